From an optimization exercise on the open Yosys and OpenROAD flow, aimed at small area, a short achievable clock period and few clock cycles per item; shortcuts taken in it are not production practice.
The RTL was checked by simulation tests, not by an equivalence proof against the original design.
Runs are listed by start time; runs that overlapped did not see each other's results, and the first one shown may already differ from the original design.
Not every run is shown, and edits may drop behaviour that the tests do not exercise.
Power figures rest on the tool's default switching activity, not on a simulated workload.

==> flow/design.v <==
module fir_high #(
    parameter int NTAPS = 1021
) (
    input  logic               clk,
    input  logic               rst_n,
    input  logic               sequencing,
    input  logic signed [15:0] lft_in,
    input  logic signed [15:0] rght_in,
    input  logic signed [15:0] coef,
    output logic        [9:0]  coef_addr,
    output logic signed [15:0] lft_out,
    output logic signed [15:0] rght_out,
    output logic               valid
);
    typedef enum logic [1:0] {
        IDLE  = 2'd0,
        ACCUM = 2'd1,
        DONE  = 2'd2
    } state_t;
    localparam logic [9:0]  LAST_ADDR  = 10'(NTAPS - 1);
    localparam logic [9:0]  FIRST_ADDR = (NTAPS > 1) ? 10'd1 : 10'd0;
    localparam logic [10:0] NTAPS_CNT  = 11'(NTAPS);
    state_t             state_r;
    logic signed [31:0] acc_lft_r;
    logic signed [31:0] acc_rght_r;
    logic        [10:0] mac_cnt_r;
    logic               seq_d_r;
    logic signed [15:0] smpl_lft_r;
    logic signed [15:0] smpl_rght_r;
    logic signed [31:0] prod_lft_s;
    logic signed [31:0] prod_rght_s;
    function automatic logic signed [15:0] scale_result(input logic signed [31:0] acc);
        scale_result = acc[30:15];
    endfunction
    always_comb begin
        prod_lft_s  = 32'(smpl_lft_r) * 32'(coef);
        prod_rght_s = 32'(smpl_rght_r) * 32'(coef);
    end
    always_ff @(posedge clk or negedge rst_n) begin
        if (!rst_n) begin
            state_r     <= IDLE;
            coef_addr   <= 10'd0;
            lft_out     <= 16'sd0;
            rght_out    <= 16'sd0;
            valid       <= 1'b0;
            acc_lft_r   <= 32'sd0;
            acc_rght_r  <= 32'sd0;
            mac_cnt_r   <= 11'd0;
            seq_d_r     <= 1'b0;
            smpl_lft_r  <= 16'sd0;
            smpl_rght_r <= 16'sd0;
        end else begin
            seq_d_r     <= sequencing;
            smpl_lft_r  <= lft_in;
            smpl_rght_r <= rght_in;
            valid       <= 1'b0;
            case (state_r)
                IDLE: begin
                    if (sequencing) begin
                        state_r    <= ACCUM;
                        acc_lft_r  <= 32'sd0;
                        acc_rght_r <= 32'sd0;
                        mac_cnt_r  <= 11'd0;
                        coef_addr  <= FIRST_ADDR;
                    end else begin
                        coef_addr  <= 10'd0;
                    end
                end
                ACCUM: begin
                    if (sequencing && (coef_addr != LAST_ADDR)) begin
                        coef_addr <= coef_addr + 10'd1;
                    end else begin
                        coef_addr <= coef_addr;
                    end
                    if (seq_d_r) begin
                        if (mac_cnt_r < NTAPS_CNT) begin
                            acc_lft_r  <= acc_lft_r + prod_lft_s;
                            acc_rght_r <= acc_rght_r + prod_rght_s;
                            mac_cnt_r  <= mac_cnt_r + 11'd1;
                        end else begin
                            mac_cnt_r  <= mac_cnt_r;
                        end
                    end else begin
                        state_r  <= DONE;
                        lft_out  <= scale_result(acc_lft_r);
                        rght_out <= scale_result(acc_rght_r);
                        valid    <= 1'b1;
                    end
                end
                DONE: begin
                    state_r   <= IDLE;
                    coef_addr <= 10'd0;
                    mac_cnt_r <= 11'd0;
                end
                default: begin
                    state_r   <= IDLE;
                    coef_addr <= 10'd0;
                    mac_cnt_r <= 11'd0;
                end
            endcase
        end
    end
endmodule
==> flow/run.sh <==
#!/bin/bash
# synth_recipe.tcl (not shown) runs the flow's synth.tcl, then flattens the netlist and writes it again
# the make line also repeats each setting of config.mk as NAME=value (left out here)
make -C /OpenROAD-flow-scripts/flow DESIGN_CONFIG=/design/flow/config.mk WORK_HOME=/design/flow/orfs CLKGATE_MAP_FILE= SYNTH_SCRIPT=/design/flow/synth_recipe.tcl finish
==> flow/config.mk <==
export PLATFORM = sky130hd
export DESIGN_NAME = fir_high
export DESIGN_NICKNAME = fir_high
export VERILOG_FILES = /design/flow/design.v
export SDC_FILE = /design/flow/constraint.sdc
export NUM_CORES = 4
export LEC_CHECK = 0
export CAP_MARGIN = 20
export CORE_MARGIN = 2
export CORE_UTILIZATION = 40
export SLEW_MARGIN = 20
==> flow/constraint.sdc <==
create_clock -name core_clock -period 8.0 [get_ports {clk}]
set_input_delay 1.6000 -clock core_clock [delete_from_list [all_inputs] [get_ports {clk}]]
set_output_delay 1.6000 -clock core_clock [all_outputs]
set_load 0.01 [all_outputs]
==> tab_implementation.tex, run 1 <==
\begin{tabular}{lr}
\hline
Metric & Value \\
\hline
\multicolumn{2}{l}{\textbf{Placement}} \\
Final HPWL DP & 48090 um \\
Setup WS pre-CTS & -0.02053 ns \\
Buffers on Ports & 93 \\
Final weighted congestion of routability-driven global placement & 0.8644 \\
Placed instance count & 3624 \\
Dpl cell area & 28690 um\^{}2 \\
\multicolumn{2}{l}{\textbf{Global route}} \\
Vias in the first global route & 20670 \\
Number of antenna violations at the first check in global routing & 1 \\
GR Overflow Total & 0 \\
Gr usage total & 19.55\% \\
Largest net degree at the start of global routing & 63 \\
First-pass GRT wire length & 104800 um \\
\multicolumn{2}{l}{\textbf{Worst setup path}} \\
FF-to-FF setup slack & 1.34 ns \\
Timing endpoint of the critical path & acc\_lft\_r[29] \\
Cell depth of the worst flop-to-flop path & 19 \\
Data required time of the critical path & 8.43 ns \\
CP Launch Point & coef[7] \\
Max Fanout on Critical Path & 32 \\
Critical Path End Type & flop \\
Reg2reg start & smpl\_lft\_r[10] \\
Terminus of the critical flop-to-flop path & acc\_lft\_r[29] \\
Critical path start-end classification & in -> reg \\
Critical Path Start Type & input port \\
Crit path DAT & 8.08 ns \\
\multicolumn{2}{l}{\textbf{Min path}} \\
Min-Delay Path Class & reg -> reg \\
\multicolumn{2}{l}{\textbf{Route}} \\
Wire length on met1 & 25490 um \\
Vias after detailed routing & 18350 \\
Metal3 WL & 3115 um \\
Antenna-violating nets left & 0 \\
Routed vias/inst & 5.019 \\
Metal2 WL & 30570 um \\
Total length of routed wires & 60710 um \\
1st-iter DRT viols & 1047 \\
Top metal layer carrying routed signals & met5 \\
Post-detailed-route DRC marker count & 0 \\
1st-pass router iterations & 7 \\
Mean routed wirelength per cell & 16.61 um \\
\multicolumn{2}{l}{\textbf{Die}} \\
Die Footprint & 68370 um\^{}2 \\
Core Region & 65750 um\^{}2 \\
Die W & 261.5 um \\
Initial Util & 40.33\% \\
Site Rows & 94 \\
IO Count & 94 \\
Vertical die dimension & 261.5 um \\
\multicolumn{2}{l}{\textbf{Logic synthesis}} \\
Number of enable-type register cells in the synthesized netlist & 0 \\
Leading register cell type out of synthesis & dfrtp\_1 \\
Mapped Nets & 3536 \\
Yosys warning count & 1 \\
Average size of a mapped cell & 9.742 um\^{}2 \\
Sequential-to-total area share from yosys stat & 14.25\% \\
Synthesized netlist cell count & 2722 \\
Unique cell type count in the Yosys netlist & 66 \\
Summed instance area of the synthesized netlist & 26520 um\^{}2 \\
Async set-reset flop share out of synthesis & 100.0\% \\
\#FFs+latches synth & 151 \\
\multicolumn{2}{l}{\textbf{Clock tree}} \\
Quantity of hold-fixing buffers added after cts & 0 \\
Number of buffers created by CTS & 17 \\
TritonCTS clock tree & built \\
Maximum buffer depth of the clock tree & 2 \\
Post-CTS Setup Repair Bufs & 0 \\
Clock latency reported for the late side of the worst-skew pair & 0.50 ns \\
Cell chosen for the clock root & clkbuf\_16 \\
H-Tree Level Count & 4 \\
Post-CTS clock slew at the launch and capture registers of the worst setup and hold paths & 0.07 ns \\
Clock Sinks & 151 \\
Quantity of gates resized following cts & 0 \\
\multicolumn{2}{l}{\textbf{STA}} \\
Worst setup slack after layout & 0.3520 ns \\
RSZ-0062 raised after global routing & no \\
Time the final worst path needs with I/O delays and setup & 7.648 ns \\
Hold slack final & 0.5028 ns \\
Final count of negative-setup-slack endpoints & 0 \\
Maximum clock frequency & 130.8 MHz \\
Max-slew violations & 0 \\
Maximum clock skew at final layout & 0.01143 ns \\
Worst Tran Pin Value & 0.8987 ns \\
Max\_slew headroom & 39.54\% \\
Final period util & 95.60\% \\
Final Hold Vio Count & 0 \\
\multicolumn{2}{l}{\textbf{Finish}} \\
Net total in the final layout & 3593 \\
Combined flip-flop and latch cell area & 3779 um\^{}2 \\
Area taken by multi-input logic gates & 19890 um\^{}2 \\
Share of cells above drive strength 1 & 4.764\% \\
Layout filler cell count & 6271 \\
Post-route cell area & 29320 um\^{}2 \\
Area added between synthesis and finish & 10.56\% \\
Antenna Cells & 0 \\
Final cell count without fillers & 3656 \\
\multicolumn{2}{l}{\textbf{Flow run}} \\
Max-cap check violation count & 0 \\
\multicolumn{2}{l}{\textbf{Run status}} \\
Outcome & no timing/DRC/antenna violations \\
\hline
\end{tabular}
-- cell type report --
class,instances,share of cell area (%)
multi-input combinational,1809,67.86
sequential,151,12.89
inverter,660,8.450
timing repair buffer,140,4.980
tap,864,3.687
clock buffer,17,1.451
clock inverter,15,0.6871
-- worst max-delay path, stage by stage --
cell             delay (ns)
clkdlybuf4s50_1        0.51
buf_12                 0.21
nand2_1                0.11
fa_1                   0.55
inv_1                  0.05
fa_1                   0.50
inv_1                  0.05
fa_1                   0.52
inv_1                  0.05
fa_1                   0.47
fa_1                   0.50
inv_1                  0.05
fa_1                   0.48
inv_1                  0.04
ha_1                   0.35
nand2_1                0.14
nor4_1                 0.79
o31ai_2                0.16
buf_4                  0.19
o221ai_1               0.26
a21oi_2                0.12
mux2_2                 0.28
nand3_1                0.08
-- layout by cell type (no fill, tap or decap), drive strengths merged, types with 7 or more instances in the layout --
master         count
nor2              77
buf               48
nand3             14
dfrtp            151
and2             233
nand2            315
ha               193
a21o              20
xor2              39
clkbuf            17
nand4             11
a21oi             53
clkdlybuf4s50     92
a211oi             7
and3               9
o21bai             7
inv              668
nor3               7
nand2b            17
a22o              14
mux2              33
o21ai             63
xnor2             50
or3                9
fa               570
-- worst min-delay path by stage --
stage	startpoint	endpoint	slack (ns)	cells past startpoint
after floorplan	acc_rght_r[7]	acc_rght_r[7]	0.46	2
after global placement	acc_lft_r[0]	acc_lft_r[0]	0.49	1
after detailed placement	acc_lft_r[13]	acc_lft_r[13]	0.49	2
after CTS	state_r[1]	state_r[0]	0.51	1
after global routing	acc_rght_r[0]	acc_rght_r[0]	0.53	1
final	acc_lft_r[13]	acc_lft_r[13]	0.50	2
-- registers in the layout, summed over array words and instances (netlist names), 2 cells and up --
signal	cells
smpl_lft_r	16
lft_out	16
rght_out	16
mac_cnt_r	11
state_r	2
acc_rght_r	31
smpl_rght_r	16
coef_addr	10
acc_lft_r	31
-- synth_stat cells (19+ instances only) --
cell / instances / area [um^2]
fa_1: 570 / 11410
xnor2_1: 50 / 437.9
dfrtp_1: 151 / 3779
o21ai_0: 59 / 295.3
inv_1: 660 / 2477
a21oi_1: 51 / 255.2
ha_1: 193 / 2415
nor2_1: 77 / 289.0
a21o_1: 19 / 142.6
xor2_1: 39 / 341.6
and2_1: 232 / 1451
mux2_2: 33 / 371.6
clkbuf_1: 99 / 371.6
nand2_1: 315 / 1182
-- layer usage --
layer / vias up / global-route usage, %
li1: 8161 / -
met1: 9628 / 25.28
met2: 479 / 33.70
met3: 81 / 2.865
met4: 2 / 6.455
met5: - / 0
-- per-stage QoR --
step	setup TNS (ns)	utilization [%]
detailed placement	-0.02962	43.64
global placement	0	43.64
finish	0	44.59
global route	0	44.59
CTS	0	44.59
floorplan	0	-
-- cells by family (layout without fill, tap and decap cells) --
family	Yosys count	count (layout)	synth area share (%)
AO/OA/AOI/OAI	208	208	5.209
flip-flops	151	151	14.25
adder cells (fa/ha/maj)	763	763	52.14
XOR/XNOR	89	89	2.940
buffers and inverters	762	832	10.80
AND/OR/NAND/NOR	715	715	13.22
multiplexers	34	34	1.439
Testbench counts, summed over its fixed seeds: cycles 49,152, runs 48.
Power of run 1 is not shown: default switching activity piles up to over one toggle a cycle in this logic, so the estimate is an artifact.
==> run 2, diff against run 1 <==
==> flow/design.v (replaced) <==
module fir_high #(
    parameter int NTAPS = 1021
) (
    input  logic               clk,
    input  logic               rst_n,
    input  logic               sequencing,
    input  logic signed [15:0] lft_in,
    input  logic signed [15:0] rght_in,
    input  logic signed [15:0] coef,
    output logic        [9:0]  coef_addr,
    output logic signed [15:0] lft_out,
    output logic signed [15:0] rght_out,
    output logic               valid
);
    localparam logic [9:0]  LAST_ADDR = 10'(NTAPS);
    localparam logic [30:0] BMASK = 31'h5557fffe;
    logic       sq1_r, sq2_r;       
    logic       a1_r, a2_r;         
    logic       f1_r, f2_r;         
    logic       act_r;              
    logic [15:0] s1_l_r, s1_r_r, s2_l_r, s2_r_r;
    logic [7:0]  one_r, two_r, neg_r;
    logic [30:0] a_l_r, b_l_r, a_r_r, b_r_r;
    logic [30:0] a_l_n, b_l_n, a_r_n, b_r_n;
    logic [7:0]  one_d, two_d, neg_d;
    logic        done_s;
    always_comb begin
        for (int i = 0; i < 8; i++) begin
            logic hi, mid, lo;
            hi  = coef[2*i+1];
            mid = coef[2*i];
            lo  = (i == 0) ? 1'b0 : coef[2*i-1];
            one_d[i] = a1_r & (mid ^ lo);
            two_d[i] = a1_r & ((hi & ~mid & ~lo) | (~hi & mid & lo));
            neg_d[i] = a1_r & hi & ~(mid & lo);
        end
    end
    assign done_s = ~|((a_l_r & b_l_r & BMASK) | (a_r_r & b_r_r & BMASK)) & 1'b1;
    always_ff @(posedge clk or negedge rst_n) begin
        if (!rst_n) begin
            coef_addr <= 10'd0;
            sq1_r     <= 1'b0;
            sq2_r     <= 1'b0;
            a1_r      <= 1'b0;
            a2_r      <= 1'b0;
            f1_r      <= 1'b0;
            f2_r      <= 1'b0;
            act_r     <= 1'b0;
            valid     <= 1'b0;
        end else begin
            if (!sequencing)
                coef_addr <= 10'd0;
            else if (coef_addr != LAST_ADDR)
                coef_addr <= coef_addr + 10'd1;
            sq1_r <= sequencing;
            sq2_r <= sq1_r;
            a1_r  <= sequencing && (coef_addr != LAST_ADDR);
            a2_r  <= a1_r;
            f1_r  <= sequencing && !sq1_r;
            f2_r  <= f1_r;
            act_r <= sequencing || (act_r && !valid);
            valid <= act_r && !valid && !sq1_r && !sq2_r && done_s;
        end
    end
    always_ff @(posedge clk) begin
        s1_l_r <= lft_in;
        s1_r_r <= rght_in;
        s2_l_r <= s1_l_r;
        s2_r_r <= s1_r_r;
        one_r  <= one_d;
        two_r  <= two_d;
        neg_r  <= neg_d;
        a_l_r  <= a_l_n;
        b_l_r  <= b_l_n;
        a_r_r  <= a_r_n;
        b_r_r  <= b_r_n;
    end
    fir_high_csa u_csa_l (
        .x(s2_l_r), .one(one_r), .two(two_r), .neg(neg_r), .en(a2_r),
        .keep(act_r && !f2_r), .a(a_l_r), .b(b_l_r & BMASK), .a_n(a_l_n), .b_n(b_l_n)
    );
    fir_high_csa u_csa_r (
        .x(s2_r_r), .one(one_r), .two(two_r), .neg(neg_r), .en(a2_r),
        .keep(act_r && !f2_r), .a(a_r_r), .b(b_r_r & BMASK), .a_n(a_r_n), .b_n(b_r_n)
    );
    assign lft_out  = a_l_r[30:15];
    assign rght_out = a_r_r[30:15];
endmodule
module fir_high_csa (
    input  logic [15:0] x,
    input  logic [7:0]  one,
    input  logic [7:0]  two,
    input  logic [7:0]  neg,
    input  logic        en,
    input  logic        keep,
    input  logic [30:0] a,
    input  logic [30:0] b,
    output logic [30:0] a_n,
    output logic [30:0] b_n
);
    logic [30:0] ae;
    logic [15:0] pp [8];
    logic [7:0]  sgn;
    logic [7:0]  ext;
    assign ae = a & {31{keep}};
    always_comb begin
        for (int i = 0; i < 8; i++) begin
            for (int j = 0; j < 16; j++)
                pp[i][j] = ((one[i] & x[j]) | (two[i] & ((j == 0) ? 1'b0 : x[j-1]))) ^ neg[i];
            sgn[i] = ((one[i] | two[i]) & x[15]) ^ neg[i];
            ext[i] = en & ~sgn[i];
        end
    end
    wire s0 = neg[0] ^ ae[0] ^ pp[0][0];
    wire c0 = (neg[0] & ae[0]) | (neg[0] & pp[0][0]) | (ae[0] & pp[0][0]);
    wire s1 = ae[1] ^ b[1] ^ pp[0][1];
    wire c1 = (ae[1] & b[1]) | (ae[1] & pp[0][1]) | (b[1] & pp[0][1]);
    wire s2 = ae[2] ^ b[2] ^ neg[1];
    wire c2 = (ae[2] & b[2]) | (ae[2] & neg[1]) | (b[2] & neg[1]);
    wire s3 = s2 ^ pp[0][2] ^ pp[1][0];
    wire c3 = (s2 & pp[0][2]) | (s2 & pp[1][0]) | (pp[0][2] & pp[1][0]);
    wire s4 = ae[3] ^ b[3] ^ c2;
    wire c4 = (ae[3] & b[3]) | (ae[3] & c2) | (b[3] & c2);
    wire s5 = pp[0][3] ^ pp[1][1] ^ s4;
    wire c5 = (pp[0][3] & pp[1][1]) | (pp[0][3] & s4) | (pp[1][1] & s4);
    wire s6 = ae[4] ^ b[4] ^ neg[2];
    wire c6 = (ae[4] & b[4]) | (ae[4] & neg[2]) | (b[4] & neg[2]);
    wire s7 = s6 ^ pp[0][4] ^ pp[1][2];
    wire c7 = (s6 & pp[0][4]) | (s6 & pp[1][2]) | (pp[0][4] & pp[1][2]);
    wire s8 = pp[2][0] ^ c4 ^ s7;
    wire c8 = (pp[2][0] & c4) | (pp[2][0] & s7) | (c4 & s7);
    wire s9 = ae[5] ^ b[5] ^ c6;
    wire c9 = (ae[5] & b[5]) | (ae[5] & c6) | (b[5] & c6);
    wire s10 = pp[0][5] ^ pp[1][3] ^ pp[2][1];
    wire c10 = (pp[0][5] & pp[1][3]) | (pp[0][5] & pp[2][1]) | (pp[1][3] & pp[2][1]);
    wire s11 = s9 ^ c7 ^ s10;
    wire c11 = (s9 & c7) | (s9 & s10) | (c7 & s10);
    wire s12 = ae[6] ^ b[6] ^ neg[3];
    wire c12 = (ae[6] & b[6]) | (ae[6] & neg[3]) | (b[6] & neg[3]);
    wire s13 = s12 ^ pp[0][6] ^ pp[1][4];
    wire c13 = (s12 & pp[0][6]) | (s12 & pp[1][4]) | (pp[0][6] & pp[1][4]);
    wire s14 = pp[2][2] ^ pp[3][0] ^ c9;
    wire c14 = (pp[2][2] & pp[3][0]) | (pp[2][2] & c9) | (pp[3][0] & c9);
    wire s15 = c10 ^ s13 ^ s14;
    wire c15 = (c10 & s13) | (c10 & s14) | (s13 & s14);
    wire s16 = ae[7] ^ b[7] ^ c12;
    wire c16 = (ae[7] & b[7]) | (ae[7] & c12) | (b[7] & c12);
    wire s17 = pp[0][7] ^ pp[1][5] ^ pp[2][3];
    wire c17 = (pp[0][7] & pp[1][5]) | (pp[0][7] & pp[2][3]) | (pp[1][5] & pp[2][3]);
    wire s18 = pp[3][1] ^ s16 ^ c13;
    wire c18 = (pp[3][1] & s16) | (pp[3][1] & c13) | (s16 & c13);
    wire s19 = s17 ^ c14 ^ s18;
    wire c19 = (s17 & c14) | (s17 & s18) | (c14 & s18);
    wire s20 = ae[8] ^ b[8] ^ neg[4];
    wire c20 = (ae[8] & b[8]) | (ae[8] & neg[4]) | (b[8] & neg[4]);
    wire s21 = s20 ^ pp[0][8] ^ pp[1][6];
    wire c21 = (s20 & pp[0][8]) | (s20 & pp[1][6]) | (pp[0][8] & pp[1][6]);
    wire s22 = pp[2][4] ^ pp[3][2] ^ pp[4][0];
    wire c22 = (pp[2][4] & pp[3][2]) | (pp[2][4] & pp[4][0]) | (pp[3][2] & pp[4][0]);
    wire s23 = c16 ^ c17 ^ s21;
    wire c23 = (c16 & c17) | (c16 & s21) | (c17 & s21);
    wire s24 = s22 ^ c18 ^ s23;
    wire c24 = (s22 & c18) | (s22 & s23) | (c18 & s23);
    wire s25 = ae[9] ^ b[9] ^ c20;
    wire c25 = (ae[9] & b[9]) | (ae[9] & c20) | (b[9] & c20);
    wire s26 = pp[0][9] ^ pp[1][7] ^ pp[2][5];
    wire c26 = (pp[0][9] & pp[1][7]) | (pp[0][9] & pp[2][5]) | (pp[1][7] & pp[2][5]);
    wire s27 = pp[3][3] ^ pp[4][1] ^ s25;
    wire c27 = (pp[3][3] & pp[4][1]) | (pp[3][3] & s25) | (pp[4][1] & s25);
    wire s28 = c21 ^ c22 ^ s26;
    wire c28 = (c21 & c22) | (c21 & s26) | (c22 & s26);
    wire s29 = s27 ^ c23 ^ s28;
    wire c29 = (s27 & c23) | (s27 & s28) | (c23 & s28);
    wire s30 = ae[10] ^ b[10] ^ neg[5];
    wire c30 = (ae[10] & b[10]) | (ae[10] & neg[5]) | (b[10] & neg[5]);
    wire s31 = s30 ^ pp[0][10] ^ pp[1][8];
    wire c31 = (s30 & pp[0][10]) | (s30 & pp[1][8]) | (pp[0][10] & pp[1][8]);
    wire s32 = pp[2][6] ^ pp[3][4] ^ pp[4][2];
    wire c32 = (pp[2][6] & pp[3][4]) | (pp[2][6] & pp[4][2]) | (pp[3][4] & pp[4][2]);
    wire s33 = pp[5][0] ^ c25 ^ c26;
    wire c33 = (pp[5][0] & c25) | (pp[5][0] & c26) | (c25 & c26);
    wire s34 = s31 ^ s32 ^ c27;
    wire c34 = (s31 & s32) | (s31 & c27) | (s32 & c27);
    wire s35 = s33 ^ c28 ^ s34;
    wire c35 = (s33 & c28) | (s33 & s34) | (c28 & s34);
    wire s36 = ae[11] ^ b[11] ^ c30;
    wire c36 = (ae[11] & b[11]) | (ae[11] & c30) | (b[11] & c30);
    wire s37 = pp[0][11] ^ pp[1][9] ^ pp[2][7];
    wire c37 = (pp[0][11] & pp[1][9]) | (pp[0][11] & pp[2][7]) | (pp[1][9] & pp[2][7]);
    wire s38 = pp[3][5] ^ pp[4][3] ^ pp[5][1];
    wire c38 = (pp[3][5] & pp[4][3]) | (pp[3][5] & pp[5][1]) | (pp[4][3] & pp[5][1]);
    wire s39 = s36 ^ c31 ^ c32;
    wire c39 = (s36 & c31) | (s36 & c32) | (c31 & c32);
    wire s40 = s37 ^ s38 ^ c33;
    wire c40 = (s37 & s38) | (s37 & c33) | (s38 & c33);
    wire s41 = s39 ^ c34 ^ s40;
    wire c41 = (s39 & c34) | (s39 & s40) | (c34 & s40);
    wire s42 = ae[12] ^ b[12] ^ neg[6];
    wire c42 = (ae[12] & b[12]) | (ae[12] & neg[6]) | (b[12] & neg[6]);
    wire s43 = s42 ^ pp[0][12] ^ pp[1][10];
    wire c43 = (s42 & pp[0][12]) | (s42 & pp[1][10]) | (pp[0][12] & pp[1][10]);
    wire s44 = pp[2][8] ^ pp[3][6] ^ pp[4][4];
    wire c44 = (pp[2][8] & pp[3][6]) | (pp[2][8] & pp[4][4]) | (pp[3][6] & pp[4][4]);
    wire s45 = pp[5][2] ^ pp[6][0] ^ c36;
    wire c45 = (pp[5][2] & pp[6][0]) | (pp[5][2] & c36) | (pp[6][0] & c36);
    wire s46 = c37 ^ c38 ^ s43;
    wire c46 = (c37 & c38) | (c37 & s43) | (c38 & s43);
    wire s47 = s44 ^ s45 ^ c39;
    wire c47 = (s44 & s45) | (s44 & c39) | (s45 & c39);
    wire s48 = s46 ^ c40 ^ s47;
    wire c48 = (s46 & c40) | (s46 & s47) | (c40 & s47);
    wire s49 = ae[13] ^ b[13] ^ c42;
    wire c49 = (ae[13] & b[13]) | (ae[13] & c42) | (b[13] & c42);
    wire s50 = pp[0][13] ^ pp[1][11] ^ pp[2][9];
    wire c50 = (pp[0][13] & pp[1][11]) | (pp[0][13] & pp[2][9]) | (pp[1][11] & pp[2][9]);
    wire s51 = pp[3][7] ^ pp[4][5] ^ pp[5][3];
    wire c51 = (pp[3][7] & pp[4][5]) | (pp[3][7] & pp[5][3]) | (pp[4][5] & pp[5][3]);
    wire s52 = pp[6][1] ^ s49 ^ c43;
    wire c52 = (pp[6][1] & s49) | (pp[6][1] & c43) | (s49 & c43);
    wire s53 = c44 ^ s50 ^ s51;
    wire c53 = (c44 & s50) | (c44 & s51) | (s50 & s51);
    wire s54 = c45 ^ s52 ^ c46;
    wire c54 = (c45 & s52) | (c45 & c46) | (s52 & c46);
    wire s55 = s53 ^ c47 ^ s54;
    wire c55 = (s53 & c47) | (s53 & s54) | (c47 & s54);
    wire s56 = ae[14] ^ b[14] ^ neg[7];
    wire c56 = (ae[14] & b[14]) | (ae[14] & neg[7]) | (b[14] & neg[7]);
    wire s57 = s56 ^ pp[0][14] ^ pp[1][12];
    wire c57 = (s56 & pp[0][14]) | (s56 & pp[1][12]) | (pp[0][14] & pp[1][12]);
    wire s58 = pp[2][10] ^ pp[3][8] ^ pp[4][6];
    wire c58 = (pp[2][10] & pp[3][8]) | (pp[2][10] & pp[4][6]) | (pp[3][8] & pp[4][6]);
    wire s59 = pp[5][4] ^ pp[6][2] ^ pp[7][0];
    wire c59 = (pp[5][4] & pp[6][2]) | (pp[5][4] & pp[7][0]) | (pp[6][2] & pp[7][0]);
    wire s60 = c49 ^ c50 ^ c51;
    wire c60 = (c49 & c50) | (c49 & c51) | (c50 & c51);
    wire s61 = s57 ^ s58 ^ s59;
    wire c61 = (s57 & s58) | (s57 & s59) | (s58 & s59);
    wire s62 = c52 ^ s60 ^ c53;
    wire c62 = (c52 & s60) | (c52 & c53) | (s60 & c53);
    wire s63 = s61 ^ c54 ^ s62;
    wire c63 = (s61 & c54) | (s61 & s62) | (c54 & s62);
    wire s64 = ae[15] ^ b[15] ^ c56;
    wire c64 = (ae[15] & b[15]) | (ae[15] & c56) | (b[15] & c56);
    wire s65 = pp[0][15] ^ pp[1][13] ^ pp[2][11];
    wire c65 = (pp[0][15] & pp[1][13]) | (pp[0][15] & pp[2][11]) | (pp[1][13] & pp[2][11]);
    wire s66 = pp[3][9] ^ pp[4][7] ^ pp[5][5];
    wire c66 = (pp[3][9] & pp[4][7]) | (pp[3][9] & pp[5][5]) | (pp[4][7] & pp[5][5]);
    wire s67 = pp[6][3] ^ pp[7][1] ^ s64;
    wire c67 = (pp[6][3] & pp[7][1]) | (pp[6][3] & s64) | (pp[7][1] & s64);
    wire s68 = c57 ^ c58 ^ c59;
    wire c68 = (c57 & c58) | (c57 & c59) | (c58 & c59);
    wire s69 = s65 ^ s66 ^ s67;
    wire c69 = (s65 & s66) | (s65 & s67) | (s66 & s67);
    wire s70 = c60 ^ s68 ^ c61;
    wire c70 = (c60 & s68) | (c60 & c61) | (s68 & c61);
    wire s71 = s69 ^ c62 ^ s70;
    wire c71 = (s69 & c62) | (s69 & s70) | (c62 & s70);
    wire s72 = ae[16] ^ b[16] ^ sgn[0];
    wire c72 = (ae[16] & b[16]) | (ae[16] & sgn[0]) | (b[16] & sgn[0]);
    wire s73 = pp[1][14] ^ pp[2][12] ^ pp[3][10];
    wire c73 = (pp[1][14] & pp[2][12]) | (pp[1][14] & pp[3][10]) | (pp[2][12] & pp[3][10]);
    wire s74 = pp[4][8] ^ pp[5][6] ^ pp[6][4];
    wire c74 = (pp[4][8] & pp[5][6]) | (pp[4][8] & pp[6][4]) | (pp[5][6] & pp[6][4]);
    wire s75 = pp[7][2] ^ c64 ^ c65;
    wire c75 = (pp[7][2] & c64) | (pp[7][2] & c65) | (c64 & c65);
    wire s76 = c66 ^ s72 ^ s73;
    wire c76 = (c66 & s72) | (c66 & s73) | (s72 & s73);
    wire s77 = s74 ^ c67 ^ c68;
    wire c77 = (s74 & c67) | (s74 & c68) | (c67 & c68);
    wire s78 = s75 ^ s76 ^ c69;
    wire c78 = (s75 & s76) | (s75 & c69) | (s76 & c69);
    wire s79 = c70 ^ s77 ^ s78;
    wire c79 = (c70 & s77) | (c70 & s78) | (s77 & s78);
    wire s80 = ae[17] ^ b[17] ^ sgn[0];
    wire c80 = (ae[17] & b[17]) | (ae[17] & sgn[0]) | (b[17] & sgn[0]);
    wire s81 = pp[1][15] ^ pp[2][13] ^ pp[3][11];
    wire c81 = (pp[1][15] & pp[2][13]) | (pp[1][15] & pp[3][11]) | (pp[2][13] & pp[3][11]);
    wire s82 = pp[4][9] ^ pp[5][7] ^ pp[6][5];
    wire c82 = (pp[4][9] & pp[5][7]) | (pp[4][9] & pp[6][5]) | (pp[5][7] & pp[6][5]);
    wire s83 = pp[7][3] ^ c72 ^ c73;
    wire c83 = (pp[7][3] & c72) | (pp[7][3] & c73) | (c72 & c73);
    wire s84 = c74 ^ s80 ^ s81;
    wire c84 = (c74 & s80) | (c74 & s81) | (s80 & s81);
    wire s85 = s82 ^ c75 ^ s83;
    wire c85 = (s82 & c75) | (s82 & s83) | (c75 & s83);
    wire s86 = c76 ^ s84 ^ c77;
    wire c86 = (c76 & s84) | (c76 & c77) | (s84 & c77);
    wire s87 = s85 ^ c78 ^ s86;
    wire c87 = (s85 & c78) | (s85 & s86) | (c78 & s86);
    wire s88 = ae[18] ^ b[18] ^ ext[0];
    wire c88 = (ae[18] & b[18]) | (ae[18] & ext[0]) | (b[18] & ext[0]);
    wire s89 = ext[1] ^ pp[2][14] ^ pp[3][12];
    wire c89 = (ext[1] & pp[2][14]) | (ext[1] & pp[3][12]) | (pp[2][14] & pp[3][12]);
    wire s90 = pp[4][10] ^ pp[5][8] ^ pp[6][6];
    wire c90 = (pp[4][10] & pp[5][8]) | (pp[4][10] & pp[6][6]) | (pp[5][8] & pp[6][6]);
    wire s91 = pp[7][4] ^ c80 ^ c81;
    wire c91 = (pp[7][4] & c80) | (pp[7][4] & c81) | (c80 & c81);
    wire s92 = c82 ^ s88 ^ s89;
    wire c92 = (c82 & s88) | (c82 & s89) | (s88 & s89);
    wire s93 = s90 ^ c83 ^ s91;
    wire c93 = (s90 & c83) | (s90 & s91) | (c83 & s91);
    wire s94 = c84 ^ s92 ^ c85;
    wire c94 = (c84 & s92) | (c84 & c85) | (s92 & c85);
    wire s95 = s93 ^ c86 ^ s94;
    wire c95 = (s93 & c86) | (s93 & s94) | (c86 & s94);
    wire s96 = ae[19] ^ b[19] ^ en;
    wire c96 = (ae[19] & b[19]) | (ae[19] & en) | (b[19] & en);
    wire s97 = pp[2][15] ^ pp[3][13] ^ pp[4][11];
    wire c97 = (pp[2][15] & pp[3][13]) | (pp[2][15] & pp[4][11]) | (pp[3][13] & pp[4][11]);
    wire s98 = pp[5][9] ^ pp[6][7] ^ pp[7][5];
    wire c98 = (pp[5][9] & pp[6][7]) | (pp[5][9] & pp[7][5]) | (pp[6][7] & pp[7][5]);
    wire s99 = s96 ^ c88 ^ c89;
    wire c99 = (s96 & c88) | (s96 & c89) | (c88 & c89);
    wire s100 = c90 ^ s97 ^ s98;
    wire c100 = (c90 & s97) | (c90 & s98) | (s97 & s98);
    wire s101 = c91 ^ s99 ^ c92;
    wire c101 = (c91 & s99) | (c91 & c92) | (s99 & c92);
    wire s102 = s100 ^ c93 ^ s101;
    wire c102 = (s100 & c93) | (s100 & s101) | (c93 & s101);
    wire s103 = c94 ^ s102 ^ c95;
    wire c103 = (c94 & s102) | (c94 & c95) | (s102 & c95);
    wire s104 = ae[20] ^ b[20] ^ c96;
    wire c104 = (ae[20] & b[20]) | (ae[20] & c96) | (b[20] & c96);
    wire s105 = ext[2] ^ pp[3][14] ^ pp[4][12];
    wire c105 = (ext[2] & pp[3][14]) | (ext[2] & pp[4][12]) | (pp[3][14] & pp[4][12]);
    wire s106 = pp[5][10] ^ pp[6][8] ^ pp[7][6];
    wire c106 = (pp[5][10] & pp[6][8]) | (pp[5][10] & pp[7][6]) | (pp[6][8] & pp[7][6]);
    wire s107 = c97 ^ c98 ^ s104;
    wire c107 = (c97 & c98) | (c97 & s104) | (c98 & s104);
    wire s108 = s105 ^ s106 ^ c99;
    wire c108 = (s105 & s106) | (s105 & c99) | (s106 & c99);
    wire s109 = c100 ^ s107 ^ c101;
    wire c109 = (c100 & s107) | (c100 & c101) | (s107 & c101);
    wire s110 = s108 ^ c102 ^ s109;
    wire c110 = (s108 & c102) | (s108 & s109) | (c102 & s109);
    wire s111 = ae[21] ^ b[21] ^ en;
    wire c111 = (ae[21] & b[21]) | (ae[21] & en) | (b[21] & en);
    wire s112 = pp[3][15] ^ pp[4][13] ^ pp[5][11];
    wire c112 = (pp[3][15] & pp[4][13]) | (pp[3][15] & pp[5][11]) | (pp[4][13] & pp[5][11]);
    wire s113 = pp[6][9] ^ pp[7][7] ^ s111;
    wire c113 = (pp[6][9] & pp[7][7]) | (pp[6][9] & s111) | (pp[7][7] & s111);
    wire s114 = c104 ^ c105 ^ c106;
    wire c114 = (c104 & c105) | (c104 & c106) | (c105 & c106);
    wire s115 = s112 ^ s113 ^ c107;
    wire c115 = (s112 & s113) | (s112 & c107) | (s113 & c107);
    wire s116 = s114 ^ c108 ^ s115;
    wire c116 = (s114 & c108) | (s114 & s115) | (c108 & s115);
    wire s117 = c109 ^ s116 ^ c110;
    wire c117 = (c109 & s116) | (c109 & c110) | (s116 & c110);
    wire s118 = ae[22] ^ b[22] ^ c111;
    wire c118 = (ae[22] & b[22]) | (ae[22] & c111) | (b[22] & c111);
    wire s119 = ext[3] ^ pp[4][14] ^ pp[5][12];
    wire c119 = (ext[3] & pp[4][14]) | (ext[3] & pp[5][12]) | (pp[4][14] & pp[5][12]);
    wire s120 = pp[6][10] ^ pp[7][8] ^ c112;
    wire c120 = (pp[6][10] & pp[7][8]) | (pp[6][10] & c112) | (pp[7][8] & c112);
    wire s121 = c113 ^ s118 ^ s119;
    wire c121 = (c113 & s118) | (c113 & s119) | (s118 & s119);
    wire s122 = c114 ^ s120 ^ s121;
    wire c122 = (c114 & s120) | (c114 & s121) | (s120 & s121);
    wire s123 = c115 ^ s122 ^ c116;
    wire c123 = (c115 & s122) | (c115 & c116) | (s122 & c116);
    wire s124 = ae[23] ^ b[23] ^ en;
    wire c124 = (ae[23] & b[23]) | (ae[23] & en) | (b[23] & en);
    wire s125 = pp[4][15] ^ pp[5][13] ^ pp[6][11];
    wire c125 = (pp[4][15] & pp[5][13]) | (pp[4][15] & pp[6][11]) | (pp[5][13] & pp[6][11]);
    wire s126 = pp[7][9] ^ s124 ^ c118;
    wire c126 = (pp[7][9] & s124) | (pp[7][9] & c118) | (s124 & c118);
    wire s127 = c119 ^ s125 ^ c120;
    wire c127 = (c119 & s125) | (c119 & c120) | (s125 & c120);
    wire s128 = s126 ^ c121 ^ s127;
    wire c128 = (s126 & c121) | (s126 & s127) | (c121 & s127);
    wire s129 = c122 ^ s128 ^ c123;
    wire c129 = (c122 & s128) | (c122 & c123) | (s128 & c123);
    wire s130 = ae[24] ^ b[24] ^ c124;
    wire c130 = (ae[24] & b[24]) | (ae[24] & c124) | (b[24] & c124);
    wire s131 = ext[4] ^ pp[5][14] ^ pp[6][12];
    wire c131 = (ext[4] & pp[5][14]) | (ext[4] & pp[6][12]) | (pp[5][14] & pp[6][12]);
    wire s132 = pp[7][10] ^ c125 ^ s130;
    wire c132 = (pp[7][10] & c125) | (pp[7][10] & s130) | (c125 & s130);
    wire s133 = s131 ^ c126 ^ s132;
    wire c133 = (s131 & c126) | (s131 & s132) | (c126 & s132);
    wire s134 = c127 ^ s133 ^ c128;
    wire c134 = (c127 & s133) | (c127 & c128) | (s133 & c128);
    wire s135 = ae[25] ^ b[25] ^ en;
    wire c135 = (ae[25] & b[25]) | (ae[25] & en) | (b[25] & en);
    wire s136 = pp[5][15] ^ pp[6][13] ^ pp[7][11];
    wire c136 = (pp[5][15] & pp[6][13]) | (pp[5][15] & pp[7][11]) | (pp[6][13] & pp[7][11]);
    wire s137 = s135 ^ c130 ^ c131;
    wire c137 = (s135 & c130) | (s135 & c131) | (c130 & c131);
    wire s138 = s136 ^ c132 ^ s137;
    wire c138 = (s136 & c132) | (s136 & s137) | (c132 & s137);
    wire s139 = c133 ^ s138 ^ c134;
    wire c139 = (c133 & s138) | (c133 & c134) | (s138 & c134);
    wire s140 = ae[26] ^ b[26] ^ c135;
    wire c140 = (ae[26] & b[26]) | (ae[26] & c135) | (b[26] & c135);
    wire s141 = ext[5] ^ pp[6][14] ^ pp[7][12];
    wire c141 = (ext[5] & pp[6][14]) | (ext[5] & pp[7][12]) | (pp[6][14] & pp[7][12]);
    wire s142 = c136 ^ s140 ^ s141;
    wire c142 = (c136 & s140) | (c136 & s141) | (s140 & s141);
    wire s143 = c137 ^ s142 ^ c138;
    wire c143 = (c137 & s142) | (c137 & c138) | (s142 & c138);
    wire s144 = ae[27] ^ b[27] ^ en;
    wire c144 = (ae[27] & b[27]) | (ae[27] & en) | (b[27] & en);
    wire s145 = pp[6][15] ^ pp[7][13] ^ s144;
    wire c145 = (pp[6][15] & pp[7][13]) | (pp[6][15] & s144) | (pp[7][13] & s144);
    wire s146 = c140 ^ c141 ^ s145;
    wire c146 = (c140 & c141) | (c140 & s145) | (c141 & s145);
    wire s147 = c142 ^ s146 ^ c143;
    wire c147 = (c142 & s146) | (c142 & c143) | (s146 & c143);
    wire s148 = ae[28] ^ b[28] ^ c144;
    wire c148 = (ae[28] & b[28]) | (ae[28] & c144) | (b[28] & c144);
    wire s149 = ext[6] ^ pp[7][14] ^ c145;
    wire c149 = (ext[6] & pp[7][14]) | (ext[6] & c145) | (pp[7][14] & c145);
    wire s150 = s148 ^ c146 ^ s149;
    wire c150 = (s148 & c146) | (s148 & s149) | (c146 & s149);
    wire s151 = ae[29] ^ b[29] ^ en;
    wire c151 = (ae[29] & b[29]) | (ae[29] & en) | (b[29] & en);
    wire s152 = pp[7][15] ^ s151 ^ c148;
    wire c152 = (pp[7][15] & s151) | (pp[7][15] & c148) | (s151 & c148);
    wire s153 = c149 ^ s152 ^ c150;
    wire c153 = (c149 & s152) | (c149 & c150) | (s152 & c150);
    wire s154 = ae[30] ^ b[30] ^ c151;
    wire s155 = ext[7] ^ s154 ^ c152;
    assign a_n[0] = s0;
    assign b_n[0] = 1'b0;
    assign a_n[1] = s1;
    assign b_n[1] = c0;
    assign a_n[2] = s3;
    assign b_n[2] = c1;
    assign a_n[3] = s5;
    assign b_n[3] = c3;
    assign a_n[4] = s8;
    assign b_n[4] = c5;
    assign a_n[5] = s11;
    assign b_n[5] = c8;
    assign a_n[6] = s15;
    assign b_n[6] = c11;
    assign a_n[7] = s19;
    assign b_n[7] = c15;
    assign a_n[8] = s24;
    assign b_n[8] = c19;
    assign a_n[9] = s29;
    assign b_n[9] = c24;
    assign a_n[10] = s35;
    assign b_n[10] = c29;
    assign a_n[11] = s41;
    assign b_n[11] = c35;
    assign a_n[12] = s48;
    assign b_n[12] = c41;
    assign a_n[13] = s55;
    assign b_n[13] = c48;
    assign a_n[14] = s63;
    assign b_n[14] = c55;
    assign a_n[15] = s71;
    assign b_n[15] = c63;
    assign a_n[16] = s79;
    assign b_n[16] = c71;
    assign a_n[17] = s87;
    assign b_n[17] = c79;
    assign a_n[18] = s95;
    assign b_n[18] = c87;
    assign a_n[19] = s103;
    assign b_n[19] = 1'b0;
    assign a_n[20] = s110;
    assign b_n[20] = c103;
    assign a_n[21] = s117;
    assign b_n[21] = 1'b0;
    assign a_n[22] = s123;
    assign b_n[22] = c117;
    assign a_n[23] = s129;
    assign b_n[23] = 1'b0;
    assign a_n[24] = s134;
    assign b_n[24] = c129;
    assign a_n[25] = s139;
    assign b_n[25] = 1'b0;
    assign a_n[26] = s143;
    assign b_n[26] = c139;
    assign a_n[27] = s147;
    assign b_n[27] = 1'b0;
    assign a_n[28] = s150;
    assign b_n[28] = c147;
    assign a_n[29] = s153;
    assign b_n[29] = 1'b0;
    assign a_n[30] = s155;
    assign b_n[30] = c153;
endmodule
==> tab_implementation.tex, run 2 <==
\begin{tabular}{lr}
\hline
Metric & Value \\
\hline
\multicolumn{2}{l}{\textbf{Run status}} \\
Outcome & no timing/DRC/antenna violations \\
\multicolumn{2}{l}{\textbf{Logic synthesis}} \\
Summed instance area of the synthesized netlist & 18480 um\^{}2 (-30\%) \\
Leading register cell type out of synthesis & dfxtp\_1 \\
Synthesized netlist cell count & 1804 (-34\%) \\
Async set-reset flop share out of synthesis & 8.333\% (-92 points) \\
Average size of a mapped cell & 10.24 um\^{}2 (+5.1\%) \\
\#FFs+latches synth & 216 (+43\%) \\
Mapped Nets & 2170 (-39\%) \\
Unique cell type count in the Yosys netlist & 45 (-32\%) \\
Sequential-to-total area share from yosys stat & 23.89\% (+9.6 points) \\
Number of enable-type register cells in the synthesized netlist & 0 (unchanged) \\
Most frequent cell after synthesis & inv\_1 \\
Top cells by instance count after synthesis & inv\_1 (320), fa\_1 (290), a22oi\_1 (244) \\
Largest area contributor in the synthesized netlist & fa\_1 \\
Top area cells in the synthesized netlist & fa\_1 (31\%), dfxtp\_1 (21\%), a22oi\_1 (9.9\%), xor2\_1 (7.9\%), inv\_1 (6.5\%) \\
Yosys warning count & 3 (+2) \\
Area fraction of the dominant cell type after synthesis & 31.42\% (-12 points) \\
\multicolumn{2}{l}{\textbf{Power and ir drop}} \\
Peak supply drop & 0.2032 mV \\
Static Leak & 8.719 nW \\
Areal power density over the cells & 380.3 nW/um\^{}2 \\
\multicolumn{2}{l}{\textbf{Clock tree}} \\
H-Tree Level Count & 1 (-3) \\
Number of buffers created by CTS & 27 (+10) \\
TritonCTS clock tree & built \\
Quantity of hold-fixing buffers added after cts & 0 (unchanged) \\
Clock latency reported for the late side of the worst-skew pair & 0.57 ns (+0.07 ns) \\
Maximum buffer depth of the clock tree & 3 (+1) \\
Cell chosen for the clock root & clkbuf\_16 \\
Post-CTS Setup Repair Bufs & 0 (unchanged) \\
Post-CTS clock slew at the launch and capture registers of the worst setup and hold paths & 0.06 ns (about the same) \\
Quantity of gates resized following cts & 0 (unchanged) \\
Clock Sinks & 216 (+43\%) \\
\multicolumn{2}{l}{\textbf{Worst setup path}} \\
Crit path DAT & 5.22 ns (-2.86 ns) \\
Max Fanout on Critical Path & 33 (+3.1\%) \\
Critical path start-end classification & reg -> reg \\
FF-to-FF setup slack & 3.23 ns (+1.89 ns) \\
Data required time of the critical path & 8.45 ns (+0.02 ns) \\
Critical Path End Type & flop \\
Cell depth of the worst flop-to-flop path & 14 (-5) \\
Critical Path Start Type & flop \\
Terminus of the critical flop-to-flop path & a\_r\_r[23] \\
Reg2reg start & f2\_r \\
\multicolumn{2}{l}{\textbf{Route}} \\
Vias after detailed routing & 12700 (-31\%) \\
1st-iter DRT viols & 1022 (-2.4\%) \\
Routed vias/inst & 5.341 (+6.4\%) \\
Mean routed wirelength per cell & 22.00 um (+32\%) \\
Post-detailed-route DRC marker count & 0 (unchanged) \\
Antenna-violating nets left & 0 (unchanged) \\
Metal3 WL & 4220 um (+35\%) \\
Metal2 WL & 24200 um (-21\%) \\
Total length of routed wires & 52310 um (-14\%) \\
1st-pass router iterations & 5 (-2) \\
Wire length on met1 & 22200 um (-13\%) \\
Top metal layer carrying routed signals & met4 \\
\multicolumn{2}{l}{\textbf{STA}} \\
Max-slew violations & 0 (unchanged) \\
Final period util & 59.60\% (-36 points) \\
Maximum clock frequency & 209.7 MHz (+60\%) \\
Maximum clock skew at final layout & 0.01188 ns (+0.0004585 ns) \\
Final count of negative-setup-slack endpoints & 0 (unchanged) \\
Setup TNS & 0 ns (unchanged) \\
Max\_slew headroom & 38.60\% (-0.94 points) \\
RSZ-0062 raised after global routing & no \\
Time the final worst path needs with I/O delays and setup & 4.768 ns (-2.880 ns) \\
Worst Tran Pin Value & 0.9198 ns (+0.02110 ns) \\
Final Hold Vio Count & 0 (unchanged) \\
\multicolumn{2}{l}{\textbf{Finish}} \\
Net total in the final layout & 2123 (-41\%) \\
Final cell count without fillers & 2378 (-35\%) \\
Commonest non-fill, non-tap cells in the layout & inv\_1 (320), fa\_1 (290), a22oi\_1 (244) \\
Leading registers by flop count & a\_l\_r x31, a\_r\_r x31 \\
Share of cells above drive strength 1 & 5.849\% (+1.1 points) \\
Layout filler cell count & 4386 (-30\%) \\
Antenna Cells & 0 (unchanged) \\
Most frequent standard cell in the layout excluding fill and tap cells & inv\_1 \\
Area added between synthesis and finish & 9.982\% \\
\multicolumn{2}{l}{\textbf{Placement}} \\
Final HPWL DP & 35660 um (-26\%) \\
Buffers on Ports & 93 (unchanged) \\
Final weighted congestion of routability-driven global placement & 0.8639 (about the same) \\
Placed instance count & 2328 (-36\%) \\
\multicolumn{2}{l}{\textbf{Die}} \\
IO Count & 94 (unchanged) \\
Core Region & 45480 um\^{}2 (-31\%) \\
Initial Util & 40.62\% (+0.29 points) \\
Die W & 218.9 um (-16\%) \\
Die Footprint & 47920 um\^{}2 (-30\%) \\
Site Rows & 78 (-17\%) \\
Vertical die dimension & 218.9 um (-16\%) \\
\multicolumn{2}{l}{\textbf{Global route}} \\
Number of antenna violations at the first check in global routing & 0 (-1) \\
Largest net degree at the start of global routing & 37 (-41\%) \\
GR Overflow Total & 0 (unchanged) \\
First-pass GRT wire length & 82420 um (-21\%) \\
Gr usage total & 22.54\% (+3.0 points) \\
Vias in the first global route & 13740 (-34\%) \\
\multicolumn{2}{l}{\textbf{Flow run}} \\
Max-cap check violation count & 0 (unchanged) \\
\multicolumn{2}{l}{\textbf{Min path}} \\
Min-Delay Path Class & reg -> reg \\
Hold depth & 0 (-2) \\
Endpoint of the worst hold path & s2\_r\_r[12] \\
Worst min-delay path startpoint & s1\_r\_r[12] \\
\hline
\end{tabular}
run 2: power by group:
group | leakage (nW) | switching [mW] | total, mW | internal, mW
combinational | 6.37 | 2.50 | 4.52 | 2.02
clock | 0.450 | 0.536 | 1.28 | 0.739
sequential | 1.90 | 0.396 | 1.93 | 1.53
run 2: per-layer routing:
| layer | track usage, % | vias to the layer above |
|---|---|---|
| met5 | 0 | - |
| met4 | 6.982 | 0 |
| met3 | 4.158 | 96 |
| met2 | 36.05 | 543 |
| met1 | 31.04 | 6556 |
| li1 | - | 5505 |
run 2: area by class of cell:
cell class	count	area (um^2)	area share, %
well taps	600	750.7	3.695
flip-flops and latches	216	4423	21.77
inverters	321	1205	5.930
clock buffers	34	752.0	3.701
repair buffers	118	1119	5.505
multi-input cells	1073	11900	58.56
clock inverters	16	171.4	0.8436
run 2: worst max-delay path: stages, from the launching register on:
cell and delay [ns]:
dfrtp_1 0.40, nor2b_4 0.63, buf_4 0.50, and2_1 0.20
ha_1 0.14, inv_1 0.05, fa_1 0.47, inv_1 0.05
fa_1 0.38, fa_1 0.49, inv_1 0.05, fa_1 0.39
fa_1 0.38, inv_1 0.08, fa_1 0.40
run 2: worst max-delay path by stage:
stage / start / end / slack [ns] / cells past startpoint
2_1_floorplan: f2_r / a_l_r[23] / 4.19 / 15
3_3_place_gp: f2_r / a_r_r[23] / 3.35 / 14
3_5_place_dp: f2_r / a_r_r[23] / 3.26 / 14
4_1_cts: f2_r / a_r_r[23] / 3.23 / 14
5_1_grt: f2_r / a_r_r[23] / 3.01 / 14
6_report: f2_r / a_r_r[23] / 3.23 / 14
run 2: cells by family (layout without fill, tap and decap cells):
logic type / after synthesis / after routing / share of synthesized area [%]
AOI/OAI and AO/OA: 305 / 305 / 12.47
adders and majority gates: 315 / 315 / 33.12
muxes: 1 / 1 / 0.05418
buffers and inverters: 515 / 489 / 11.74
xor gates and xnor gates: 290 / 290 / 13.83
and+or+nand+nor: 162 / 162 / 4.890
DFF: 216 / 216 / 23.89
run 2: through the flow:
| stage | instance area (um^2) | setup slack, ns | utilization [%] | power [mW] | hold slack, ns |
|---|---|---|---|---|---|
| 4_1_cts | 20320 | 3.228 | 44.68 | 7.820 | 0.3256 |
| 3_5_place_dp | 19400 | 3.261 | 42.65 | 6.501 | 0.3121 |
| 6_report | 20320 | 3.232 | 44.68 | 7.727 | 0.3248 |
| 5_1_grt | 20320 | 3.006 | 44.68 | 8.700 | 0.3357 |
| 2_1_floorplan | 18480 | 4.189 | - | 5.112 | 0.3096 |
| 3_3_place_gp | 19400 | 3.348 | 42.65 | 6.272 | 0.3132 |
Testbench counts for the RTL of run 2, summed over its fixed seeds: cycles 49,294, runs 48.
==> run 3, diff against run 2 <==
==> flow/design.v (replaced) <==
module fir_high #(
    parameter int NTAPS = 1021
) (
    input  logic               clk,
    input  logic               rst_n,
    input  logic               sequencing,
    input  logic signed [15:0] lft_in,
    input  logic signed [15:0] rght_in,
    input  logic signed [15:0] coef,
    output logic        [9:0]  coef_addr,
    output logic signed [15:0] lft_out,
    output logic signed [15:0] rght_out,
    output logic               valid
);
    localparam logic [9:0]  LAST_ADDR = 10'(NTAPS);
    localparam logic [30:0] BMASK = 31'h5557fffe;
    logic       sq1_r, sq2_r;       
    logic       a1_r, a2_r;         
    logic       f1_r, f2_r;         
    logic       act_r;              
    logic       keep_l_r, keep_r_r;  
    logic [15:0] s1_l_r, s1_r_r, s2_l_r, s2_r_r;
    logic [7:0]  one_r, two_r, neg_r;
    logic [30:0] a_l_r, b_l_r, a_r_r, b_r_r;
    logic [30:0] a_l_n, b_l_n, a_r_n, b_r_n;
    logic [7:0]  one_d, two_d, neg_d;
    logic        done_s;
    always_comb begin
        for (int i = 0; i < 8; i++) begin
            logic hi, mid, lo;
            hi  = coef[2*i+1];
            mid = coef[2*i];
            lo  = (i == 0) ? 1'b0 : coef[2*i-1];
            one_d[i] = a1_r & (mid ^ lo);
            two_d[i] = a1_r & ((hi & ~mid & ~lo) | (~hi & mid & lo));
            neg_d[i] = a1_r & hi & ~(mid & lo);
        end
    end
    assign done_s = ~|((a_l_r & b_l_r & BMASK) | (a_r_r & b_r_r & BMASK)) & 1'b1;
    always_ff @(posedge clk or negedge rst_n) begin
        if (!rst_n) begin
            coef_addr <= 10'd0;
            sq1_r     <= 1'b0;
            sq2_r     <= 1'b0;
            a1_r      <= 1'b0;
            a2_r      <= 1'b0;
            f1_r      <= 1'b0;
            f2_r      <= 1'b0;
            act_r     <= 1'b0;
            keep_l_r  <= 1'b0;
            keep_r_r  <= 1'b0;
            valid     <= 1'b0;
        end else begin
            if (!sequencing)
                coef_addr <= 10'd0;
            else if (coef_addr != LAST_ADDR)
                coef_addr <= coef_addr + 10'd1;
            sq1_r <= sequencing;
            sq2_r <= sq1_r;
            a1_r  <= sequencing && (coef_addr != LAST_ADDR);
            a2_r  <= a1_r;
            f1_r  <= sequencing && !sq1_r;
            f2_r  <= f1_r;
            act_r <= sequencing || (act_r && !valid);
            keep_l_r <= (sequencing || (act_r && !valid)) && !f1_r;
            keep_r_r <= (sequencing || (act_r && !valid)) && !f1_r;
            valid <= act_r && !valid && !sq1_r && !sq2_r && done_s;
        end
    end
    always_ff @(posedge clk) begin
        s1_l_r <= lft_in;
        s1_r_r <= rght_in;
        s2_l_r <= s1_l_r;
        s2_r_r <= s1_r_r;
        one_r  <= one_d;
        two_r  <= two_d;
        neg_r  <= neg_d;
        a_l_r  <= a_l_n;
        b_l_r  <= b_l_n;
        a_r_r  <= a_r_n;
        b_r_r  <= b_r_n;
    end
    fir_high_csa u_csa_l (
        .x(s2_l_r), .one(one_r), .two(two_r), .neg(neg_r), .en(a2_r),
        .keep(keep_l_r), .a(a_l_r), .b(b_l_r & BMASK), .a_n(a_l_n), .b_n(b_l_n)
    );
    fir_high_csa u_csa_r (
        .x(s2_r_r), .one(one_r), .two(two_r), .neg(neg_r), .en(a2_r),
        .keep(keep_r_r), .a(a_r_r), .b(b_r_r & BMASK), .a_n(a_r_n), .b_n(b_r_n)
    );
    assign lft_out  = a_l_r[30:15];
    assign rght_out = a_r_r[30:15];
endmodule
module fir_high_csa (
    input  logic [15:0] x,
    input  logic [7:0]  one,
    input  logic [7:0]  two,
    input  logic [7:0]  neg,
    input  logic        en,
    input  logic        keep,
    input  logic [30:0] a,
    input  logic [30:0] b,
    output logic [30:0] a_n,
    output logic [30:0] b_n
);
    logic [30:0] ae;
    logic [15:0] pp [8];
    logic [7:0]  sgn;
    logic [7:0]  ext;
    assign ae = a & {31{keep}};
    always_comb begin
        for (int i = 0; i < 8; i++) begin
            for (int j = 0; j < 16; j++)
                pp[i][j] = ((one[i] & x[j]) | (two[i] & ((j == 0) ? 1'b0 : x[j-1]))) ^ neg[i];
            sgn[i] = ((one[i] | two[i]) & x[15]) ^ neg[i];
            ext[i] = en & ~sgn[i];
        end
    end
    logic s0, c0;
    fir_high_fa u_fa0 (.a(neg[0]), .b(ae[0]), .c(pp[0][0]), .s(s0), .co(c0));
    logic s1, c1;
    fir_high_fa u_fa1 (.a(ae[1]), .b(b[1]), .c(pp[0][1]), .s(s1), .co(c1));
    logic s2, c2;
    fir_high_fa u_fa2 (.a(ae[2]), .b(b[2]), .c(neg[1]), .s(s2), .co(c2));
    logic s3, c3;
    fir_high_fa u_fa3 (.a(s2), .b(pp[0][2]), .c(pp[1][0]), .s(s3), .co(c3));
    logic s4, c4;
    fir_high_fa u_fa4 (.a(ae[3]), .b(b[3]), .c(c2), .s(s4), .co(c4));
    logic s5, c5;
    fir_high_fa u_fa5 (.a(pp[0][3]), .b(pp[1][1]), .c(s4), .s(s5), .co(c5));
    logic s6, c6;
    fir_high_fa u_fa6 (.a(ae[4]), .b(b[4]), .c(neg[2]), .s(s6), .co(c6));
    logic s7, c7;
    fir_high_fa u_fa7 (.a(s6), .b(pp[0][4]), .c(pp[1][2]), .s(s7), .co(c7));
    logic s8, c8;
    fir_high_fa u_fa8 (.a(pp[2][0]), .b(c4), .c(s7), .s(s8), .co(c8));
    logic s9, c9;
    fir_high_fa u_fa9 (.a(ae[5]), .b(b[5]), .c(c6), .s(s9), .co(c9));
    logic s10, c10;
    fir_high_fa u_fa10 (.a(pp[0][5]), .b(pp[1][3]), .c(pp[2][1]), .s(s10), .co(c10));
    logic s11, c11;
    fir_high_fa u_fa11 (.a(s9), .b(c7), .c(s10), .s(s11), .co(c11));
    logic s12, c12;
    fir_high_fa u_fa12 (.a(ae[6]), .b(b[6]), .c(neg[3]), .s(s12), .co(c12));
    logic s13, c13;
    fir_high_fa u_fa13 (.a(s12), .b(pp[0][6]), .c(pp[1][4]), .s(s13), .co(c13));
    logic s14, c14;
    fir_high_fa u_fa14 (.a(pp[2][2]), .b(pp[3][0]), .c(c9), .s(s14), .co(c14));
    logic s15, c15;
    fir_high_fa u_fa15 (.a(c10), .b(s13), .c(s14), .s(s15), .co(c15));
    logic s16, c16;
    fir_high_fa u_fa16 (.a(ae[7]), .b(b[7]), .c(c12), .s(s16), .co(c16));
    logic s17, c17;
    fir_high_fa u_fa17 (.a(pp[0][7]), .b(pp[1][5]), .c(pp[2][3]), .s(s17), .co(c17));
    logic s18, c18;
    fir_high_fa u_fa18 (.a(pp[3][1]), .b(s16), .c(c13), .s(s18), .co(c18));
    logic s19, c19;
    fir_high_fa u_fa19 (.a(s17), .b(c14), .c(s18), .s(s19), .co(c19));
    logic s20, c20;
    fir_high_fa u_fa20 (.a(ae[8]), .b(b[8]), .c(neg[4]), .s(s20), .co(c20));
    logic s21, c21;
    fir_high_fa u_fa21 (.a(s20), .b(pp[0][8]), .c(pp[1][6]), .s(s21), .co(c21));
    logic s22, c22;
    fir_high_fa u_fa22 (.a(pp[2][4]), .b(pp[3][2]), .c(pp[4][0]), .s(s22), .co(c22));
    logic s23, c23;
    fir_high_fa u_fa23 (.a(c16), .b(c17), .c(s21), .s(s23), .co(c23));
    logic s24, c24;
    fir_high_fa u_fa24 (.a(s22), .b(c18), .c(s23), .s(s24), .co(c24));
    logic s25, c25;
    fir_high_fa u_fa25 (.a(ae[9]), .b(b[9]), .c(c20), .s(s25), .co(c25));
    logic s26, c26;
    fir_high_fa u_fa26 (.a(pp[0][9]), .b(pp[1][7]), .c(pp[2][5]), .s(s26), .co(c26));
    logic s27, c27;
    fir_high_fa u_fa27 (.a(pp[3][3]), .b(pp[4][1]), .c(s25), .s(s27), .co(c27));
    logic s28, c28;
    fir_high_fa u_fa28 (.a(c21), .b(c22), .c(s26), .s(s28), .co(c28));
    logic s29, c29;
    fir_high_fa u_fa29 (.a(s27), .b(c23), .c(s28), .s(s29), .co(c29));
    logic s30, c30;
    fir_high_fa u_fa30 (.a(ae[10]), .b(b[10]), .c(neg[5]), .s(s30), .co(c30));
    logic s31, c31;
    fir_high_fa u_fa31 (.a(s30), .b(pp[0][10]), .c(pp[1][8]), .s(s31), .co(c31));
    logic s32, c32;
    fir_high_fa u_fa32 (.a(pp[2][6]), .b(pp[3][4]), .c(pp[4][2]), .s(s32), .co(c32));
    logic s33, c33;
    fir_high_fa u_fa33 (.a(pp[5][0]), .b(c25), .c(c26), .s(s33), .co(c33));
    logic s34, c34;
    fir_high_fa u_fa34 (.a(s31), .b(s32), .c(c27), .s(s34), .co(c34));
    logic s35, c35;
    fir_high_fa u_fa35 (.a(s33), .b(c28), .c(s34), .s(s35), .co(c35));
    logic s36, c36;
    fir_high_fa u_fa36 (.a(ae[11]), .b(b[11]), .c(c30), .s(s36), .co(c36));
    logic s37, c37;
    fir_high_fa u_fa37 (.a(pp[0][11]), .b(pp[1][9]), .c(pp[2][7]), .s(s37), .co(c37));
    logic s38, c38;
    fir_high_fa u_fa38 (.a(pp[3][5]), .b(pp[4][3]), .c(pp[5][1]), .s(s38), .co(c38));
    logic s39, c39;
    fir_high_fa u_fa39 (.a(s36), .b(c31), .c(c32), .s(s39), .co(c39));
    logic s40, c40;
    fir_high_fa u_fa40 (.a(s37), .b(s38), .c(c33), .s(s40), .co(c40));
    logic s41, c41;
    fir_high_fa u_fa41 (.a(s39), .b(c34), .c(s40), .s(s41), .co(c41));
    logic s42, c42;
    fir_high_fa u_fa42 (.a(ae[12]), .b(b[12]), .c(neg[6]), .s(s42), .co(c42));
    logic s43, c43;
    fir_high_fa u_fa43 (.a(s42), .b(pp[0][12]), .c(pp[1][10]), .s(s43), .co(c43));
    logic s44, c44;
    fir_high_fa u_fa44 (.a(pp[2][8]), .b(pp[3][6]), .c(pp[4][4]), .s(s44), .co(c44));
    logic s45, c45;
    fir_high_fa u_fa45 (.a(pp[5][2]), .b(pp[6][0]), .c(c36), .s(s45), .co(c45));
    logic s46, c46;
    fir_high_fa u_fa46 (.a(c37), .b(c38), .c(s43), .s(s46), .co(c46));
    logic s47, c47;
    fir_high_fa u_fa47 (.a(s44), .b(s45), .c(c39), .s(s47), .co(c47));
    logic s48, c48;
    fir_high_fa u_fa48 (.a(s46), .b(c40), .c(s47), .s(s48), .co(c48));
    logic s49, c49;
    fir_high_fa u_fa49 (.a(ae[13]), .b(b[13]), .c(c42), .s(s49), .co(c49));
    logic s50, c50;
    fir_high_fa u_fa50 (.a(pp[0][13]), .b(pp[1][11]), .c(pp[2][9]), .s(s50), .co(c50));
    logic s51, c51;
    fir_high_fa u_fa51 (.a(pp[3][7]), .b(pp[4][5]), .c(pp[5][3]), .s(s51), .co(c51));
    logic s52, c52;
    fir_high_fa u_fa52 (.a(pp[6][1]), .b(s49), .c(c43), .s(s52), .co(c52));
    logic s53, c53;
    fir_high_fa u_fa53 (.a(c44), .b(s50), .c(s51), .s(s53), .co(c53));
    logic s54, c54;
    fir_high_fa u_fa54 (.a(c45), .b(s52), .c(c46), .s(s54), .co(c54));
    logic s55, c55;
    fir_high_fa u_fa55 (.a(s53), .b(c47), .c(s54), .s(s55), .co(c55));
    logic s56, c56;
    fir_high_fa u_fa56 (.a(ae[14]), .b(b[14]), .c(neg[7]), .s(s56), .co(c56));
    logic s57, c57;
    fir_high_fa u_fa57 (.a(s56), .b(pp[0][14]), .c(pp[1][12]), .s(s57), .co(c57));
    logic s58, c58;
    fir_high_fa u_fa58 (.a(pp[2][10]), .b(pp[3][8]), .c(pp[4][6]), .s(s58), .co(c58));
    logic s59, c59;
    fir_high_fa u_fa59 (.a(pp[5][4]), .b(pp[6][2]), .c(pp[7][0]), .s(s59), .co(c59));
    logic s60, c60;
    fir_high_fa u_fa60 (.a(c49), .b(c50), .c(c51), .s(s60), .co(c60));
    logic s61, c61;
    fir_high_fa u_fa61 (.a(s57), .b(s58), .c(s59), .s(s61), .co(c61));
    logic s62, c62;
    fir_high_fa u_fa62 (.a(c52), .b(s60), .c(c53), .s(s62), .co(c62));
    logic s63, c63;
    fir_high_fa u_fa63 (.a(s61), .b(c54), .c(s62), .s(s63), .co(c63));
    logic s64, c64;
    fir_high_fa u_fa64 (.a(ae[15]), .b(b[15]), .c(c56), .s(s64), .co(c64));
    logic s65, c65;
    fir_high_fa u_fa65 (.a(pp[0][15]), .b(pp[1][13]), .c(pp[2][11]), .s(s65), .co(c65));
    logic s66, c66;
    fir_high_fa u_fa66 (.a(pp[3][9]), .b(pp[4][7]), .c(pp[5][5]), .s(s66), .co(c66));
    logic s67, c67;
    fir_high_fa u_fa67 (.a(pp[6][3]), .b(pp[7][1]), .c(s64), .s(s67), .co(c67));
    logic s68, c68;
    fir_high_fa u_fa68 (.a(c57), .b(c58), .c(c59), .s(s68), .co(c68));
    logic s69, c69;
    fir_high_fa u_fa69 (.a(s65), .b(s66), .c(s67), .s(s69), .co(c69));
    logic s70, c70;
    fir_high_fa u_fa70 (.a(c60), .b(s68), .c(c61), .s(s70), .co(c70));
    logic s71, c71;
    fir_high_fa u_fa71 (.a(s69), .b(c62), .c(s70), .s(s71), .co(c71));
    logic s72, c72;
    fir_high_fa u_fa72 (.a(ae[16]), .b(b[16]), .c(sgn[0]), .s(s72), .co(c72));
    logic s73, c73;
    fir_high_fa u_fa73 (.a(pp[1][14]), .b(pp[2][12]), .c(pp[3][10]), .s(s73), .co(c73));
    logic s74, c74;
    fir_high_fa u_fa74 (.a(pp[4][8]), .b(pp[5][6]), .c(pp[6][4]), .s(s74), .co(c74));
    logic s75, c75;
    fir_high_fa u_fa75 (.a(pp[7][2]), .b(c64), .c(c65), .s(s75), .co(c75));
    logic s76, c76;
    fir_high_fa u_fa76 (.a(c66), .b(s72), .c(s73), .s(s76), .co(c76));
    logic s77, c77;
    fir_high_fa u_fa77 (.a(s74), .b(c67), .c(c68), .s(s77), .co(c77));
    logic s78, c78;
    fir_high_fa u_fa78 (.a(s75), .b(s76), .c(c69), .s(s78), .co(c78));
    logic s79, c79;
    fir_high_fa u_fa79 (.a(c70), .b(s77), .c(s78), .s(s79), .co(c79));
    logic s80, c80;
    fir_high_fa u_fa80 (.a(ae[17]), .b(b[17]), .c(sgn[0]), .s(s80), .co(c80));
    logic s81, c81;
    fir_high_fa u_fa81 (.a(pp[1][15]), .b(pp[2][13]), .c(pp[3][11]), .s(s81), .co(c81));
    logic s82, c82;
    fir_high_fa u_fa82 (.a(pp[4][9]), .b(pp[5][7]), .c(pp[6][5]), .s(s82), .co(c82));
    logic s83, c83;
    fir_high_fa u_fa83 (.a(pp[7][3]), .b(c72), .c(c73), .s(s83), .co(c83));
    logic s84, c84;
    fir_high_fa u_fa84 (.a(c74), .b(s80), .c(s81), .s(s84), .co(c84));
    logic s85, c85;
    fir_high_fa u_fa85 (.a(s82), .b(c75), .c(s83), .s(s85), .co(c85));
    logic s86, c86;
    fir_high_fa u_fa86 (.a(c76), .b(s84), .c(c77), .s(s86), .co(c86));
    logic s87, c87;
    fir_high_fa u_fa87 (.a(s85), .b(c78), .c(s86), .s(s87), .co(c87));
    logic s88, c88;
    fir_high_fa u_fa88 (.a(ae[18]), .b(b[18]), .c(ext[0]), .s(s88), .co(c88));
    logic s89, c89;
    fir_high_fa u_fa89 (.a(ext[1]), .b(pp[2][14]), .c(pp[3][12]), .s(s89), .co(c89));
    logic s90, c90;
    fir_high_fa u_fa90 (.a(pp[4][10]), .b(pp[5][8]), .c(pp[6][6]), .s(s90), .co(c90));
    logic s91, c91;
    fir_high_fa u_fa91 (.a(pp[7][4]), .b(c80), .c(c81), .s(s91), .co(c91));
    logic s92, c92;
    fir_high_fa u_fa92 (.a(c82), .b(s88), .c(s89), .s(s92), .co(c92));
    logic s93, c93;
    fir_high_fa u_fa93 (.a(s90), .b(c83), .c(s91), .s(s93), .co(c93));
    logic s94, c94;
    fir_high_fa u_fa94 (.a(c84), .b(s92), .c(c85), .s(s94), .co(c94));
    logic s95, c95;
    fir_high_fa u_fa95 (.a(s93), .b(c86), .c(s94), .s(s95), .co(c95));
    logic s96, c96;
    fir_high_ha u_ha96 (.a(ae[19]), .b(en), .s(s96), .co(c96));
    logic s97, c97;
    fir_high_fa u_fa97 (.a(pp[2][15]), .b(pp[3][13]), .c(pp[4][11]), .s(s97), .co(c97));
    logic s98, c98;
    fir_high_fa u_fa98 (.a(pp[5][9]), .b(pp[6][7]), .c(pp[7][5]), .s(s98), .co(c98));
    logic s99, c99;
    fir_high_fa u_fa99 (.a(s96), .b(c88), .c(c89), .s(s99), .co(c99));
    logic s100, c100;
    fir_high_fa u_fa100 (.a(c90), .b(s97), .c(s98), .s(s100), .co(c100));
    logic s101, c101;
    fir_high_fa u_fa101 (.a(c91), .b(s99), .c(c92), .s(s101), .co(c101));
    logic s102, c102;
    fir_high_fa u_fa102 (.a(s100), .b(c93), .c(s101), .s(s102), .co(c102));
    logic s103, c103;
    fir_high_fa u_fa103 (.a(c94), .b(s102), .c(c95), .s(s103), .co(c103));
    logic s104, c104;
    fir_high_fa u_fa104 (.a(ae[20]), .b(b[20]), .c(c96), .s(s104), .co(c104));
    logic s105, c105;
    fir_high_fa u_fa105 (.a(ext[2]), .b(pp[3][14]), .c(pp[4][12]), .s(s105), .co(c105));
    logic s106, c106;
    fir_high_fa u_fa106 (.a(pp[5][10]), .b(pp[6][8]), .c(pp[7][6]), .s(s106), .co(c106));
    logic s107, c107;
    fir_high_fa u_fa107 (.a(c97), .b(c98), .c(s104), .s(s107), .co(c107));
    logic s108, c108;
    fir_high_fa u_fa108 (.a(s105), .b(s106), .c(c99), .s(s108), .co(c108));
    logic s109, c109;
    fir_high_fa u_fa109 (.a(c100), .b(s107), .c(c101), .s(s109), .co(c109));
    logic s110, c110;
    fir_high_fa u_fa110 (.a(s108), .b(c102), .c(s109), .s(s110), .co(c110));
    logic s111, c111;
    fir_high_ha u_ha111 (.a(ae[21]), .b(en), .s(s111), .co(c111));
    logic s112, c112;
    fir_high_fa u_fa112 (.a(pp[3][15]), .b(pp[4][13]), .c(pp[5][11]), .s(s112), .co(c112));
    logic s113, c113;
    fir_high_fa u_fa113 (.a(pp[6][9]), .b(pp[7][7]), .c(s111), .s(s113), .co(c113));
    logic s114, c114;
    fir_high_fa u_fa114 (.a(c104), .b(c105), .c(c106), .s(s114), .co(c114));
    logic s115, c115;
    fir_high_fa u_fa115 (.a(s112), .b(s113), .c(c107), .s(s115), .co(c115));
    logic s116, c116;
    fir_high_fa u_fa116 (.a(s114), .b(c108), .c(s115), .s(s116), .co(c116));
    logic s117, c117;
    fir_high_fa u_fa117 (.a(c109), .b(s116), .c(c110), .s(s117), .co(c117));
    logic s118, c118;
    fir_high_fa u_fa118 (.a(ae[22]), .b(b[22]), .c(c111), .s(s118), .co(c118));
    logic s119, c119;
    fir_high_fa u_fa119 (.a(ext[3]), .b(pp[4][14]), .c(pp[5][12]), .s(s119), .co(c119));
    logic s120, c120;
    fir_high_fa u_fa120 (.a(pp[6][10]), .b(pp[7][8]), .c(c112), .s(s120), .co(c120));
    logic s121, c121;
    fir_high_fa u_fa121 (.a(c113), .b(s118), .c(s119), .s(s121), .co(c121));
    logic s122, c122;
    fir_high_fa u_fa122 (.a(c114), .b(s120), .c(s121), .s(s122), .co(c122));
    logic s123, c123;
    fir_high_fa u_fa123 (.a(c115), .b(s122), .c(c116), .s(s123), .co(c123));
    logic s124, c124;
    fir_high_ha u_ha124 (.a(ae[23]), .b(en), .s(s124), .co(c124));
    logic s125, c125;
    fir_high_fa u_fa125 (.a(pp[4][15]), .b(pp[5][13]), .c(pp[6][11]), .s(s125), .co(c125));
    logic s126, c126;
    fir_high_fa u_fa126 (.a(pp[7][9]), .b(s124), .c(c118), .s(s126), .co(c126));
    logic s127, c127;
    fir_high_fa u_fa127 (.a(c119), .b(s125), .c(c120), .s(s127), .co(c127));
    logic s128, c128;
    fir_high_fa u_fa128 (.a(s126), .b(c121), .c(s127), .s(s128), .co(c128));
    logic s129, c129;
    fir_high_fa u_fa129 (.a(c122), .b(s128), .c(c123), .s(s129), .co(c129));
    logic s130, c130;
    fir_high_fa u_fa130 (.a(ae[24]), .b(b[24]), .c(c124), .s(s130), .co(c130));
    logic s131, c131;
    fir_high_fa u_fa131 (.a(ext[4]), .b(pp[5][14]), .c(pp[6][12]), .s(s131), .co(c131));
    logic s132, c132;
    fir_high_fa u_fa132 (.a(pp[7][10]), .b(c125), .c(s130), .s(s132), .co(c132));
    logic s133, c133;
    fir_high_fa u_fa133 (.a(s131), .b(c126), .c(s132), .s(s133), .co(c133));
    logic s134, c134;
    fir_high_fa u_fa134 (.a(c127), .b(s133), .c(c128), .s(s134), .co(c134));
    logic s135, c135;
    fir_high_ha u_ha135 (.a(ae[25]), .b(en), .s(s135), .co(c135));
    logic s136, c136;
    fir_high_fa u_fa136 (.a(pp[5][15]), .b(pp[6][13]), .c(pp[7][11]), .s(s136), .co(c136));
    logic s137, c137;
    fir_high_fa u_fa137 (.a(s135), .b(c130), .c(c131), .s(s137), .co(c137));
    logic s138, c138;
    fir_high_fa u_fa138 (.a(s136), .b(c132), .c(s137), .s(s138), .co(c138));
    logic s139, c139;
    fir_high_fa u_fa139 (.a(c133), .b(s138), .c(c134), .s(s139), .co(c139));
    logic s140, c140;
    fir_high_fa u_fa140 (.a(ae[26]), .b(b[26]), .c(c135), .s(s140), .co(c140));
    logic s141, c141;
    fir_high_fa u_fa141 (.a(ext[5]), .b(pp[6][14]), .c(pp[7][12]), .s(s141), .co(c141));
    logic s142, c142;
    fir_high_fa u_fa142 (.a(c136), .b(s140), .c(s141), .s(s142), .co(c142));
    logic s143, c143;
    fir_high_fa u_fa143 (.a(c137), .b(s142), .c(c138), .s(s143), .co(c143));
    logic s144, c144;
    fir_high_ha u_ha144 (.a(ae[27]), .b(en), .s(s144), .co(c144));
    logic s145, c145;
    fir_high_fa u_fa145 (.a(pp[6][15]), .b(pp[7][13]), .c(s144), .s(s145), .co(c145));
    logic s146, c146;
    fir_high_fa u_fa146 (.a(c140), .b(c141), .c(s145), .s(s146), .co(c146));
    logic s147, c147;
    fir_high_fa u_fa147 (.a(c142), .b(s146), .c(c143), .s(s147), .co(c147));
    logic s148, c148;
    fir_high_fa u_fa148 (.a(ae[28]), .b(b[28]), .c(c144), .s(s148), .co(c148));
    logic s149, c149;
    fir_high_fa u_fa149 (.a(ext[6]), .b(pp[7][14]), .c(c145), .s(s149), .co(c149));
    logic s150, c150;
    fir_high_fa u_fa150 (.a(s148), .b(c146), .c(s149), .s(s150), .co(c150));
    logic s151, c151;
    fir_high_ha u_ha151 (.a(ae[29]), .b(en), .s(s151), .co(c151));
    logic s152, c152;
    fir_high_fa u_fa152 (.a(pp[7][15]), .b(s151), .c(c148), .s(s152), .co(c152));
    logic s153, c153;
    fir_high_fa u_fa153 (.a(c149), .b(s152), .c(c150), .s(s153), .co(c153));
    logic s154;
    fir_high_fa u_fa154 (.a(ae[30]), .b(b[30]), .c(c151), .s(s154));
    logic s155;
    fir_high_fa u_fa155 (.a(ext[7]), .b(s154), .c(c152), .s(s155));
    assign a_n[0] = s0;
    assign b_n[0] = 1'b0;
    assign a_n[1] = s1;
    assign b_n[1] = c0;
    assign a_n[2] = s3;
    assign b_n[2] = c1;
    assign a_n[3] = s5;
    assign b_n[3] = c3;
    assign a_n[4] = s8;
    assign b_n[4] = c5;
    assign a_n[5] = s11;
    assign b_n[5] = c8;
    assign a_n[6] = s15;
    assign b_n[6] = c11;
    assign a_n[7] = s19;
    assign b_n[7] = c15;
    assign a_n[8] = s24;
    assign b_n[8] = c19;
    assign a_n[9] = s29;
    assign b_n[9] = c24;
    assign a_n[10] = s35;
    assign b_n[10] = c29;
    assign a_n[11] = s41;
    assign b_n[11] = c35;
    assign a_n[12] = s48;
    assign b_n[12] = c41;
    assign a_n[13] = s55;
    assign b_n[13] = c48;
    assign a_n[14] = s63;
    assign b_n[14] = c55;
    assign a_n[15] = s71;
    assign b_n[15] = c63;
    assign a_n[16] = s79;
    assign b_n[16] = c71;
    assign a_n[17] = s87;
    assign b_n[17] = c79;
    assign a_n[18] = s95;
    assign b_n[18] = c87;
    assign a_n[19] = s103;
    assign b_n[19] = 1'b0;
    assign a_n[20] = s110;
    assign b_n[20] = c103;
    assign a_n[21] = s117;
    assign b_n[21] = 1'b0;
    assign a_n[22] = s123;
    assign b_n[22] = c117;
    assign a_n[23] = s129;
    assign b_n[23] = 1'b0;
    assign a_n[24] = s134;
    assign b_n[24] = c129;
    assign a_n[25] = s139;
    assign b_n[25] = 1'b0;
    assign a_n[26] = s143;
    assign b_n[26] = c139;
    assign a_n[27] = s147;
    assign b_n[27] = 1'b0;
    assign a_n[28] = s150;
    assign b_n[28] = c147;
    assign a_n[29] = s153;
    assign b_n[29] = 1'b0;
    assign a_n[30] = s155;
    assign b_n[30] = c153;
endmodule
module fir_high_fa (input logic a, b, c, output logic s, co);
    assign s  = a ^ b ^ c;
    assign co = (a & b) | (a & c) | (b & c);
endmodule
module fir_high_ha (input logic a, b, output logic s, co);
    assign s  = a ^ b;
    assign co = a & b;
endmodule
--- a/flow/config.mk
+++ b/flow/config.mk
@@ -9,3 +9,5 @@
 export CORE_MARGIN = 2
 export CORE_UTILIZATION = 40
 export SLEW_MARGIN = 20
+export SYNTH_HIERARCHICAL = 1
+export SYNTH_MINIMUM_KEEP_SIZE = 0
==> tab_implementation.tex, run 3 <==
\begin{tabular}{lr}
\hline
Metric & Value \\
\hline
\multicolumn{2}{l}{\textbf{Run status}} \\
Outcome & no timing/DRC/antenna violations \\
\multicolumn{2}{l}{\textbf{Finish}} \\
Most frequent standard cell in the layout excluding fill and tap cells & fa\_1 \\
Post-route cell area & 19410 um\^{}2 (-4.5\%) \\
Area added between synthesis and finish & 3.303\% \\
Final cell count without fillers & 2090 (-12\%) \\
Leading registers by flop count & a\_l\_r x31, a\_r\_r x31 \\
Commonest non-fill, non-tap cells in the layout & fa\_1 (300), xnor2\_1 (259), a22oi\_1 (227) \\
Share of cells above drive strength 1 & 7.620\% (+1.8 points) \\
Antenna Cells & 0 (unchanged) \\
Net total in the final layout & 1835 (-14\%) \\
\multicolumn{2}{l}{\textbf{STA}} \\
Max-slew violations & 0 (unchanged) \\
Time the final worst path needs with I/O delays and setup & 4.313 ns (-0.4547 ns) \\
Maximum clock skew at final layout & 0.01346 ns (+0.001577 ns) \\
Final Hold Vio Count & 0 (unchanged) \\
Final count of negative-setup-slack endpoints & 0 (unchanged) \\
Worst Tran Pin Value & 0.9874 ns (+0.06760 ns) \\
Setup TNS & 0 ns (unchanged) \\
RSZ-0062 raised after global routing & no \\
Final period util & 53.92\% (-5.7 points) \\
Hold slack final & 0.3251 ns (+0.0003010 ns) \\
Max\_slew headroom & 34.09\% (-4.5 points) \\
Maximum clock frequency & 231.8 MHz (+11\%) \\
\multicolumn{2}{l}{\textbf{Clock tree}} \\
H-Tree Level Count & 1 (unchanged) \\
Cell chosen for the clock root & clkbuf\_16 \\
TritonCTS clock tree & built \\
Clock Sinks & 216 (unchanged) \\
Post-CTS Setup Repair Bufs & 0 (unchanged) \\
Clock latency reported for the late side of the worst-skew pair & 0.56 ns (about the same) \\
Number of buffers created by CTS & 27 (unchanged) \\
Maximum buffer depth of the clock tree & 3 (unchanged) \\
Post-CTS clock slew at the launch and capture registers of the worst setup and hold paths & 0.06 ns (about the same) \\
Quantity of hold-fixing buffers added after cts & 0 (unchanged) \\
Quantity of gates resized following cts & 0 (unchanged) \\
\multicolumn{2}{l}{\textbf{Worst setup path}} \\
Crit path max-delay cell type & dfrtp\_1 \\
Reg2reg start & a2\_r \\
Timing endpoint of the critical path & a\_l\_r[21] \\
Critical path start-end classification & reg -> reg \\
Critical Path Start Type & flop \\
Max Fanout on Critical Path & 23 (-30\%) \\
Delay of the slowest cell on the worst path & 0.82 ns (+0.19 ns) \\
Top cell by count, worst path & fa\_1 \\
FF-to-FF setup slack & 3.69 ns (+0.45 ns) \\
Cell depth of the worst flop-to-flop path & 9 (-5) \\
Data required time of the critical path & 8.43 ns (-0.02 ns) \\
Terminus of the critical flop-to-flop path & a\_l\_r[21] \\
List of cells traversed by the critical path & buf\_4, or2b\_1, mux2i\_1, fa\_1, fa\_1, fa\_1, fa\_1, fa\_1, fa\_1 \\
Critical Path End Type & flop \\
CP Launch Point & a2\_r \\
Crit path DAT & 4.75 ns (-0.47 ns) \\
\multicolumn{2}{l}{\textbf{Route}} \\
Vias after detailed routing & 11610 (-8.6\%) \\
Routed vias/inst & 5.555 (+4.0\%) \\
1st-pass router iterations & 5 (unchanged) \\
Antenna-violating nets left & 0 (unchanged) \\
1st-iter DRT viols & 1030 (+0.78\%) \\
Total length of routed wires & 50400 um (-3.6\%) \\
Post-detailed-route DRC marker count & 0 (unchanged) \\
Mean routed wirelength per cell & 24.12 um (+9.6\%) \\
\multicolumn{2}{l}{\textbf{Logic synthesis}} \\
Synthesized netlist cell count & 1608 (-11\%) \\
Mapped Nets & 1980 (-8.8\%) \\
Average size of a mapped cell & 11.69 um\^{}2 (+14\%) \\
Yosys warning count & 10 (+7) \\
Summed instance area of the synthesized netlist & 18790 um\^{}2 (+1.7\%) \\
\multicolumn{2}{l}{\textbf{Global route}} \\
Gr usage total & 21.41\% (-1.1 points) \\
GR Overflow Total & 0 (unchanged) \\
Largest net degree at the start of global routing & 41 (+11\%) \\
First-pass GRT wire length & 78200 um (-5.1\%) \\
Number of antenna violations at the first check in global routing & 1 (+1) \\
Vias in the first global route & 12610 (-8.2\%) \\
\multicolumn{2}{l}{\textbf{Die}} \\
Die Footprint & 48730 um\^{}2 (+1.7\%) \\
IO Count & 94 (unchanged) \\
Site Rows & 79 (+1.3\%) \\
Die W & 220.7 um (+0.84\%) \\
Vertical die dimension & 220.7 um (+0.84\%) \\
Core Region & 46460 um\^{}2 (+2.2\%) \\
Initial Util & 40.45\% (-0.17 points) \\
\multicolumn{2}{l}{\textbf{Placement}} \\
Dpl cell area & 18450 um\^{}2 (-4.9\%) \\
Placed instance count & 2041 (-12\%) \\
Final weighted congestion of routability-driven global placement & 0.8343 (-3.4\%) \\
Buffers on Ports & 93 (unchanged) \\
Final HPWL DP & 34670 um (-2.8\%) \\
\multicolumn{2}{l}{\textbf{Power and ir drop}} \\
Gate power share & 56.5\% (-2.1 points) \\
Static Leak & 7.258 nW (-17\%) \\
Switching part of the total & 41.13\% (-3.3 points) \\
Peak supply drop & 0.1925 mV (-5.2\%) \\
Internal Power & 4.469 mW (+4.1\%) \\
Net Switching & 3.122 mW (-9.1\%) \\
Portion of total power attributed to sequential cells & 25.9\% (+1.0 points) \\
Areal power density over the cells & 391.0 nW/um\^{}2 (+2.8\%) \\
Clock network power share & 17.7\% (+1.2 points) \\
\multicolumn{2}{l}{\textbf{Flow run}} \\
Max-cap check violation count & 0 (unchanged) \\
\multicolumn{2}{l}{\textbf{Min path}} \\
Hold depth & 0 (unchanged) \\
Min-Delay Path Class & reg -> reg \\
\hline
\end{tabular}
-- run 3: changes by cell type in the layout (fill, tap and decap cells not counted), sizes merged, moves of 10 or more --
cell and delta:
inv -322, xor2 -166, or2b +14, and2 +29, xnor2 +137, mux2i +16
fa +10
-- run 3: worst min-delay path by stage --
stage                 end       start
6_report        s2_r_r[6]   s1_r_r[6]
5_1_grt        s2_l_r[14]  s1_l_r[14]
4_1_cts        s2_r_r[13]  s1_r_r[13]
3_5_place_dp   s2_l_r[12]  s1_l_r[12]
3_3_place_gp   s2_l_r[11]  s1_l_r[11]
2_1_floorplan   s2_l_r[0]   s1_l_r[0]
-- run 3: final cells by class --
class                      count  area, um^2
fill                        4377       27040
multi-input combinational   1094       12110
sequential                   216        4425
timing repair buffer         121        1141
tap                          607       759.5
clock buffer                  29       693.2
clock inverter                20       270.3
inverter                       3       11.26
-- run 3: power by group through the flow --
stage          Combinational (mW)  Clock, mW  Sequential, mW
2_1_floorplan                5.41          0            1.72
3_3_place_gp                 4.07          0            1.99
3_5_place_dp                 4.33          0            1.98
4_1_cts                      4.36       1.37            1.96
5_1_grt                      4.94       1.41            1.99
6_report                     4.29       1.34            1.96
-- run 3: through the flow --
stage	util [%]	setup slack (ns)	power, mW
after floorplan	-	3.948	7.130
after global placement	39.71	3.733	6.061
after detailed placement	39.71	3.700	6.307
after CTS	41.79	3.685	7.695
after global routing	41.79	3.494	8.340
final	41.79	3.687	7.591
-- run 3: layer usage --
metal  wire length [um]  global-route usage (%)
met1              21770                   30.03
met2              23230                   33.71
met3               4274                   4.412
met4               1125                   5.733
met5                  0                       0
-- run 3: critical path: cells and delay by family (launching register included) --
family | cells | cell delay (ns)
adder cells (fa/ha/maj) | 6 | 2.55
buffers and inverters | 1 | 0.37
flip-flops | 1 | 0.82
multiplexers | 1 | 0.19
AND/OR/NAND/NOR | 1 | 0.25
Testbench counts for the RTL of run 3, summed over its fixed seeds: cycles 49,294, runs 48.
==> run 4, diff against run 3 <==
==> flow/design.v (replaced) <==
module fir_high #(
    parameter int NTAPS = 1021
) (
    input  logic               clk,
    input  logic               rst_n,
    input  logic               sequencing,
    input  logic signed [15:0] lft_in,
    input  logic signed [15:0] rght_in,
    input  logic signed [15:0] coef,
    output logic        [9:0]  coef_addr,
    output logic signed [15:0] lft_out,
    output logic signed [15:0] rght_out,
    output logic               valid
);
    localparam logic [9:0]  LAST_ADDR = 10'(NTAPS);
    localparam logic [30:0] BMASK = 31'h7ffffffe;
    logic       sq1_r, sq2_r;       
    logic       a1_r, a2_r;         
    logic       f1_r, f2_r;         
    logic       act_r;              
    logic       keep_l_r, keep_r_r;  
    logic [15:0] s1_l_r, s1_r_r, s2_l_r, s2_r_r;
    logic [7:0]  one_r, two_r, neg_r;
    logic [30:0] a_l_r, b_l_r, a_r_r, b_r_r;
    logic [30:0] a_l_n, b_l_n, a_r_n, b_r_n;
    logic [7:0]  one_d, two_d, neg_d;
    logic        done_s;
    always_comb begin
        for (int i = 0; i < 8; i++) begin
            logic hi, mid, lo;
            hi  = coef[2*i+1];
            mid = coef[2*i];
            lo  = (i == 0) ? 1'b0 : coef[2*i-1];
            one_d[i] = a1_r & (mid ^ lo);
            two_d[i] = a1_r & ((hi & ~mid & ~lo) | (~hi & mid & lo));
            neg_d[i] = a1_r & hi & ~(mid & lo);
        end
    end
    assign done_s = ~|((a_l_r & b_l_r & BMASK) | (a_r_r & b_r_r & BMASK)) & 1'b1;
    always_ff @(posedge clk or negedge rst_n) begin
        if (!rst_n) begin
            coef_addr <= 10'd0;
            sq1_r     <= 1'b0;
            sq2_r     <= 1'b0;
            a1_r      <= 1'b0;
            a2_r      <= 1'b0;
            f1_r      <= 1'b0;
            f2_r      <= 1'b0;
            act_r     <= 1'b0;
            keep_l_r  <= 1'b0;
            keep_r_r  <= 1'b0;
            valid     <= 1'b0;
        end else begin
            if (!sequencing)
                coef_addr <= 10'd0;
            else if (coef_addr != LAST_ADDR)
                coef_addr <= coef_addr + 10'd1;
            sq1_r <= sequencing;
            sq2_r <= sq1_r;
            a1_r  <= sequencing && (coef_addr != LAST_ADDR);
            a2_r  <= a1_r;
            f1_r  <= sequencing && !sq1_r;
            f2_r  <= f1_r;
            act_r <= sequencing || (act_r && !valid);
            keep_l_r <= (sequencing || (act_r && !valid)) && !f1_r;
            keep_r_r <= (sequencing || (act_r && !valid)) && !f1_r;
            valid <= act_r && !valid && !sq1_r && !sq2_r && done_s;
        end
    end
    always_ff @(posedge clk) begin
        s1_l_r <= lft_in;
        s1_r_r <= rght_in;
        s2_l_r <= s1_l_r;
        s2_r_r <= s1_r_r;
        one_r  <= one_d;
        two_r  <= two_d;
        neg_r  <= neg_d;
        a_l_r  <= a_l_n;
        b_l_r  <= b_l_n;
        a_r_r  <= a_r_n;
        b_r_r  <= b_r_n;
    end
    fir_high_csa u_csa_l (
        .x(s2_l_r), .one(one_r), .two(two_r), .neg(neg_r), .en(a2_r),
        .keep(keep_l_r), .a(a_l_r), .b(b_l_r & BMASK), .a_n(a_l_n), .b_n(b_l_n)
    );
    fir_high_csa u_csa_r (
        .x(s2_r_r), .one(one_r), .two(two_r), .neg(neg_r), .en(a2_r),
        .keep(keep_r_r), .a(a_r_r), .b(b_r_r & BMASK), .a_n(a_r_n), .b_n(b_r_n)
    );
    assign lft_out  = a_l_r[30:15];
    assign rght_out = a_r_r[30:15];
endmodule
module fir_high_csa (
    input  logic [15:0] x,
    input  logic [7:0]  one,
    input  logic [7:0]  two,
    input  logic [7:0]  neg,
    input  logic        en,
    input  logic        keep,
    input  logic [30:0] a,
    input  logic [30:0] b,
    output logic [30:0] a_n,
    output logic [30:0] b_n
);
    logic [30:0] ae;
    logic [15:0] pp [8];
    logic [7:0]  sgn;
    logic [7:0]  ext;
    assign ae = a & {31{keep}};
    always_comb begin
        for (int i = 0; i < 8; i++) begin
            for (int j = 0; j < 16; j++)
                pp[i][j] = ((one[i] & x[j]) | (two[i] & ((j == 0) ? 1'b0 : x[j-1]))) ^ neg[i];
            sgn[i] = ((one[i] | two[i]) & x[15]) ^ neg[i];
            ext[i] = en & ~sgn[i];
        end
    end
    logic s0, c0;
    fir_high_fa u_fa0 (.a(neg[0]), .b(ae[0]), .c(pp[0][0]), .s(s0), .co(c0));
    logic s1, c1;
    fir_high_ha u_ha1 (.a(ae[1]), .b(b[1]), .s(s1), .co(c1));
    logic s2, c2;
    fir_high_ha u_ha2 (.a(s1), .b(pp[0][1]), .s(s2), .co(c2));
    logic s3, c3;
    fir_high_fa u_fa3 (.a(ae[2]), .b(b[2]), .c(neg[1]), .s(s3), .co(c3));
    logic s4, c4;
    fir_high_fa u_fa4 (.a(c1), .b(s3), .c(pp[0][2]), .s(s4), .co(c4));
    logic s5, c5;
    fir_high_ha u_ha5 (.a(pp[1][0]), .b(c2), .s(s5), .co(c5));
    logic s6, c6;
    fir_high_ha u_ha6 (.a(ae[3]), .b(b[3]), .s(s6), .co(c6));
    logic s7, c7;
    fir_high_fa u_fa7 (.a(s6), .b(c3), .c(pp[0][3]), .s(s7), .co(c7));
    logic s8, c8;
    fir_high_fa u_fa8 (.a(pp[1][1]), .b(c4), .c(s7), .s(s8), .co(c8));
    logic s9, c9;
    fir_high_fa u_fa9 (.a(ae[4]), .b(b[4]), .c(neg[2]), .s(s9), .co(c9));
    logic s10, c10;
    fir_high_fa u_fa10 (.a(c6), .b(s9), .c(pp[0][4]), .s(s10), .co(c10));
    logic s11, c11;
    fir_high_fa u_fa11 (.a(pp[1][2]), .b(pp[2][0]), .c(c7), .s(s11), .co(c11));
    logic s12, c12;
    fir_high_ha u_ha12 (.a(s10), .b(c8), .s(s12), .co(c12));
    logic s13, c13;
    fir_high_ha u_ha13 (.a(ae[5]), .b(b[5]), .s(s13), .co(c13));
    logic s14, c14;
    fir_high_fa u_fa14 (.a(s13), .b(c9), .c(pp[0][5]), .s(s14), .co(c14));
    logic s15, c15;
    fir_high_fa u_fa15 (.a(pp[1][3]), .b(pp[2][1]), .c(c10), .s(s15), .co(c15));
    logic s16, c16;
    fir_high_fa u_fa16 (.a(s14), .b(c11), .c(s15), .s(s16), .co(c16));
    logic s17, c17;
    fir_high_fa u_fa17 (.a(ae[6]), .b(b[6]), .c(neg[3]), .s(s17), .co(c17));
    logic s18, c18;
    fir_high_fa u_fa18 (.a(c13), .b(s17), .c(pp[0][6]), .s(s18), .co(c18));
    logic s19, c19;
    fir_high_fa u_fa19 (.a(pp[1][4]), .b(pp[2][2]), .c(pp[3][0]), .s(s19), .co(c19));
    logic s20, c20;
    fir_high_fa u_fa20 (.a(c14), .b(s18), .c(s19), .s(s20), .co(c20));
    logic s21, c21;
    fir_high_ha u_ha21 (.a(c15), .b(s20), .s(s21), .co(c21));
    logic s22, c22;
    fir_high_ha u_ha22 (.a(ae[7]), .b(b[7]), .s(s22), .co(c22));
    logic s23, c23;
    fir_high_fa u_fa23 (.a(s22), .b(c17), .c(pp[0][7]), .s(s23), .co(c23));
    logic s24, c24;
    fir_high_fa u_fa24 (.a(pp[1][5]), .b(pp[2][3]), .c(pp[3][1]), .s(s24), .co(c24));
    logic s25, c25;
    fir_high_fa u_fa25 (.a(c18), .b(c19), .c(s23), .s(s25), .co(c25));
    logic s26, c26;
    fir_high_fa u_fa26 (.a(s24), .b(c20), .c(s25), .s(s26), .co(c26));
    logic s27, c27;
    fir_high_fa u_fa27 (.a(ae[8]), .b(b[8]), .c(neg[4]), .s(s27), .co(c27));
    logic s28, c28;
    fir_high_fa u_fa28 (.a(c22), .b(s27), .c(pp[0][8]), .s(s28), .co(c28));
    logic s29, c29;
    fir_high_fa u_fa29 (.a(pp[1][6]), .b(pp[2][4]), .c(pp[3][2]), .s(s29), .co(c29));
    logic s30, c30;
    fir_high_fa u_fa30 (.a(pp[4][0]), .b(c23), .c(c24), .s(s30), .co(c30));
    logic s31, c31;
    fir_high_fa u_fa31 (.a(s28), .b(s29), .c(c25), .s(s31), .co(c31));
    logic s32, c32;
    fir_high_ha u_ha32 (.a(s30), .b(c26), .s(s32), .co(c32));
    logic s33, c33;
    fir_high_ha u_ha33 (.a(ae[9]), .b(b[9]), .s(s33), .co(c33));
    logic s34, c34;
    fir_high_fa u_fa34 (.a(s33), .b(c27), .c(pp[0][9]), .s(s34), .co(c34));
    logic s35, c35;
    fir_high_fa u_fa35 (.a(pp[1][7]), .b(pp[2][5]), .c(pp[3][3]), .s(s35), .co(c35));
    logic s36, c36;
    fir_high_fa u_fa36 (.a(pp[4][1]), .b(c28), .c(c29), .s(s36), .co(c36));
    logic s37, c37;
    fir_high_fa u_fa37 (.a(s34), .b(s35), .c(c30), .s(s37), .co(c37));
    logic s38, c38;
    fir_high_fa u_fa38 (.a(s36), .b(c31), .c(s37), .s(s38), .co(c38));
    logic s39, c39;
    fir_high_fa u_fa39 (.a(ae[10]), .b(b[10]), .c(neg[5]), .s(s39), .co(c39));
    logic s40, c40;
    fir_high_fa u_fa40 (.a(c33), .b(s39), .c(pp[0][10]), .s(s40), .co(c40));
    logic s41, c41;
    fir_high_fa u_fa41 (.a(pp[1][8]), .b(pp[2][6]), .c(pp[3][4]), .s(s41), .co(c41));
    logic s42, c42;
    fir_high_fa u_fa42 (.a(pp[4][2]), .b(pp[5][0]), .c(c34), .s(s42), .co(c42));
    logic s43, c43;
    fir_high_fa u_fa43 (.a(c35), .b(s40), .c(s41), .s(s43), .co(c43));
    logic s44, c44;
    fir_high_fa u_fa44 (.a(c36), .b(s42), .c(s43), .s(s44), .co(c44));
    logic s45, c45;
    fir_high_ha u_ha45 (.a(c37), .b(s44), .s(s45), .co(c45));
    logic s46, c46;
    fir_high_ha u_ha46 (.a(ae[11]), .b(b[11]), .s(s46), .co(c46));
    logic s47, c47;
    fir_high_fa u_fa47 (.a(s46), .b(c39), .c(pp[0][11]), .s(s47), .co(c47));
    logic s48, c48;
    fir_high_fa u_fa48 (.a(pp[1][9]), .b(pp[2][7]), .c(pp[3][5]), .s(s48), .co(c48));
    logic s49, c49;
    fir_high_fa u_fa49 (.a(pp[4][3]), .b(pp[5][1]), .c(c40), .s(s49), .co(c49));
    logic s50, c50;
    fir_high_fa u_fa50 (.a(c41), .b(s47), .c(s48), .s(s50), .co(c50));
    logic s51, c51;
    fir_high_fa u_fa51 (.a(c42), .b(c43), .c(s49), .s(s51), .co(c51));
    logic s52, c52;
    fir_high_fa u_fa52 (.a(s50), .b(c44), .c(s51), .s(s52), .co(c52));
    logic s53, c53;
    fir_high_fa u_fa53 (.a(ae[12]), .b(b[12]), .c(neg[6]), .s(s53), .co(c53));
    logic s54, c54;
    fir_high_fa u_fa54 (.a(c46), .b(s53), .c(pp[0][12]), .s(s54), .co(c54));
    logic s55, c55;
    fir_high_fa u_fa55 (.a(pp[1][10]), .b(pp[2][8]), .c(pp[3][6]), .s(s55), .co(c55));
    logic s56, c56;
    fir_high_fa u_fa56 (.a(pp[4][4]), .b(pp[5][2]), .c(pp[6][0]), .s(s56), .co(c56));
    logic s57, c57;
    fir_high_fa u_fa57 (.a(c47), .b(c48), .c(s54), .s(s57), .co(c57));
    logic s58, c58;
    fir_high_fa u_fa58 (.a(s55), .b(s56), .c(c49), .s(s58), .co(c58));
    logic s59, c59;
    fir_high_fa u_fa59 (.a(c50), .b(s57), .c(c51), .s(s59), .co(c59));
    logic s60, c60;
    fir_high_ha u_ha60 (.a(s58), .b(c52), .s(s60), .co(c60));
    logic s61, c61;
    fir_high_ha u_ha61 (.a(ae[13]), .b(b[13]), .s(s61), .co(c61));
    logic s62, c62;
    fir_high_fa u_fa62 (.a(s61), .b(c53), .c(pp[0][13]), .s(s62), .co(c62));
    logic s63, c63;
    fir_high_fa u_fa63 (.a(pp[1][11]), .b(pp[2][9]), .c(pp[3][7]), .s(s63), .co(c63));
    logic s64, c64;
    fir_high_fa u_fa64 (.a(pp[4][5]), .b(pp[5][3]), .c(pp[6][1]), .s(s64), .co(c64));
    logic s65, c65;
    fir_high_fa u_fa65 (.a(c54), .b(c55), .c(c56), .s(s65), .co(c65));
    logic s66, c66;
    fir_high_fa u_fa66 (.a(s62), .b(s63), .c(s64), .s(s66), .co(c66));
    logic s67, c67;
    fir_high_fa u_fa67 (.a(c57), .b(s65), .c(s66), .s(s67), .co(c67));
    logic s68, c68;
    fir_high_fa u_fa68 (.a(c58), .b(s67), .c(c59), .s(s68), .co(c68));
    logic s69, c69;
    fir_high_fa u_fa69 (.a(ae[14]), .b(b[14]), .c(neg[7]), .s(s69), .co(c69));
    logic s70, c70;
    fir_high_fa u_fa70 (.a(c61), .b(s69), .c(pp[0][14]), .s(s70), .co(c70));
    logic s71, c71;
    fir_high_fa u_fa71 (.a(pp[1][12]), .b(pp[2][10]), .c(pp[3][8]), .s(s71), .co(c71));
    logic s72, c72;
    fir_high_fa u_fa72 (.a(pp[4][6]), .b(pp[5][4]), .c(pp[6][2]), .s(s72), .co(c72));
    logic s73, c73;
    fir_high_fa u_fa73 (.a(pp[7][0]), .b(c62), .c(c63), .s(s73), .co(c73));
    logic s74, c74;
    fir_high_fa u_fa74 (.a(c64), .b(s70), .c(s71), .s(s74), .co(c74));
    logic s75, c75;
    fir_high_fa u_fa75 (.a(s72), .b(c65), .c(c66), .s(s75), .co(c75));
    logic s76, c76;
    fir_high_fa u_fa76 (.a(s73), .b(s74), .c(c67), .s(s76), .co(c76));
    logic s77, c77;
    fir_high_ha u_ha77 (.a(s75), .b(s76), .s(s77), .co(c77));
    logic s78, c78;
    fir_high_ha u_ha78 (.a(ae[15]), .b(b[15]), .s(s78), .co(c78));
    logic s79, c79;
    fir_high_fa u_fa79 (.a(s78), .b(c69), .c(pp[0][15]), .s(s79), .co(c79));
    logic s80, c80;
    fir_high_fa u_fa80 (.a(pp[1][13]), .b(pp[2][11]), .c(pp[3][9]), .s(s80), .co(c80));
    logic s81, c81;
    fir_high_fa u_fa81 (.a(pp[4][7]), .b(pp[5][5]), .c(pp[6][3]), .s(s81), .co(c81));
    logic s82, c82;
    fir_high_fa u_fa82 (.a(pp[7][1]), .b(c70), .c(c71), .s(s82), .co(c82));
    logic s83, c83;
    fir_high_fa u_fa83 (.a(c72), .b(s79), .c(s80), .s(s83), .co(c83));
    logic s84, c84;
    fir_high_fa u_fa84 (.a(s81), .b(c73), .c(c74), .s(s84), .co(c84));
    logic s85, c85;
    fir_high_fa u_fa85 (.a(s82), .b(s83), .c(c75), .s(s85), .co(c85));
    logic s86, c86;
    fir_high_fa u_fa86 (.a(s84), .b(c76), .c(s85), .s(s86), .co(c86));
    logic s87, c87;
    fir_high_fa u_fa87 (.a(ae[16]), .b(b[16]), .c(c78), .s(s87), .co(c87));
    logic s88, c88;
    fir_high_fa u_fa88 (.a(sgn[0]), .b(pp[1][14]), .c(pp[2][12]), .s(s88), .co(c88));
    logic s89, c89;
    fir_high_fa u_fa89 (.a(pp[3][10]), .b(pp[4][8]), .c(pp[5][6]), .s(s89), .co(c89));
    logic s90, c90;
    fir_high_fa u_fa90 (.a(pp[6][4]), .b(pp[7][2]), .c(s87), .s(s90), .co(c90));
    logic s91, c91;
    fir_high_fa u_fa91 (.a(c79), .b(c80), .c(c81), .s(s91), .co(c91));
    logic s92, c92;
    fir_high_fa u_fa92 (.a(s88), .b(s89), .c(s90), .s(s92), .co(c92));
    logic s93, c93;
    fir_high_fa u_fa93 (.a(c82), .b(c83), .c(s91), .s(s93), .co(c93));
    logic s94, c94;
    fir_high_fa u_fa94 (.a(s92), .b(c84), .c(s93), .s(s94), .co(c94));
    logic s95, c95;
    fir_high_ha u_ha95 (.a(c85), .b(s94), .s(s95), .co(c95));
    logic s96, c96;
    fir_high_ha u_ha96 (.a(ae[17]), .b(b[17]), .s(s96), .co(c96));
    logic s97, c97;
    fir_high_fa u_fa97 (.a(s96), .b(sgn[0]), .c(pp[1][15]), .s(s97), .co(c97));
    logic s98, c98;
    fir_high_fa u_fa98 (.a(pp[2][13]), .b(pp[3][11]), .c(pp[4][9]), .s(s98), .co(c98));
    logic s99, c99;
    fir_high_fa u_fa99 (.a(pp[5][7]), .b(pp[6][5]), .c(pp[7][3]), .s(s99), .co(c99));
    logic s100, c100;
    fir_high_fa u_fa100 (.a(c87), .b(c88), .c(c89), .s(s100), .co(c100));
    logic s101, c101;
    fir_high_fa u_fa101 (.a(s97), .b(s98), .c(s99), .s(s101), .co(c101));
    logic s102, c102;
    fir_high_fa u_fa102 (.a(c90), .b(c91), .c(s100), .s(s102), .co(c102));
    logic s103, c103;
    fir_high_fa u_fa103 (.a(s101), .b(c92), .c(c93), .s(s103), .co(c103));
    logic s104, c104;
    fir_high_fa u_fa104 (.a(s102), .b(c94), .c(s103), .s(s104), .co(c104));
    logic s105, c105;
    fir_high_fa u_fa105 (.a(ae[18]), .b(b[18]), .c(c96), .s(s105), .co(c105));
    logic s106, c106;
    fir_high_fa u_fa106 (.a(pp[2][14]), .b(pp[3][12]), .c(pp[4][10]), .s(s106), .co(c106));
    logic s107, c107;
    fir_high_fa u_fa107 (.a(pp[5][8]), .b(pp[6][6]), .c(pp[7][4]), .s(s107), .co(c107));
    logic s108, c108;
    fir_high_fa u_fa108 (.a(ext[0]), .b(ext[1]), .c(s105), .s(s108), .co(c108));
    logic s109, c109;
    fir_high_fa u_fa109 (.a(c97), .b(c98), .c(c99), .s(s109), .co(c109));
    logic s110, c110;
    fir_high_fa u_fa110 (.a(s106), .b(s107), .c(s108), .s(s110), .co(c110));
    logic s111, c111;
    fir_high_fa u_fa111 (.a(c100), .b(c101), .c(s109), .s(s111), .co(c111));
    logic s112, c112;
    fir_high_fa u_fa112 (.a(s110), .b(c102), .c(s111), .s(s112), .co(c112));
    logic s113, c113;
    fir_high_ha u_ha113 (.a(c103), .b(s112), .s(s113), .co(c113));
    logic s114, c114;
    fir_high_fa u_fa114 (.a(ae[19]), .b(b[19]), .c(en), .s(s114), .co(c114));
    logic s115, c115;
    fir_high_fa u_fa115 (.a(s114), .b(pp[2][15]), .c(pp[3][13]), .s(s115), .co(c115));
    logic s116, c116;
    fir_high_fa u_fa116 (.a(pp[4][11]), .b(pp[5][9]), .c(pp[6][7]), .s(s116), .co(c116));
    logic s117, c117;
    fir_high_fa u_fa117 (.a(pp[7][5]), .b(c105), .c(c106), .s(s117), .co(c117));
    logic s118, c118;
    fir_high_fa u_fa118 (.a(c107), .b(s115), .c(s116), .s(s118), .co(c118));
    logic s119, c119;
    fir_high_fa u_fa119 (.a(c108), .b(c109), .c(s117), .s(s119), .co(c119));
    logic s120, c120;
    fir_high_fa u_fa120 (.a(s118), .b(c110), .c(c111), .s(s120), .co(c120));
    logic s121, c121;
    fir_high_fa u_fa121 (.a(s119), .b(c112), .c(s120), .s(s121), .co(c121));
    logic s122, c122;
    fir_high_ha u_ha122 (.a(ae[20]), .b(b[20]), .s(s122), .co(c122));
    logic s123, c123;
    fir_high_fa u_fa123 (.a(s122), .b(c114), .c(pp[3][14]), .s(s123), .co(c123));
    logic s124, c124;
    fir_high_fa u_fa124 (.a(pp[4][12]), .b(pp[5][10]), .c(pp[6][8]), .s(s124), .co(c124));
    logic s125, c125;
    fir_high_fa u_fa125 (.a(pp[7][6]), .b(ext[2]), .c(c115), .s(s125), .co(c125));
    logic s126, c126;
    fir_high_fa u_fa126 (.a(c116), .b(s123), .c(s124), .s(s126), .co(c126));
    logic s127, c127;
    fir_high_fa u_fa127 (.a(c117), .b(c118), .c(s125), .s(s127), .co(c127));
    logic s128, c128;
    fir_high_fa u_fa128 (.a(s126), .b(c119), .c(s127), .s(s128), .co(c128));
    logic s129, c129;
    fir_high_ha u_ha129 (.a(c120), .b(s128), .s(s129), .co(c129));
    logic s130, c130;
    fir_high_fa u_fa130 (.a(ae[21]), .b(b[21]), .c(en), .s(s130), .co(c130));
    logic s131, c131;
    fir_high_fa u_fa131 (.a(c122), .b(s130), .c(pp[3][15]), .s(s131), .co(c131));
    logic s132, c132;
    fir_high_fa u_fa132 (.a(pp[4][13]), .b(pp[5][11]), .c(pp[6][9]), .s(s132), .co(c132));
    logic s133, c133;
    fir_high_fa u_fa133 (.a(pp[7][7]), .b(c123), .c(c124), .s(s133), .co(c133));
    logic s134, c134;
    fir_high_fa u_fa134 (.a(s131), .b(s132), .c(c125), .s(s134), .co(c134));
    logic s135, c135;
    fir_high_fa u_fa135 (.a(c126), .b(s133), .c(c127), .s(s135), .co(c135));
    logic s136, c136;
    fir_high_fa u_fa136 (.a(s134), .b(c128), .c(s135), .s(s136), .co(c136));
    logic s137, c137;
    fir_high_ha u_ha137 (.a(ae[22]), .b(b[22]), .s(s137), .co(c137));
    logic s138, c138;
    fir_high_fa u_fa138 (.a(s137), .b(c130), .c(pp[4][14]), .s(s138), .co(c138));
    logic s139, c139;
    fir_high_fa u_fa139 (.a(pp[5][12]), .b(pp[6][10]), .c(pp[7][8]), .s(s139), .co(c139));
    logic s140, c140;
    fir_high_fa u_fa140 (.a(ext[3]), .b(c131), .c(c132), .s(s140), .co(c140));
    logic s141, c141;
    fir_high_fa u_fa141 (.a(s138), .b(s139), .c(c133), .s(s141), .co(c141));
    logic s142, c142;
    fir_high_fa u_fa142 (.a(s140), .b(c134), .c(s141), .s(s142), .co(c142));
    logic s143, c143;
    fir_high_ha u_ha143 (.a(c135), .b(s142), .s(s143), .co(c143));
    logic s144, c144;
    fir_high_fa u_fa144 (.a(ae[23]), .b(b[23]), .c(en), .s(s144), .co(c144));
    logic s145, c145;
    fir_high_fa u_fa145 (.a(c137), .b(s144), .c(pp[4][15]), .s(s145), .co(c145));
    logic s146, c146;
    fir_high_fa u_fa146 (.a(pp[5][13]), .b(pp[6][11]), .c(pp[7][9]), .s(s146), .co(c146));
    logic s147, c147;
    fir_high_fa u_fa147 (.a(c138), .b(c139), .c(s145), .s(s147), .co(c147));
    logic s148, c148;
    fir_high_fa u_fa148 (.a(s146), .b(c140), .c(s147), .s(s148), .co(c148));
    logic s149, c149;
    fir_high_fa u_fa149 (.a(c141), .b(s148), .c(c142), .s(s149), .co(c149));
    logic s150, c150;
    fir_high_ha u_ha150 (.a(ae[24]), .b(b[24]), .s(s150), .co(c150));
    logic s151, c151;
    fir_high_fa u_fa151 (.a(s150), .b(c144), .c(pp[5][14]), .s(s151), .co(c151));
    logic s152, c152;
    fir_high_fa u_fa152 (.a(pp[6][12]), .b(pp[7][10]), .c(ext[4]), .s(s152), .co(c152));
    logic s153, c153;
    fir_high_fa u_fa153 (.a(c145), .b(c146), .c(s151), .s(s153), .co(c153));
    logic s154, c154;
    fir_high_fa u_fa154 (.a(s152), .b(c147), .c(s153), .s(s154), .co(c154));
    logic s155, c155;
    fir_high_ha u_ha155 (.a(c148), .b(s154), .s(s155), .co(c155));
    logic s156, c156;
    fir_high_fa u_fa156 (.a(ae[25]), .b(b[25]), .c(en), .s(s156), .co(c156));
    logic s157, c157;
    fir_high_fa u_fa157 (.a(c150), .b(s156), .c(pp[5][15]), .s(s157), .co(c157));
    logic s158, c158;
    fir_high_fa u_fa158 (.a(pp[6][13]), .b(pp[7][11]), .c(c151), .s(s158), .co(c158));
    logic s159, c159;
    fir_high_fa u_fa159 (.a(s157), .b(c152), .c(c153), .s(s159), .co(c159));
    logic s160, c160;
    fir_high_fa u_fa160 (.a(s158), .b(c154), .c(s159), .s(s160), .co(c160));
    logic s161, c161;
    fir_high_ha u_ha161 (.a(ae[26]), .b(b[26]), .s(s161), .co(c161));
    logic s162, c162;
    fir_high_fa u_fa162 (.a(s161), .b(c156), .c(pp[6][14]), .s(s162), .co(c162));
    logic s163, c163;
    fir_high_fa u_fa163 (.a(pp[7][12]), .b(ext[5]), .c(c157), .s(s163), .co(c163));
    logic s164, c164;
    fir_high_fa u_fa164 (.a(s162), .b(c158), .c(s163), .s(s164), .co(c164));
    logic s165, c165;
    fir_high_ha u_ha165 (.a(c159), .b(s164), .s(s165), .co(c165));
    logic s166, c166;
    fir_high_fa u_fa166 (.a(ae[27]), .b(b[27]), .c(en), .s(s166), .co(c166));
    logic s167, c167;
    fir_high_fa u_fa167 (.a(c161), .b(s166), .c(pp[6][15]), .s(s167), .co(c167));
    logic s168, c168;
    fir_high_fa u_fa168 (.a(pp[7][13]), .b(c162), .c(s167), .s(s168), .co(c168));
    logic s169, c169;
    fir_high_fa u_fa169 (.a(c163), .b(s168), .c(c164), .s(s169), .co(c169));
    logic s170, c170;
    fir_high_ha u_ha170 (.a(ae[28]), .b(b[28]), .s(s170), .co(c170));
    logic s171, c171;
    fir_high_fa u_fa171 (.a(s170), .b(c166), .c(pp[7][14]), .s(s171), .co(c171));
    logic s172, c172;
    fir_high_fa u_fa172 (.a(ext[6]), .b(c167), .c(s171), .s(s172), .co(c172));
    logic s173, c173;
    fir_high_ha u_ha173 (.a(c168), .b(s172), .s(s173), .co(c173));
    logic s174, c174;
    fir_high_fa u_fa174 (.a(ae[29]), .b(b[29]), .c(en), .s(s174), .co(c174));
    logic s175, c175;
    fir_high_fa u_fa175 (.a(c170), .b(s174), .c(pp[7][15]), .s(s175), .co(c175));
    logic s176, c176;
    fir_high_fa u_fa176 (.a(c171), .b(s175), .c(c172), .s(s176), .co(c176));
    logic s177;
    fir_high_ha u_ha177 (.a(ae[30]), .b(b[30]), .s(s177));
    logic s178;
    fir_high_fa u_fa178 (.a(s177), .b(c174), .c(ext[7]), .s(s178));
    logic s179;
    fir_high_ha u_ha179 (.a(c175), .b(s178), .s(s179));
    assign a_n[0] = s0;
    assign b_n[0] = 1'b0;
    assign a_n[1] = s2;
    assign b_n[1] = c0;
    assign a_n[2] = s4;
    assign b_n[2] = s5;
    assign a_n[3] = s8;
    assign b_n[3] = c5;
    assign a_n[4] = s12;
    assign b_n[4] = s11;
    assign a_n[5] = s16;
    assign b_n[5] = c12;
    assign a_n[6] = s21;
    assign b_n[6] = c16;
    assign a_n[7] = s26;
    assign b_n[7] = c21;
    assign a_n[8] = s31;
    assign b_n[8] = s32;
    assign a_n[9] = s38;
    assign b_n[9] = c32;
    assign a_n[10] = s45;
    assign b_n[10] = c38;
    assign a_n[11] = s52;
    assign b_n[11] = c45;
    assign a_n[12] = s59;
    assign b_n[12] = s60;
    assign a_n[13] = s68;
    assign b_n[13] = c60;
    assign a_n[14] = s77;
    assign b_n[14] = c68;
    assign a_n[15] = s86;
    assign b_n[15] = c77;
    assign a_n[16] = s95;
    assign b_n[16] = c86;
    assign a_n[17] = s104;
    assign b_n[17] = c95;
    assign a_n[18] = s113;
    assign b_n[18] = c104;
    assign a_n[19] = s121;
    assign b_n[19] = c113;
    assign a_n[20] = s129;
    assign b_n[20] = c121;
    assign a_n[21] = s136;
    assign b_n[21] = c129;
    assign a_n[22] = s143;
    assign b_n[22] = c136;
    assign a_n[23] = s149;
    assign b_n[23] = c143;
    assign a_n[24] = s155;
    assign b_n[24] = c149;
    assign a_n[25] = s160;
    assign b_n[25] = c155;
    assign a_n[26] = s165;
    assign b_n[26] = c160;
    assign a_n[27] = s169;
    assign b_n[27] = c165;
    assign a_n[28] = s173;
    assign b_n[28] = c169;
    assign a_n[29] = s176;
    assign b_n[29] = c173;
    assign a_n[30] = s179;
    assign b_n[30] = c176;
endmodule
module fir_high_fa (input logic a, b, c, output logic s, co);
    assign s  = a ^ b ^ c;
    assign co = (a & b) | (a & c) | (b & c);
endmodule
module fir_high_ha (input logic a, b, output logic s, co);
    assign s  = a ^ b;
    assign co = a & b;
endmodule
--- a/flow/config.mk
+++ b/flow/config.mk
@@ -8,6 +8,7 @@
 export CAP_MARGIN = 20
 export CORE_MARGIN = 2
 export CORE_UTILIZATION = 40
+export SETUP_SLACK_MARGIN = 4
 export SLEW_MARGIN = 20
 export SYNTH_HIERARCHICAL = 1
 export SYNTH_MINIMUM_KEEP_SIZE = 0
==> tab_implementation.tex, run 4 <==
\begin{tabular}{lr}
\hline
Metric & Value \\
\hline
\multicolumn{2}{l}{\textbf{Clock tree}} \\
Clock latency reported for the late side of the worst-skew pair & 0.58 ns (+0.02 ns) \\
Clock Sinks & 228 (+5.6\%) \\
Maximum buffer depth of the clock tree & 3 (unchanged) \\
Cell chosen for the clock root & clkbuf\_16 \\
H-Tree Level Count & 1 (unchanged) \\
TritonCTS clock tree & built \\
Number of buffers created by CTS & 29 (+7.4\%) \\
Post-CTS clock slew at the launch and capture registers of the worst setup and hold paths & 0.06 ns (about the same) \\
\multicolumn{2}{l}{\textbf{Global route}} \\
GR Overflow Total & 0 (unchanged) \\
Gr usage total & 22.65\% (+1.2 points) \\
Vias in the first global route & 13640 (+8.2\%) \\
Number of antenna violations at the first check in global routing & 1 (unchanged) \\
Largest net degree at the start of global routing & 63 (+54\%) \\
First-pass GRT wire length & 86110 um (+10\%) \\
\multicolumn{2}{l}{\textbf{Power and ir drop}} \\
Static Leak & 7.809 nW (+7.6\%) \\
Peak supply drop & 0.1796 mV (-6.7\%) \\
Areal power density over the cells & 406.3 nW/um\^{}2 (+3.9\%) \\
Final Power & 8.285 mW (+9.1\%) \\
\multicolumn{2}{l}{\textbf{Finish}} \\
Antenna Cells & 0 (unchanged) \\
Area added between synthesis and finish & 3.133\% \\
Leading registers by flop count & a\_l\_r x31, a\_r\_r x31 \\
Commonest non-fill, non-tap cells in the layout & fa\_1 (298), xnor2\_1 (259), a22oi\_1 (224) \\
Most frequent standard cell in the layout excluding fill and tap cells & fa\_1 \\
Net total in the final layout & 1945 (+6.0\%) \\
Share of cells above drive strength 1 & 7.633\% (+0.013 points) \\
Final core area utilization & 41.74\% (-0.046 points) \\
\multicolumn{2}{l}{\textbf{Route}} \\
Antenna-violating nets left & 0 (unchanged) \\
1st-pass router iterations & 5 (unchanged) \\
Post-detailed-route DRC marker count & 0 (unchanged) \\
Routed vias/inst & 5.560 (about the same) \\
Total length of routed wires & 55910 um (+11\%) \\
Mean routed wirelength per cell & 25.30 um (+4.9\%) \\
1st-iter DRT viols & 1079 (+4.8\%) \\
Vias after detailed routing & 12290 (+5.8\%) \\
\multicolumn{2}{l}{\textbf{Worst setup path}} \\
Crit path DAT & 4.38 ns (-0.37 ns) \\
Critical Path End Type & flop \\
Data required time of the critical path & 8.45 ns (+0.02 ns) \\
Max Fanout on Critical Path & 20 (-13\%) \\
Critical path start-end classification & reg -> reg \\
Critical Path Start Type & flop \\
\multicolumn{2}{l}{\textbf{Die}} \\
Vertical die dimension & 226.3 um (+2.5\%) \\
Die Footprint & 51220 um\^{}2 (+5.1\%) \\
IO Count & 94 (unchanged) \\
Initial Util & 40.47\% (about the same) \\
Core Region & 48850 um\^{}2 (+5.1\%) \\
Die W & 226.3 um (+2.5\%) \\
Site Rows & 81 (+2.5\%) \\
\multicolumn{2}{l}{\textbf{Logic synthesis}} \\
Average size of a mapped cell & 11.73 um\^{}2 (+0.34\%) \\
Summed instance area of the synthesized netlist & 19770 um\^{}2 (+5.2\%) \\
Mapped Nets & 2106 (+6.4\%) \\
Synthesized netlist cell count & 1686 (+4.9\%) \\
Yosys warning count & 10 (unchanged) \\
\multicolumn{2}{l}{\textbf{STA}} \\
Max-slew violations & 0 (unchanged) \\
Final Hold Vio Count & 0 (unchanged) \\
RSZ-0062 raised after global routing & yes \\
Final period util & 49.17\% (-4.7 points) \\
Worst Tran Pin Value & 0.9846 ns (-0.002820 ns) \\
Maximum clock skew at final layout & 0.02526 ns (+0.01180 ns) \\
Maximum clock frequency & 254.2 MHz (+9.6\%) \\
Time the final worst path needs with I/O delays and setup & 3.934 ns (-0.3796 ns) \\
Final count of negative-setup-slack endpoints & 0 (unchanged) \\
Setup TNS & 0 ns (unchanged) \\
Max\_slew headroom & 34.27\% (+0.19 points) \\
\multicolumn{2}{l}{\textbf{Min path}} \\
Min-Delay Path Class & reg -> reg \\
\multicolumn{2}{l}{\textbf{Placement}} \\
Final weighted congestion of routability-driven global placement & 0.8592 (+3.0\%) \\
Final HPWL DP & 38160 um (+10\%) \\
Buffers on Ports & 93 (unchanged) \\
\multicolumn{2}{l}{\textbf{Run status}} \\
Outcome & no timing/DRC/antenna violations \\
\multicolumn{2}{l}{\textbf{Flow run}} \\
Max-cap check violation count & 0 (unchanged) \\
\hline
\end{tabular}
-- run 4: area by class of cell --
| class | instances | area (um^2) |
|---|---|---|
| fill | 4670 | 28460 |
| multi-input combinational | 1148 | 12760 |
| sequential | 228 | 4690 |
| timing repair buffer | 115 | 1111 |
| tap | 664 | 830.8 |
| clock buffer | 34 | 764.5 |
| clock inverter | 18 | 225.2 |
| inverter | 3 | 11.26 |
-- run 4: path summary, 6_finish.rpt --
kind	start	endpoint	slack, ns	depth (start not counted)
min reg2reg	s1_r_r[8]	s2_r_r[8]	0.32	0
min in group asynchronous	rst_n	sq2_r	1.55	1
min	s1_r_r[8]	s2_r_r[8]	0.32	0
max	neg_r[6]	a_r_r[15]	4.07	7
max reg2reg	neg_r[6]	a_r_r[15]	4.07	7
max in group asynchronous	rst_n	keep_l_r	5.82	1
-- run 4: per-layer routing --
| layer | vias up | global-route usage (%) | share of wire [%] | wire length [um] |
|---|---|---|---|---|
| met1 | 6398 | 29.31 | 40 | 22400 |
| met3 | 145 | 5.766 | 8.6 | 4783 |
| met4 | 2 | 9.168 | 4.3 | 2401 |
| li1 | 5173 | - | - | - |
| met5 | - | 0 | 0.023 | 13 |
| met2 | 569 | 36.27 | 47 | 26310 |
-- run 4: power by group --
part	internal [mW]	switching, mW
Sequential	1.62	0.491
Clock	0.816	0.552
Combinational	2.36	2.44
Total	4.80	3.48
-- run 4: timing repair --
action,CTS,global route
resized for setup,3,10
hold buffers,0,0
setup endpoints to repair,6,21
setup buffers,0,0
-- run 4: metrics by stage --
stage,cells,instance area [um^2],hold slack [ns],worst slack [ns]
2_1_floorplan,1686,19770,0.3096,4.211
5_1_grt,2210,20390,0.3298,3.972
6_report,2210,20390,0.3240,4.066
3_5_place_dp,2158,19370,0.3121,3.870
3_3_place_gp,2158,19370,0.3128,3.904
4_1_cts,2210,20370,0.3268,4.014
-- run 4: critical path, stage by stage (launching register included) --
cell and delay (ns):
dfxtp_4 0.59, buf_4 0.42, fa_1 0.52, fa_1 0.44, fa_1 0.52, fa_1 0.43
fa_1 0.41, fa_1 0.47
Testbench counts for the RTL of run 4, summed over its fixed seeds: cycles 49,279, runs 48.
==> run 5, diff against run 4 <==
==> flow/design.v (replaced) <==
module fir_high #(
    parameter int NTAPS = 1021
) (
    input  logic               clk,
    input  logic               rst_n,
    input  logic               sequencing,
    input  logic signed [15:0] lft_in,
    input  logic signed [15:0] rght_in,
    input  logic signed [15:0] coef,
    output logic        [9:0]  coef_addr,
    output logic signed [15:0] lft_out,
    output logic signed [15:0] rght_out,
    output logic               valid
);
    localparam logic [9:0]  LAST_ADDR = 10'(NTAPS);
    localparam logic [30:0] BMASK = 31'h7ffffffe;
    logic       sq1_r, sq2_r;       
    logic       a1_r, a2_r;         
    logic       f1_r, f2_r;         
    logic       act_r;              
    logic       keep_l_r, keep_r_r;  
    logic [15:0] s1_l_r, s1_r_r, s2_l_r, s2_r_r;
    logic [7:0]  one_r, two_r, neg_r;
    logic [30:0] a_l_r, b_l_r, a_r_r, b_r_r;
    logic [30:0] a_l_n, b_l_n, a_r_n, b_r_n;
    logic [7:0]  one_d, two_d, neg_d;
    logic        done_s;
    always_comb begin
        for (int i = 0; i < 8; i++) begin
            logic hi, mid, lo;
            hi  = coef[2*i+1];
            mid = coef[2*i];
            lo  = (i == 0) ? 1'b0 : coef[2*i-1];
            one_d[i] = a1_r & (mid ^ lo);
            two_d[i] = a1_r & ((hi & ~mid & ~lo) | (~hi & mid & lo));
            neg_d[i] = a1_r & hi & ~(mid & lo);
        end
    end
    assign done_s = ~|((a_l_r & b_l_r & BMASK) | (a_r_r & b_r_r & BMASK)) & 1'b1;
    always_ff @(posedge clk or negedge rst_n) begin
        if (!rst_n) begin
            coef_addr <= 10'd0;
            sq1_r     <= 1'b0;
            sq2_r     <= 1'b0;
            a1_r      <= 1'b0;
            a2_r      <= 1'b0;
            f1_r      <= 1'b0;
            f2_r      <= 1'b0;
            act_r     <= 1'b0;
            keep_l_r  <= 1'b0;
            keep_r_r  <= 1'b0;
            valid     <= 1'b0;
        end else begin
            if (!sequencing)
                coef_addr <= 10'd0;
            else if (coef_addr != LAST_ADDR)
                coef_addr <= coef_addr + 10'd1;
            sq1_r <= sequencing;
            sq2_r <= sq1_r;
            a1_r  <= sequencing && (coef_addr != LAST_ADDR);
            a2_r  <= a1_r;
            f1_r  <= sequencing && !sq1_r;
            f2_r  <= f1_r;
            act_r <= sequencing || (act_r && !valid);
            keep_l_r <= (sequencing || (act_r && !valid)) && !f1_r;
            keep_r_r <= (sequencing || (act_r && !valid)) && !f1_r;
            valid <= act_r && !valid && !sq1_r && !sq2_r && done_s;
        end
    end
    always_ff @(posedge clk) begin
        s1_l_r <= lft_in;
        s1_r_r <= rght_in;
        s2_l_r <= s1_l_r;
        s2_r_r <= s1_r_r;
        one_r  <= one_d;
        two_r  <= two_d;
        neg_r  <= neg_d;
        a_l_r  <= a_l_n;
        b_l_r  <= b_l_n;
        a_r_r  <= a_r_n;
        b_r_r  <= b_r_n;
    end
    fir_high_csa u_csa_l (
        .x(s2_l_r), .one(one_r), .two(two_r), .neg(neg_r), .en(a2_r),
        .keep(keep_l_r), .a(a_l_r), .b(b_l_r & BMASK), .a_n(a_l_n), .b_n(b_l_n)
    );
    fir_high_csa u_csa_r (
        .x(s2_r_r), .one(one_r), .two(two_r), .neg(neg_r), .en(a2_r),
        .keep(keep_r_r), .a(a_r_r), .b(b_r_r & BMASK), .a_n(a_r_n), .b_n(b_r_n)
    );
    assign lft_out  = a_l_r[30:15];
    assign rght_out = a_r_r[30:15];
endmodule
module fir_high_csa (
    input  logic [15:0] x,
    input  logic [7:0]  one,
    input  logic [7:0]  two,
    input  logic [7:0]  neg,
    input  logic        en,
    input  logic        keep,
    input  logic [30:0] a,
    input  logic [30:0] b,
    output logic [30:0] a_n,
    output logic [30:0] b_n
);
    logic [30:0] ae;
    logic [15:0] pp [8];
    logic [7:0]  sgn;
    logic [7:0]  ext;
    assign ae = a & {31{keep}};
    always_comb begin
        for (int i = 0; i < 8; i++) begin
            for (int j = 0; j < 16; j++)
                pp[i][j] = ((one[i] & x[j]) | (two[i] & ((j == 0) ? 1'b0 : x[j-1]))) ^ neg[i];
            sgn[i] = ((one[i] | two[i]) & x[15]) ^ neg[i];
            ext[i] = en & ~sgn[i];
        end
    end
    logic s0, c0;
    fir_high_fa u_fa0 (.a(neg[0]), .b(ae[0]), .c(pp[0][0]), .s(s0), .co(c0));
    logic s1, c1;
    fir_high_fa u_fa1 (.a(ae[1]), .b(b[1]), .c(pp[0][1]), .s(s1), .co(c1));
    logic s2, c2;
    fir_high_fa u_fa2 (.a(b[2]), .b(neg[1]), .c(ae[2]), .s(s2), .co(c2));
    logic s3, c3;
    fir_high_fa u_fa3 (.a(s2), .b(pp[0][2]), .c(pp[1][0]), .s(s3), .co(c3));
    logic s4, c4;
    fir_high_fa u_fa4 (.a(b[3]), .b(ae[3]), .c(c2), .s(s4), .co(c4));
    logic s5, c5;
    fir_high_fa u_fa5 (.a(pp[0][3]), .b(pp[1][1]), .c(s4), .s(s5), .co(c5));
    logic s6, c6;
    fir_high_fa u_fa6 (.a(b[4]), .b(neg[2]), .c(ae[4]), .s(s6), .co(c6));
    logic s7, c7;
    fir_high_fa u_fa7 (.a(s6), .b(pp[0][4]), .c(pp[1][2]), .s(s7), .co(c7));
    logic s8, c8;
    fir_high_fa u_fa8 (.a(pp[2][0]), .b(c4), .c(s7), .s(s8), .co(c8));
    logic s9, c9;
    fir_high_fa u_fa9 (.a(b[5]), .b(ae[5]), .c(c6), .s(s9), .co(c9));
    logic s10, c10;
    fir_high_fa u_fa10 (.a(pp[0][5]), .b(pp[1][3]), .c(pp[2][1]), .s(s10), .co(c10));
    logic s11, c11;
    fir_high_fa u_fa11 (.a(s9), .b(c7), .c(s10), .s(s11), .co(c11));
    logic s12, c12;
    fir_high_fa u_fa12 (.a(b[6]), .b(neg[3]), .c(ae[6]), .s(s12), .co(c12));
    logic s13, c13;
    fir_high_fa u_fa13 (.a(s12), .b(pp[0][6]), .c(pp[1][4]), .s(s13), .co(c13));
    logic s14, c14;
    fir_high_fa u_fa14 (.a(pp[2][2]), .b(pp[3][0]), .c(c9), .s(s14), .co(c14));
    logic s15, c15;
    fir_high_fa u_fa15 (.a(c10), .b(s13), .c(s14), .s(s15), .co(c15));
    logic s16, c16;
    fir_high_fa u_fa16 (.a(b[7]), .b(ae[7]), .c(c12), .s(s16), .co(c16));
    logic s17, c17;
    fir_high_fa u_fa17 (.a(pp[0][7]), .b(pp[1][5]), .c(pp[2][3]), .s(s17), .co(c17));
    logic s18, c18;
    fir_high_fa u_fa18 (.a(pp[3][1]), .b(s16), .c(c13), .s(s18), .co(c18));
    logic s19, c19;
    fir_high_fa u_fa19 (.a(s17), .b(c14), .c(s18), .s(s19), .co(c19));
    logic s20, c20;
    fir_high_fa u_fa20 (.a(b[8]), .b(neg[4]), .c(ae[8]), .s(s20), .co(c20));
    logic s21, c21;
    fir_high_fa u_fa21 (.a(s20), .b(pp[0][8]), .c(pp[1][6]), .s(s21), .co(c21));
    logic s22, c22;
    fir_high_fa u_fa22 (.a(pp[2][4]), .b(pp[3][2]), .c(pp[4][0]), .s(s22), .co(c22));
    logic s23, c23;
    fir_high_fa u_fa23 (.a(c16), .b(c17), .c(s21), .s(s23), .co(c23));
    logic s24, c24;
    fir_high_fa u_fa24 (.a(s22), .b(c18), .c(s23), .s(s24), .co(c24));
    logic s25, c25;
    fir_high_fa u_fa25 (.a(b[9]), .b(ae[9]), .c(c20), .s(s25), .co(c25));
    logic s26, c26;
    fir_high_fa u_fa26 (.a(pp[0][9]), .b(pp[1][7]), .c(pp[2][5]), .s(s26), .co(c26));
    logic s27, c27;
    fir_high_fa u_fa27 (.a(pp[3][3]), .b(pp[4][1]), .c(s25), .s(s27), .co(c27));
    logic s28, c28;
    fir_high_fa u_fa28 (.a(c21), .b(c22), .c(s26), .s(s28), .co(c28));
    logic s29, c29;
    fir_high_fa u_fa29 (.a(s27), .b(c23), .c(s28), .s(s29), .co(c29));
    logic s30, c30;
    fir_high_fa u_fa30 (.a(b[10]), .b(neg[5]), .c(ae[10]), .s(s30), .co(c30));
    logic s31, c31;
    fir_high_fa u_fa31 (.a(s30), .b(pp[0][10]), .c(pp[1][8]), .s(s31), .co(c31));
    logic s32, c32;
    fir_high_fa u_fa32 (.a(pp[2][6]), .b(pp[3][4]), .c(pp[4][2]), .s(s32), .co(c32));
    logic s33, c33;
    fir_high_fa u_fa33 (.a(pp[5][0]), .b(c25), .c(c26), .s(s33), .co(c33));
    logic s34, c34;
    fir_high_fa u_fa34 (.a(s31), .b(s32), .c(c27), .s(s34), .co(c34));
    logic s35, c35;
    fir_high_fa u_fa35 (.a(c28), .b(s33), .c(s34), .s(s35), .co(c35));
    logic s36, c36;
    fir_high_fa u_fa36 (.a(b[11]), .b(ae[11]), .c(c30), .s(s36), .co(c36));
    logic s37, c37;
    fir_high_fa u_fa37 (.a(pp[0][11]), .b(pp[1][9]), .c(pp[2][7]), .s(s37), .co(c37));
    logic s38, c38;
    fir_high_fa u_fa38 (.a(pp[3][5]), .b(pp[4][3]), .c(pp[5][1]), .s(s38), .co(c38));
    logic s39, c39;
    fir_high_fa u_fa39 (.a(s36), .b(c31), .c(c32), .s(s39), .co(c39));
    logic s40, c40;
    fir_high_fa u_fa40 (.a(s37), .b(s38), .c(c33), .s(s40), .co(c40));
    logic s41, c41;
    fir_high_fa u_fa41 (.a(s39), .b(c34), .c(s40), .s(s41), .co(c41));
    logic s42, c42;
    fir_high_fa u_fa42 (.a(b[12]), .b(neg[6]), .c(ae[12]), .s(s42), .co(c42));
    logic s43, c43;
    fir_high_fa u_fa43 (.a(s42), .b(pp[0][12]), .c(pp[1][10]), .s(s43), .co(c43));
    logic s44, c44;
    fir_high_fa u_fa44 (.a(pp[2][8]), .b(pp[3][6]), .c(pp[4][4]), .s(s44), .co(c44));
    logic s45, c45;
    fir_high_fa u_fa45 (.a(pp[5][2]), .b(pp[6][0]), .c(c36), .s(s45), .co(c45));
    logic s46, c46;
    fir_high_fa u_fa46 (.a(c37), .b(c38), .c(s43), .s(s46), .co(c46));
    logic s47, c47;
    fir_high_fa u_fa47 (.a(s44), .b(s45), .c(c39), .s(s47), .co(c47));
    logic s48, c48;
    fir_high_fa u_fa48 (.a(s46), .b(c40), .c(s47), .s(s48), .co(c48));
    logic s49, c49;
    fir_high_fa u_fa49 (.a(b[13]), .b(ae[13]), .c(c42), .s(s49), .co(c49));
    logic s50, c50;
    fir_high_fa u_fa50 (.a(pp[0][13]), .b(pp[1][11]), .c(pp[2][9]), .s(s50), .co(c50));
    logic s51, c51;
    fir_high_fa u_fa51 (.a(pp[3][7]), .b(pp[4][5]), .c(pp[5][3]), .s(s51), .co(c51));
    logic s52, c52;
    fir_high_fa u_fa52 (.a(pp[6][1]), .b(s49), .c(c43), .s(s52), .co(c52));
    logic s53, c53;
    fir_high_fa u_fa53 (.a(c44), .b(s50), .c(s51), .s(s53), .co(c53));
    logic s54, c54;
    fir_high_fa u_fa54 (.a(c45), .b(c46), .c(s52), .s(s54), .co(c54));
    logic s55, c55;
    fir_high_fa u_fa55 (.a(s53), .b(c47), .c(s54), .s(s55), .co(c55));
    logic s56, c56;
    fir_high_fa u_fa56 (.a(b[14]), .b(neg[7]), .c(ae[14]), .s(s56), .co(c56));
    logic s57, c57;
    fir_high_fa u_fa57 (.a(s56), .b(pp[0][14]), .c(pp[1][12]), .s(s57), .co(c57));
    logic s58, c58;
    fir_high_fa u_fa58 (.a(pp[2][10]), .b(pp[3][8]), .c(pp[4][6]), .s(s58), .co(c58));
    logic s59, c59;
    fir_high_fa u_fa59 (.a(pp[5][4]), .b(pp[6][2]), .c(pp[7][0]), .s(s59), .co(c59));
    logic s60, c60;
    fir_high_fa u_fa60 (.a(c49), .b(c50), .c(c51), .s(s60), .co(c60));
    logic s61, c61;
    fir_high_fa u_fa61 (.a(s57), .b(s58), .c(s59), .s(s61), .co(c61));
    logic s62, c62;
    fir_high_fa u_fa62 (.a(c52), .b(c53), .c(s60), .s(s62), .co(c62));
    logic s63, c63;
    fir_high_fa u_fa63 (.a(s61), .b(c54), .c(s62), .s(s63), .co(c63));
    logic s64, c64;
    fir_high_fa u_fa64 (.a(b[15]), .b(ae[15]), .c(c56), .s(s64), .co(c64));
    logic s65, c65;
    fir_high_fa u_fa65 (.a(pp[0][15]), .b(pp[1][13]), .c(pp[2][11]), .s(s65), .co(c65));
    logic s66, c66;
    fir_high_fa u_fa66 (.a(pp[3][9]), .b(pp[4][7]), .c(pp[5][5]), .s(s66), .co(c66));
    logic s67, c67;
    fir_high_fa u_fa67 (.a(pp[6][3]), .b(pp[7][1]), .c(s64), .s(s67), .co(c67));
    logic s68, c68;
    fir_high_fa u_fa68 (.a(c57), .b(c58), .c(c59), .s(s68), .co(c68));
    logic s69, c69;
    fir_high_fa u_fa69 (.a(s65), .b(s66), .c(s67), .s(s69), .co(c69));
    logic s70, c70;
    fir_high_fa u_fa70 (.a(c60), .b(c61), .c(s68), .s(s70), .co(c70));
    logic s71, c71;
    fir_high_fa u_fa71 (.a(s69), .b(c62), .c(s70), .s(s71), .co(c71));
    logic s72, c72;
    fir_high_fa u_fa72 (.a(b[16]), .b(ae[16]), .c(sgn[0]), .s(s72), .co(c72));
    logic s73, c73;
    fir_high_fa u_fa73 (.a(pp[1][14]), .b(pp[2][12]), .c(pp[3][10]), .s(s73), .co(c73));
    logic s74, c74;
    fir_high_fa u_fa74 (.a(pp[4][8]), .b(pp[5][6]), .c(pp[6][4]), .s(s74), .co(c74));
    logic s75, c75;
    fir_high_fa u_fa75 (.a(pp[7][2]), .b(c64), .c(c65), .s(s75), .co(c75));
    logic s76, c76;
    fir_high_fa u_fa76 (.a(c66), .b(s72), .c(s73), .s(s76), .co(c76));
    logic s77, c77;
    fir_high_fa u_fa77 (.a(s74), .b(c67), .c(c68), .s(s77), .co(c77));
    logic s78, c78;
    fir_high_fa u_fa78 (.a(s75), .b(s76), .c(c69), .s(s78), .co(c78));
    logic s79, c79;
    fir_high_fa u_fa79 (.a(c70), .b(s77), .c(s78), .s(s79), .co(c79));
    logic s80, c80;
    fir_high_fa u_fa80 (.a(b[17]), .b(ae[17]), .c(sgn[0]), .s(s80), .co(c80));
    logic s81, c81;
    fir_high_fa u_fa81 (.a(pp[1][15]), .b(pp[2][13]), .c(pp[3][11]), .s(s81), .co(c81));
    logic s82, c82;
    fir_high_fa u_fa82 (.a(pp[4][9]), .b(pp[5][7]), .c(pp[6][5]), .s(s82), .co(c82));
    logic s83, c83;
    fir_high_fa u_fa83 (.a(pp[7][3]), .b(c72), .c(c73), .s(s83), .co(c83));
    logic s84, c84;
    fir_high_fa u_fa84 (.a(c74), .b(s80), .c(s81), .s(s84), .co(c84));
    logic s85, c85;
    fir_high_fa u_fa85 (.a(s82), .b(c75), .c(c76), .s(s85), .co(c85));
    logic s86, c86;
    fir_high_fa u_fa86 (.a(s83), .b(s84), .c(c77), .s(s86), .co(c86));
    logic s87, c87;
    fir_high_fa u_fa87 (.a(s85), .b(c78), .c(s86), .s(s87), .co(c87));
    logic s88, c88;
    fir_high_fa u_fa88 (.a(b[18]), .b(ae[18]), .c(pp[2][14]), .s(s88), .co(c88));
    logic s89, c89;
    fir_high_fa u_fa89 (.a(pp[3][12]), .b(pp[4][10]), .c(pp[5][8]), .s(s89), .co(c89));
    logic s90, c90;
    fir_high_fa u_fa90 (.a(pp[6][6]), .b(pp[7][4]), .c(ext[0]), .s(s90), .co(c90));
    logic s91, c91;
    fir_high_fa u_fa91 (.a(ext[1]), .b(c80), .c(c81), .s(s91), .co(c91));
    logic s92, c92;
    fir_high_fa u_fa92 (.a(c82), .b(s88), .c(s89), .s(s92), .co(c92));
    logic s93, c93;
    fir_high_fa u_fa93 (.a(s90), .b(c83), .c(c84), .s(s93), .co(c93));
    logic s94, c94;
    fir_high_fa u_fa94 (.a(s91), .b(s92), .c(c85), .s(s94), .co(c94));
    logic s95, c95;
    fir_high_fa u_fa95 (.a(s93), .b(c86), .c(s94), .s(s95), .co(c95));
    logic s96, c96;
    fir_high_fa u_fa96 (.a(b[19]), .b(en), .c(ae[19]), .s(s96), .co(c96));
    logic s97, c97;
    fir_high_fa u_fa97 (.a(s96), .b(pp[2][15]), .c(pp[3][13]), .s(s97), .co(c97));
    logic s98, c98;
    fir_high_fa u_fa98 (.a(pp[4][11]), .b(pp[5][9]), .c(pp[6][7]), .s(s98), .co(c98));
    logic s99, c99;
    fir_high_fa u_fa99 (.a(pp[7][5]), .b(c88), .c(c89), .s(s99), .co(c99));
    logic s100, c100;
    fir_high_fa u_fa100 (.a(s97), .b(s98), .c(c90), .s(s100), .co(c100));
    logic s101, c101;
    fir_high_fa u_fa101 (.a(c91), .b(c92), .c(s99), .s(s101), .co(c101));
    logic s102, c102;
    fir_high_fa u_fa102 (.a(s100), .b(c93), .c(s101), .s(s102), .co(c102));
    logic s103, c103;
    fir_high_ha u_ha103 (.a(c94), .b(s102), .s(s103), .co(c103));
    logic s104, c104;
    fir_high_fa u_fa104 (.a(b[20]), .b(ae[20]), .c(c96), .s(s104), .co(c104));
    logic s105, c105;
    fir_high_fa u_fa105 (.a(pp[3][14]), .b(pp[4][12]), .c(pp[5][10]), .s(s105), .co(c105));
    logic s106, c106;
    fir_high_fa u_fa106 (.a(pp[6][8]), .b(pp[7][6]), .c(ext[2]), .s(s106), .co(c106));
    logic s107, c107;
    fir_high_fa u_fa107 (.a(s104), .b(c97), .c(c98), .s(s107), .co(c107));
    logic s108, c108;
    fir_high_fa u_fa108 (.a(s105), .b(s106), .c(c99), .s(s108), .co(c108));
    logic s109, c109;
    fir_high_fa u_fa109 (.a(s107), .b(c100), .c(c101), .s(s109), .co(c109));
    logic s110, c110;
    fir_high_fa u_fa110 (.a(s108), .b(c102), .c(s109), .s(s110), .co(c110));
    logic s111, c111;
    fir_high_fa u_fa111 (.a(b[21]), .b(en), .c(ae[21]), .s(s111), .co(c111));
    logic s112, c112;
    fir_high_fa u_fa112 (.a(s111), .b(pp[3][15]), .c(pp[4][13]), .s(s112), .co(c112));
    logic s113, c113;
    fir_high_fa u_fa113 (.a(pp[5][11]), .b(pp[6][9]), .c(pp[7][7]), .s(s113), .co(c113));
    logic s114, c114;
    fir_high_fa u_fa114 (.a(c104), .b(c105), .c(s112), .s(s114), .co(c114));
    logic s115, c115;
    fir_high_fa u_fa115 (.a(s113), .b(c106), .c(c107), .s(s115), .co(c115));
    logic s116, c116;
    fir_high_fa u_fa116 (.a(s114), .b(c108), .c(s115), .s(s116), .co(c116));
    logic s117, c117;
    fir_high_ha u_ha117 (.a(c109), .b(s116), .s(s117), .co(c117));
    logic s118, c118;
    fir_high_fa u_fa118 (.a(b[22]), .b(ae[22]), .c(c111), .s(s118), .co(c118));
    logic s119, c119;
    fir_high_fa u_fa119 (.a(pp[4][14]), .b(pp[5][12]), .c(pp[6][10]), .s(s119), .co(c119));
    logic s120, c120;
    fir_high_fa u_fa120 (.a(pp[7][8]), .b(ext[3]), .c(s118), .s(s120), .co(c120));
    logic s121, c121;
    fir_high_fa u_fa121 (.a(c112), .b(c113), .c(s119), .s(s121), .co(c121));
    logic s122, c122;
    fir_high_fa u_fa122 (.a(s120), .b(c114), .c(s121), .s(s122), .co(c122));
    logic s123, c123;
    fir_high_fa u_fa123 (.a(c115), .b(s122), .c(c116), .s(s123), .co(c123));
    logic s124, c124;
    fir_high_fa u_fa124 (.a(b[23]), .b(en), .c(ae[23]), .s(s124), .co(c124));
    logic s125, c125;
    fir_high_fa u_fa125 (.a(s124), .b(pp[4][15]), .c(pp[5][13]), .s(s125), .co(c125));
    logic s126, c126;
    fir_high_fa u_fa126 (.a(pp[6][11]), .b(pp[7][9]), .c(c118), .s(s126), .co(c126));
    logic s127, c127;
    fir_high_fa u_fa127 (.a(c119), .b(s125), .c(c120), .s(s127), .co(c127));
    logic s128, c128;
    fir_high_fa u_fa128 (.a(s126), .b(c121), .c(s127), .s(s128), .co(c128));
    logic s129, c129;
    fir_high_ha u_ha129 (.a(c122), .b(s128), .s(s129), .co(c129));
    logic s130, c130;
    fir_high_fa u_fa130 (.a(b[24]), .b(ae[24]), .c(c124), .s(s130), .co(c130));
    logic s131, c131;
    fir_high_fa u_fa131 (.a(pp[5][14]), .b(pp[6][12]), .c(pp[7][10]), .s(s131), .co(c131));
    logic s132, c132;
    fir_high_fa u_fa132 (.a(ext[4]), .b(s130), .c(c125), .s(s132), .co(c132));
    logic s133, c133;
    fir_high_fa u_fa133 (.a(s131), .b(c126), .c(s132), .s(s133), .co(c133));
    logic s134, c134;
    fir_high_fa u_fa134 (.a(c127), .b(s133), .c(c128), .s(s134), .co(c134));
    logic s135, c135;
    fir_high_fa u_fa135 (.a(b[25]), .b(en), .c(ae[25]), .s(s135), .co(c135));
    logic s136, c136;
    fir_high_fa u_fa136 (.a(s135), .b(pp[5][15]), .c(pp[6][13]), .s(s136), .co(c136));
    logic s137, c137;
    fir_high_fa u_fa137 (.a(pp[7][11]), .b(c130), .c(c131), .s(s137), .co(c137));
    logic s138, c138;
    fir_high_fa u_fa138 (.a(s136), .b(c132), .c(s137), .s(s138), .co(c138));
    logic s139, c139;
    fir_high_ha u_ha139 (.a(c133), .b(s138), .s(s139), .co(c139));
    logic s140, c140;
    fir_high_fa u_fa140 (.a(b[26]), .b(ae[26]), .c(c135), .s(s140), .co(c140));
    logic s141, c141;
    fir_high_fa u_fa141 (.a(pp[6][14]), .b(pp[7][12]), .c(ext[5]), .s(s141), .co(c141));
    logic s142, c142;
    fir_high_fa u_fa142 (.a(s140), .b(c136), .c(s141), .s(s142), .co(c142));
    logic s143, c143;
    fir_high_fa u_fa143 (.a(c137), .b(s142), .c(c138), .s(s143), .co(c143));
    logic s144, c144;
    fir_high_fa u_fa144 (.a(b[27]), .b(en), .c(ae[27]), .s(s144), .co(c144));
    logic s145, c145;
    fir_high_fa u_fa145 (.a(s144), .b(pp[6][15]), .c(pp[7][13]), .s(s145), .co(c145));
    logic s146, c146;
    fir_high_fa u_fa146 (.a(c140), .b(s145), .c(c141), .s(s146), .co(c146));
    logic s147, c147;
    fir_high_ha u_ha147 (.a(c142), .b(s146), .s(s147), .co(c147));
    logic s148, c148;
    fir_high_fa u_fa148 (.a(b[28]), .b(ae[28]), .c(c144), .s(s148), .co(c148));
    logic s149, c149;
    fir_high_fa u_fa149 (.a(pp[7][14]), .b(ext[6]), .c(s148), .s(s149), .co(c149));
    logic s150, c150;
    fir_high_fa u_fa150 (.a(c145), .b(s149), .c(c146), .s(s150), .co(c150));
    logic s151, c151;
    fir_high_fa u_fa151 (.a(b[29]), .b(en), .c(ae[29]), .s(s151), .co(c151));
    logic s152, c152;
    fir_high_fa u_fa152 (.a(s151), .b(pp[7][15]), .c(c148), .s(s152), .co(c152));
    logic s153, c153;
    fir_high_ha u_ha153 (.a(c149), .b(s152), .s(s153), .co(c153));
    logic s154;
    fir_high_fa u_fa154 (.a(b[30]), .b(ae[30]), .c(c151), .s(s154));
    logic s155;
    fir_high_fa u_fa155 (.a(ext[7]), .b(s154), .c(c152), .s(s155));
    assign a_n[0] = s0;
    assign b_n[0] = 1'b0;
    assign a_n[1] = s1;
    assign b_n[1] = c0;
    assign a_n[2] = s3;
    assign b_n[2] = c1;
    assign a_n[3] = s5;
    assign b_n[3] = c3;
    assign a_n[4] = s8;
    assign b_n[4] = c5;
    assign a_n[5] = s11;
    assign b_n[5] = c8;
    assign a_n[6] = s15;
    assign b_n[6] = c11;
    assign a_n[7] = s19;
    assign b_n[7] = c15;
    assign a_n[8] = s24;
    assign b_n[8] = c19;
    assign a_n[9] = s29;
    assign b_n[9] = c24;
    assign a_n[10] = s35;
    assign b_n[10] = c29;
    assign a_n[11] = s41;
    assign b_n[11] = c35;
    assign a_n[12] = s48;
    assign b_n[12] = c41;
    assign a_n[13] = s55;
    assign b_n[13] = c48;
    assign a_n[14] = s63;
    assign b_n[14] = c55;
    assign a_n[15] = s71;
    assign b_n[15] = c63;
    assign a_n[16] = s79;
    assign b_n[16] = c71;
    assign a_n[17] = s87;
    assign b_n[17] = c79;
    assign a_n[18] = s95;
    assign b_n[18] = c87;
    assign a_n[19] = s103;
    assign b_n[19] = c95;
    assign a_n[20] = s110;
    assign b_n[20] = c103;
    assign a_n[21] = s117;
    assign b_n[21] = c110;
    assign a_n[22] = s123;
    assign b_n[22] = c117;
    assign a_n[23] = s129;
    assign b_n[23] = c123;
    assign a_n[24] = s134;
    assign b_n[24] = c129;
    assign a_n[25] = s139;
    assign b_n[25] = c134;
    assign a_n[26] = s143;
    assign b_n[26] = c139;
    assign a_n[27] = s147;
    assign b_n[27] = c143;
    assign a_n[28] = s150;
    assign b_n[28] = c147;
    assign a_n[29] = s153;
    assign b_n[29] = c150;
    assign a_n[30] = s155;
    assign b_n[30] = c153;
endmodule
module fir_high_fa (input logic a, b, c, output logic s, co);
    assign s  = a ^ b ^ c;
    assign co = (a & b) | (a & c) | (b & c);
endmodule
module fir_high_ha (input logic a, b, output logic s, co);
    assign s  = a ^ b;
    assign co = a & b;
endmodule
--- a/flow/config.mk
+++ b/flow/config.mk
@@ -7,8 +7,8 @@
 export LEC_CHECK = 0
 export CAP_MARGIN = 20
 export CORE_MARGIN = 2
-export CORE_UTILIZATION = 40
-export SETUP_SLACK_MARGIN = 4
+export CORE_UTILIZATION = 60
+export SETUP_SLACK_MARGIN = 5
 export SLEW_MARGIN = 20
 export SYNTH_HIERARCHICAL = 1
 export SYNTH_MINIMUM_KEEP_SIZE = 0
==> tab_implementation.tex, run 5 <==
\begin{tabular}{lr}
\hline
Metric & Value \\
\hline
\multicolumn{2}{l}{\textbf{Power and ir drop}} \\
Static Leak & 8.254 nW (+5.7\%) \\
Areal power density over the cells & 386.2 nW/um\^{}2 (-5.0\%) \\
Peak supply drop & 0.2221 mV (+24\%) \\
\multicolumn{2}{l}{\textbf{Worst setup path}} \\
List of cells traversed by the critical path & buf\_12, buf\_4, and2\_4, fa\_2, fa\_1, fa\_2, fa\_1, fa\_2, fa\_2 \\
Data required time of the critical path & 8.51 ns (+0.06 ns) \\
Crit path max-delay cell type & fa\_2 \\
Critical Path End Type & flop \\
Delay of the slowest cell on the worst path & 0.54 ns (-0.05 ns) \\
Crit path DAT & 3.97 ns (-0.41 ns) \\
Top cell by count, worst path & fa\_2 \\
Max Fanout on Critical Path & 6 (-70\%) \\
Critical Path Start Type & flop \\
Critical path start-end classification & reg -> reg \\
\multicolumn{2}{l}{\textbf{Logic synthesis}} \\
Average size of a mapped cell & 11.71 um\^{}2 (-0.12\%) \\
Summed instance area of the synthesized netlist & 19180 um\^{}2 (-3.0\%) \\
Synthesized netlist cell count & 1638 (-2.8\%) \\
Yosys warning count & 10 (unchanged) \\
Mapped Nets & 2010 (-4.6\%) \\
\multicolumn{2}{l}{\textbf{Placement}} \\
Final weighted congestion of routability-driven global placement & 0.8582 (-0.12\%) \\
Final HPWL DP & 35110 um (-8.0\%) \\
Dpl cell area & 18870 um\^{}2 (-2.6\%) \\
Buffers on Ports & 93 (unchanged) \\
\multicolumn{2}{l}{\textbf{STA}} \\
Maximum clock skew at final layout & 0.02974 ns (+0.004473 ns) \\
Time the final worst path needs with I/O delays and setup & 3.455 ns (-0.4784 ns) \\
Max-slew violations & 0 (unchanged) \\
Max\_slew headroom & 38.39\% (+4.1 points) \\
RSZ-0062 raised after global routing & yes \\
Final count of negative-setup-slack endpoints & 0 (unchanged) \\
Final period util & 43.19\% (-6.0 points) \\
Final Hold Vio Count & 0 (unchanged) \\
Maximum clock frequency & 289.4 MHz (+14\%) \\
Setup TNS & 0 ns (unchanged) \\
Worst Tran Pin Value & 0.9212 ns (-0.06332 ns) \\
\multicolumn{2}{l}{\textbf{Global route}} \\
Vias in the first global route & 13720 (+0.62\%) \\
Gr usage total & 36.88\% (+14 points) \\
Number of antenna violations at the first check in global routing & 2 (+1) \\
Largest net degree at the start of global routing & 41 (-35\%) \\
GR Overflow Total & 0 (unchanged) \\
First-pass GRT wire length & 89270 um (+3.7\%) \\
\multicolumn{2}{l}{\textbf{Flow run}} \\
Max-cap check violation count & 0 (unchanged) \\
\multicolumn{2}{l}{\textbf{Route}} \\
Vias after detailed routing & 12830 (+4.4\%) \\
Total length of routed wires & 59870 um (+7.1\%) \\
Antenna-violating nets left & 0 (unchanged) \\
Mean routed wirelength per cell & 29.75 um (+18\%) \\
Routed vias/inst & 6.376 (+15\%) \\
1st-pass router iterations & 7 (+2) \\
Post-detailed-route DRC marker count & 0 (unchanged) \\
1st-iter DRT viols & 1336 (+24\%) \\
\multicolumn{2}{l}{\textbf{Die}} \\
Die Footprint & 33420 um\^{}2 (-35\%) \\
Core Region & 31560 um\^{}2 (-35\%) \\
IO Count & 94 (unchanged) \\
Die W & 182.8 um (-19\%) \\
Site Rows & 65 (-20\%) \\
Vertical die dimension & 182.8 um (-19\%) \\
Initial Util & 60.80\% (+20 points) \\
\multicolumn{2}{l}{\textbf{Clock tree}} \\
TritonCTS clock tree & built \\
Clock latency reported for the late side of the worst-skew pair & 0.58 ns (about the same) \\
Maximum buffer depth of the clock tree & 3 (unchanged) \\
Post-CTS clock slew at the launch and capture registers of the worst setup and hold paths & 0.06 ns (about the same) \\
H-Tree Level Count & 1 (unchanged) \\
Clock Sinks & 228 (unchanged) \\
Cell chosen for the clock root & clkbuf\_16 \\
Quantity of hold-fixing buffers added after cts & 0 (unchanged) \\
Number of buffers created by CTS & 28 (-3.4\%) \\
\multicolumn{2}{l}{\textbf{Finish}} \\
Net total in the final layout & 1960 (+0.77\%) \\
Leading registers by flop count & a\_l\_r x31, a\_r\_r x31 \\
Post-route cell area & 21900 um\^{}2 (+7.4\%) \\
Most frequent standard cell in the layout excluding fill and tap cells & xnor2\_1 \\
Combined flip-flop and latch cell area & 4838 um\^{}2 (+3.2\%) \\
Area added between synthesis and finish & 14.15\% \\
Antenna Cells & 0 (unchanged) \\
Layout filler cell count & 2263 (-52\%) \\
Final core area utilization & 69.40\% (+28 points) \\
Commonest non-fill, non-tap cells in the layout & xnor2\_1 (252), a22oi\_1 (203), fa\_1 (150), fa\_2 (150), dfxtp\_1 (143) \\
Area taken by multi-input logic gates & 12860 um\^{}2 (+0.84\%) \\
Share of cells above drive strength 1 & 30.37\% (+23 points) \\
\multicolumn{2}{l}{\textbf{Min path}} \\
Min-Delay Path Class & reg -> reg \\
\multicolumn{2}{l}{\textbf{Run status}} \\
Outcome & no timing/DRC/antenna violations \\
\hline
\end{tabular}
==> run 5: final cells by class <==
cell class,instances,share of cell area [%]
well taps,402,2.297
inverters,3,0.05142
clock buffers,36,3.480
clock inverters,16,0.8285
repair buffers,227,12.50
multi-input cells,1100,58.75
flip-flops and latches,228,22.09
==> run 5: stage by stage <==
stage | hold slack, ns | setup slack, ns | total power, mW | std cells
2_1_floorplan | 0.3096 | 4.528 | 7.751 | 1638
3_3_place_gp | 0.3096 | 4.227 | 6.574 | 1858
3_5_place_dp | 0.3121 | 4.184 | 6.738 | 1858
4_1_cts | 0.3236 | 4.573 | 8.299 | 1990
5_1_grt | 0.3280 | 4.492 | 9.150 | 2012
6_report | 0.3217 | 4.545 | 8.456 | 2012
==> run 5: power breakdown <==
part           leakage (nW)  total [mW]  switching, mW  internal (mW)
clock                 0.466        1.31          0.537          0.775
combinational          5.78        5.02           2.46           2.56
sequential             2.00        2.13          0.492           1.64
total                  8.25        8.46           3.49           4.97
==> run 5: final timing paths <==
kind	from	end	slack [ns]	cells past startpoint
max	keep_l_r	a_l_r[24]	4.54	9
max in group asynchronous	rst_n	a2_r	5.79	1
min	s1_l_r[10]	s2_l_r[10]	0.32	0
max reg2reg	keep_l_r	a_l_r[24]	4.54	9
min reg2reg	s1_l_r[10]	s2_l_r[10]	0.32	0
min in group asynchronous	rst_n	a2_r	1.55	1
==> run 5: layer usage <==
metal	GRT usage (%)	wire, um	share of wire, %
met1	50.26	23730	40
met2	55.44	26620	44
met3	11.20	6663	11
met4	15.04	2851	4.8
met5	0.1481	0	0
==> run 5: worst max-delay path: cells and delay by family, from the launching register on <==
| kind | cells | cell delay [ns] |
|---|---|---|
| buffers and inverters | 2 | 0.28 |
| and+or+nand+nor | 1 | 0.13 |
| adders and majority gates | 6 | 2.56 |
| DFF | 1 | 0.42 |
==> run 5: repair_timing <==
action	in CTS	in global routing
setup endpoints to repair	129	82
setup buffers	66	22
pin swaps	63	38
resized for setup	260	61
gates cloned	14	0
Testbench counts for the RTL of run 5, summed over its fixed seeds: cycles 49,295, runs 48.
==> run 6, diff against run 5 <==
--- a/flow/config.mk
+++ b/flow/config.mk
@@ -7,7 +7,7 @@
 export LEC_CHECK = 0
 export CAP_MARGIN = 20
 export CORE_MARGIN = 2
-export CORE_UTILIZATION = 60
+export CORE_UTILIZATION = 40
 export SETUP_SLACK_MARGIN = 5
 export SLEW_MARGIN = 20
 export SYNTH_HIERARCHICAL = 1
==> tab_implementation.tex, run 6 <==
\begin{tabular}{lr}
\hline
Metric & Value \\
\hline
\multicolumn{2}{l}{\textbf{Clock tree}} \\
Maximum buffer depth of the clock tree & 3 (unchanged) \\
Clock Sinks & 228 (unchanged) \\
TritonCTS clock tree & built \\
Number of buffers created by CTS & 28 (unchanged) \\
Cell chosen for the clock root & clkbuf\_16 \\
Clock latency reported for the late side of the worst-skew pair & 0.57 ns (about the same) \\
Post-CTS clock slew at the launch and capture registers of the worst setup and hold paths & 0.06 ns (about the same) \\
H-Tree Level Count & 1 (unchanged) \\
\multicolumn{2}{l}{\textbf{Global route}} \\
First-pass GRT wire length & 93370 um (+4.6\%) \\
GR Overflow Total & 0 (unchanged) \\
Number of antenna violations at the first check in global routing & 7 (+5) \\
Vias in the first global route & 13930 (+1.5\%) \\
Largest net degree at the start of global routing & 41 (unchanged) \\
Gr usage total & 25.59\% (-11 points) \\
\multicolumn{2}{l}{\textbf{Route}} \\
1st-pass router iterations & 5 (-2) \\
Routed vias/inst & 5.839 (-8.4\%) \\
Mean routed wirelength per cell & 28.55 um (-4.1\%) \\
Post-detailed-route DRC marker count & 0 (unchanged) \\
Antenna-violating nets left & 0 (unchanged) \\
Vias after detailed routing & 12850 (+0.18\%) \\
1st-iter DRT viols & 1305 (-2.3\%) \\
Total length of routed wires & 62840 um (+5.0\%) \\
\multicolumn{2}{l}{\textbf{STA}} \\
Setup TNS & 0 ns (unchanged) \\
Maximum clock skew at final layout & 0.01336 ns (-0.01638 ns) \\
Final period util & 43.15\% (about the same) \\
Worst Tran Pin Value & 0.8613 ns (-0.05997 ns) \\
Time the final worst path needs with I/O delays and setup & 3.452 ns (-0.003180 ns) \\
RSZ-0062 raised after global routing & yes \\
Max-slew violations & 0 (unchanged) \\
Max\_slew headroom & 42.58\% (+4.2 points) \\
Hold slack final & 0.3199 ns (-0.001799 ns) \\
Final count of negative-setup-slack endpoints & 0 (unchanged) \\
Final Hold Vio Count & 0 (unchanged) \\
Maximum clock frequency & 289.7 MHz (about the same) \\
\multicolumn{2}{l}{\textbf{Worst setup path}} \\
Critical Path Start Type & flop \\
Crit path DAT & 3.89 ns (-0.08 ns) \\
Critical Path End Type & flop \\
Data required time of the critical path & 8.44 ns (-0.07 ns) \\
Critical path start-end classification & reg -> reg \\
Max Fanout on Critical Path & 5 (-1) \\
\multicolumn{2}{l}{\textbf{Finish}} \\
Net total in the final layout & 1933 (-1.4\%) \\
Share of cells above drive strength 1 & 29.75\% (-0.62 points) \\
Area added between synthesis and finish & 14.93\% \\
Commonest non-fill, non-tap cells in the layout & xnor2\_1 (249), a22oi\_1 (208), fa\_2 (163) \\
Most frequent standard cell in the layout excluding fill and tap cells & xnor2\_1 \\
Final core area utilization & 46.37\% (-23 points) \\
Leading registers by flop count & a\_l\_r x31, a\_r\_r x31 \\
\multicolumn{2}{l}{\textbf{Die}} \\
Core Region & 47550 um\^{}2 (+51\%) \\
Initial Util & 40.35\% (-20 points) \\
Die W & 223 um (+22\%) \\
Site Rows & 80 (+23\%) \\
Die Footprint & 49730 um\^{}2 (+49\%) \\
IO Count & 94 (unchanged) \\
Vertical die dimension & 223 um (+22\%) \\
\multicolumn{2}{l}{\textbf{Logic synthesis}} \\
Mapped Nets & 2010 (unchanged) \\
Yosys warning count & 10 (unchanged) \\
Synthesized netlist cell count & 1638 (unchanged) \\
Summed instance area of the synthesized netlist & 19180 um\^{}2 (unchanged) \\
Average size of a mapped cell & 11.71 um\^{}2 (unchanged) \\
\multicolumn{2}{l}{\textbf{Power and ir drop}} \\
Areal power density over the cells & 388.4 nW/um\^{}2 (+0.59\%) \\
Peak supply drop & 0.1895 mV (-15\%) \\
Static Leak & 8.151 nW (-1.2\%) \\
\multicolumn{2}{l}{\textbf{Placement}} \\
Final HPWL DP & 36220 um (+3.2\%) \\
Buffers on Ports & 93 (unchanged) \\
Final weighted congestion of routability-driven global placement & 0.8845 (+3.1\%) \\
\multicolumn{2}{l}{\textbf{Flow run}} \\
Max-cap check violation count & 0 (unchanged) \\
\multicolumn{2}{l}{\textbf{Run status}} \\
Outcome & no timing/DRC/antenna violations \\
\multicolumn{2}{l}{\textbf{Min path}} \\
Min-Delay Path Class & reg -> reg \\
\hline
\end{tabular}
[run 6: cell types whose count changed in the layout (fill, tap and decap cells not counted), sizes merged]
| cell | change |
|---|---|
| buf | -27 |
| bufinv | +2 |
| clkbuf | -1 |
| clkdlybuf4s50 | -1 |
| diode | +3 |
| dlygate4sd2 | -1 |
| dlymetal6s2s | +2 |
| inv | -1 |
[run 6: final timing paths]
| check | startpoint | to | slack, ns | cells after the start |
|---|---|---|---|---|
| min | s1_l_r[9] | s2_l_r[9] | 0.32 | 0 |
| min in group asynchronous | rst_n | coef_addr[4] | 1.49 | 1 |
| max in group asynchronous | rst_n | a2_r | 5.92 | 1 |
| max | keep_l_r | a_l_r[16] | 4.55 | 8 |
| min reg2reg | s1_l_r[9] | s2_l_r[9] | 0.32 | 0 |
| max reg2reg | keep_l_r | a_l_r[16] | 4.55 | 8 |
[run 6: cell type report]
cell class                 count  area, um^2
clock inverter                17       235.2
clock buffer                  35       768.2
sequential                   228        4870
fill                        4124       25500
tap                          615       769.5
antenna                        3       7.507
multi-input combinational   1100       12860
inverter                       3       11.26
timing repair buffer         200        2527
[run 6: layer usage]
metal	up-vias	track usage [%]	routed length (um)
met5	-	0	22
met4	4	11.00	2872
met3	176	6.532	6454
met2	795	39.60	28320
met1	6687	34.07	25170
li1	5190	-	-
[run 6: critical path, stage by stage (launching register included)]
cell and delay, ns:
dfrtp_2 0.42, buf_12 0.15, and2_4 0.13, fa_2 0.34, fa_2 0.55, fa_2 0.45, fa_2 0.35, fa_2 0.54
fa_1 0.40
[run 6: power by group]
| part | internal, mW | switching (mW) | leakage (nW) | total (mW) |
|---|---|---|---|---|
| sequential | 1.64 | 0.509 | 2.01 | 2.15 |
| combinational | 2.56 | 2.46 | 5.65 | 5.02 |
| clock | 0.846 | 0.548 | 0.492 | 1.39 |
[run 6: metrics by stage]
stage	area (um^2)	total power [mW]	instances	setup slack, ns
after floorplan	19690	7.751	1638	4.528
after global placement	19090	6.596	2064	4.146
after detailed placement	19090	6.793	2064	4.147
after CTS	21850	8.447	2192	4.578
after global routing	22050	9.246	2200	4.499
final	22050	8.564	2201	4.548
[run 6: repair_timing]
item	in CTS	in global routing
setup buffers	62	6
setup endpoints to repair	126	88
resized for setup	284	42
cloned	14	0
pin swaps	63	37
hold buffers	0	0
==> run 7, diff against run 6 <==
--- a/flow/config.mk
+++ b/flow/config.mk
@@ -8,6 +8,7 @@
 export CAP_MARGIN = 20
 export CORE_MARGIN = 2
 export CORE_UTILIZATION = 40
+export CTS_BUF_LIST = sky130_fd_sc_hd__clkbuf_4 sky130_fd_sc_hd__clkbuf_8
 export SETUP_SLACK_MARGIN = 5
 export SLEW_MARGIN = 20
 export SYNTH_HIERARCHICAL = 1
==> tab_implementation.tex, run 7 <==
\begin{tabular}{lr}
\hline
Metric & Value \\
\hline
\multicolumn{2}{l}{\textbf{STA}} \\
Final count of negative-setup-slack endpoints & 0 (unchanged) \\
Maximum clock skew at final layout & 0.02733 ns (+0.01397 ns) \\
Setup TNS & 0 ns (unchanged) \\
Max-slew violations & 0 (unchanged) \\
Maximum clock frequency & 288.6 MHz (-0.36\%) \\
Final Hold Vio Count & 0 (unchanged) \\
Worst Tran Pin Value & 0.8462 ns (-0.01504 ns) \\
RSZ-0062 raised after global routing & yes \\
Time the final worst path needs with I/O delays and setup & 3.465 ns (+0.01237 ns) \\
Final period util & 43.31\% (+0.15 points) \\
Max\_slew headroom & 43.59\% (+1.0 points) \\
\multicolumn{2}{l}{\textbf{Clock tree}} \\
Cell chosen for the clock root & clkbuf\_8 \\
Number of buffers created by CTS & 42 (+50\%) \\
TritonCTS clock tree & built \\
Post-CTS clock slew at the launch and capture registers of the worst setup and hold paths & 0.06 ns (about the same) \\
Clock Sinks & 228 (unchanged) \\
H-Tree Level Count & 2 (+1) \\
Clock latency reported for the late side of the worst-skew pair & 0.63 ns (+0.06 ns) \\
Maximum buffer depth of the clock tree & 3 (unchanged) \\
\multicolumn{2}{l}{\textbf{Placement}} \\
Final HPWL DP & 36220 um (unchanged) \\
Final weighted congestion of routability-driven global placement & 0.8845 (unchanged) \\
Dpl cell area & 19090 um\^{}2 (unchanged) \\
Placed instance count & 2064 (unchanged) \\
Buffers on Ports & 93 (unchanged) \\
\multicolumn{2}{l}{\textbf{Finish}} \\
Final cell count without fillers & 2247 (+2.1\%) \\
Most frequent standard cell in the layout excluding fill and tap cells & xnor2\_1 \\
Antenna Cells & 0 (-3) \\
Post-route cell area & 22310 um\^{}2 (+1.2\%) \\
Net total in the final layout & 1971 (+2.0\%) \\
Area added between synthesis and finish & 16.27\% \\
Share of cells above drive strength 1 & 32.41\% (+2.7 points) \\
Leading registers by flop count & a\_l\_r x31, a\_r\_r x31 \\
Final core area utilization & 46.91\% (+0.54 points) \\
Commonest non-fill, non-tap cells in the layout & xnor2\_1 (249), a22oi\_1 (207), fa\_2 (160) \\
\multicolumn{2}{l}{\textbf{Worst setup path}} \\
Crit path DAT & 3.96 ns (+0.07 ns) \\
Max Fanout on Critical Path & 6 (+1) \\
Cell depth of the worst flop-to-flop path & 8 (unchanged) \\
List of cells traversed by the critical path & buf\_12, and2\_4, fa\_2, fa\_2, fa\_2, fa\_2, fa\_2, fa\_2 \\
Terminus of the critical flop-to-flop path & a\_l\_r[16] \\
FF-to-FF setup slack & 4.54 ns (about the same) \\
Crit path max-delay cell type & fa\_2 \\
Critical path start-end classification & reg -> reg \\
Critical Path End Type & flop \\
Data required time of the critical path & 8.50 ns (+0.06 ns) \\
CP Launch Point & keep\_l\_r \\
Reg2reg start & keep\_l\_r \\
Critical Path Start Type & flop \\
Timing endpoint of the critical path & a\_l\_r[16] \\
Top cell by count, worst path & fa\_2 \\
Delay of the slowest cell on the worst path & 0.55 ns (about the same) \\
\multicolumn{2}{l}{\textbf{Route}} \\
1st-pass router iterations & 6 (+1) \\
Mean routed wirelength per cell & 28.41 um (-0.49\%) \\
Antenna-violating nets left & 0 (unchanged) \\
Total length of routed wires & 63830 um (+1.6\%) \\
Metal2 WL & 29320 um (+3.5\%) \\
Post-detailed-route DRC marker count & 0 (unchanged) \\
Wire length on met1 & 24930 um (-0.93\%) \\
Metal3 WL & 7067 um (+9.5\%) \\
Routed vias/inst & 5.824 (-0.26\%) \\
Vias after detailed routing & 13090 (+1.8\%) \\
1st-iter DRT viols & 1551 (+19\%) \\
Top metal layer carrying routed signals & met5 \\
\multicolumn{2}{l}{\textbf{Min path}} \\
Hold depth & 0 (unchanged) \\
Min-Delay Path Class & reg -> reg \\
\multicolumn{2}{l}{\textbf{Flow run}} \\
Max-cap check violation count & 0 (unchanged) \\
\multicolumn{2}{l}{\textbf{Power and ir drop}} \\
Peak supply drop & 0.2029 mV (+7.1\%) \\
Static Leak & 8.337 nW (+2.3\%) \\
Areal power density over the cells & 382.8 nW/um\^{}2 (-1.4\%) \\
\multicolumn{2}{l}{\textbf{Global route}} \\
Vias in the first global route & 14070 (+0.96\%) \\
First-pass GRT wire length & 94240 um (+0.93\%) \\
GR Overflow Total & 0 (unchanged) \\
Largest net degree at the start of global routing & 41 (unchanged) \\
Number of antenna violations at the first check in global routing & 3 (-4) \\
Gr usage total & 26.04\% (+0.45 points) \\
\multicolumn{2}{l}{\textbf{Logic synthesis}} \\
Yosys warning count & 10 (unchanged) \\
Synthesized netlist cell count & 1638 (unchanged) \\
Summed instance area of the synthesized netlist & 19180 um\^{}2 (unchanged) \\
Average size of a mapped cell & 11.71 um\^{}2 (unchanged) \\
Mapped Nets & 2010 (unchanged) \\
\multicolumn{2}{l}{\textbf{Die}} \\
Initial Util & 40.35\% (unchanged) \\
Site Rows & 80 (unchanged) \\
Die W & 223 um (unchanged) \\
Vertical die dimension & 223 um (unchanged) \\
Core Region & 47550 um\^{}2 (unchanged) \\
Die Footprint & 49730 um\^{}2 (unchanged) \\
IO Count & 94 (unchanged) \\
\multicolumn{2}{l}{\textbf{Run status}} \\
Outcome & no timing/DRC/antenna violations \\
\hline
\end{tabular}
==> run 7: cell count changes in the layout (fill, tap and decap cells not counted), moves of 4 or more <==
cell       delta
clkbuf_8     +53
clkbuf_16    -28
buf_4        +14
clkbuf_4     +10
and2_1        -6
and2_4        +6
buf_12        +5
clkbuf_1      -4
clkinv_2      +4
clkinv_4      -4
==> run 7: repair_timing <==
action,4_1_cts,5_1_grt
hold buffers,0,0
gates resized for setup,282,59
pin swaps,61,55
gates cloned,14,1
endpoints found under the hold margin,0,0
setup buffers,79,12
setup endpoints to repair,128,82
==> run 7: how the worst min path moves through the flow <==
| stage | startpoint | end |
|---|---|---|
| 6_report | s1_r_r[12] | s2_r_r[12] |
| 5_1_grt | s1_r_r[12] | s2_r_r[12] |
| 4_1_cts | s1_r_r[9] | s2_r_r[9] |
| 3_5_place_dp | s1_l_r[2] | s2_l_r[2] |
| 3_3_place_gp | s1_r_r[8] | s2_r_r[8] |
| 2_1_floorplan | s1_l_r[0] | s2_l_r[0] |
==> run 7: power by group <==
part	internal (mW)	switching [mW]
Combinational	2.60	2.48
Clock	0.759	0.547
Sequential	1.64	0.507
==> run 7: layer usage <==
layer | global-route usage (%) | vias to the layer above
li1 | - | 5263
met1 | 34.09 | 6800
met2 | 40.38 | 860
met3 | 7.810 | 160
met4 | 10.54 | 4
met5 | 0 | -
==> run 7: area by class of cell <==
| type | count | area, um^2 |
|---|---|---|
| clock inverter | 12 | 135.1 |
| multi-input combinational | 1100 | 12880 |
| sequential | 228 | 4875 |
| fill | 4125 | 25240 |
| tap | 615 | 769.5 |
| inverter | 3 | 11.26 |
| timing repair buffer | 224 | 2803 |
| clock buffer | 65 | 832.0 |
==> run 7: per-stage QoR <==
stage          worst slack (ns)  hold WS (ns)  power, mW
2_1_floorplan             4.528        0.3096      7.751
6_report                  4.535        0.3225      8.539
3_3_place_gp              4.146        0.3116      6.596
3_5_place_dp              4.147        0.3121      6.793
4_1_cts                   4.575        0.3239      8.377
5_1_grt                   4.493        0.3272      9.212
==> run 7: worst max-delay path: cells and delay by family, from the launching register on <==
| kind | cells | cell delay (ns) |
|---|---|---|
| DFF | 1 | 0.42 |
| and+or+nand+nor | 1 | 0.13 |
| buffers and inverters | 1 | 0.15 |
| adders and majority gates | 6 | 2.65 |
==> run 8, diff against run 7 <==
--- a/flow/config.mk
+++ b/flow/config.mk
@@ -8,7 +8,8 @@
 export CAP_MARGIN = 20
 export CORE_MARGIN = 2
 export CORE_UTILIZATION = 40
-export CTS_BUF_LIST = sky130_fd_sc_hd__clkbuf_4 sky130_fd_sc_hd__clkbuf_8
+export CTS_BUF_LIST = sky130_fd_sc_hd__clkbuf_2 sky130_fd_sc_hd__clkbuf_4
+export CTS_CLUSTER_SIZE = 30
 export SETUP_SLACK_MARGIN = 5
 export SLEW_MARGIN = 20
 export SYNTH_HIERARCHICAL = 1
==> tab_implementation.tex, run 8 <==
\begin{tabular}{lr}
\hline
Metric & Value \\
\hline
\multicolumn{2}{l}{\textbf{Run status}} \\
Outcome & no timing/DRC/antenna violations \\
\multicolumn{2}{l}{\textbf{Placement}} \\
Dpl cell area & 19090 um\^{}2 (unchanged) \\
Final weighted congestion of routability-driven global placement & 0.8845 (unchanged) \\
Buffers on Ports & 93 (unchanged) \\
Setup WS pre-CTS & 4.147 ns (unchanged) \\
Final HPWL DP & 36220 um (unchanged) \\
\multicolumn{2}{l}{\textbf{Die}} \\
IO Count & 94 (unchanged) \\
Die Footprint & 49730 um\^{}2 (unchanged) \\
Initial Util & 40.35\% (unchanged) \\
Vertical die dimension & 223 um (unchanged) \\
Site Rows & 80 (unchanged) \\
Core Region & 47550 um\^{}2 (unchanged) \\
Die W & 223 um (unchanged) \\
\multicolumn{2}{l}{\textbf{Finish}} \\
Net total in the final layout & 1992 (+1.1\%) \\
Layout filler cell count & 4178 (+1.3\%) \\
Commonest non-fill, non-tap cells in the layout & xnor2\_1 (249), a22oi\_1 (206), fa\_1 (158) \\
Leading registers by flop count & a\_l\_r x31, a\_r\_r x31 \\
Post-route cell area & 22040 um\^{}2 (-1.2\%) \\
Share of cells above drive strength 1 & 34.01\% (+1.6 points) \\
Area added between synthesis and finish & 14.88\% \\
Most frequent standard cell in the layout excluding fill and tap cells & xnor2\_1 \\
\multicolumn{2}{l}{\textbf{Power and ir drop}} \\
Internal Power & 4.854 mW (-2.9\%) \\
Portion of total power attributed to sequential cells & 25.5\% (+0.3 points) \\
Areal power density over the cells & 381.0 nW/um\^{}2 (-0.48\%) \\
Switching part of the total & 42.20\% (+0.76 points) \\
Net Switching & 3.543 mW (+0.13\%) \\
Peak supply drop & 0.1894 mV (-6.6\%) \\
Static Leak & 8.221 nW (-1.4\%) \\
Clock network power share & 14.0\% (-1.3 points) \\
Gate power share & 60.5\% (+1.0 points) \\
\multicolumn{2}{l}{\textbf{STA}} \\
Final Hold Vio Count & 0 (unchanged) \\
Final count of negative-setup-slack endpoints & 0 (unchanged) \\
Final period util & 43.03\% (-0.28 points) \\
Setup TNS & 0 ns (unchanged) \\
Time the final worst path needs with I/O delays and setup & 3.442 ns (-0.02221 ns) \\
Worst Tran Pin Value & 0.8429 ns (-0.003364 ns) \\
RSZ-0062 raised after global routing & yes \\
Max\_slew headroom & 43.81\% (+0.22 points) \\
Hold slack final & 0.3164 ns (-0.006140 ns) \\
Maximum clock frequency & 290.5 MHz (+0.65\%) \\
Worst setup slack after layout & 4.558 ns (+0.02221 ns) \\
Maximum clock skew at final layout & 0.05062 ns (+0.02329 ns) \\
Max-slew violations & 0 (unchanged) \\
\multicolumn{2}{l}{\textbf{Route}} \\
Post-detailed-route DRC marker count & 0 (unchanged) \\
1st-pass router iterations & 7 (+1) \\
Antenna-violating nets left & 0 (unchanged) \\
1st-iter DRT viols & 1302 (-16\%) \\
Mean routed wirelength per cell & 27.75 um (-2.3\%) \\
Total length of routed wires & 63480 um (-0.55\%) \\
Routed vias/inst & 5.787 (-0.64\%) \\
Vias after detailed routing & 13240 (+1.2\%) \\
\multicolumn{2}{l}{\textbf{Flow run}} \\
Max-cap check violation count & 0 (unchanged) \\
\multicolumn{2}{l}{\textbf{Global route}} \\
Vias in the first global route & 14250 (+1.3\%) \\
Number of antenna violations at the first check in global routing & 3 (unchanged) \\
GR Overflow Total & 0 (unchanged) \\
Met2 track demand over resource in global routing & 39.74\% (-0.65 points) \\
Global-route track usage on met3 & 7.639\% (-0.17 points) \\
First-pass GRT wire length & 93700 um (-0.57\%) \\
Gr usage total & 25.78\% (-0.26 points) \\
Largest net degree at the start of global routing & 41 (unchanged) \\
Global-route layer with the greatest usage & met2 \\
Global-route met1 utilization & 33.81\% (-0.28 points) \\
\multicolumn{2}{l}{\textbf{Clock tree}} \\
H-Tree Level Count & 3 (+1) \\
Clock latency reported for the late side of the worst-skew pair & 0.76 ns (+0.13 ns) \\
Quantity of hold-fixing buffers added after cts & 0 (unchanged) \\
Post-CTS clock slew at the launch and capture registers of the worst setup and hold paths & 0.07 ns (about the same) \\
Clock Sinks & 228 (unchanged) \\
TritonCTS clock tree & built \\
Maximum buffer depth of the clock tree & 3 (unchanged) \\
Number of buffers created by CTS & 68 (+62\%) \\
Cell chosen for the clock root & clkbuf\_4 \\
\multicolumn{2}{l}{\textbf{Worst setup path}} \\
Reg2reg start & keep\_l\_r \\
Terminus of the critical flop-to-flop path & a\_r\_r[16] \\
Max Fanout on Critical Path & 8 (+2) \\
Critical Path Start Type & flop \\
Crit path DAT & 4.05 ns (+0.09 ns) \\
Data required time of the critical path & 8.61 ns (+0.11 ns) \\
FF-to-FF setup slack & 4.56 ns (+0.02 ns) \\
Cell depth of the worst flop-to-flop path & 8 (unchanged) \\
Critical path start-end classification & reg -> reg \\
Critical Path End Type & flop \\
\multicolumn{2}{l}{\textbf{Min path}} \\
Endpoint of the worst hold path & s2\_r\_r[9] \\
Hold depth & 0 (unchanged) \\
Min-Delay Path Class & reg -> reg \\
Worst min-delay path startpoint & s1\_r\_r[9] \\
\multicolumn{2}{l}{\textbf{Logic synthesis}} \\
Synthesized netlist cell count & 1638 (unchanged) \\
Yosys warning count & 10 (unchanged) \\
Mapped Nets & 2010 (unchanged) \\
Summed instance area of the synthesized netlist & 19180 um\^{}2 (unchanged) \\
Average size of a mapped cell & 11.71 um\^{}2 (unchanged) \\
\hline
\end{tabular}
[run 8: per-stage QoR]
stage / instances / util [%] / power [mW]
after CTS: 2274 / 45.82 / 8.250
after global routing: 2287 / 46.35 / 9.092
after detailed placement: 2064 / 40.14 / 6.793
after floorplan: 1638 / - / 7.751
final: 2288 / 46.35 / 8.397
after global placement: 2064 / 40.14 / 6.596
[run 8: cell type report]
cell class,instances,area (um^2),share of cell area [%]
antenna,3,7.507,0.03406
clock buffer,94,705.7,3.202
clock inverter,26,155.1,0.7040
inverter,3,11.26,0.05110
multi-input combinational,1100,12820,58.18
sequential,228,4911,22.28
tap,615,769.5,3.492
timing repair buffer,219,2656,12.05
[run 8: worst max-delay path, cell delays in order, from the launching register on]
cell and delay, ns:
dfrtp_2 0.42, buf_12 0.16, and2_4 0.14, fa_2 0.34, fa_2 0.54, fa_2 0.44
fa_2 0.35, fa_2 0.53, fa_1 0.41
[run 8: power by group through the flow]
stage	sequential [mW]	clock [mW]	combinational, mW
3_3_place_gp	2.15	0	4.45
2_1_floorplan	1.84	0	5.91
3_5_place_dp	2.14	0	4.65
5_1_grt	2.16	1.26	5.67
6_report	2.14	1.18	5.08
4_1_cts	2.12	1.20	4.93
[run 8: what timing repair did]
| item | 4_1_cts | 5_1_grt |
|---|---|---|
| resized for setup | 365 | 55 |
| setup buffers | 78 | 11 |
| setup endpoints to repair | 126 | 81 |
| pin swaps | 55 | 56 |
| cloned | 12 | 0 |
| endpoints found under the hold margin | 0 | 0 |
[run 8: worst max-delay path by stage]
stage	start	to
floorplan	keep_l_r	a_l_r[16]
CTS	keep_l_r	a_r_r[16]
global placement	two_r[3]	a_l_r[18]
global route	keep_l_r	a_r_r[16]
detailed placement	two_r[3]	a_l_r[18]
finish	keep_l_r	a_r_r[16]
[run 8: per-layer routing]
layer,wire length [um],share of wire [%]
met4,2889,4.6
met1,24980,39
met3,6966,11
met5,16,0.025
met2,28630,45
==> run 9, diff against run 8 <==
--- a/flow/design.v
+++ b/flow/design.v
@@ -19,8 +19,9 @@
     logic       f1_r, f2_r;         
     logic       act_r;              
     logic       keep_l_r, keep_r_r;  
+    logic       en_r_r;             
     logic [15:0] s1_l_r, s1_r_r, s2_l_r, s2_r_r;
-    logic [7:0]  one_r, two_r, neg_r;
+    logic [7:0]  one_l_r, two_l_r, neg_l_r, one_r_r, two_r_r, neg_r_r;
     logic [30:0] a_l_r, b_l_r, a_r_r, b_r_r;
     logic [30:0] a_l_n, b_l_n, a_r_n, b_r_n;
     logic [7:0]  one_d, two_d, neg_d;
@@ -48,7 +49,9 @@
             f2_r      <= 1'b0;
             act_r     <= 1'b0;
             keep_l_r  <= 1'b0;
-            keep_r_r  <= 1'b0;
+            one_r_r   <= 8'd0;
+            two_r_r   <= 8'd0;
+            neg_r_r   <= 8'd0;
             valid     <= 1'b0;
         end else begin
             if (!sequencing)
@@ -63,7 +66,9 @@
             f2_r  <= f1_r;
             act_r <= sequencing || (act_r && !valid);
             keep_l_r <= (sequencing || (act_r && !valid)) && !f1_r;
-            keep_r_r <= (sequencing || (act_r && !valid)) && !f1_r;
+            one_r_r  <= one_d;
+            two_r_r  <= two_d;
+            neg_r_r  <= neg_d;
             valid <= act_r && !valid && !sq1_r && !sq2_r && done_s;
         end
     end
@@ -72,20 +77,22 @@
         s1_r_r <= rght_in;
         s2_l_r <= s1_l_r;
         s2_r_r <= s1_r_r;
-        one_r  <= one_d;
-        two_r  <= two_d;
-        neg_r  <= neg_d;
+        one_l_r  <= one_d;
+        two_l_r  <= two_d;
+        neg_l_r  <= neg_d;
+        en_r_r   <= a1_r;
+        keep_r_r <= (sequencing || (act_r && !valid)) && !f1_r;
         a_l_r  <= a_l_n;
         b_l_r  <= b_l_n;
         a_r_r  <= a_r_n;
         b_r_r  <= b_r_n;
     end
     fir_high_csa u_csa_l (
-        .x(s2_l_r), .one(one_r), .two(two_r), .neg(neg_r), .en(a2_r),
+        .x(s2_l_r), .one(one_l_r), .two(two_l_r), .neg(neg_l_r), .en(a2_r),
         .keep(keep_l_r), .a(a_l_r), .b(b_l_r & BMASK), .a_n(a_l_n), .b_n(b_l_n)
     );
     fir_high_csa u_csa_r (
-        .x(s2_r_r), .one(one_r), .two(two_r), .neg(neg_r), .en(a2_r),
+        .x(s2_r_r), .one(one_r_r), .two(two_r_r), .neg(neg_r_r), .en(en_r_r),
         .keep(keep_r_r), .a(a_r_r), .b(b_r_r & BMASK), .a_n(a_r_n), .b_n(b_r_n)
     );
     assign lft_out  = a_l_r[30:15];
--- a/flow/config.mk
+++ b/flow/config.mk
@@ -8,8 +8,6 @@
 export CAP_MARGIN = 20
 export CORE_MARGIN = 2
 export CORE_UTILIZATION = 40
-export CTS_BUF_LIST = sky130_fd_sc_hd__clkbuf_2 sky130_fd_sc_hd__clkbuf_4
-export CTS_CLUSTER_SIZE = 30
 export SETUP_SLACK_MARGIN = 5
 export SLEW_MARGIN = 20
 export SYNTH_HIERARCHICAL = 1
==> tab_implementation.tex, run 9 <==
\begin{tabular}{lr}
\hline
Metric & Value \\
\hline
\multicolumn{2}{l}{\textbf{Finish}} \\
Commonest non-fill, non-tap cells in the layout & xnor2\_1 (247), a22oi\_1 (194), fa\_1 (155) \\
Final core area utilization & 45.17\% (-1.2 points) \\
Share of cells above drive strength 1 & 30.21\% (-3.8 points) \\
Layout filler cell count & 4442 (+6.3\%) \\
Antenna Cells & 0 (-3) \\
Net total in the final layout & 1961 (-1.6\%) \\
Area taken by multi-input logic gates & 12920 um\^{}2 (+0.80\%) \\
Leading registers by flop count & a\_l\_r x31, a\_r\_r x31 \\
Most frequent standard cell in the layout excluding fill and tap cells & xnor2\_1 \\
Combined flip-flop and latch cell area & 5568 um\^{}2 (+13\%) \\
Area added between synthesis and finish & 11.52\% \\
\multicolumn{2}{l}{\textbf{Logic synthesis}} \\
Average size of a mapped cell & 11.91 um\^{}2 (+1.7\%) \\
Mapped Nets & 2036 (+1.3\%) \\
Yosys warning count & 10 (unchanged) \\
Summed instance area of the synthesized netlist & 19830 um\^{}2 (+3.3\%) \\
Synthesized netlist cell count & 1664 (+1.6\%) \\
\multicolumn{2}{l}{\textbf{Worst setup path}} \\
Top cell by count, worst path & fa\_2 \\
Crit path DAT & 3.88 ns (-0.17 ns) \\
Max Fanout on Critical Path & 6 (-2) \\
Largest delay share family, worst path & adder cells \\
Data required time of the critical path & 8.46 ns (-0.15 ns) \\
Critical path start-end classification & reg -> reg \\
List of cells traversed by the critical path & buf\_12, and2\_4, fa\_2, fa\_2, fa\_2, fa\_2, fa\_1, fa\_1 \\
Buffer and inverter count on the worst path & 1 (unchanged) \\
Crit path max-delay cell type & fa\_2 \\
Critical Path Start Type & flop \\
Delay of the slowest cell on the worst path & 0.54 ns (about the same) \\
Critical Path End Type & flop \\
\multicolumn{2}{l}{\textbf{STA}} \\
Time the final worst path needs with I/O delays and setup & 3.412 ns (-0.03065 ns) \\
Setup TNS & 0 ns (unchanged) \\
Maximum clock frequency & 293.1 MHz (+0.90\%) \\
Final period util & 42.65\% (-0.38 points) \\
Final Hold Vio Count & 0 (unchanged) \\
RSZ-0062 raised after global routing & yes \\
Maximum clock skew at final layout & 0.01994 ns (-0.03068 ns) \\
Worst Tran Pin Value & 0.6512 ns (-0.1917 ns) \\
Final count of negative-setup-slack endpoints & 0 (unchanged) \\
Max\_slew headroom & 56.59\% (+13 points) \\
Max-slew violations & 0 (unchanged) \\
\multicolumn{2}{l}{\textbf{Die}} \\
IO Count & 94 (unchanged) \\
Die Footprint & 51360 um\^{}2 (+3.3\%) \\
Vertical die dimension & 226.6 um (+1.6\%) \\
Site Rows & 81 (+1.3\%) \\
Core Region & 48950 um\^{}2 (+3.0\%) \\
Die W & 226.6 um (+1.6\%) \\
Initial Util & 40.50\% (+0.15 points) \\
\multicolumn{2}{l}{\textbf{Clock tree}} \\
Clock Sinks & 254 (+11\%) \\
Number of buffers created by CTS & 28 (-59\%) \\
Clock latency reported for the late side of the worst-skew pair & 0.58 ns (-0.18 ns) \\
Maximum buffer depth of the clock tree & 3 (unchanged) \\
TritonCTS clock tree & built \\
Cell chosen for the clock root & clkbuf\_16 \\
H-Tree Level Count & 1 (-2) \\
Post-CTS clock slew at the launch and capture registers of the worst setup and hold paths & 0.07 ns (about the same) \\
Quantity of hold-fixing buffers added after cts & 0 (unchanged) \\
\multicolumn{2}{l}{\textbf{Power and ir drop}} \\
Peak supply drop & 0.1969 mV (+4.0\%) \\
Areal power density over the cells & 384.0 nW/um\^{}2 (+0.78\%) \\
Static Leak & 8.182 nW (-0.47\%) \\
Final Power & 8.489 mW (+1.1\%) \\
\multicolumn{2}{l}{\textbf{Flow run}} \\
Max-cap check violation count & 0 (unchanged) \\
\multicolumn{2}{l}{\textbf{Route}} \\
Vias after detailed routing & 12430 (-6.1\%) \\
Antenna-violating nets left & 0 (unchanged) \\
Total length of routed wires & 56150 um (-12\%) \\
Routed vias/inst & 5.469 (-5.5\%) \\
1st-pass router iterations & 5 (-2) \\
Post-detailed-route DRC marker count & 0 (unchanged) \\
1st-iter DRT viols & 1055 (-19\%) \\
Mean routed wirelength per cell & 24.70 um (-11\%) \\
\multicolumn{2}{l}{\textbf{Placement}} \\
Final HPWL DP & 38720 um (+6.9\%) \\
Buffers on Ports & 93 (unchanged) \\
Final weighted congestion of routability-driven global placement & 0.8533 (-3.5\%) \\
\multicolumn{2}{l}{\textbf{Global route}} \\
Largest net degree at the start of global routing & 43 (+4.9\%) \\
GR Overflow Total & 0 (unchanged) \\
First-pass GRT wire length & 83820 um (-11\%) \\
Gr usage total & 22.22\% (-3.6 points) \\
Vias in the first global route & 13130 (-7.9\%) \\
Number of antenna violations at the first check in global routing & 1 (-2) \\
\multicolumn{2}{l}{\textbf{Min path}} \\
Min-Delay Path Class & reg -> reg \\
\multicolumn{2}{l}{\textbf{Run status}} \\
Outcome & no timing/DRC/antenna violations \\
\hline
\end{tabular}
run 9: path summary, 6_finish.rpt:
kind,slack (ns),endpoint,startpoint,cells past startpoint
min reg2reg,0.31,s2_r_r[13],s1_r_r[13],0
max,4.59,a_l_r[16],keep_l_r,8
max in group asynchronous,6.52,two_r_r[1],rst_n,1
min in group asynchronous,1.03,coef_addr[1],rst_n,1
max reg2reg,4.59,a_l_r[16],keep_l_r,8
min,0.31,s2_r_r[13],s1_r_r[13],0
run 9: where the power goes:
| part | internal, mW | total, mW | switching [mW] |
|---|---|---|---|
| registers | 1.78 | 2.33 | 0.549 |
| logic | 2.46 | 4.83 | 2.37 |
| clock network | 0.756 | 1.33 | 0.573 |
| total | 5.00 | 8.49 | 3.49 |
run 9: stage by stage:
| stage | worst slack, ns | instances | hold WS, ns | cell area [um^2] |
|---|---|---|---|---|
| 2_1_floorplan | 4.578 | 1664 | 0.3096 | 20330 |
| 3_3_place_gp | 4.376 | 2136 | 0.3111 | 19780 |
| 3_5_place_dp | 4.332 | 2136 | 0.3132 | 19780 |
| 4_1_cts | 4.594 | 2240 | 0.3136 | 21630 |
| 5_1_grt | 4.555 | 2273 | 0.3268 | 22110 |
| 6_report | 4.588 | 2273 | 0.3101 | 22110 |
run 9: area by class of cell:
type | instances | share of cell area, %
clock buffer | 34 | 3.316
clock inverter | 16 | 0.8772
inverter | 3 | 0.05093
multi-input combinational | 1100 | 58.46
sequential | 254 | 25.18
tap | 664 | 3.758
timing repair buffer | 202 | 8.353
run 9: repair_timing:
item / CTS / global route
setup buffers: 53 / 33
pin swaps: 61 / 49
hold endpoints to repair: 0 / 0
gates resized for setup: 271 / 57
gates cloned: 1 / 0
setup endpoints to repair: 116 / 79
run 9: routing by layer:
metal / track usage [%] / wire length (um) / vias to the layer above
li1: - / - / 5256
met1: 29.82 / 23310 / 6453
met2: 34.83 / 25790 / 598
met3: 5.170 / 4813 / 121
met4: 8.616 / 2221 / 2
met5: 0 / 13 / -
Testbench counts for the RTL of run 9, summed over its fixed seeds: cycles 49,295, runs 48.
==> run 10, diff against run 9 <==
--- a/flow/design.v
+++ b/flow/design.v
@@ -37,7 +37,7 @@
             neg_d[i] = a1_r & hi & ~(mid & lo);
         end
     end
-    assign done_s = ~|((a_l_r & b_l_r & BMASK) | (a_r_r & b_r_r & BMASK)) & 1'b1;
+    assign done_s = ~|((b_l_r | b_r_r) & BMASK & 31'h3fffffff);
     always_ff @(posedge clk or negedge rst_n) begin
         if (!rst_n) begin
             coef_addr <= 10'd0;
@@ -95,8 +95,8 @@
         .x(s2_r_r), .one(one_r_r), .two(two_r_r), .neg(neg_r_r), .en(en_r_r),
         .keep(keep_r_r), .a(a_r_r), .b(b_r_r & BMASK), .a_n(a_r_n), .b_n(b_r_n)
     );
-    assign lft_out  = a_l_r[30:15];
-    assign rght_out = a_r_r[30:15];
+    assign lft_out  = {a_l_r[30] ^ b_l_r[30], a_l_r[29:15]};
+    assign rght_out = {a_r_r[30] ^ b_r_r[30], a_r_r[29:15]};
 endmodule
 module fir_high_csa (
     input  logic [15:0] x,
==> tab_implementation.tex, run 10 <==
\begin{tabular}{lr}
\hline
Metric & Value \\
\hline
\multicolumn{2}{l}{\textbf{Finish}} \\
Area added between synthesis and finish & 12.96\% \\
Share of cells above drive strength 1 & 31.10\% (+0.90 points) \\
Most frequent standard cell in the layout excluding fill and tap cells & xnor2\_1 \\
Leading registers by flop count & a\_l\_r x31, a\_r\_r x31 \\
Net total in the final layout & 1963 (+0.10\%) \\
Post-route cell area & 22140 um\^{}2 (+0.16\%) \\
Layout filler cell count & 4435 (-0.16\%) \\
Area taken by multi-input logic gates & 12840 um\^{}2 (-0.67\%) \\
Combined flip-flop and latch cell area & 5500 um\^{}2 (-1.2\%) \\
Commonest non-fill, non-tap cells in the layout & xnor2\_1 (246), a22oi\_1 (185), dfxtp\_1 (168) \\
\multicolumn{2}{l}{\textbf{STA}} \\
Worst setup slack after layout & 4.533 ns (-0.05545 ns) \\
Max\_slew headroom & 36.45\% (-20 points) \\
Final Hold Vio Count & 0 (unchanged) \\
Final count of negative-setup-slack endpoints & 0 (unchanged) \\
Setup TNS & 0 ns (unchanged) \\
Max-slew violations & 0 (unchanged) \\
Hold slack final & 0.3239 ns (+0.01383 ns) \\
Time the final worst path needs with I/O delays and setup & 3.467 ns (+0.05545 ns) \\
Final period util & 43.34\% (+0.69 points) \\
RSZ-0062 raised after global routing & yes \\
Maximum clock frequency & 288.4 MHz (-1.6\%) \\
Maximum clock skew at final layout & 0.02001 ns (+0.00006600 ns) \\
Worst Tran Pin Value & 0.9533 ns (+0.3022 ns) \\
\multicolumn{2}{l}{\textbf{Clock tree}} \\
Number of buffers created by CTS & 29 (+3.6\%) \\
TritonCTS clock tree & built \\
Clock Sinks & 254 (unchanged) \\
Quantity of hold-fixing buffers added after cts & 0 (unchanged) \\
Maximum buffer depth of the clock tree & 3 (unchanged) \\
Clock latency reported for the late side of the worst-skew pair & 0.58 ns (about the same) \\
Cell chosen for the clock root & clkbuf\_16 \\
H-Tree Level Count & 1 (unchanged) \\
Post-CTS clock slew at the launch and capture registers of the worst setup and hold paths & 0.06 ns (about the same) \\
\multicolumn{2}{l}{\textbf{Die}} \\
Site Rows & 81 (unchanged) \\
IO Count & 94 (unchanged) \\
Die Footprint & 50790 um\^{}2 (-1.1\%) \\
Initial Util & 40.30\% (-0.20 points) \\
Die W & 225.4 um (-0.55\%) \\
Core Region & 48650 um\^{}2 (-0.62\%) \\
Vertical die dimension & 225.4 um (-0.55\%) \\
\multicolumn{2}{l}{\textbf{Global route}} \\
First-pass GRT wire length & 81550 um (-2.7\%) \\
Gr usage total & 21.26\% (-0.96 points) \\
Vias in the first global route & 13550 (+3.2\%) \\
Number of antenna violations at the first check in global routing & 3 (+2) \\
GR Overflow Total & 0 (unchanged) \\
Largest net degree at the start of global routing & 43 (unchanged) \\
\multicolumn{2}{l}{\textbf{Route}} \\
Total length of routed wires & 52650 um (-6.2\%) \\
Mean routed wirelength per cell & 23.54 um (-4.7\%) \\
Post-detailed-route DRC marker count & 0 (unchanged) \\
1st-iter DRT viols & 982 (-6.9\%) \\
Vias after detailed routing & 12090 (-2.7\%) \\
Routed vias/inst & 5.406 (-1.1\%) \\
1st-pass router iterations & 5 (unchanged) \\
Antenna-violating nets left & 0 (unchanged) \\
\multicolumn{2}{l}{\textbf{Logic synthesis}} \\
Yosys warning count & 10 (unchanged) \\
Average size of a mapped cell & 11.89 um\^{}2 (-0.16\%) \\
Synthesized netlist cell count & 1648 (-0.96\%) \\
Mapped Nets & 2020 (-0.79\%) \\
Summed instance area of the synthesized netlist & 19600 um\^{}2 (-1.1\%) \\
\multicolumn{2}{l}{\textbf{Worst setup path}} \\
Top cell by count, worst path & fa\_2 \\
CP Launch Point & keep\_l\_r \\
Critical Path End Type & flop \\
List of cells traversed by the critical path & buf\_12, and2\_4, fa\_2, fa\_2, fa\_2, fa\_2, fa\_1, fa\_1 \\
Critical Path Start Type & flop \\
Crit path DAT & 3.91 ns (+0.03 ns) \\
Reg2reg start & keep\_l\_r \\
Max Fanout on Critical Path & 5 (-1) \\
Delay of the slowest cell on the worst path & 0.55 ns (about the same) \\
Critical path start-end classification & reg -> reg \\
Buffer and inverter count on the worst path & 1 (unchanged) \\
Crit path max-delay cell type & fa\_2 \\
Largest delay share family, worst path & adder cells \\
Data required time of the critical path & 8.45 ns (about the same) \\
\multicolumn{2}{l}{\textbf{Placement}} \\
Buffers on Ports & 93 (unchanged) \\
Final weighted congestion of routability-driven global placement & 0.8754 (+2.6\%) \\
Dpl cell area & 19550 um\^{}2 (-1.1\%) \\
Setup WS pre-CTS & 4.353 ns (+0.02107 ns) \\
Final HPWL DP & 34620 um (-11\%) \\
\multicolumn{2}{l}{\textbf{Power and ir drop}} \\
Areal power density over the cells & 374.2 nW/um\^{}2 (-2.5\%) \\
Final Power & 8.286 mW (-2.4\%) \\
Peak supply drop & 0.2246 mV (+14\%) \\
Static Leak & 8.236 nW (+0.66\%) \\
\multicolumn{2}{l}{\textbf{Flow run}} \\
Max-cap check violation count & 0 (unchanged) \\
\multicolumn{2}{l}{\textbf{Run status}} \\
Outcome & no timing/DRC/antenna violations \\
\multicolumn{2}{l}{\textbf{Min path}} \\
Min-Delay Path Class & reg -> reg \\
Worst min-delay path startpoint & s1\_r\_r[14] \\
\hline
\end{tabular}
==> run 10: metrics by stage <==
stage                     utilization [%]  std cells
after global routing                45.51       2236
after detailed placement            40.19       2085
final                               45.52       2237
after CTS                           44.76       2224
after global placement              40.19       2085
after floorplan                         -       1648
==> run 10: final cells by class <==
cell class / instances / share of cell area [%]
Timing Repair Buffer: 217 / 9.238
Clock buffer: 41 / 3.752
Multi-Input combinational cell: 1086 / 57.98
Clock inverter: 13 / 0.6159
Inverter: 3 / 0.05085
Sequential cell: 254 / 24.84
Tap cell: 622 / 3.515
Antenna cell: 1 / 0.01130
==> run 10: final timing paths <==
kind	cells after the start	slack [ns]	to
worst min-delay path	0	0.32	s2_r_r[14]
max in group asynchronous	1	6.12	a2_r
min in group asynchronous	1	1.17	coef_addr[2]
worst max-delay path	8	4.53	a_l_r[16]
worst max register to register	8	4.53	a_l_r[16]
worst min register to register	0	0.32	s2_r_r[14]
==> run 10: where the power goes <==
group	leakage (nW)	internal [mW]	total (mW)	switching (mW)
Combinational	5.44	2.47	4.82	2.35
Sequential	2.31	1.76	2.12	0.362
Clock	0.478	0.790	1.35	0.560
Total	8.24	5.01	8.29	3.27
==> run 10: timing repair <==
action                                  4_1_cts  5_1_grt
gates cloned                                  2        1
pin swaps                                    70       68
gates resized for setup                     273       66
endpoints found under the setup margin      113       83
setup buffers                                83       11
==> run 10: worst register-to-register path, delay by kind of cell, from the launching register on <==
kind	cells	cell delay, ns
adder cells (fa/ha/maj)	6	2.61
AND/OR/NAND/NOR	1	0.14
flip-flops	1	0.43
buffers and inverters	1	0.15
==> run 10: layer usage <==
| layer | GRT usage (%) | vias to the layer above | share of wire, % |
|---|---|---|---|
| met4 | 10.70 | 6 | 5.2 |
| met3 | 5.072 | 124 | 7.9 |
| met2 | 33.69 | 528 | 46 |
| met1 | 27.20 | 6250 | 40 |
| li1 | - | 5185 | - |
| met5 | 0 | - | 0.070 |
Testbench counts for the RTL of run 10, summed over its fixed seeds: cycles 49,308, runs 48.

## port drivers added, routing unchanged
How much do the figures lean on ideal ports? The routed layouts below were timed once more, with nothing changed but the port constraints. Step 1: set_driving_cell puts a clkbuf_16 on clk and a buf_2 on each other input, an assumption about the parent block. Step 2 also shifts input and output timing later by t, the mid clock arrival at the registers, as if the neighbouring blocks saw the same clock. Slacks: ideal ports / drivers / drivers and shift; pairs: ideal ports / drivers.
run | t (ns) | slack for setup (ns) | hold WS [ns] | latest minus earliest clock arrival (ns) | worst slew at a driven data input, ns
run 1 | 0.555 | 0.352 / 0.383 / -0.172 | 0.503 / 0.503 / 0.503 | 0.015 / 0.015 | 0.06
run 2 | 0.626 | 3.232 / 3.232 / 3.232 | 0.325 / 0.325 / 0.325 | 0.013 / 0.012 | 0.04
run 3 | 0.609 | 3.687 / 3.687 / 3.687 | 0.325 / 0.325 / 0.325 | 0.014 / 0.013 | 0.05
run 4 | 0.620 | 4.066 / 4.066 / 4.066 | 0.324 / 0.324 / 0.324 | 0.026 / 0.026 | 0.05
run 5 | 0.617 | 4.545 / 4.545 / 4.545 | 0.322 / 0.322 / 0.322 | 0.031 / 0.031 | 0.04
run 6 | 0.619 | 4.548 / 4.548 / 4.548 | 0.320 / 0.320 / 0.320 | 0.017 / 0.017 | 0.08
run 7 | 0.665 | 4.535 / 4.535 / 4.535 | 0.323 / 0.323 / 0.323 | 0.028 / 0.027 | 0.08
run 8 | 0.782 | 4.558 / 4.558 / 4.558 | 0.316 / 0.316 / 0.316 | 0.052 / 0.051 | 0.08
run 9 | 0.630 | 4.588 / 4.588 / 4.588 | 0.310 / 0.310 / 0.310 | 0.021 / 0.022 | 0.05
run 10 | 0.630 | 4.533 / 4.533 / 4.533 | 0.324 / 0.324 / 0.324 | 0.020 / 0.020 | 0.14
Met with ideal ports but missed after step 2: setup timing in run 1. The setup slack of run 1, which loses most, moves by +0.031 ns with the drivers and by -0.524 ns with both steps.
